Context: an optimization exercise on an open-source flow, tuned for small area. The choices shown serve that exercise and are no tape-out recipe.
At most, simulation tests tie the RTL to the original design; equivalence was not proved.
Order is by start time. A run may have started before the one above it ended, and the first run may already hold edits.
Some runs may be left out. An edit can pass the tests and still lose a function that they never use.
Only the layout flow was run in runs 1 and 3; the RTL was not checked for function there.
No activity file was given, so power comes from the tool's default toggle rates.

===== flow/run.sh =====
#!/bin/bash
# synth_recipe.tcl (not shown) runs the flow's synth.tcl, then flattens the netlist and writes it again
# the make line also repeats each setting of config.mk as NAME=value (left out here)
make -C /OpenROAD-flow-scripts/flow DESIGN_CONFIG=/design/flow/config.mk WORK_HOME=/design/flow/orfs CLKGATE_MAP_FILE= SYNTH_SCRIPT=/design/flow/synth_recipe.tcl finish

===== flow/config.mk =====
export PLATFORM = sky130hd
export DESIGN_NAME = retire_unit
export DESIGN_NICKNAME = retire_unit
export VERILOG_FILES = /design/flow/design.v
export SDC_FILE = /design/flow/constraint.sdc
export NUM_CORES = 4
export LEC_CHECK = 0
export CAP_MARGIN = 20
export CORE_MARGIN = 2
export CORE_UTILIZATION = 40
export SLEW_MARGIN = 20

===== flow/constraint.sdc =====
create_clock -name core_clock -period 6.0 [get_ports {clk}]
set_input_delay 1.2000 -clock core_clock [delete_from_list [all_inputs] [get_ports {clk}]]
set_output_delay 1.2000 -clock core_clock [all_outputs]
set_load 0.01 [all_outputs]

===== flow/design.v =====
package retire_unit_pkg;
    localparam int DISPATCH_WIDTH       = 2;
    localparam int PHYS_REGS_ADDR_WIDTH = 6;
    localparam int ARCH_REGS            = 32;
    localparam int FREE_Q_DEPTH         = 64;
    localparam int FREE_Q_ADDR_WIDTH    = $clog2(FREE_Q_DEPTH);
    localparam int COMMIT_W             = 1 + PHYS_REGS_ADDR_WIDTH + 5 + 32 + 32 + 1 + 1 + 1 + 13;
    typedef logic [PHYS_REGS_ADDR_WIDTH-1:0] phys_reg_t;
    typedef struct packed {
        logic        en;
        phys_reg_t   phys_rd;
        logic [4:0]  arch_rd;
        logic [31:0] pc;
        logic [31:0] instr;
        logic        is_branch_instr;
        logic        branch_correct;
        logic        branch_taken;
        logic [12:0] br_offset;
    } rob_commit_t;
endpackage
import retire_unit_pkg::*;
module free_reg_queue
(
    input  logic                  clk,
    input  logic                  rst_n,
    input  logic [1:0]            push_valid,
    input  logic [1:0][PHYS_REGS_ADDR_WIDTH-1:0]       push_data,
    input  logic                  pop_ready,
    output logic [1:0]            out_valid,
    output logic [1:0][PHYS_REGS_ADDR_WIDTH-1:0]       out_data,
    output logic                  overflow
);
    localparam int CW = FREE_Q_ADDR_WIDTH + 1;
    localparam logic [CW-1:0] DEPTH = CW'(FREE_Q_DEPTH);
    localparam logic [FREE_Q_ADDR_WIDTH-1:0] PTR_ONE = FREE_Q_ADDR_WIDTH'(1);
    logic [PHYS_REGS_ADDR_WIDTH-1:0] mem [0:FREE_Q_DEPTH-1];
    logic [FREE_Q_ADDR_WIDTH-1:0] rd_ptr;
    logic [FREE_Q_ADDR_WIDTH-1:0] wr_ptr;
    logic [CW-1:0]                count;
    logic [CW-1:0]                count_after_pop;
    logic [CW-1:0]                space;
    logic [1:0]                   pop_n;
    logic [1:0]                   n_req;
    logic [1:0]                   n_acc;
    logic                         drop;
    logic [PHYS_REGS_ADDR_WIDTH-1:0] first_data;
    always_comb begin
        out_valid       = {count >= CW'(2), count >= CW'(1)};
        out_data[0]     = out_valid[0] ? mem[rd_ptr] : '0;
        out_data[1]     = out_valid[1] ? mem[rd_ptr + PTR_ONE] : '0;
        pop_n           = '0;
        if (pop_ready) pop_n = out_valid[1] ? 2'd2 : {1'b0, out_valid[0]};
        count_after_pop = count - CW'(pop_n);
        n_req           = {1'b0, push_valid[0]} + {1'b0, push_valid[1]};
        first_data      = push_valid[0] ? push_data[0] : push_data[1];
        space           = DEPTH - count_after_pop;
        n_acc           = (space >= CW'(n_req)) ? n_req : space[1:0];
        drop            = (n_acc != n_req);
    end
    always_ff @(posedge clk or negedge rst_n) begin
        if (!rst_n) begin
            rd_ptr   <= '0;
            wr_ptr   <= '0;
            count    <= '0;
            overflow <= 1'b0;
        end else begin
            rd_ptr <= rd_ptr + FREE_Q_ADDR_WIDTH'(pop_n);
            wr_ptr <= wr_ptr + FREE_Q_ADDR_WIDTH'(n_acc);
            count  <= count_after_pop + CW'(n_acc);
            if (drop) overflow <= 1'b1;
        end
    end
    always_ff @(posedge clk) begin
        if (n_acc != 2'd0) mem[wr_ptr] <= first_data;
        if (n_acc == 2'd2) mem[wr_ptr + PTR_ONE] <= push_data[1];
    end
endmodule
import retire_unit_pkg::*;
module retire_unit
(
    input  logic                                clk,
    input  logic                                rst_n,
    input  logic [DISPATCH_WIDTH*COMMIT_W-1:0]      commit_if,
    output logic [DISPATCH_WIDTH-1:0]           free_valid,
    output logic [DISPATCH_WIDTH*PHYS_REGS_ADDR_WIDTH-1:0]     free_phys,
    input  logic                                free_ready,
    output logic                                redirect_valid,
    output logic [31:0]                         redirect_pc,
    output logic [ARCH_REGS*PHYS_REGS_ADDR_WIDTH-1:0]          rrat,
    output logic [63:0]                         instret,
    output logic                                free_q_overflow
);
    logic [DISPATCH_WIDTH-1:0][PHYS_REGS_ADDR_WIDTH-1:0]   free_phys_q;
    logic [ARCH_REGS-1:0][PHYS_REGS_ADDR_WIDTH-1:0]  rrat_q;
    retire_unit_pkg::rob_commit_t                c0;
    retire_unit_pkg::rob_commit_t                c1;
    logic                       mispredict0;
    logic                       mispredict1;
    logic                       retire0;
    logic                       retire1;
    logic                       wr0;
    logic                       wr1;
    logic [1:0]                 push_valid;
    logic [1:0][PHYS_REGS_ADDR_WIDTH-1:0]            push_data;
    logic [ARCH_REGS-1:0][PHYS_REGS_ADDR_WIDTH-1:0]  rrat_d;
    logic                       unused_instr;
    logic [31:0]                target0;
    logic [31:0]                target1;
    assign free_phys    = free_phys_q;
    assign rrat         = rrat_q;
    assign c0           = commit_if[COMMIT_W-1:0];
    assign c1           = commit_if[2*COMMIT_W-1:COMMIT_W];
    assign unused_instr = ^{c0.instr, c1.instr};
    assign target0 = c0.pc + (c0.branch_taken ? {{19{c0.br_offset[12]}}, c0.br_offset} : 32'd4);
    assign target1 = c1.pc + (c1.branch_taken ? {{19{c1.br_offset[12]}}, c1.br_offset} : 32'd4);
    always_comb begin
        mispredict0 = c0.en & c0.is_branch_instr & ~c0.branch_correct;
        retire0     = c0.en;
        retire1     = c1.en & ~mispredict0;
        mispredict1 = retire1 & c1.is_branch_instr & ~c1.branch_correct;
        wr0         = retire0 && (c0.arch_rd != 5'd0);
        wr1         = retire1 && (c1.arch_rd != 5'd0);
        push_valid  = {c1.en && (c1.arch_rd != 5'd0), wr0};
        push_data[0] = rrat_q[c0.arch_rd];
        if (!retire1)
            push_data[1] = c1.phys_rd;
        else if (wr0 && (c0.arch_rd == c1.arch_rd))
            push_data[1] = c0.phys_rd;
        else
            push_data[1] = rrat_q[c1.arch_rd];
        rrat_d = rrat_q;
        if (wr0) rrat_d[c0.arch_rd] = c0.phys_rd;
        if (wr1) rrat_d[c1.arch_rd] = c1.phys_rd;
    end
    always_ff @(posedge clk or negedge rst_n) begin
        if (!rst_n) begin
            redirect_valid <= 1'b0;
            redirect_pc    <= '0;
            for (int i = 0; i < ARCH_REGS; i++) rrat_q[i] <= PHYS_REGS_ADDR_WIDTH'(i);
        end else begin
            redirect_valid <= mispredict0 | mispredict1;
            if (mispredict0)
                redirect_pc <= target0;
            else if (mispredict1)
                redirect_pc <= target1;
            rrat_q <= rrat_d;
        end
    end
    logic [63:0] instret_q;
    always_ff @(posedge clk or negedge rst_n) begin
        if (!rst_n) instret_q <= '0;
        else        instret_q <= instret_q + 64'(retire0) + 64'(retire1);
    end
    assign instret = instret_q;
    free_reg_queue u_free_q (
        .clk        (clk),
        .rst_n      (rst_n),
        .push_valid (push_valid),
        .push_data  (push_data),
        .pop_ready  (free_ready),
        .out_valid  (free_valid),
        .out_data   (free_phys_q),
        .overflow   (free_q_overflow)
    );
endmodule

==> results of run 1 <==
==> flip-flops by register name, indices dropped and copies added (netlist names) <==
name               cells
rrat_q               192
redirect_valid         1
u_free_q.rd_ptr        6
u_free_q.wr_ptr        6
u_free_q.mem         384
u_free_q.overflow      1
redirect_pc           32
u_free_q.count         7
instret_q             64
==> layer usage <==
layer	wire length (um)	global-route usage, %	vias up
met5	34	0	-
met1	73700	41.2	20400
met2	88800	49.9	2550
met4	13900	18.9	8
li1	-	-	16900
met3	20100	6.66	613
==> power groups by stage <==
stage	logic (W)	clock network [W]	registers (W)
3_3_place_gp	0.0124	0	0.00803
5_1_grt	0.0133	0.00571	0.00808
4_1_cts	0.0126	0.00554	0.00795
3_5_place_dp	0.0125	0	0.00800
6_report	0.0127	0.00548	0.00814
2_1_floorplan	0.00716	0	0.00731
==> cell type report <==
| cell class | count | area, um2 | share of cell area [%] |
|---|---|---|---|
| clock buffers | 106 | 2280 | 3.94 |
| repair buffers | 724 | 6820 | 11.8 |
| diodes | 11 | 27.5 | 0.0477 |
| well taps | 1524 | 1910 | 3.30 |
| clock inverters | 50 | 661 | 1.14 |
| flip-flops and latches | 693 | 19400 | 33.5 |
| inverters | 56 | 210 | 0.364 |
| multi-input cells | 3014 | 26500 | 45.9 |
==> through the flow <==
stage          instances  worst slack (ns)  area [um2]
2_1_floorplan       4078             0.268       47000
3_3_place_gp        6010            0.0400       54800
3_5_place_dp        6011          -0.00886       54800
4_1_cts             6167            0.0955       57700
5_1_grt             6173           0.00656       57700
6_report            6178             0.352       57800
==> logic make-up after synthesis <==
| family | Yosys count | share of synthesized area, % |
|---|---|---|
| multiplexers | 778 | 26.2 |
| flip-flops | 693 | 41.2 |
| AO/OA/AOI/OAI | 864 | 12.4 |
| buffers and inverters | 371 | 3.06 |
| AND/OR/NAND/NOR | 1104 | 11.2 |
| adder cells (fa/ha/maj) | 104 | 2.91 |
| XOR/XNOR | 164 | 3.08 |
==> path summary, 6_finish.rpt <==
| kind | depth (start not counted) | endpoint |
|---|---|---|
| max | 9 | free_phys[8] |
| min reg2reg | 1 | instret_q[63] |
| max reg2reg | 18 | u_free_q.mem[47][0] |
| min | 1 | instret_q[63] |
| min in group asynchronous | 1 | instret_q[6] |
| max in group asynchronous | 2 | u_free_q.rd_ptr[0] |
==> layout by cell type (no fill, tap or decap), drive strengths merged, types with 57 or more instances in the layout <==
master / count
clkdlybuf4s50: 421
o22ai: 57
buf: 303
a21oi: 188
inv: 58
mux4: 360
clkbuf: 106
ha: 95
o21ai: 169
dfrtp: 229
edfxtp: 384
nor2: 265
dfstp: 80
nand2: 408
xor2: 58
nor3: 78
a22oi: 69
mux2i: 410
xnor2: 105
nand3: 114
==> worst register-to-register path, cell delays in order (launching register included) <==
cell	delay, ns
sky130_fd_sc_hd__dfrtp_1	0.42
sky130_fd_sc_hd__or4_1	0.60
sky130_fd_sc_hd__nor3_2	0.22
sky130_fd_sc_hd__buf_4	0.25
sky130_fd_sc_hd__inv_1	0.09
sky130_fd_sc_hd__nand2_1	0.22
sky130_fd_sc_hd__ha_1	0.30
sky130_fd_sc_hd__a2111oi_1	0.52
sky130_fd_sc_hd__o21ai_0	0.18
sky130_fd_sc_hd__or4b_1	0.50
sky130_fd_sc_hd__a221o_1	0.37
sky130_fd_sc_hd__mux2i_1	0.20
sky130_fd_sc_hd__buf_4	0.17
sky130_fd_sc_hd__nand2b_1	0.12
sky130_fd_sc_hd__or2_1	0.46
sky130_fd_sc_hd__buf_4	0.26
sky130_fd_sc_hd__nor2_4	0.15
sky130_fd_sc_hd__buf_4	0.16
sky130_fd_sc_hd__mux2i_1	0.22
==> summary.txt, run 1 <==
=================================================================================
Status .............................................................  timing/DRC/antenna clean
Global-route wire length before repair .............................    281000 um
Final weighted congestion in routability-driven placement ..........         1.04
Hold_sp ............................................................ instret_q[63]
Die Height .........................................................       347 um
Average detailed-routed wire length per instance ...................      31.8 um
Category of the worst setup path capture point .....................  output port
Highest achievable clock rate ......................................      177 MHz
Startpoint class of the critical path ..............................         flop
Effective utilization at floorplan .................................        40.4%
Total setup buffers inserted after CTS .............................            0
Remaining design rule violation count ..............................            0
Data required time of the worst path ...............................      4.80 ns
Largest net degree at the start of global routing ..................          126
Utilization of the core after routing ..............................        49.6%
Total standard cell area after synthesis ...........................    47000 um2
Clock net sink count ...............................................          693
Count of hold-fix buffers inserted at cts ..........................            0
RR Startpoint ...................................................... u_free_q.count[2]
Post-synth EDFFs ...................................................          384
Aggregate routed wire length .......................................    197000 um
Worst-case headroom to the max-slew limit ..........................        15.9%
Fraction of the cycle the final worst path needs ...................        94.1%
Reg power frac .....................................................        30.9%
Classification of the worst-slack hold path ........................      reg2reg
Maximum level of the CTS H-tree ....................................            3
Worst reg-to-reg setup slack .......................................      0.43 ns
Number of gates resized after cts ..................................            0
Start point of the critical path ................................... u_free_q.rd_ptr[1]
HPWL after detailed placement ......................................    144000 um
Via count of the first global-routing pass .........................        39.1k
Clock slew seen by the registers of the worst setup and hold paths .      0.06 ns
Clock network fraction of design power .............................        20.8%
Number of slew-limit violations in the final report ................            0
Horizontal die dimension ...........................................       347 um
Number of synthesized register bits ................................          693
Cell family with the largest share of critical-path delay .......... buffers and inverters
Number of warning messages in the yosys log ........................            2
Biggest area contributors in the synthesized netlist ............... sky130_fd_sc_hd__edfxtp_1 25%, sky130_fd_sc_hd__mux4_2 17%, sky130_fd_sc_hd__dfrtp_1 12%
Switching share of power ...........................................        40.9%
Total number of placement rows .....................................          125
I/O Pins ...........................................................          491
Number of antenna violations at the first check in global routing ..           16
Standby leakage power ..............................................      22.1 nW
Sequential fraction of the synthesis area ..........................        41.2%
Total routing usage reported by global routing .....................        32.0%
Number of fill cells ...............................................        10.5k
Transition time at the pin with the least slew margin ..............      1.25 ns
Router iterations before antenna repair ............................            7
Fraction of final layout cells with drive strength greater than 1 ..        21.3%
Number of vias per cell ............................................         6.54
Die Area ...........................................................   120000 um2
Dominant cell by count in the synthesized netlist .................. sky130_fd_sc_hd__mux2i_1
Crit path kind .....................................................      reg2out
Gate count after technology mapping ................................         4078
RSZ-0062 raised after global routing ...............................           no
Async set-or-reset flop fraction in the synthesized netlist ........        44.6%
Number of violations of the max-capacitance limit ..................            0
Leading cell types by count after synthesis ........................ 410 x sky130_fd_sc_hd__mux2i_1, 384 x sky130_fd_sc_hd__edfxtp_1, 376 x sky130_fd_sc_hd__nand2_1
Count of cell types in the netlist .................................           86
PD cells ...........................................................   456 nW/um2
Setup_tns ..........................................................         0 ns
Synth Area per Inst ................................................     11.5 um2
Internal power .....................................................     0.0156 W
Pwr Total ..........................................................     0.0263 W
Vias ...............................................................        40.4k
Dominant cell type by area after synthesis ......................... sky130_fd_sc_hd__edfxtp_1
Root buffer cell ................................................... sky130_fd_sc_hd__clkbuf_16
Buffers and inverters on the worst path ............................            3
Relative contribution of combinational cells to total power ........        48.3%
Maximum count of clock buffers along a single path .................            3
Overflow after GRT .................................................            0
Input/output buffers ...............................................          426
Smallest hold slack ................................................     0.474 ns
DRC marker count from the first detailed-route iteration ...........         5157
Total core area ....................................................   116000 um2
Switching pwr ......................................................     0.0108 W
Period minus WS final ..............................................      5.65 ns
List of cells traversed by the critical path ....................... buf_4 > nand3_1 > xor2_2 > buf_4 > mux4_2 > nor2b_1 > a211oi_1 > a211oi_1 > clkdlybuf4s50_1
Layout Skew ........................................................    0.0464 ns
Final Hold Vio Count ...............................................            0
Area fraction of the dominant cell type after synthesis ............        24.5%
Arrival time worst endpoint ........................................      4.45 ns
Most used DFF post-synth ........................................... sky130_fd_sc_hd__edfxtp_1
CTS tree ...........................................................         done
Layout overhead on the synthesized area ............................        22.8%
Setup Viol. Count Final ............................................            0
CP max FO ..........................................................           27
Peak supply drop ...................................................       432 uV
Residual antenna-violating net count after detailed routing ........            0
Worst skew pair latency ............................................      0.69 ns
Net count of the finished layout ...................................         4864
Number of buffers inserted during clock tree synthesis .............           84
Slowest-stage cell, CP ............................................. sky130_fd_sc_hd__dfrtp_4
Biggest cell delay along the critical path .........................      0.67 ns
=================================================================================
==> run 2: changes to the inputs <==
==> flow/design.v (replaced) <==
package retire_unit_pkg;
    localparam int DISPATCH_WIDTH       = 2;
    localparam int PHYS_REGS_ADDR_WIDTH = 6;
    localparam int ARCH_REGS            = 32;
    localparam int FREE_Q_DEPTH         = 64;
    localparam int FREE_Q_ADDR_WIDTH    = $clog2(FREE_Q_DEPTH);
    localparam int COMMIT_W             = 1 + PHYS_REGS_ADDR_WIDTH + 5 + 32 + 32 + 1 + 1 + 1 + 13;
    typedef logic [PHYS_REGS_ADDR_WIDTH-1:0] phys_reg_t;
    typedef struct packed {
        logic        en;
        phys_reg_t   phys_rd;
        logic [4:0]  arch_rd;
        logic [31:0] pc;
        logic [31:0] instr;
        logic        is_branch_instr;
        logic        branch_correct;
        logic        branch_taken;
        logic [12:0] br_offset;
    } rob_commit_t;
endpackage
import retire_unit_pkg::*;
module free_reg_queue
(
    input  logic                  clk,
    input  logic                  rst_n,
    input  logic [1:0]            push_valid,
    input  logic [1:0][PHYS_REGS_ADDR_WIDTH-1:0]       push_data,
    input  logic                  pop_ready,
    output logic [1:0]            out_valid,
    output logic [1:0][PHYS_REGS_ADDR_WIDTH-1:0]       out_data,
    output logic                  overflow
);
    localparam int W  = PHYS_REGS_ADDR_WIDTH;
    localparam int AW = FREE_Q_ADDR_WIDTH;       
    localparam int BW = AW - 1;                  
    localparam int BD = FREE_Q_DEPTH / 2;        
    logic [W-1:0]    mem_e [0:BD-1];
    logic [W-1:0]    mem_o [0:BD-1];
    logic [AW-1:0]   rd_ptr;
    logic [AW-1:0]   wr_ptr;
    logic [AW:0]     count;
    logic [1:0]      pop_n;
    logic [AW:0]     cap;
    logic            acc1;       
    logic            acc2;       
    logic            drop;
    logic [W-1:0]    first_data;
    logic [BW-1:0]   e_raddr, o_raddr, e_waddr, o_waddr;
    logic            e_we, o_we;
    logic [W-1:0]    e_wdata, o_wdata;
    logic [W-1:0]    e_rdata, o_rdata;
    logic [BD-1:0]   e_rsel, o_rsel, e_wsel, o_wsel;
    always_comb begin
        out_valid  = {count >= 7'd2, count != 7'd0};
        pop_n      = pop_ready ? {out_valid[1], out_valid[0] & ~out_valid[1]} : 2'd0;
        cap        = count - {5'd0, pop_n};
        acc1       = (push_valid[0] | push_valid[1]) & ~cap[AW];
        acc2       = push_valid[0] & push_valid[1] & ~cap[AW] & ~(&cap[AW-1:0]);
        drop       = ((push_valid[0] | push_valid[1]) & cap[AW])
                   | (push_valid[0] & push_valid[1] & (&cap[AW-1:0]));
        first_data = push_valid[0] ? push_data[0] : push_data[1];
        e_waddr = wr_ptr[AW-1:1] + {{(BW-1){1'b0}}, wr_ptr[0]};
        o_waddr = wr_ptr[AW-1:1];
        e_we    = wr_ptr[0] ? acc2 : acc1;
        o_we    = wr_ptr[0] ? acc1 : acc2;
        e_wdata = wr_ptr[0] ? push_data[1] : first_data;
        o_wdata = wr_ptr[0] ? first_data : push_data[1];
        e_raddr = rd_ptr[AW-1:1] + {{(BW-1){1'b0}}, rd_ptr[0]};
        o_raddr = rd_ptr[AW-1:1];
        for (int i = 0; i < BD; i++) begin
            e_rsel[i] = (e_raddr == BW'(i));
            o_rsel[i] = (o_raddr == BW'(i));
            e_wsel[i] = e_we & (e_waddr == BW'(i));
            o_wsel[i] = o_we & (o_waddr == BW'(i));
        end
        e_rdata = '0;
        o_rdata = '0;
        for (int i = 0; i < BD; i++) begin
            e_rdata = e_rdata | ({W{e_rsel[i]}} & mem_e[i]);
            o_rdata = o_rdata | ({W{o_rsel[i]}} & mem_o[i]);
        end
        out_data[0] = rd_ptr[0] ? o_rdata : e_rdata;
        out_data[1] = rd_ptr[0] ? e_rdata : o_rdata;
    end
    always_ff @(posedge clk or negedge rst_n) begin
        if (!rst_n) begin
            rd_ptr   <= '0;
            wr_ptr   <= '0;
            count    <= '0;
            overflow <= 1'b0;
        end else begin
            rd_ptr <= rd_ptr + AW'(pop_n);
            wr_ptr <= wr_ptr + AW'({acc2, acc1 & ~acc2});
            count  <= cap + 7'({acc2, acc1 & ~acc2});
            if (drop) overflow <= 1'b1;
        end
    end
    always_ff @(posedge clk) begin
        for (int i = 0; i < BD; i++) begin
            if (e_wsel[i]) mem_e[i] <= e_wdata;
            if (o_wsel[i]) mem_o[i] <= o_wdata;
        end
    end
endmodule
import retire_unit_pkg::*;
module retire_unit
(
    input  logic                                clk,
    input  logic                                rst_n,
    input  logic [DISPATCH_WIDTH*COMMIT_W-1:0]      commit_if,
    output logic [DISPATCH_WIDTH-1:0]           free_valid,
    output logic [DISPATCH_WIDTH*PHYS_REGS_ADDR_WIDTH-1:0]     free_phys,
    input  logic                                free_ready,
    output logic                                redirect_valid,
    output logic [31:0]                         redirect_pc,
    output logic [ARCH_REGS*PHYS_REGS_ADDR_WIDTH-1:0]          rrat,
    output logic [63:0]                         instret,
    output logic                                free_q_overflow
);
    localparam int W = PHYS_REGS_ADDR_WIDTH;
    logic [DISPATCH_WIDTH-1:0][W-1:0]   free_phys_q;
    logic [ARCH_REGS-1:1][W-1:0]  rrat_q;
    retire_unit_pkg::rob_commit_t                c0;
    retire_unit_pkg::rob_commit_t                c1;
    logic                       mispredict0;
    logic                       mispredict1;
    logic                       retire0;
    logic                       retire1;
    logic                       wr0;
    logic                       wr1;
    logic [1:0]                 push_valid;
    logic [1:0][W-1:0]          push_data;
    logic [ARCH_REGS-1:1]       dec0, dec1;
    logic [W-1:0]               rd0, rd1;
    logic                       unused_instr;
    logic [31:0]                sel_pc;
    logic                       sel_taken;
    logic [12:0]                sel_off;
    logic [31:0]                target;
    assign free_phys    = free_phys_q;
    assign c0           = commit_if[COMMIT_W-1:0];
    assign c1           = commit_if[2*COMMIT_W-1:COMMIT_W];
    assign unused_instr = ^{c0.instr, c1.instr};
    always_comb begin
        rrat[W-1:0] = '0;
        for (int a = 1; a < ARCH_REGS; a++) rrat[a*W +: W] = rrat_q[a];
    end
    assign sel_pc    = mispredict0 ? c0.pc : c1.pc;
    assign sel_taken = mispredict0 ? c0.branch_taken : c1.branch_taken;
    assign sel_off   = mispredict0 ? c0.br_offset : c1.br_offset;
    assign target    = sel_pc + (sel_taken ? {{19{sel_off[12]}}, sel_off} : 32'd4);
    always_comb begin
        mispredict0 = c0.en & c0.is_branch_instr & ~c0.branch_correct;
        retire0     = c0.en;
        retire1     = c1.en & ~mispredict0;
        mispredict1 = retire1 & c1.is_branch_instr & ~c1.branch_correct;
        wr0         = retire0 && (c0.arch_rd != 5'd0);
        wr1         = retire1 && (c1.arch_rd != 5'd0);
        push_valid  = {c1.en && (c1.arch_rd != 5'd0), wr0};
        for (int a = 1; a < ARCH_REGS; a++) begin
            dec0[a] = (c0.arch_rd == 5'(a));
            dec1[a] = (c1.arch_rd == 5'(a));
        end
        rd0 = '0;
        rd1 = '0;
        for (int a = 1; a < ARCH_REGS; a++) begin
            rd0 = rd0 | ({W{dec0[a]}} & rrat_q[a]);
            rd1 = rd1 | ({W{dec1[a]}} & rrat_q[a]);
        end
        push_data[0] = rd0;
        if (!retire1)
            push_data[1] = c1.phys_rd;
        else if (wr0 && (c0.arch_rd == c1.arch_rd))
            push_data[1] = c0.phys_rd;
        else
            push_data[1] = rd1;
    end
    always_ff @(posedge clk or negedge rst_n) begin
        if (!rst_n) begin
            redirect_valid <= 1'b0;
            for (int a = 1; a < ARCH_REGS; a++) rrat_q[a] <= W'(a);
        end else begin
            redirect_valid <= mispredict0 | mispredict1;
            for (int a = 1; a < ARCH_REGS; a++) begin
                if (wr1 && dec1[a])      rrat_q[a] <= c1.phys_rd;
                else if (wr0 && dec0[a]) rrat_q[a] <= c0.phys_rd;
            end
        end
    end
    always_ff @(posedge clk) redirect_pc <= target;
    logic [63:0] instret_q;
    logic [64:0] inc_c;
    always_comb begin
        inc_c[0] = 1'b0;
        inc_c[1] = instret_q[0] & (retire0 ^ retire1);
        inc_c[2] = instret_q[1] & ((retire0 & retire1) | inc_c[1]);
        for (int i = 2; i < 64; i++) inc_c[i+1] = instret_q[i] & inc_c[i];
    end
    always_ff @(posedge clk or negedge rst_n) begin
        if (!rst_n) instret_q <= '0;
        else begin
            instret_q[0] <= instret_q[0] ^ (retire0 ^ retire1);
            instret_q[1] <= instret_q[1] ^ ((retire0 & retire1) | inc_c[1]);
            for (int i = 2; i < 64; i++) instret_q[i] <= instret_q[i] ^ inc_c[i];
        end
    end
    assign instret = instret_q;
    free_reg_queue u_free_q (
        .clk        (clk),
        .rst_n      (rst_n),
        .push_valid (push_valid),
        .push_data  (push_data),
        .pop_ready  (free_ready),
        .out_valid  (free_valid),
        .out_data   (free_phys_q),
        .overflow   (free_q_overflow)
    );
endmodule
==> run 2 against run 1 <==
  * The layout now fails its checks (setup timing)
  * Final cell count fell by 25%
  * Non-clock buffer count down 139
  * Combinational power shrank 47%
  * Cell area shrank 26%
  * Die area fell by 29%
  * Global-route usage grew 2.0 points
  * Worst setup slack lost 5.7 ns
  * Sequential power shrank 8.2%
  * Largest cell class is now flip-flops and latches
==> summary.txt, run 2 <==
=================================================================================
Effective utilization at floorplan .................................        40.2%   -0.26 points
Sequential fraction of the synthesis area ..........................        57.0%   +16 points
Leading cell types by count after synthesis ........................ 384 x sky130_fd_sc_hd__edfxtp_1, 368 x sky130_fd_sc_hd__nor2_1, 260 x sky130_fd_sc_hd__a21oi_1
Number of vias per cell ............................................         6.22   -4.8%
Transition time at the pin with the least slew margin ..............      1.24 ns   -0.0135 ns
Overflow after GRT .................................................            0   unchanged
Adder and majority gate portion of the synthesized area ............        4.29%   +1.4 points
Cell seen most often among critical-path stages .................... sky130_fd_sc_hd__ha_4
Period minus WS final ..............................................     11.38 ns   +5.73 ns
Horizontal die dimension ...........................................       293 um   -15%
Standby leakage power ..............................................      17.4 nW   -22%
Status ............................................................. failed layout checks
Switching pwr ......................................................    0.00729 W   -32%
Relative contribution of combinational cells to total power ........        35.7%   -13 points
Largest net degree at the start of global routing ..................          126   unchanged
Worst Setup Slack post-DPL .........................................     -6.65 ns   -6.64 ns
Vias ...............................................................        28.7k   -29%
Clock slew seen by the registers of the worst setup and hold paths .      0.06 ns   about the same
Global-route wire length before repair .............................    210000 um   -25%
Category of the worst setup path capture point .....................         flop
Final worst setup slack ............................................     -5.38 ns   -5.73 ns
Met3 Use GR ........................................................        6.63%   -0.033 points
Number of buffers inserted during clock tree synthesis .............           77   -8.3%
Die Height .........................................................       293 um   -15%
Post-synth EDFFs ...................................................          384   unchanged
Number of synthesized register bits ................................          687   -0.87%
Clock net sink count ...............................................          687   -0.87%
Fraction of the cycle the final worst path needs ...................         190%   +96 points
Biggest cell delay along the critical path .........................      0.37 ns   -0.30 ns
Fraction of final layout cells with drive strength greater than 1 ..        14.4%   -6.9 points
Number of slew-limit violations in the final report ................            0   unchanged
RSZ-0062 raised after global routing ...............................          yes
Root buffer cell ................................................... sky130_fd_sc_hd__clkbuf_16
Smallest hold slack ................................................     0.461 ns   -0.0134 ns
Arrival time worst endpoint ........................................     11.89 ns   +7.44 ns
Combinational family with the most area after synthesis ............ compound AO/OA/AOI/OAI gates
Global-route met2 utilization ......................................        53.4%   +3.5 points
Number of warning messages in the yosys log ........................            4   +2
Layout Cells excl Fill .............................................         4608   -25%
HPWL after detailed placement ......................................    108000 um   -25%
Number of violations of the max-capacitance limit ..................            0   unchanged
Aggregate routed wire length .......................................    149000 um   -24%
Area share of xor/xnor cells in the synthesized design .............        1.33%   -1.8 points
Sequential cell area ...............................................    19100 um2   -1.6%
Most frequent cells in the layout .................................. 415 x sky130_fd_sc_hd__clkdlybuf4s50_1, 384 x sky130_fd_sc_hd__edfxtp_1, 366 x sky130_fd_sc_hd__nor2_1
Most common cell after layout, fill and taps aside ................. sky130_fd_sc_hd__clkdlybuf4s50_1
Setup Viol. Count Final ............................................           36   +36
Via count of the first global-routing pass .........................        28.2k   -28%
Total core area ....................................................    83300 um2   -28%
Remaining design rule violation count ..............................            0   unchanged
Clock network fraction of design power .............................        24.8%   +4.0 points
CTS tree ...........................................................         done
Residual antenna-violating net count after detailed routing ........            0   unchanged
Worst skew pair latency ............................................      0.65 ns   -0.04 ns
Reasons for failing layout checks .................................. setup timing
Slowest-stage cell, CP ............................................. sky130_fd_sc_hd__fa_2
Layout Skew ........................................................    0.0382 ns   -0.00825 ns
Simple-gate share of the synthesized area ..........................        13.6%   +2.4 points
DRC marker count from the first detailed-route iteration ...........         3592   -30%
Total routing usage reported by global routing .....................        33.9%   +2.0 points
Most used DFF post-synth ........................................... sky130_fd_sc_hd__edfxtp_1
Maximum level of the CTS H-tree ....................................            3   unchanged
Grt peak-use layer .................................................         met2
Global-route track usage on met1 ...................................        45.8%   +4.6 points
Gate count after technology mapping ................................         2974   -27%
Internal power .....................................................     0.0116 W   -25%
Classification of the worst-slack hold path ........................      reg2reg
Worst-case headroom to the max-slew limit ..........................        17.0%   +1.1 points
Input/output buffers ...............................................          420   -1.4%
Average detailed-routed wire length per instance ...................      32.3 um   +1.5%
Biggest regs ....................................................... u_free_q.mem_e x192, u_free_q.mem_o x192, rrat_q x186
Cell Count Post-Placement ..........................................         4457   -26%
Multiplexer fraction of the synthesized cell area ..................        7.57%   -19 points
Count of cell types in the netlist .................................           80   -7.0%
Biggest area contributors in the synthesized netlist ............... sky130_fd_sc_hd__edfxtp_1 34%, sky130_fd_sc_hd__dfrtp_1 14%, sky130_fd_sc_hd__mux2i_1 6.5%
Setup_tns ..........................................................    -98.26 ns   -98.26 ns
Number of antenna violations at the first check in global routing ..            8   -8
Crit path kind .....................................................       in2reg
CP max FO ..........................................................            2   -93%
Maximum count of clock buffers along a single path .................            3   unchanged
Net count of the finished layout ...................................         3758   -23%
Layout overhead on the synthesized area ............................        28.6%
Async set-or-reset flop fraction in the synthesized netlist ........        39.4%   -5.1 points
Synth Area per Inst ................................................     11.2 um2   -2.5%
Reg power frac .....................................................        39.5%   +8.6 points
Data required time of the worst path ...............................      6.51 ns   +1.71 ns
Switching share of power ...........................................        38.5%   -2.4 points
Die Area ...........................................................    86000 um2   -29%
I/O Pins ...........................................................          491   unchanged
Startpoint class of the critical path ..............................   input port
Router iterations before antenna repair ............................            6   -1
Total standard cell area after synthesis ...........................    33400 um2   -29%
Count of hold-fix buffers inserted at cts ..........................            0   unchanged
Dominant cell type by area after synthesis ......................... sky130_fd_sc_hd__edfxtp_1
PD cells ...........................................................   440 nW/um2   -3.5%
Final Hold Vio Count ...............................................            0   unchanged
Dominant cell by count in the synthesized netlist .................. sky130_fd_sc_hd__edfxtp_1
Multi-input gate area in the final layout ..........................    14500 um2   -45%
Number of fill cells ...............................................         7285   -30%
Utilization of the core after routing ..............................        51.7%   +2.0 points
Total number of placement rows .....................................          106   -15%
Highest achievable clock rate ......................................     87.9 MHz   -50%
Final weighted congestion in routability-driven placement ..........         1.03   -0.86%
Peak supply drop ...................................................       430 uV   -0.46%
Compound-cell area share of the yosys netlist ......................        13.6%   +1.2 points
Area fraction of the dominant cell type after synthesis ............        34.5%   +10 points
=================================================================================
-- run 2: cell count changes after synthesis, sizes merged, moves of 72 or more --
cell / change
mux2i: -194
mux4: -356
nor2: +104
a21oi: +73
a22oi: +72
o21ai: -136
nand2: -168
clkbuf: -101
-- run 2: cell families after synthesis --
group | count (synthesis)
simple gates | 990
flops | 687
compound gates | 675
mux | 245
buf+inv | 215
fa+ha+maj | 111
xor+xnor | 50
other cells | 1
-- run 2: final timing paths --
| check | from | endpoint | slack (ns) | cells past startpoint |
|---|---|---|---|---|
| worst min register to register | instret_q[63] | instret_q[63] | 0.46 | 1 |
| max in group asynchronous | rst_n | u_free_q.wr_ptr[5] | 4.05 | 2 |
| worst max-delay path | commit_if[91] | instret_q[63] | -5.38 | 68 |
| worst max register to register | instret_q[0] | instret_q[63] | -4.73 | 64 |
| worst min-delay path | instret_q[63] | instret_q[63] | 0.46 | 1 |
| min in group asynchronous | rst_n | instret_q[6] | 0.53 | 1 |
-- run 2: area by class of cell --
cell class | instances | share of cell area, %
Sequential cell | 687 | 44.3
Multi-Input combinational cell | 2077 | 33.7
Timing Repair Buffer | 585 | 12.8
Clock buffer | 102 | 4.91
Tap cell | 1080 | 3.14
Clock inverter | 40 | 0.919
Inverter | 32 | 0.279
Antenna cell | 5 | 0.0291
-- run 2: routing by layer --
layer	share of wire, %	routed length [um]
met5	0.0081	12
met2	45	67600
met1	40	60300
met3	9.1	13500
met4	5.0	7380
-- run 2: power groups by stage --
stage | Combinational, W | Clock, W | Sequential, W
floorplan | 0.00327 | 0 | 0.00684
global placement | 0.00660 | 0 | 0.00747
detailed placement | 0.00667 | 0 | 0.00745
CTS | 0.00673 | 0.00476 | 0.00738
global route | 0.00716 | 0.00495 | 0.00745
finish | 0.00676 | 0.00470 | 0.00747
-- run 2: worst max-delay path: cells and delay by family --
family,cells,cell delay (ns)
xor+xnor,1,0.15
simple gates,3,0.44
fa+ha+maj,63,9.94
buf+inv,1,0.08
-- run 2: what timing repair did --
action / CTS / global route
setup buffers: 3 / 1
pin swaps: 5 / 0
gates resized for setup: 20 / 3
setup endpoints to repair: 48 / 44
-- run 2: stage by stage --
stage | cell area, um2 | total power (W)
2_1_floorplan | 34300 | 0.0101
4_1_cts | 43000 | 0.0189
5_1_grt | 43000 | 0.0196
6_report | 43000 | 0.0189
3_3_place_gp | 40400 | 0.0141
3_5_place_dp | 40400 | 0.0141
==> run 3: changes to the inputs <==
--- a/flow/design.v
+++ b/flow/design.v
@@ -133,9 +133,10 @@
     logic [ARCH_REGS-1:1]       dec0, dec1;
     logic [W-1:0]               rd0, rd1;
+    logic [ARCH_REGS-1:1]       s0, s1, hold;
+    logic [ARCH_REGS-1:1][W-1:0] rrat_d;
     logic                       unused_instr;
     logic [31:0]                sel_pc;
     logic                       sel_taken;
     logic [12:0]                sel_off;
-    logic [31:0]                target;
     assign free_phys    = free_phys_q;
     assign c0           = commit_if[COMMIT_W-1:0];
@@ -146,8 +147,41 @@
         for (int a = 1; a < ARCH_REGS; a++) rrat[a*W +: W] = rrat_q[a];
     end
+    logic [12:0]  addend;
+    logic [13:0]  lo_c;
+    logic [12:0]  lo_sum;
+    logic         sel_sign;
+    logic [12:0]  rpc_lo_q;
+    logic [18:0]  rpc_hi_q;
+    logic         rpc_inc_q, rpc_dec_q;
+    logic [19:0]  hi_p1, hi_p0;
     assign sel_pc    = mispredict0 ? c0.pc : c1.pc;
     assign sel_taken = mispredict0 ? c0.branch_taken : c1.branch_taken;
     assign sel_off   = mispredict0 ? c0.br_offset : c1.br_offset;
-    assign target    = sel_pc + (sel_taken ? {{19{sel_off[12]}}, sel_off} : 32'd4);
+    assign addend    = sel_taken ? sel_off : 13'd4;
+    assign sel_sign  = sel_taken & sel_off[12];
+    always_comb begin
+        lo_c[0] = 1'b0;
+        for (int i = 0; i < 13; i++) begin
+            lo_sum[i]  = sel_pc[i] ^ addend[i] ^ lo_c[i];
+            lo_c[i+1]  = (sel_pc[i] & addend[i]) | (lo_c[i] & (sel_pc[i] ^ addend[i]));
+        end
+    end
+    always_ff @(posedge clk) begin
+        rpc_lo_q  <= lo_sum;
+        rpc_hi_q  <= sel_pc[31:13];
+        rpc_inc_q <= lo_c[13] & ~sel_sign;
+        rpc_dec_q <= ~lo_c[13] & sel_sign;
+    end
+    always_comb begin
+        hi_p1[0] = 1'b1;
+        hi_p0[0] = 1'b1;
+        for (int i = 0; i < 19; i++) begin
+            hi_p1[i+1] = hi_p1[i] & rpc_hi_q[i];
+            hi_p0[i+1] = hi_p0[i] & ~rpc_hi_q[i];
+        end
+        redirect_pc[12:0] = rpc_lo_q;
+        for (int i = 0; i < 19; i++)
+            redirect_pc[13+i] = rpc_hi_q[i] ^ ((rpc_inc_q & hi_p1[i]) | (rpc_dec_q & hi_p0[i]));
+    end
     always_comb begin
         mispredict0 = c0.en & c0.is_branch_instr & ~c0.branch_correct;
@@ -168,4 +202,11 @@
             rd1 = rd1 | ({W{dec1[a]}} & rrat_q[a]);
         end
+        for (int a = 1; a < ARCH_REGS; a++) begin
+            s1[a]     = wr1 & dec1[a];
+            s0[a]     = wr0 & dec0[a] & ~s1[a];
+            hold[a]   = ~(s0[a] | s1[a]);
+            rrat_d[a] = ({W{hold[a]}} & rrat_q[a]) | ({W{s0[a]}} & c0.phys_rd)
+                      | ({W{s1[a]}} & c1.phys_rd);
+        end
         push_data[0] = rd0;
         if (!retire1)
@@ -182,26 +223,24 @@
         end else begin
             redirect_valid <= mispredict0 | mispredict1;
-            for (int a = 1; a < ARCH_REGS; a++) begin
-                if (wr1 && dec1[a])      rrat_q[a] <= c1.phys_rd;
-                else if (wr0 && dec0[a]) rrat_q[a] <= c0.phys_rd;
-            end
-        end
-    end
-    always_ff @(posedge clk) redirect_pc <= target;
+            for (int a = 1; a < ARCH_REGS; a++) rrat_q[a] <= rrat_d[a];
+        end
+    end
     logic [63:0] instret_q;
-    logic [64:0] inc_c;
-    always_comb begin
-        inc_c[0] = 1'b0;
-        inc_c[1] = instret_q[0] & (retire0 ^ retire1);
-        inc_c[2] = instret_q[1] & ((retire0 & retire1) | inc_c[1]);
-        for (int i = 2; i < 64; i++) inc_c[i+1] = instret_q[i] & inc_c[i];
+    logic [63:0] inc_c;
+    logic        inc_any;
+    always_comb begin
+        inc_c[0] = retire0 ^ retire1;
+        inc_c[1] = (retire0 & retire1) | (instret_q[0] & inc_c[0]);
+        inc_any  = (retire0 | retire1) & (instret_q[0] | (retire0 & retire1));
+        for (int i = 2; i < 64; i++) begin
+            if (i == 16)      inc_c[i] = inc_any & (&instret_q[15:1]);
+            else if (i == 32) inc_c[i] = inc_any & (&instret_q[31:1]);
+            else if (i == 48) inc_c[i] = inc_any & (&instret_q[47:1]);
+            else              inc_c[i] = instret_q[i-1] & inc_c[i-1];
+        end
     end
     always_ff @(posedge clk or negedge rst_n) begin
         if (!rst_n) instret_q <= '0;
-        else begin
-            instret_q[0] <= instret_q[0] ^ (retire0 ^ retire1);
-            instret_q[1] <= instret_q[1] ^ ((retire0 & retire1) | inc_c[1]);
-            for (int i = 2; i < 64; i++) instret_q[i] <= instret_q[i] ^ inc_c[i];
-        end
+        else        instret_q <= instret_q ^ inc_c;
     end
     assign instret = instret_q;
==> run 3 against run 2 <==
  * The run now finishes clean
  * Cell area shrank 1.9%
  * Non-clock buffer count down 31
  * Hold slack improved by 0.012 ns
  * Utilization decreased by 1.1 points
  * Clock skew grew 0.018 ns
  * Sequential share of layout area rose by 0.96 points
  * Maximum frequency is 94% higher
  * Register-to-register slack improved by 5.5 ns
  * Critical endpoint is now rpc_lo_q[12]
==> summary.txt, run 3 <==
=================================================================================
Total number of placement rows .....................................          106   unchanged
Reg power frac .....................................................        38.4%   -1.1 points
Setup Viol. Count Final ............................................            0   -100%
Number of antenna violations at the first check in global routing ..           10   +2
Biggest regs ....................................................... u_free_q.mem_e x192, u_free_q.mem_o x192, rrat_q x186
Number of fill cells ...............................................         7328   +0.59%
Wire length the detailed router placed on met1 .....................     59100 um   -2.0%
Overflow after GRT .................................................            0   unchanged
Sequential cell area ...............................................    19100 um2   +0.21%
Relative contribution of combinational cells to total power ........        37.2%   +1.5 points
Metal2 WL ..........................................................     66000 um   -2.4%
Slowest-stage cell, CP ............................................. sky130_fd_sc_hd__fa_1
HPWL after detailed placement ......................................    107000 um   -1.1%
Die Height .........................................................       294 um   +0.23%
Layout Skew ........................................................    0.0561 ns   +0.0179 ns
Largest net degree at the start of global routing ..................          145   +15%
Routed wire length on met3 .........................................     13000 um   -4.0%
Layout overhead on the synthesized area ............................        25.6%
Number of vias per cell ............................................         6.20   -0.35%
Peak supply drop ...................................................       499 uV   +16%
Vias ...............................................................        28.5k   -0.45%
Internal power .....................................................     0.0117 W   +0.26%
PD cells ...........................................................   453 nW/um2   +3.1%
Async set-or-reset flop fraction in the synthesized netlist ........        39.3%   -0.11 points
Number of slew-limit violations in the final report ................            0   unchanged
Router iterations before antenna repair ............................            8   +2
Switching share of power ...........................................        39.1%   +0.53 points
Data required time of the worst path ...............................      6.55 ns   +0.04 ns
Most common cell after layout, fill and taps aside ................. sky130_fd_sc_hd__clkdlybuf4s50_1
Effective utilization at floorplan .................................        40.3%   +0.13 points
RSZ-0062 raised after global routing ...............................           no
Transition time at the pin with the least slew margin ..............      1.23 ns   -0.0111 ns
Synth Area per Inst ................................................     11.1 um2   -1.3%
Sequential fraction of the synthesis area ..........................        56.8%   -0.15 points
Most frequent cells in the layout .................................. 416 x sky130_fd_sc_hd__clkdlybuf4s50_1, 384 x sky130_fd_sc_hd__edfxtp_1, 367 x sky130_fd_sc_hd__nor2_1
Fraction of final layout cells with drive strength greater than 1 ..        11.9%   -2.5 points
Input/output buffers ...............................................          420   unchanged
Post-synth EDFFs ...................................................          384   unchanged
Cell seen most often among critical-path stages .................... sky130_fd_sc_hd__fa_2
Top routing layer in use ...........................................         met5
Multi-input gate area in the final layout ..........................    13800 um2   -4.7%
Average detailed-routed wire length per instance ...................      31.7 um   -1.7%
List of cells traversed by the critical path ....................... clkdlybuf4s15_1 > buf_12 > nand2_4 > nor2_4 > mux2i_4 > a21oi_2 > ha_2 > inv_2 > fa_2 > fa_2 > inv_2 > fa_2 > fa_2 > fa_2 > fa_2 > fa_2 > fa_2 > fa_2 > fa_2 > fa_2 > inv_2 > fa_1 > inv_1
Status .............................................................  timing/DRC/antenna clean
Number of violations of the max-capacitance limit ..................            0   unchanged
Category of the worst setup path capture point .....................         flop
Via count of the first global-routing pass .........................        28.2k   +0.22%
Startpoint class of the critical path ..............................   input port
Cell family with the largest share of critical-path delay ..........  adder cells
Worst-case headroom to the max-slew limit ..........................        17.7%   +0.75 points
Number of buffers inserted during clock tree synthesis .............           76   -1.3%
Maximum count of clock buffers along a single path .................            3   unchanged
Highest achievable clock rate ......................................      170 MHz   +94%
Buffers and inverters on the worst path ............................            6   +5
CP max FO ..........................................................            3   +1
Classification of the worst-slack hold path ........................      reg2reg
Period minus WS final ..............................................      5.88 ns   -5.50 ns
CTS tree ...........................................................         done
Net count of the finished layout ...................................         3734   -0.64%
Count of cell types in the netlist .................................           87   +8.8%
Clock net sink count ...............................................          689   +0.29%
Count of hold-fix buffers inserted at cts ..........................            0   unchanged
Final Hold Vio Count ...............................................            0   unchanged
Aggregate routed wire length .......................................    146000 um   -1.8%
Final weighted congestion in routability-driven placement ..........         1.05   +2.0%
Area fraction of the dominant cell type after synthesis ............        34.3%   -0.16 points
DRC marker count from the first detailed-route iteration ...........         3403   -5.3%
Dominant cell type by area after synthesis ......................... sky130_fd_sc_hd__edfxtp_1
Dominant cell by count in the synthesized netlist .................. sky130_fd_sc_hd__edfxtp_1
I/O Pins ...........................................................          491   unchanged
Switching pwr ......................................................    0.00748 W   +2.5%
Smallest hold slack ................................................     0.472 ns   +0.0117 ns
Clock network fraction of design power .............................        24.4%   -0.4 points
Maximum level of the CTS H-tree ....................................            3   unchanged
Arrival time worst endpoint ........................................      6.43 ns   -5.46 ns
Standby leakage power ..............................................      17.2 nW   -0.73%
Most used DFF post-synth ........................................... sky130_fd_sc_hd__edfxtp_1
Biggest cell delay along the critical path .........................      0.40 ns   +0.03 ns
Residual antenna-violating net count after detailed routing ........            0   unchanged
Total routing usage reported by global routing .....................        33.2%   -0.70 points
Remaining design rule violation count ..............................            0   unchanged
Biggest area contributors in the synthesized netlist ............... sky130_fd_sc_hd__edfxtp_1 34%, sky130_fd_sc_hd__dfrtp_1 14%, sky130_fd_sc_hd__mux2i_1 6.8%
Number of warning messages in the yosys log ........................            4   unchanged
Leading cell types by count after synthesis ........................ 384 x sky130_fd_sc_hd__edfxtp_1, 370 x sky130_fd_sc_hd__nor2_1, 260 x sky130_fd_sc_hd__nand2_1
Fraction of the cycle the final worst path needs ...................        98.0%   -92 points
Global-route wire length before repair .............................    207000 um   -1.1%
Worst skew pair latency ............................................      0.66 ns   about the same
Number of synthesized register bits ................................          689   +0.29%
Pwr Total ..........................................................     0.0191 W   +1.1%
Clock slew seen by the registers of the worst setup and hold paths .      0.06 ns   about the same
Die Area ...........................................................    86400 um2   +0.46%
Root buffer cell ................................................... sky130_fd_sc_hd__clkbuf_16
Total standard cell area after synthesis ...........................    33600 um2   +0.47%
Total core area ....................................................    83400 um2   +0.16%
Horizontal die dimension ...........................................       294 um   +0.23%
Gate count after technology mapping ................................         3026   +1.7%
Crit path kind .....................................................       in2reg
=================================================================================
==> run 3: cell count changes after synthesis, moves of 12 or more <==
cell,previous run,this run
sky130_fd_sc_hd__a22o_1,42,13
sky130_fd_sc_hd__a221oi_1,41,19
sky130_fd_sc_hd__a21oi_1,260,245
sky130_fd_sc_hd__nor4_1,5,19
sky130_fd_sc_hd__mux2i_1,216,229
sky130_fd_sc_hd__nand2_1,240,260
sky130_fd_sc_hd__a22oi_1,141,157
sky130_fd_sc_hd__a31oi_1,24,39
sky130_fd_sc_hd__nor3_1,22,36
sky130_fd_sc_hd__nand4_1,54,72
sky130_fd_sc_hd__ha_1,105,72
sky130_fd_sc_hd__a32oi_1,34,22
sky130_fd_sc_hd__buf_2,22,42
==> run 3: kinds of logic after synthesis <==
family                     share of synthesized area, %
other                                            0.0112
adders and majority gates                          3.69
buffers and inverters                              2.93
AOI/OAI and AO/OA                                  12.0
xor gates and xnor gates                           1.32
and+or+nand+nor                                    15.3
muxes                                              7.99
DFF                                                56.8
==> run 3: worst paths after layout <==
kind / start / end / slack, ns / cells past startpoint
setup reg to reg: u_free_q.count[3] / u_free_q.mem_o[22][3] / 0.81 / 11
max in group asynchronous: rst_n / rrat_q[129] / 4.06 / 2
hold reg to reg: instret_q[63] / instret_q[63] / 0.47 / 1
hold / removal: instret_q[63] / instret_q[63] / 0.47 / 1
setup / recovery: commit_if[91] / rpc_lo_q[12] / 0.12 / 23
min in group asynchronous: rst_n / instret_q[30] / 0.55 / 1
==> run 3: metrics by stage <==
step                cells  TNS [ns]  utilization [%]  area [um2]  worst slack [ns]
floorplan            3031    -0.521                -       33700            -0.293
global placement     4456     -7.29             47.6       39700            -0.919
detailed placement   4457     -8.55             47.6       39700            -0.958
CTS                  4596         0             50.5       42200            0.0217
global route         4601         0             50.6       42200            0.0188
finish               4603         0             50.6       42200             0.122
==> run 3: final cells by class <==
cell class,instances,area share (%)
diodes,4,0.0237
clock buffers,103,4.86
clock inverters,36,0.999
inverters,30,0.267
multi-input cells,2107,32.7
flip-flops and latches,689,45.2
well taps,1080,3.20
repair buffers,554,12.7
==> run 3: timing repair <==
item,in CTS,in global routing
gates resized for setup,7,0
setup buffers,0,3
setup endpoints to repair,3,4
pin swaps,3,3
==> run 3: power by group through the flow <==
stage	logic, W	registers, W	clock network [W]
final	0.00713	0.00735	0.00467
after global routing	0.00754	0.00734	0.00493
after CTS	0.00707	0.00728	0.00474
after detailed placement	0.00703	0.00735	0
after global placement	0.00693	0.00737	0
after floorplan	0.00358	0.00680	0
==> run 3: worst reg2reg max path: stages (launching register included) <==
cell	delay [ns]
sky130_fd_sc_hd__dfrtp_1	0.46
sky130_fd_sc_hd__or3_1	0.42
sky130_fd_sc_hd__or4_1	0.57
sky130_fd_sc_hd__nor2_1	0.23
sky130_fd_sc_hd__ha_1	0.22
sky130_fd_sc_hd__inv_1	0.06
sky130_fd_sc_hd__fa_1	0.49
sky130_fd_sc_hd__or3_1	0.46
sky130_fd_sc_hd__xnor2_1	0.22
sky130_fd_sc_hd__o41a_1	0.58
sky130_fd_sc_hd__or3b_1	0.53
sky130_fd_sc_hd__nor2_1	0.60
==> run 3: layer usage <==
layer,global-route usage [%],vias to the layer above
li1,-,12100
met1,44.3,14200
met2,51.7,1752
met3,7.05,377
met4,15.9,8
met5,0,-
==> run 4: changes to the inputs <==
--- a/flow/design.v
+++ b/flow/design.v
@@ -19,4 +19,60 @@
     } rob_commit_t;
 endpackage
+module ru_ao222n (input logic a1, a2, b1, b2, c1, c2, output logic y);
+    assign y = ~((a1 & a2) | (b1 & b2) | (c1 & c2));
+endmodule
+module ru_ao22n (input logic a1, a2, b1, b2, output logic y);
+    assign y = ~((a1 & a2) | (b1 & b2));
+endmodule
+module ru_nand2 (input logic a, b, output logic y);
+    assign y = ~(a & b);
+endmodule
+module ru_nand3 (input logic a, b, c, output logic y);
+    assign y = ~(a & b & c);
+endmodule
+module ru_nand4 (input logic a, b, c, d, output logic y);
+    assign y = ~(a & b & c & d);
+endmodule
+module ru_or3 (input logic a, b, c, output logic y);
+    assign y = a | b | c;
+endmodule
+module ru_inv (input logic a, output logic y);
+    assign y = ~a;
+endmodule
+module ru_sel32 (input logic [31:0] sel, input logic [31:0] d, output logic y);
+    logic [10:0] t;
+    logic [2:0]  n;
+    for (genvar i = 0; i < 10; i++) begin : g_t
+        ru_ao222n u_t (.a1(sel[3*i]), .a2(d[3*i]), .b1(sel[3*i+1]), .b2(d[3*i+1]),
+                       .c1(sel[3*i+2]), .c2(d[3*i+2]), .y(t[i]));
+    end
+    ru_ao22n u_t10 (.a1(sel[30]), .a2(d[30]), .b1(sel[31]), .b2(d[31]), .y(t[10]));
+    ru_nand4 u_n0 (.a(t[0]), .b(t[1]), .c(t[2]), .d(t[3]), .y(n[0]));
+    ru_nand4 u_n1 (.a(t[4]), .b(t[5]), .c(t[6]), .d(t[7]), .y(n[1]));
+    ru_nand3 u_n2 (.a(t[8]), .b(t[9]), .c(t[10]), .y(n[2]));
+    ru_or3   u_o  (.a(n[0]), .b(n[1]), .c(n[2]), .y(y));
+endmodule
+module ru_sel31 (input logic [31:1] sel, input logic [31:1] d, output logic y);
+    logic [10:0] t;
+    logic [2:0]  n;
+    for (genvar i = 0; i < 10; i++) begin : g_t
+        ru_ao222n u_t (.a1(sel[3*i+1]), .a2(d[3*i+1]), .b1(sel[3*i+2]), .b2(d[3*i+2]),
+                       .c1(sel[3*i+3]), .c2(d[3*i+3]), .y(t[i]));
+    end
+    ru_nand2 u_t10 (.a(sel[31]), .b(d[31]), .y(t[10]));
+    ru_nand4 u_n0 (.a(t[0]), .b(t[1]), .c(t[2]), .d(t[3]), .y(n[0]));
+    ru_nand4 u_n1 (.a(t[4]), .b(t[5]), .c(t[6]), .d(t[7]), .y(n[1]));
+    ru_nand3 u_n2 (.a(t[8]), .b(t[9]), .c(t[10]), .y(n[2]));
+    ru_or3   u_o  (.a(n[0]), .b(n[1]), .c(n[2]), .y(y));
+endmodule
+module ru_dec32 (input logic en, input logic [4:0] a, output logic [31:0] y);
+    logic [3:0] lo;
+    logic [7:0] hi;
+    always_comb begin
+        for (int i = 0; i < 4; i++) lo[i] = en & (a[1:0] == 2'(i));
+        for (int i = 0; i < 8; i++) hi[i] = (a[4:2] == 3'(i));
+        for (int i = 0; i < 32; i++) y[i] = lo[i % 4] & hi[i / 4];
+    end
+endmodule
 import retire_unit_pkg::*;
 module free_reg_queue
@@ -35,6 +91,6 @@
     localparam int BW = AW - 1;                  
     localparam int BD = FREE_Q_DEPTH / 2;        
-    logic [W-1:0]    mem_e [0:BD-1];
-    logic [W-1:0]    mem_o [0:BD-1];
+    logic [BD-1:0][W-1:0] mem_e;
+    logic [BD-1:0][W-1:0] mem_o;
     logic [AW-1:0]   rd_ptr;
     logic [AW-1:0]   wr_ptr;
@@ -45,10 +101,10 @@
     logic            acc2;       
     logic            drop;
-    logic [W-1:0]    first_data;
-    logic [BW-1:0]   e_raddr, o_raddr, e_waddr, o_waddr;
+    logic [BW-1:0]   e_raddr, e_waddr;
     logic            e_we, o_we;
     logic [W-1:0]    e_wdata, o_wdata;
     logic [W-1:0]    e_rdata, o_rdata;
     logic [BD-1:0]   e_rsel, o_rsel, e_wsel, o_wsel;
+    logic [W-1:0][BD-1:0] e_bits, o_bits;
     always_comb begin
         out_valid  = {count >= 7'd2, count != 7'd0};
@@ -59,27 +115,25 @@
         drop       = ((push_valid[0] | push_valid[1]) & cap[AW])
                    | (push_valid[0] & push_valid[1] & (&cap[AW-1:0]));
-        first_data = push_valid[0] ? push_data[0] : push_data[1];
         e_waddr = wr_ptr[AW-1:1] + {{(BW-1){1'b0}}, wr_ptr[0]};
-        o_waddr = wr_ptr[AW-1:1];
         e_we    = wr_ptr[0] ? acc2 : acc1;
         o_we    = wr_ptr[0] ? acc1 : acc2;
-        e_wdata = wr_ptr[0] ? push_data[1] : first_data;
-        o_wdata = wr_ptr[0] ? first_data : push_data[1];
+        e_wdata = (~wr_ptr[0] & push_valid[0]) ? push_data[0] : push_data[1];
+        o_wdata = ( wr_ptr[0] & push_valid[0]) ? push_data[0] : push_data[1];
         e_raddr = rd_ptr[AW-1:1] + {{(BW-1){1'b0}}, rd_ptr[0]};
-        o_raddr = rd_ptr[AW-1:1];
-        for (int i = 0; i < BD; i++) begin
-            e_rsel[i] = (e_raddr == BW'(i));
-            o_rsel[i] = (o_raddr == BW'(i));
-            e_wsel[i] = e_we & (e_waddr == BW'(i));
-            o_wsel[i] = o_we & (o_waddr == BW'(i));
-        end
-        e_rdata = '0;
-        o_rdata = '0;
-        for (int i = 0; i < BD; i++) begin
-            e_rdata = e_rdata | ({W{e_rsel[i]}} & mem_e[i]);
-            o_rdata = o_rdata | ({W{o_rsel[i]}} & mem_o[i]);
-        end
+        for (int b = 0; b < W; b++)
+            for (int i = 0; i < BD; i++) begin
+                e_bits[b][i] = mem_e[i][b];
+                o_bits[b][i] = mem_o[i][b];
+            end
         out_data[0] = rd_ptr[0] ? o_rdata : e_rdata;
         out_data[1] = rd_ptr[0] ? e_rdata : o_rdata;
+    end
+    ru_dec32 u_erdec (.en(1'b1), .a(e_raddr),          .y(e_rsel));
+    ru_dec32 u_ordec (.en(1'b1), .a(rd_ptr[AW-1:1]),   .y(o_rsel));
+    ru_dec32 u_ewdec (.en(e_we), .a(e_waddr),          .y(e_wsel));
+    ru_dec32 u_owdec (.en(o_we), .a(wr_ptr[AW-1:1]),   .y(o_wsel));
+    for (genvar b = 0; b < W; b++) begin : g_rd
+        ru_sel32 u_e (.sel(e_rsel), .d(e_bits[b]), .y(e_rdata[b]));
+        ru_sel32 u_o (.sel(o_rsel), .d(o_bits[b]), .y(o_rdata[b]));
     end
     always_ff @(posedge clk or negedge rst_n) begin
@@ -128,8 +182,9 @@
     logic                       retire1;
     logic                       wr0;
-    logic                       wr1;
     logic [1:0]                 push_valid;
     logic [1:0][W-1:0]          push_data;
-    logic [ARCH_REGS-1:1]       dec0, dec1;
+    logic [31:0]                dec0, dec1;
+    logic                       same_rd;
+    logic [W-1:0][ARCH_REGS-1:1] rrat_bits;
     logic [W-1:0]               rd0, rd1;
     logic [ARCH_REGS-1:1]       s0, s1, hold;
@@ -190,30 +245,32 @@
         mispredict1 = retire1 & c1.is_branch_instr & ~c1.branch_correct;
         wr0         = retire0 && (c0.arch_rd != 5'd0);
-        wr1         = retire1 && (c1.arch_rd != 5'd0);
         push_valid  = {c1.en && (c1.arch_rd != 5'd0), wr0};
-        for (int a = 1; a < ARCH_REGS; a++) begin
-            dec0[a] = (c0.arch_rd == 5'(a));
-            dec1[a] = (c1.arch_rd == 5'(a));
-        end
-        rd0 = '0;
-        rd1 = '0;
-        for (int a = 1; a < ARCH_REGS; a++) begin
-            rd0 = rd0 | ({W{dec0[a]}} & rrat_q[a]);
-            rd1 = rd1 | ({W{dec1[a]}} & rrat_q[a]);
-        end
-        for (int a = 1; a < ARCH_REGS; a++) begin
-            s1[a]     = wr1 & dec1[a];
-            s0[a]     = wr0 & dec0[a] & ~s1[a];
-            hold[a]   = ~(s0[a] | s1[a]);
-            rrat_d[a] = ({W{hold[a]}} & rrat_q[a]) | ({W{s0[a]}} & c0.phys_rd)
-                      | ({W{s1[a]}} & c1.phys_rd);
-        end
+        same_rd     = wr0 && (c0.arch_rd == c1.arch_rd);
         push_data[0] = rd0;
         if (!retire1)
             push_data[1] = c1.phys_rd;
-        else if (wr0 && (c0.arch_rd == c1.arch_rd))
+        else if (same_rd)
             push_data[1] = c0.phys_rd;
         else
             push_data[1] = rd1;
+        for (int a = 1; a < ARCH_REGS; a++) begin
+            s1[a]   = dec1[a];
+            s0[a]   = dec0[a] & ~dec1[a];
+            hold[a] = ~(dec0[a] | dec1[a]);
+        end
+        for (int b = 0; b < W; b++)
+            for (int a = 1; a < ARCH_REGS; a++) rrat_bits[b][a] = rrat_q[a][b];
+    end
+    ru_dec32 u_dec0 (.en(retire0), .a(c0.arch_rd), .y(dec0));
+    ru_dec32 u_dec1 (.en(retire1), .a(c1.arch_rd), .y(dec1));
+    for (genvar b = 0; b < W; b++) begin : g_rat
+        ru_sel31 u_rd0 (.sel(dec0[31:1]), .d(rrat_bits[b][31:1]), .y(rd0[b]));
+        ru_sel31 u_rd1 (.sel(dec1[31:1]), .d(rrat_bits[b][31:1]), .y(rd1[b]));
+        for (genvar a = 1; a < ARCH_REGS; a++) begin : g_e
+            logic nd;
+            ru_ao222n u_m (.a1(hold[a]), .a2(rrat_q[a][b]), .b1(s0[a]), .b2(c0.phys_rd[b]),
+                           .c1(s1[a]), .c2(c1.phys_rd[b]), .y(nd));
+            ru_inv    u_i (.a(nd), .y(rrat_d[a][b]));
+        end
     end
     always_ff @(posedge clk or negedge rst_n) begin
--- a/flow/config.mk
+++ b/flow/config.mk
@@ -10,2 +10,4 @@
 export CORE_UTILIZATION = 40
 export SLEW_MARGIN = 20
+export SYNTH_HIERARCHICAL = 1
+export SYNTH_MINIMUM_KEEP_SIZE = 0
==> run 4 against run 3 <==
  * Combinational power shrank 39%
  * First-iteration DRC count grew 40%
  * Hold slack gained 0.023 ns
  * Largest cell class unchanged
==> summary.txt, run 4 <==
=================================================================================
RR Startpoint ...................................................... u_free_q.count[3]
Biggest regs ....................................................... u_free_q.mem_e x192, u_free_q.mem_o x192, rrat_q x186
Total number of placement rows .....................................          101   -4.7%
PD cells ...........................................................   401 nW/um2   -12%
Relative contribution of combinational cells to total power ........        28.1%   -9.1 points
Aggregate routed wire length .......................................    108000 um   -26%
Total standard cell area after synthesis ...........................    30500 um2   -9.3%
Global-route wire length before repair .............................    158000 um   -24%
Router iterations before antenna repair ............................           14   +6
Layout overhead on the synthesized area ............................        27.1%
Instance area after placement ......................................    36300 um2   -8.6%
Root buffer cell ................................................... sky130_fd_sc_hd__clkbuf_16
Worst hold path cell count .........................................            1   unchanged
Status .............................................................  timing/DRC/antenna clean
Residual antenna-violating net count after detailed routing ........            0   unchanged
Number of fill cells ...............................................         6441   -12%
Worst reg-to-reg setup slack .......................................      0.79 ns   -0.02 ns
Worst-case headroom to the max-slew limit ..........................        36.7%   +19 points
Vias ...............................................................        24.6k   -14%
Routed wire length on met3 .........................................     12300 um   -5.2%
RSZ-0062 raised after global routing ...............................           no
Setup_tns ..........................................................         0 ns   unchanged
Layout Skew ........................................................    0.0356 ns   -0.0204 ns
Switching pwr ......................................................    0.00518 W   -31%
Arrival time worst endpoint ........................................      6.35 ns   -0.08 ns
HPWL after detailed placement ......................................     75700 um   -29%
Fin area ...........................................................    38700 um2   -8.2%
Number of warning messages in the yosys log ........................            9   +5
Buffers and inverters on the worst path ............................            5   -1
Clock slew seen by the registers of the worst setup and hold paths .      0.06 ns   about the same
Crit path kind .....................................................       in2reg
Setup Viol. Count Final ............................................            0   unchanged
Peak supply drop ...................................................       201 uV   -60%
Wire length the detailed router placed on met1 .....................     42500 um   -28%
Effective utilization at floorplan .................................        40.3%   about the same
Most frequent cells in the layout .................................. 426 x sky130_fd_sc_hd__a222oi_1, 416 x sky130_fd_sc_hd__clkdlybuf4s50_1, 384 x sky130_fd_sc_hd__edfxtp_1
Slowest-stage cell, CP ............................................. sky130_fd_sc_hd__fa_2
Average detailed-routed wire length per instance ...................      27.9 um   -12%
Gate count after technology mapping ................................         2304   -24%
Utilization of the core after routing ..............................        51.2%   +0.57 points
Cell seen most often among critical-path stages .................... sky130_fd_sc_hd__fa_2
DRC marker count from the first detailed-route iteration ...........         4777   +40%
Overflow after GRT .................................................            0   unchanged
Highest achievable clock rate ......................................      170 MHz   +0.16%
Net count of the finished layout ...................................         3109   -17%
Remaining design rule violation count ..............................            0   unchanged
Data required time of the worst path ...............................      6.48 ns   -0.07 ns
Worst Setup Slack post-DPL .........................................    -0.762 ns   +0.196 ns
Number of slew-limit violations in the final report ................            0   unchanged
Final worst setup slack ............................................     0.132 ns   +0.00934 ns
Reg power frac .....................................................        43.0%   +4.6 points
Final Hold Vio Count ...............................................            0   unchanged
CP max FO ..........................................................            2   -1
Standby leakage power ..............................................      15.4 nW   -11%
Startpoint class of the critical path ..............................   input port
Switching share of power ...........................................        33.3%   -5.7 points
List of cells traversed by the critical path ....................... dlygate4sd2_1 > and3b_2 > mux2i_4 > a21oi_2 > ha_2 > inv_2 > fa_2 > fa_2 > inv_2 > fa_2 > fa_2 > fa_2 > fa_2 > fa_2 > fa_2 > fa_2 > inv_2 > fa_2 > inv_1 > fa_2 > fa_2 > nor2b_1
Internal power .....................................................     0.0104 W   -11%
Number of antenna violations at the first check in global routing ..            3   -7
Via count of the first global-routing pass .........................        24.5k   -13%
Sink of the worst hold path ........................................ instret_q[63]
Period minus WS final ..............................................      5.87 ns   -0.00934 ns
Classification of the worst-slack hold path ........................      reg2reg
Most common cell after layout, fill and taps aside ................. sky130_fd_sc_hd__a222oi_1
Largest net degree at the start of global routing ..................          122   -16%
Clock network fraction of design power .............................        28.9%   +4.5 points
Synth Area per Inst ................................................     13.2 um2   +19%
Cell family with the largest share of critical-path delay ..........  adder cells
Endpoint of the worst-slack reg-to-reg timing path ................. u_free_q.mem_e[19]
Top routing layer in use ...........................................         met5
Maximum count of clock buffers along a single path .................            3   unchanged
Metal2 WL ..........................................................     49700 um   -25%
Start point of the critical path ................................... commit_if[91]
Horizontal die dimension ...........................................       280 um   -4.7%
Number of buffers inserted during clock tree synthesis .............           76   unchanged
Maximum level of the CTS H-tree ....................................            3   unchanged
Total core area ....................................................    75700 um2   -9.3%
Clock net sink count ...............................................          689   unchanged
Input/output buffers ...............................................          420   unchanged
Number of violations of the max-capacitance limit ..................            0   unchanged
Fraction of the cycle the final worst path needs ...................        97.8%   -0.16 points
Transition time at the pin with the least slew margin ..............     0.949 ns   -0.280 ns
I/O Pins ...........................................................          491   unchanged
Multi-input gate area in the final layout ..........................    10500 um2   -24%
Number of vias per cell ............................................         6.36   +2.6%
CTS tree ...........................................................         done
Fraction of final layout cells with drive strength greater than 1 ..        11.6%   -0.23 points
Die Area ...........................................................    78400 um2   -9.2%
Biggest cell delay along the critical path .........................      0.40 ns   about the same
Die Height .........................................................       280 um   -4.7%
Hold_sp ............................................................ instret_q[63]
Worst skew pair latency ............................................      0.63 ns   -0.03 ns
Category of the worst setup path capture point .....................         flop
Depth of the worst register-to-register path .......................           14   +3
Final weighted congestion in routability-driven placement ..........        0.982   -6.7%
Sequential cell area ...............................................    19100 um2   unchanged
Total routing usage reported by global routing .....................        26.9%   -6.4 points
=================================================================================
run 4: routing by layer:
layer  global-route usage (%)  up-vias
li1                         -    10500
met1                     35.3    12300
met4                     8.75        6
met5                        0        -
met3                     8.64      242
met2                     42.1     1487
run 4: power groups by stage:
stage	registers [W]	logic (W)	clock network, W
floorplan	0.00656	0.00198	0
global placement	0.00671	0.00428	0
detailed placement	0.00672	0.00433	0
CTS	0.00665	0.00435	0.00457
global route	0.00674	0.00465	0.00476
finish	0.00668	0.00437	0.00449
run 4: worst max-delay path by stage:
stage	depth (start not counted)	endpoint	slack (ns)
after floorplan	23	rpc_inc_q	-0.18
after global placement	23	rpc_inc_q	-0.76
after detailed placement	23	rpc_inc_q	-0.76
after CTS	22	rpc_inc_q	0.04
after global routing	22	rpc_inc_q	0.004
final	22	rpc_inc_q	0.13
run 4: final cells by class:
cell class,instances,share of cell area [%]
sequential,689,49.3
multi-input combinational,1372,27.2
timing repair buffer,484,12.2
clock buffer,96,5.24
tap,978,3.16
inverter,212,2.05
clock inverter,40,0.914
antenna,2,0.0129
run 4: per-stage QoR:
step / total power (W) / hold slack [ns] / instances
finish: 0.0155 / 0.495 / 3873
global placement: 0.0110 / 0.465 / 3734
detailed placement: 0.0110 / 0.479 / 3734
floorplan: 0.00855 / 0.502 / 2324
CTS: 0.0156 / 0.487 / 3870
global route: 0.0162 / 0.511 / 3871
run 4: timing repair:
action                                  CTS  global route
setup buffers                             0             1
hold buffers                              0             0
gates cloned                              0             0
resized for setup                         3            14
endpoints found under the setup margin    3            15
==> run 5: changes to the inputs <==
--- a/flow/config.mk
+++ b/flow/config.mk
@@ -6,8 +6,11 @@
 export NUM_CORES = 4
 export LEC_CHECK = 0
-export CAP_MARGIN = 20
+export CAP_MARGIN = 0
 export CORE_MARGIN = 2
-export CORE_UTILIZATION = 40
-export SLEW_MARGIN = 20
+export CORE_UTILIZATION = 60
+export CTS_BUF_LIST = sky130_fd_sc_hd__clkbuf_8
+export CTS_CLUSTER_SIZE = 20
+export GPL_TIMING_DRIVEN = 0
+export SLEW_MARGIN = 0
 export SYNTH_HIERARCHICAL = 1
 export SYNTH_MINIMUM_KEEP_SIZE = 0
==> run 5 against run 4 <==
  * Non-clock buffer count down 6
  * Critical endpoint is now free_phys[2]
  * Synthesized cell count is the same
  * Worst setup slack got worse by 0.065 ns
  * Count of clock-buffer cells in the layout is 36 higher
  * Still clean
  * Register-to-register slack lost 0.49 ns
==> summary.txt, run 5 <==
=================================================================================
Gate count after technology mapping ................................         2304   unchanged
Layout Cells excl Fill .............................................         3633   -6.2%
Clock net sink count ...............................................          689   unchanged
Root buffer cell ................................................... sky130_fd_sc_hd__clkbuf_8
Aggregate routed wire length .......................................    103000 um   -4.7%
Input/output buffers ...............................................          420   unchanged
Transition time at the pin with the least slew margin ..............      1.09 ns   +0.143 ns
Number of vias per cell ............................................         7.00   +10%
Clock slew seen by the registers of the worst setup and hold paths .      0.06 ns   about the same
Standby leakage power ..............................................      15.4 nW   about the same
Vias ...............................................................        25.4k   +3.2%
Period minus WS final ..............................................      5.93 ns   +0.0653 ns
Maximum count of clock buffers along a single path .................            3   unchanged
Crit path kind .....................................................      reg2out
Synth Area per Inst ................................................     13.2 um2   unchanged
Die Height .........................................................       229 um   -18%
Effective utilization at floorplan .................................        60.7%   +20 points
Highest achievable clock rate ......................................      169 MHz   -1.1%
Largest net degree at the start of global routing ..................          119   -2.5%
Number of violations of the max-capacitance limit ..................            0   unchanged
Fraction of the cycle the final worst path needs ...................        98.9%   +1.1 points
Worst-case headroom to the max-slew limit ..........................        27.2%   -9.5 points
Layout overhead on the synthesized area ............................        24.9%
Pwr Total ..........................................................     0.0150 W   -3.1%
Via count of the first global-routing pass .........................        25.1k   +2.3%
Peak supply drop ...................................................       280 uV   +39%
Total standard cell area after synthesis ...........................    30500 um2   unchanged
Global-route track usage on met1 ...................................        50.4%   +15 points
HPWL after detailed placement ......................................     69900 um   -7.7%
Met3 Use GR ........................................................        11.9%   +3.3 points
Most common cell after layout, fill and taps aside ................. sky130_fd_sc_hd__a222oi_1
Final Hold Vio Count ...............................................            0   unchanged
Biggest regs ....................................................... u_free_q.mem_e x192, u_free_q.mem_o x192, rrat_q x186
Remaining design rule violation count ..............................            0   unchanged
CP max FO ..........................................................            8   +6
Global-route met2 utilization ......................................        58.5%   +16 points
Average detailed-routed wire length per instance ...................      28.3 um   +1.6%
PD cells ...........................................................   395 nW/um2   -1.4%
Utilization of the core after routing ..............................        75.9%   +25 points
Router iterations before antenna repair ............................           22   +8
Total routing usage reported by global routing .....................        38.3%   +11 points
Number of antenna violations at the first check in global routing ..            2   -1
Maximum level of the CTS H-tree ....................................            3   unchanged
Residual antenna-violating net count after detailed routing ........            0   unchanged
Number of buffers inserted during clock tree synthesis .............          109   +43%
Classification of the worst-slack hold path ........................     in2async
Fraction of final layout cells with drive strength greater than 1 ..        12.2%   +0.59 points
Die Area ...........................................................    52600 um2   -33%
Status .............................................................  timing/DRC/antenna clean
Startpoint class of the critical path ..............................         flop
Total number of placement rows .....................................           82   -19%
Setup Viol. Count Final ............................................            0   unchanged
Number of warning messages in the yosys log ........................            9   unchanged
Global-route wire length before repair .............................    152000 um   -4.0%
RR Startpoint ...................................................... u_free_q.count[3]
Layout Skew ........................................................    0.0468 ns   +0.0112 ns
CTS tree ...........................................................         done
Total core area ....................................................    50200 um2   -34%
Worst skew pair latency ............................................      0.74 ns   +0.11 ns
Final weighted congestion in routability-driven placement ..........         1.02   +3.5%
Overflow after GRT .................................................            0   unchanged
Cell Count Post-Placement ..........................................         3420   -8.4%
Horizontal die dimension ...........................................       229 um   -18%
Most frequent cells in the layout .................................. 426 x sky130_fd_sc_hd__a222oi_1, 404 x sky130_fd_sc_hd__clkdlybuf4s50_1, 384 x sky130_fd_sc_hd__edfxtp_1
Arrival time worst endpoint ........................................      4.73 ns   -1.62 ns
I/O Pins ...........................................................          491   unchanged
Number of slew-limit violations in the final report ................            0   unchanged
Net count of the finished layout ...................................         3136   +0.87%
DRC marker count from the first detailed-route iteration ...........         5658   +18%
Data required time of the worst path ...............................      4.80 ns   -1.68 ns
Category of the worst setup path capture point .....................  output port
Grt peak-use layer .................................................         met2
Start point of the critical path ................................... u_free_q.rd_ptr[0]
=================================================================================
run 5: changes by cell type in the layout (fill, tap and decap cells not counted), moves of 13 or more:
cell,before,now
sky130_fd_sc_hd__buf_2,0,15
sky130_fd_sc_hd__buf_4,60,15
sky130_fd_sc_hd__clkbuf_1,16,29
sky130_fd_sc_hd__clkbuf_16,77,0
sky130_fd_sc_hd__clkbuf_8,3,133
sky130_fd_sc_hd__inv_1,209,246
run 5: power by group:
part	switching, W	leakage, nW	internal, W
combinational	0.00250	7.02	0.00189
clock	0.00188	1.30	0.00213
sequential	0.000739	7.09	0.00590
run 5: what timing repair did:
action                                  in CTS  in global routing
pin swaps                                    1                  2
endpoints found under the setup margin     425                 16
resized for setup                           19                 13
cloned                                       0                  0
hold endpoints to repair                     0                  0
setup buffers                                8                  0
hold buffers                                 0                  0
run 5: worst max-delay path, stage by stage (launching register included):
cell and delay [ns]:
sky130_fd_sc_hd__dfrtp_1 0.48, sky130_fd_sc_hd__ha_1 0.22, sky130_fd_sc_hd__ha_1 0.22, sky130_fd_sc_hd__nand3_1 0.20, sky130_fd_sc_hd__xnor2_4 0.32, sky130_fd_sc_hd__nand4b_1 0.26
sky130_fd_sc_hd__nor2_1 0.19, sky130_fd_sc_hd__a222oi_1 0.59, sky130_fd_sc_hd__nand4_1 0.24, sky130_fd_sc_hd__or3_1 0.50, sky130_fd_sc_hd__mux2_2 0.30, sky130_fd_sc_hd__clkdlybuf4s50_1 0.48
run 5: metal layers:
layer	part of all wire (%)	up-vias
li1	-	10600
met4	4.9	4
met3	14	370
met2	45	2019
met5	0.084	-
met1	36	12400
run 5: final timing paths:
check | to | slack, ns | cells after the start
max | free_phys[2] | 0.07 | 11
min | instret_q[15] | 0.37 | 1
max reg2reg | u_free_q.mem_o[21] | 0.30 | 14
min reg2reg | instret_q[63] | 0.46 | 1
max in group asynchronous | instret_q[46] | 4.68 | 2
min in group core_clock | instret_q[63] | 0.46 | 1
run 5: layout make-up:
cell class                      count  area, um2
Fill cell                        3268      12100
Tap cell                          672        841
Timing Repair Buffer              432       4300
Sequential cell                   689      19100
Clock inverter                     75        429
Antenna cell                        3       7.51
Buffer                             46        225
Inverter                          212        796
Clock buffer                      132       1820
Multi-Input combinational cell   1372      10600
run 5: through the flow:
stage / setup TNS, ns / setup slack, ns / hold slack, ns / cell area [um2]
after floorplan: -0.448 / -0.185 / 0.502 / 30600
after global placement: -2099.70 / -7.58 / 0.462 / 35700
after detailed placement: -399.95 / -2.43 / 0.457 / 35700
after CTS: 0 / 0.0275 / 0.358 / 38000
after global routing: -0.338 / -0.0569 / 0.388 / 38100
final: 0 / 0.0663 / 0.367 / 38100
==> run 6: changes to the inputs <==
==> flow/flow/run.sh (new file) <==
#!/bin/bash
# Standard layout, with the port buffers made of the smallest buffer cell and
# clock tree synthesis without dummy loads.
set -euo pipefail
bash standard.sh \
  "BUFFER_PORTS_ARGS=-buffer_cell sky130_fd_sc_hd__buf_1" \
  "CTS_ARGS=-sink_clustering_enable -repair_clock_nets -dont_use_dummy_load" \
  finish > standard_make.log 2>&1
==> flow/standard.sh (new file) <==
#!/bin/bash
# synth_recipe.tcl (not shown) runs the flow's synth.tcl, then flattens the netlist and writes it again
# the make line also repeats each setting of config.mk as NAME=value (left out here)
make -C /OpenROAD-flow-scripts/flow DESIGN_CONFIG=/design/flow/config.mk WORK_HOME=/design/flow/orfs CLKGATE_MAP_FILE= SYNTH_SCRIPT=/design/flow/synth_recipe.tcl "${@:-finish}"
==> flow/config.mk (replaced) <==
export PLATFORM = sky130hd
export DESIGN_NAME = retire_unit
export DESIGN_NICKNAME = retire_unit
export VERILOG_FILES = /design/flow/design.v
export SDC_FILE = /design/flow/constraint.sdc
export NUM_CORES = 4
export LEC_CHECK = 0
export CAP_MARGIN = 20
export CORE_MARGIN = 2
export CORE_UTILIZATION = 40
export SLEW_MARGIN = 20
export SYNTH_HIERARCHICAL = 1
export SYNTH_MINIMUM_KEEP_SIZE = 0
removed: flow/run.sh
==> run 6 against run 5 <==
  * Combinational power decreased by 15%
  * Utilization decreased by 29 points
  * Maximum frequency increased by 2.5%
  * Still clean on timing, DRC and antenna
  * Critical path type is now in2reg
==> summary.txt, run 6 <==
=================================================================================
Final weighted congestion in routability-driven placement ..........        0.947   -6.8%
Pwr Total ..........................................................     0.0142 W   -5.6%
Peak supply drop ...................................................       252 uV   -9.9%
Number of slew-limit violations in the final report ................            0   unchanged
Final Hold Vio Count ...............................................            0   unchanged
Maximum level of the CTS H-tree ....................................            3   unchanged
Crit path kind .....................................................       in2reg
HPWL after detailed placement ......................................     73500 um   +5.2%
Fin area ...........................................................    35500 um2   -6.8%
Status .............................................................  timing/DRC/antenna clean
Termination of the worst setup path ................................    rpc_inc_q
Setup_tns ..........................................................         0 ns   unchanged
Cell Count Post-Placement ..........................................         3725   +8.9%
Die Height .........................................................       280 um   +22%
Setup Viol. Count Final ............................................            0   unchanged
Cell seen most often among critical-path stages .................... sky130_fd_sc_hd__fa_2
Total standard cell area after synthesis ...........................    30500 um2   unchanged
Die Area ...........................................................    78400 um2   +49%
Internal power .....................................................    0.00929 W   -6.4%
Biggest cell delay along the critical path .........................      0.39 ns   -0.20 ns
Worst hold path cell count .........................................            1
I/O Pins ...........................................................          491   unchanged
Period minus WS final ..............................................      5.79 ns   -0.142 ns
Category of the worst setup path capture point .....................         flop
Start point of the critical path ................................... commit_if[14]
Number of warning messages in the yosys log ........................            9   unchanged
Layout Skew ........................................................    0.0381 ns   -0.00868 ns
Total setup buffers inserted after CTS .............................            0   -8
Relative contribution of combinational cells to total power ........        26.3%   -2.9 points
Average detailed-routed wire length per instance ...................      27.7 um   -2.1%
Router iterations before antenna repair ............................           12   -45%
Wire length the detailed router placed on met1 .....................     40800 um   +9.2%
Reg power frac .....................................................        46.6%   +2.5 points
Remaining design rule violation count ..............................            0   unchanged
Instance area after placement ......................................    33600 um2   -5.8%
Biggest regs ....................................................... u_free_q.mem_e x192, u_free_q.mem_o x192, rrat_q x186
Fraction of final layout cells with drive strength greater than 1 ..        10.2%   -2.0 points
Total number of placement rows .....................................          101   +23%
CP max FO ..........................................................            3   -5
Number of buffers inserted during clock tree synthesis .............           74   -32%
Number of violations of the max-capacitance limit ..................            0   unchanged
Number of antenna violations at the first check in global routing ..            4   +2
Data required time of the worst path ...............................      6.45 ns   +1.65 ns
Standby leakage power ..............................................      14.0 nW   -9.1%
Effective utilization at floorplan .................................        40.3%   -20 points
Clock net sink count ...............................................          689   unchanged
Overflow after GRT .................................................            0   unchanged
Most frequent cells in the layout .................................. 426 x sky130_fd_sc_hd__a222oi_1, 411 x sky130_fd_sc_hd__buf_1, 384 x sky130_fd_sc_hd__edfxtp_1
Horizontal die dimension ...........................................       280 um   +22%
Final worst setup slack ............................................     0.209 ns   +0.142 ns
Slowest-stage cell, CP ............................................. sky130_fd_sc_hd__fa_2
Routed wire length on met3 .........................................     12600 um   -9.4%
PD cells ...........................................................   400 nW/um2   +1.3%
Synth Area per Inst ................................................     13.2 um2   unchanged
Metal2 WL ..........................................................     47700 um   +2.6%
Arrival time worst endpoint ........................................      6.24 ns   +1.51 ns
Via count of the first global-routing pass .........................        24.3k   -3.2%
Most common cell after layout, fill and taps aside ................. sky130_fd_sc_hd__a222oi_1
Layout overhead on the synthesized area ............................        16.4%
Worst skew pair latency ............................................      0.61 ns   -0.13 ns
RR Startpoint ...................................................... u_free_q.count[2]
Endpoint of the worst-slack reg-to-reg timing path ................. u_free_q.mem_o[2]
Highest achievable clock rate ......................................      173 MHz   +2.5%
Aggregate routed wire length .......................................    105000 um   +2.5%
Total core area ....................................................    75700 um2   +51%
Clock slew seen by the registers of the worst setup and hold paths .      0.05 ns   about the same
CTS tree ...........................................................         done
Worst reg-to-reg setup slack .......................................      0.47 ns   +0.17 ns
Switching share of power ...........................................        34.6%   +0.54 points
Net count of the finished layout ...................................         3097   -1.2%
Top routing layer in use ...........................................         met5
Residual antenna-violating net count after detailed routing ........            0   unchanged
DRC marker count from the first detailed-route iteration ...........         4548   -20%
Switching pwr ......................................................    0.00491 W   -4.1%
Global-route wire length before repair .............................    156000 um   +2.4%
List of cells traversed by the critical path ....................... buf_1 > and3b_1 > mux2i_4 > a21oi_1 > ha_1 > inv_1 > fa_2 > fa_1 > inv_1 > fa_2 > fa_2 > fa_2 > fa_2 > fa_2 > fa_2 > fa_2 > inv_2 > fa_1 > inv_1 > fa_2 > fa_2 > nor2b_1
Count of hold-fix buffers inserted at cts ..........................            0   unchanged
Number of fill cells ...............................................         6834   +110%
Startpoint class of the critical path ..............................   input port
Worst-case headroom to the max-slew limit ..........................        34.2%   +7.0 points
Maximum count of clock buffers along a single path .................            3   unchanged
Root buffer cell ................................................... sky130_fd_sc_hd__clkbuf_16
Number of gates resized after cts ..................................            0   -19
Total routing usage reported by global routing .....................        26.3%   -12 points
Fraction of the cycle the final worst path needs ...................        96.5%   -2.4 points
Depth of the worst register-to-register path .......................           14   unchanged
Layout Cells excl Fill .............................................         3801   +4.6%
Number of vias per cell ............................................         6.41   -8.3%
Gate count after technology mapping ................................         2304   unchanged
Classification of the worst-slack hold path ........................      reg2reg
Input/output buffers ...............................................          420   unchanged
Largest net degree at the start of global routing ..................          127   +6.7%
Transition time at the pin with the least slew margin ..............     0.983 ns   -0.109 ns
RSZ-0062 raised after global routing ...............................           no
Vias ...............................................................        24.4k   -4.1%
Clock network fraction of design power .............................        27.1%   +0.4 points
Worst Setup Slack post-DPL .........................................    -0.363 ns   +2.06 ns
=================================================================================
-- run 6: layout make-up --
cell class              instances  area, um2  area share, %
clock buffers                  74       1850           5.22
inverters                     212        796           2.24
flip-flops and latches        689      19100           53.8
well taps                     978       1220           3.45
diodes                          2       5.00         0.0141
multi-input cells            1372      10500           29.5
repair buffers                474       2020           5.70
-- run 6: worst max-delay path, delay by kind of cell --
family,cells,cell delay (ns)
and+or+nand+nor,2,0.45
AOI/OAI and AO/OA,1,0.07
buffers and inverters,5,0.35
adders and majority gates,13,3.89
muxes,1,0.27
-- run 6: metal layers --
layer | global-route usage [%] | vias up
met4 | 10.8 | 6
met3 | 8.44 | 281
met2 | 40.8 | 1522
met5 | 0 | -
li1 | - | 10400
met1 | 34.0 | 12100
-- run 6: worst min path at each step --
stage	start	end	slack [ns]
2_1_floorplan	instret_q[63]	instret_q[63]	0.50
3_3_place_gp	instret_q[63]	instret_q[63]	0.46
3_5_place_dp	instret_q[63]	instret_q[63]	0.46
4_1_cts	instret_q[63]	instret_q[63]	0.47
5_1_grt	instret_q[63]	instret_q[63]	0.48
6_report	instret_q[63]	instret_q[63]	0.47
-- run 6: metrics by stage --
stage	hold slack [ns]	util [%]
after floorplan	0.502	-
after global placement	0.455	44.4
after detailed placement	0.463	44.4
after CTS	0.472	46.8
after global routing	0.483	46.8
final	0.469	46.9
-- run 6: power by group through the flow --
| stage | clock network (W) | registers, W | logic, W |
|---|---|---|---|
| final | 0.00385 | 0.00662 | 0.00373 |
| after global routing | 0.00410 | 0.00669 | 0.00403 |
| after CTS | 0.00393 | 0.00659 | 0.00372 |
| after detailed placement | 0 | 0.00668 | 0.00370 |
| after global placement | 0 | 0.00665 | 0.00366 |
| after floorplan | 0 | 0.00656 | 0.00198 |
==> run 7: changes to the inputs <==
--- a/flow/design.v
+++ b/flow/design.v
@@ -184,9 +184,11 @@
     logic [1:0]                 push_valid;
     logic [1:0][W-1:0]          push_data;
-    logic [31:0]                dec0, dec1;
+    logic [31:0]                dec1;
     logic                       same_rd;
     logic [W-1:0][ARCH_REGS-1:1] rrat_bits;
     logic [W-1:0]               rd0, rd1;
-    logic [ARCH_REGS-1:1]       s0, s1, hold;
+    logic [ARCH_REGS-1:1]       hold;
+    logic [31:0]                wdec0;
+    logic                       wr0_only;
     logic [ARCH_REGS-1:1][W-1:0] rrat_d;
     logic                       unused_instr;
@@ -247,5 +249,6 @@
         push_valid  = {c1.en && (c1.arch_rd != 5'd0), wr0};
         same_rd     = wr0 && (c0.arch_rd == c1.arch_rd);
-        push_data[0] = rd0;
+        wr0_only     = retire0 & ~(same_rd & retire1);
+        push_data[0] = rd0 | ({W{same_rd & retire1}} & rd1);
         if (!retire1)
             push_data[1] = c1.phys_rd;
@@ -254,21 +257,18 @@
         else
             push_data[1] = rd1;
-        for (int a = 1; a < ARCH_REGS; a++) begin
-            s1[a]   = dec1[a];
-            s0[a]   = dec0[a] & ~dec1[a];
-            hold[a] = ~(dec0[a] | dec1[a]);
-        end
+        for (int a = 1; a < ARCH_REGS; a++)
+            hold[a] = ~(wdec0[a] | dec1[a]);
         for (int b = 0; b < W; b++)
             for (int a = 1; a < ARCH_REGS; a++) rrat_bits[b][a] = rrat_q[a][b];
     end
-    ru_dec32 u_dec0 (.en(retire0), .a(c0.arch_rd), .y(dec0));
     ru_dec32 u_dec1 (.en(retire1), .a(c1.arch_rd), .y(dec1));
+    ru_dec32 u_wdec0 (.en(wr0_only), .a(c0.arch_rd), .y(wdec0));
     for (genvar b = 0; b < W; b++) begin : g_rat
-        ru_sel31 u_rd0 (.sel(dec0[31:1]), .d(rrat_bits[b][31:1]), .y(rd0[b]));
+        ru_sel31 u_rd0 (.sel(wdec0[31:1]), .d(rrat_bits[b][31:1]), .y(rd0[b]));
         ru_sel31 u_rd1 (.sel(dec1[31:1]), .d(rrat_bits[b][31:1]), .y(rd1[b]));
         for (genvar a = 1; a < ARCH_REGS; a++) begin : g_e
             logic nd;
-            ru_ao222n u_m (.a1(hold[a]), .a2(rrat_q[a][b]), .b1(s0[a]), .b2(c0.phys_rd[b]),
-                           .c1(s1[a]), .c2(c1.phys_rd[b]), .y(nd));
+            ru_ao222n u_m (.a1(hold[a]), .a2(rrat_q[a][b]), .b1(wdec0[a]), .b2(c0.phys_rd[b]),
+                           .c1(dec1[a]), .c2(c1.phys_rd[b]), .y(nd));
             ru_inv    u_i (.a(nd), .y(rrat_d[a][b]));
         end
==> flow/flow/run.sh (replaced) <==
#!/bin/bash
# Standard layout, with the port buffers made of the smallest buffer cell and
# a clock tree of clkbuf_8 leaf clusters without dummy loads.
set -euo pipefail
bash standard.sh \
  "BUFFER_PORTS_ARGS=-buffer_cell sky130_fd_sc_hd__buf_1" \
  "CTS_ARGS=-sink_clustering_enable -repair_clock_nets -dont_use_dummy_load -buf_list sky130_fd_sc_hd__clkbuf_8 -sink_clustering_size 16 -sink_clustering_max_diameter 60" \
  finish > standard_make.log 2>&1
==> run 7 against run 6 <==
  * Cell area fell by 2.7%
  * Flip-flop and latch count stayed put
  * Synthesized cell count fell by 0.87%
  * Critical path depth is the same
  * Critical endpoint unchanged
==> summary.txt, run 7 <==
=================================================================================
Peak supply drop ...................................................       231 uV   -8.3%
Residual antenna-violating net count after detailed routing ........            0   unchanged
Fin area ...........................................................    34500 um2   -2.7%
Cell seen most often among critical-path stages .................... sky130_fd_sc_hd__fa_2
Gate count after technology mapping ................................         2284   -0.87%
Die Area ...........................................................    78000 um2   -0.51%
List of cells traversed by the critical path ....................... buf_1 > nand2_8 > nor2_4 > mux2i_2 > buf_4 > a21o_1 > fa_2 > fa_2 > inv_2 > fa_2 > fa_2 > fa_2 > fa_2 > fa_2 > fa_2 > fa_2 > inv_2 > fa_2 > inv_2 > fa_2 > fa_2 > nor2b_1
Total standard cell area after synthesis ...........................    30300 um2   -0.52%
Number of buffers inserted during clock tree synthesis .............           57   -23%
Status .............................................................  timing/DRC/antenna clean
Met3 Use GR ........................................................        6.64%   -1.8 points
Effective utilization at floorplan .................................        40.6%   +0.33 points
Maximum count of clock buffers along a single path .................            3   unchanged
Router iterations before antenna repair ............................           15   +3
Fraction of the cycle the final worst path needs ...................        96.5%   about the same
Number of antenna violations at the first check in global routing ..            7   +3
Startpoint class of the critical path ..............................   input port
Global-route track usage on met1 ...................................        33.7%   -0.34 points
Most frequent cells in the layout .................................. 426 x sky130_fd_sc_hd__a222oi_1, 415 x sky130_fd_sc_hd__buf_1, 384 x sky130_fd_sc_hd__edfxtp_1
DRC marker count from the first detailed-route iteration ...........         4659   +2.4%
Synth Area per Inst ................................................     13.3 um2   +0.35%
Setup_tns ..........................................................         0 ns   unchanged
Number of gates resized after cts ..................................            0   unchanged
Remaining design rule violation count ..............................            0   unchanged
Classification of the worst-slack hold path ........................      reg2reg
Count of hold-fix buffers inserted at cts ..........................            0   unchanged
Aggregate routed wire length .......................................    102000 um   -3.5%
Via count of the first global-routing pass .........................        23.8k   -2.2%
Total number of placement rows .....................................          100   -0.99%
Clock slew seen by the registers of the worst setup and hold paths .      0.08 ns   +0.03 ns
Utilization of the core after routing ..............................        46.2%   -0.67 points
Die Height .........................................................       279 um   -0.26%
Final weighted congestion in routability-driven placement ..........        0.941   -0.62%
Biggest cell delay along the critical path .........................      0.40 ns   about the same
Largest net degree at the start of global routing ..................          168   +32%
Crit path kind .....................................................       in2reg
Overflow after GRT .................................................            0   unchanged
Global-route met2 utilization ......................................        40.1%   -0.65 points
Maximum level of the CTS H-tree ....................................            2   -1
Fraction of final layout cells with drive strength greater than 1 ..        11.0%   +0.79 points
Input/output buffers ...............................................          420   unchanged
Slowest-stage cell, CP ............................................. sky130_fd_sc_hd__fa_2
Category of the worst setup path capture point .....................         flop
Grt peak-use layer .................................................         met2
Worst-case headroom to the max-slew limit ..........................        30.3%   -3.9 points
Biggest regs ....................................................... u_free_q.mem_e x192, u_free_q.mem_o x192, rrat_q x186
Net count of the finished layout ...................................         3094   -0.097%
Cell Count Post-Placement ..........................................         3730   +0.13%
Setup Viol. Count Final ............................................            0   unchanged
Instance area after placement ......................................    33700 um2   +0.28%
Most common cell after layout, fill and taps aside ................. sky130_fd_sc_hd__a222oi_1
Standby leakage power ..............................................      13.6 nW   -3.0%
Layout Skew ........................................................    0.0925 ns   +0.0543 ns
Transition time at the pin with the least slew margin ..............      1.05 ns   +0.0625 ns
CP max FO ..........................................................            3   unchanged
Average detailed-routed wire length per instance ...................      26.8 um   -3.3%
Total core area ....................................................    74700 um2   -1.3%
CTS tree ...........................................................         done
PD cells ...........................................................   366 nW/um2   -8.5%
Root buffer cell ................................................... sky130_fd_sc_hd__clkbuf_8
Layout Cells excl Fill .............................................         3791   -0.26%
Buffers and inverters on the worst path ............................            5   unchanged
Number of slew-limit violations in the final report ................            0   unchanged
Total setup buffers inserted after CTS .............................            0   unchanged
Pwr Total ..........................................................     0.0126 W   -11%
Period minus WS final ..............................................      5.79 ns   -0.00397 ns
Global-route wire length before repair .............................    151000 um   -3.1%
Total routing usage reported by global routing .....................        25.2%   -1.0 points
Final Hold Vio Count ...............................................            0   unchanged
Arrival time worst endpoint ........................................      6.32 ns   +0.08 ns
HPWL after detailed placement ......................................     71600 um   -2.5%
Horizontal die dimension ...........................................       279 um   -0.26%
Cell family with the largest share of critical-path delay ..........  adder cells
I/O Pins ...........................................................          491   unchanged
Vias ...............................................................        24.2k   -0.77%
RSZ-0062 raised after global routing ...............................           no
Data required time of the worst path ...............................      6.53 ns   +0.08 ns
Layout overhead on the synthesized area ............................        13.8%
Number of vias per cell ............................................         6.38   -0.51%
Highest achievable clock rate ......................................      173 MHz   about the same
Number of violations of the max-capacitance limit ..................            0   unchanged
Clock net sink count ...............................................          689   unchanged
Worst skew pair latency ............................................      0.71 ns   +0.10 ns
Number of warning messages in the yosys log ........................            9   unchanged
=================================================================================
-- run 7: path summary, 6_finish.rpt --
kind                              startpoint           endpoint  slack (ns)  cells after the start
setup reg to reg           u_free_q.count[2]  u_free_q.mem_e[3]        0.44                     14
setup / recovery               commit_if[91]          rpc_inc_q        0.21                     22
max in group asynchronous              rst_n        rrat_q[145]        4.52                      2
hold reg to reg                instret_q[15]      instret_q[15]        0.50                      1
hold / removal                 instret_q[15]      instret_q[15]        0.50                      1
min in group asynchronous              rst_n        rrat_q[121]        0.61                      2
-- run 7: layout make-up --
class,instances,area (um2)
Antenna cell,4,10.0
Inverter,207,777
Multi-Input combinational cell,1359,10400
Fill cell,6738,40200
Timing Repair Buffer,506,2260
Clock buffer,57,785
Sequential cell,689,19100
Tap cell,969,1210
-- run 7: through the flow --
step / hold slack, ns / worst slack [ns]
5_1_grt: 0.521 / 0.0592
3_3_place_gp: 0.462 / -0.409
3_5_place_dp: 0.487 / -0.456
2_1_floorplan: 0.502 / -0.134
4_1_cts: 0.502 / 0.246
6_report: 0.499 / 0.213
-- run 7: layer usage --
layer / wire (um) / vias up
met4: 3540 / 6
li1: - / 10400
met1: 40100 / 12100
met5: 41 / -
met3: 10900 / 217
met2: 47100 / 1441
-- run 7: where the power goes --
part | switching, W | internal, W
combinational | 0.00252 | 0.00127
clock | 0.00147 | 0.000843
sequential | 0.000685 | 0.00584
total | 0.00468 | 0.00795
==> run 8: changes to the inputs <==
--- a/flow/design.v
+++ b/flow/design.v
@@ -22,7 +22,4 @@
     assign y = ~((a1 & a2) | (b1 & b2) | (c1 & c2));
 endmodule
-module ru_ao22n (input logic a1, a2, b1, b2, output logic y);
-    assign y = ~((a1 & a2) | (b1 & b2));
-endmodule
 module ru_nand2 (input logic a, b, output logic y);
     assign y = ~(a & b);
@@ -37,9 +34,12 @@
     assign y = a | b | c;
 endmodule
+module ru_nor2 (input logic a, b, output logic y);
+    assign y = ~(a | b);
+endmodule
 module ru_inv (input logic a, output logic y);
     assign y = ~a;
 endmodule
 module ru_sel32 (input logic [31:0] sel, input logic [31:0] d, output logic y);
-    logic [10:0] t;
+    logic [11:0] t;
     logic [2:0]  n;
     for (genvar i = 0; i < 10; i++) begin : g_t
@@ -47,8 +47,9 @@
                        .c1(sel[3*i+2]), .c2(d[3*i+2]), .y(t[i]));
     end
-    ru_ao22n u_t10 (.a1(sel[30]), .a2(d[30]), .b1(sel[31]), .b2(d[31]), .y(t[10]));
-    ru_nand4 u_n0 (.a(t[0]), .b(t[1]), .c(t[2]), .d(t[3]), .y(n[0]));
-    ru_nand4 u_n1 (.a(t[4]), .b(t[5]), .c(t[6]), .d(t[7]), .y(n[1]));
-    ru_nand3 u_n2 (.a(t[8]), .b(t[9]), .c(t[10]), .y(n[2]));
+    ru_nand2 u_t10 (.a(sel[30]), .b(d[30]), .y(t[10]));
+    ru_nand2 u_t11 (.a(sel[31]), .b(d[31]), .y(t[11]));
+    ru_nand4 u_n0 (.a(t[0]), .b(t[1]), .c(t[2]),  .d(t[3]),  .y(n[0]));
+    ru_nand4 u_n1 (.a(t[4]), .b(t[5]), .c(t[6]),  .d(t[7]),  .y(n[1]));
+    ru_nand4 u_n2 (.a(t[8]), .b(t[9]), .c(t[10]), .d(t[11]), .y(n[2]));
     ru_or3   u_o  (.a(n[0]), .b(n[1]), .c(n[2]), .y(y));
 endmodule
@@ -67,10 +68,37 @@
 endmodule
 module ru_dec32 (input logic en, input logic [4:0] a, output logic [31:0] y);
-    logic [3:0] lo;
-    logic [7:0] hi;
-    always_comb begin
-        for (int i = 0; i < 4; i++) lo[i] = en & (a[1:0] == 2'(i));
-        for (int i = 0; i < 8; i++) hi[i] = (a[4:2] == 3'(i));
-        for (int i = 0; i < 32; i++) y[i] = lo[i % 4] & hi[i / 4];
+    logic [4:0] an;
+    logic [3:0] lo_n;
+    logic [7:0] hi_n;
+    for (genvar k = 0; k < 5; k++) begin : g_inv
+        ru_inv u_i (.a(a[k]), .y(an[k]));
+    end
+    for (genvar i = 0; i < 4; i++) begin : g_lo
+        ru_nand3 u_n (.a(en), .b(i[1] ? a[1] : an[1]), .c(i[0] ? a[0] : an[0]), .y(lo_n[i]));
+    end
+    for (genvar i = 0; i < 8; i++) begin : g_hi
+        ru_nand3 u_n (.a(i[2] ? a[4] : an[4]), .b(i[1] ? a[3] : an[3]), .c(i[0] ? a[2] : an[2]),
+                      .y(hi_n[i]));
+    end
+    for (genvar i = 0; i < 32; i++) begin : g_y
+        ru_nor2 u_y (.a(lo_n[i % 4]), .b(hi_n[i / 4]), .y(y[i]));
+    end
+endmodule
+module ru_dec32n (input logic [4:0] a, output logic [31:0] y);
+    logic [4:0] an;
+    logic [3:0] lo_n;
+    logic [7:0] hi_n;
+    for (genvar k = 0; k < 5; k++) begin : g_inv
+        ru_inv u_i (.a(a[k]), .y(an[k]));
+    end
+    for (genvar i = 0; i < 4; i++) begin : g_lo
+        ru_nand2 u_n (.a(i[1] ? a[1] : an[1]), .b(i[0] ? a[0] : an[0]), .y(lo_n[i]));
+    end
+    for (genvar i = 0; i < 8; i++) begin : g_hi
+        ru_nand3 u_n (.a(i[2] ? a[4] : an[4]), .b(i[1] ? a[3] : an[3]), .c(i[0] ? a[2] : an[2]),
+                      .y(hi_n[i]));
+    end
+    for (genvar i = 0; i < 32; i++) begin : g_y
+        ru_nor2 u_y (.a(lo_n[i % 4]), .b(hi_n[i / 4]), .y(y[i]));
     end
 endmodule
@@ -101,4 +129,5 @@
     logic            acc2;       
     logic            drop;
+    logic            full0, full1;
     logic [BW-1:0]   e_raddr, e_waddr;
     logic            e_we, o_we;
@@ -111,8 +140,10 @@
         pop_n      = pop_ready ? {out_valid[1], out_valid[0] & ~out_valid[1]} : 2'd0;
         cap        = count - {5'd0, pop_n};
-        acc1       = (push_valid[0] | push_valid[1]) & ~cap[AW];
-        acc2       = push_valid[0] & push_valid[1] & ~cap[AW] & ~(&cap[AW-1:0]);
-        drop       = ((push_valid[0] | push_valid[1]) & cap[AW])
-                   | (push_valid[0] & push_valid[1] & (&cap[AW-1:0]));
+        full0      = count[AW] & ~pop_ready;
+        full1      = (&count[AW-1:0]) & ~pop_ready;
+        acc1       = (push_valid[0] | push_valid[1]) & ~full0;
+        acc2       = push_valid[0] & push_valid[1] & ~full0 & ~full1;
+        drop       = ((push_valid[0] | push_valid[1]) & full0)
+                   | (push_valid[0] & push_valid[1] & full1);
         e_waddr = wr_ptr[AW-1:1] + {{(BW-1){1'b0}}, wr_ptr[0]};
         e_we    = wr_ptr[0] ? acc2 : acc1;
@@ -129,6 +160,6 @@
         out_data[1] = rd_ptr[0] ? e_rdata : o_rdata;
     end
-    ru_dec32 u_erdec (.en(1'b1), .a(e_raddr),          .y(e_rsel));
-    ru_dec32 u_ordec (.en(1'b1), .a(rd_ptr[AW-1:1]),   .y(o_rsel));
+    ru_dec32n u_erdec (.a(e_raddr),        .y(e_rsel));
+    ru_dec32n u_ordec (.a(rd_ptr[AW-1:1]), .y(o_rsel));
     ru_dec32 u_ewdec (.en(e_we), .a(e_waddr),          .y(e_wsel));
     ru_dec32 u_owdec (.en(o_we), .a(wr_ptr[AW-1:1]),   .y(o_wsel));
@@ -189,6 +220,5 @@
     logic [W-1:0]               rd0, rd1;
     logic [ARCH_REGS-1:1]       hold;
-    logic [31:0]                wdec0;
-    logic                       wr0_only;
+    logic [31:0]                dec0, wdec0;
     logic [ARCH_REGS-1:1][W-1:0] rrat_d;
     logic                       unused_instr;
@@ -205,10 +235,15 @@
     end
     logic [12:0]  addend;
-    logic [13:0]  lo_c;
-    logic [12:0]  lo_sum;
+    logic [13:0]  add_c;
+    logic [12:0]  add_s;
     logic         sel_sign;
-    logic [12:0]  rpc_lo_q;
+    logic [6:0]   rpc_lo_q;
+    logic         rpc_c7_q;
+    logic [5:0]   rpc_mid_q;
+    logic         rpc_c13_q;
+    logic         rpc_sign_q;
     logic [18:0]  rpc_hi_q;
-    logic         rpc_inc_q, rpc_dec_q;
+    logic [6:0]   mid_c;
+    logic         hi_inc, hi_dec;
     logic [19:0]  hi_p1, hi_p0;
     assign sel_pc    = mispredict0 ? c0.pc : c1.pc;
@@ -218,17 +253,24 @@
     assign sel_sign  = sel_taken & sel_off[12];
     always_comb begin
-        lo_c[0] = 1'b0;
+        add_c[0] = 1'b0;
         for (int i = 0; i < 13; i++) begin
-            lo_sum[i]  = sel_pc[i] ^ addend[i] ^ lo_c[i];
-            lo_c[i+1]  = (sel_pc[i] & addend[i]) | (lo_c[i] & (sel_pc[i] ^ addend[i]));
+            add_s[i]   = sel_pc[i] ^ addend[i] ^ ((i == 7) ? 1'b0 : add_c[i]);
+            add_c[i+1] = (sel_pc[i] & addend[i])
+                       | (((i == 7) ? 1'b0 : add_c[i]) & (sel_pc[i] ^ addend[i]));
         end
     end
     always_ff @(posedge clk) begin
-        rpc_lo_q  <= lo_sum;
-        rpc_hi_q  <= sel_pc[31:13];
-        rpc_inc_q <= lo_c[13] & ~sel_sign;
-        rpc_dec_q <= ~lo_c[13] & sel_sign;
+        rpc_lo_q   <= add_s[6:0];
+        rpc_c7_q   <= add_c[7];
+        rpc_mid_q  <= add_s[12:7];
+        rpc_c13_q  <= add_c[13];
+        rpc_sign_q <= sel_sign;
+        rpc_hi_q   <= sel_pc[31:13];
     end
     always_comb begin
+        mid_c[0] = rpc_c7_q;
+        for (int i = 0; i < 6; i++) mid_c[i+1] = mid_c[i] & rpc_mid_q[i];
+        hi_inc   = (rpc_c13_q | mid_c[6]) & ~rpc_sign_q;
+        hi_dec   = ~(rpc_c13_q | mid_c[6]) & rpc_sign_q;
         hi_p1[0] = 1'b1;
         hi_p0[0] = 1'b1;
@@ -237,7 +279,8 @@
             hi_p0[i+1] = hi_p0[i] & ~rpc_hi_q[i];
         end
-        redirect_pc[12:0] = rpc_lo_q;
+        redirect_pc[6:0] = rpc_lo_q;
+        for (int i = 0; i < 6; i++) redirect_pc[7+i] = rpc_mid_q[i] ^ mid_c[i];
         for (int i = 0; i < 19; i++)
-            redirect_pc[13+i] = rpc_hi_q[i] ^ ((rpc_inc_q & hi_p1[i]) | (rpc_dec_q & hi_p0[i]));
+            redirect_pc[13+i] = rpc_hi_q[i] ^ ((hi_inc & hi_p1[i]) | (hi_dec & hi_p0[i]));
     end
     always_comb begin
@@ -249,6 +292,5 @@
         push_valid  = {c1.en && (c1.arch_rd != 5'd0), wr0};
         same_rd     = wr0 && (c0.arch_rd == c1.arch_rd);
-        wr0_only     = retire0 & ~(same_rd & retire1);
-        push_data[0] = rd0 | ({W{same_rd & retire1}} & rd1);
+        push_data[0] = rd0;
         if (!retire1)
             push_data[1] = c1.phys_rd;
@@ -257,13 +299,16 @@
         else
             push_data[1] = rd1;
-        for (int a = 1; a < ARCH_REGS; a++)
-            hold[a] = ~(wdec0[a] | dec1[a]);
+        for (int a = 1; a < ARCH_REGS; a++) begin
+            wdec0[a] = dec0[a] & ~dec1[a];
+            hold[a]  = ~(dec0[a] | dec1[a]);
+        end
+        wdec0[0] = 1'b0;
         for (int b = 0; b < W; b++)
             for (int a = 1; a < ARCH_REGS; a++) rrat_bits[b][a] = rrat_q[a][b];
     end
     ru_dec32 u_dec1 (.en(retire1), .a(c1.arch_rd), .y(dec1));
-    ru_dec32 u_wdec0 (.en(wr0_only), .a(c0.arch_rd), .y(wdec0));
+    ru_dec32 u_dec0 (.en(retire0), .a(c0.arch_rd), .y(dec0));
     for (genvar b = 0; b < W; b++) begin : g_rat
-        ru_sel31 u_rd0 (.sel(wdec0[31:1]), .d(rrat_bits[b][31:1]), .y(rd0[b]));
+        ru_sel31 u_rd0 (.sel(dec0[31:1]), .d(rrat_bits[b][31:1]), .y(rd0[b]));
         ru_sel31 u_rd1 (.sel(dec1[31:1]), .d(rrat_bits[b][31:1]), .y(rd1[b]));
         for (genvar a = 1; a < ARCH_REGS; a++) begin : g_e
@@ -286,13 +331,15 @@
     logic [63:0] inc_c;
     logic        inc_any;
+    logic [7:0] seg_ones;    
     always_comb begin
         inc_c[0] = retire0 ^ retire1;
         inc_c[1] = (retire0 & retire1) | (instret_q[0] & inc_c[0]);
         inc_any  = (retire0 | retire1) & (instret_q[0] | (retire0 & retire1));
+        seg_ones[0] = 1'b1;
+        seg_ones[1] = &instret_q[7:1];
+        for (int k = 2; k < 8; k++) seg_ones[k] = seg_ones[k-1] & (&instret_q[8*k-1 -: 8]);
         for (int i = 2; i < 64; i++) begin
-            if (i == 16)      inc_c[i] = inc_any & (&instret_q[15:1]);
-            else if (i == 32) inc_c[i] = inc_any & (&instret_q[31:1]);
-            else if (i == 48) inc_c[i] = inc_any & (&instret_q[47:1]);
-            else              inc_c[i] = instret_q[i-1] & inc_c[i-1];
+            if (i % 8 == 0) inc_c[i] = inc_any & seg_ones[i/8];
+            else            inc_c[i] = instret_q[i-1] & inc_c[i-1];
         end
     end
--- a/flow/config.mk
+++ b/flow/config.mk
@@ -8,5 +8,5 @@
 export CAP_MARGIN = 20
 export CORE_MARGIN = 2
-export CORE_UTILIZATION = 40
+export CORE_UTILIZATION = 50
 export SLEW_MARGIN = 20
 export SYNTH_HIERARCHICAL = 1
==> run 8 against run 7 <==
  * Still clean on timing, DRC and antenna
  * Register-to-register slack better by 2.2 ns
  * Hold slack worse by 0.12 ns
  * Critical path depth shrank 10
  * Sequential power rose by 2%
  * Synthesized cell count is 2.2% higher
  * Final cell count is 5.0% lower
  * Wire length decreased by 3.0%
  * Combinational power rose by 18%
  * Via count down 0.39%
  * Worst setup slack better by 0.15 ns
  * Flip-flop and latch count grew 1
  * Cell area shrank 2.0%
  * Largest power group unchanged
==> summary.txt, run 8 <==
=================================================================================
Status .............................................................  timing/DRC/antenna clean
CP max FO ..........................................................           14   +11
Via count of the first global-routing pass .........................        23.1k   -2.6%
HPWL after detailed placement ......................................     70000 um   -2.2%
Largest net degree at the start of global routing ..................          169   +0.60%
Switching share of power ...........................................        38.6%   +1.6 points
Cell Count Post-Placement ..........................................         3543   -5.0%
Transition time at the pin with the least slew margin ..............      1.02 ns   -0.0285 ns
Crit path kind .....................................................      reg2out
Metal2 WL ..........................................................     44800 um   -5.0%
Total standard cell area after synthesis ...........................    30400 um2   +0.15%
Setup_tns ..........................................................         0 ns   unchanged
Peak supply drop ...................................................       226 uV   -2.2%
Classification of the worst-slack hold path ........................     in2async
Aggregate routed wire length .......................................     98700 um   -3.0%
Relative contribution of combinational cells to total power ........        33.6%   +3.6 points
Pwr Total ..........................................................     0.0134 W   +5.9%
CTS tree ...........................................................         done
Worst-case headroom to the max-slew limit ..........................        32.0%   +1.7 points
DRC marker count from the first detailed-route iteration ...........         4624   -0.75%
Number of slew-limit violations in the final report ................            0   unchanged
Worst skew pair latency ............................................      0.70 ns   about the same
Fraction of the cycle the final worst path needs ...................        94.0%   -2.5 points
Standby leakage power ..............................................      13.5 nW   -0.74%
Input/output buffers ...............................................          420   unchanged
Effective utilization at floorplan .................................        50.4%   +9.8 points
Clock network fraction of design power .............................        16.8%   -1.5 points
Remaining design rule violation count ..............................            0   unchanged
RSZ-0062 raised after global routing ...............................           no
Maximum level of the CTS H-tree ....................................            2   unchanged
Total core area ....................................................    60200 um2   -19%
Router iterations before antenna repair ............................           14   -1
Residual antenna-violating net count after detailed routing ........            0   unchanged
Top routing layer in use ...........................................         met5
Biggest regs ....................................................... u_free_q.mem_e x192, u_free_q.mem_o x192, rrat_q x186
Die Height .........................................................       250 um   -10%
Final Hold Vio Count ...............................................            0   unchanged
Smallest hold slack ................................................     0.379 ns   -0.120 ns
Category of the worst setup path capture point .....................  output port
Setup Viol. Count Final ............................................            0   unchanged
Final weighted congestion in routability-driven placement ..........        0.994   +5.6%
Switching pwr ......................................................    0.00516 W   +10%
Synth Area per Inst ................................................     13.0 um2   -2.0%
Die Area ...........................................................    62700 um2   -20%
Maximum count of clock buffers along a single path .................            3   unchanged
Root buffer cell ................................................... sky130_fd_sc_hd__clkbuf_8
Wire length the detailed router placed on met1 .....................     39500 um   -1.5%
Fraction of final layout cells with drive strength greater than 1 ..        6.64%   -4.4 points
Layout Skew ........................................................    0.0566 ns   -0.0358 ns
I/O Pins ...........................................................          491   unchanged
Total number of placement rows .....................................           90   -10%
Routed wire length on met3 .........................................     11100 um   +2.4%
Total routing usage reported by global routing .....................        30.6%   +5.4 points
Most frequent cells in the layout .................................. 426 x sky130_fd_sc_hd__a222oi_1, 414 x sky130_fd_sc_hd__buf_1, 384 x sky130_fd_sc_hd__edfxtp_1
Highest achievable clock rate ......................................      177 MHz   +2.6%
Vias ...............................................................        24.1k   -0.39%
Number of antenna violations at the first check in global routing ..           10   +3
Clock slew seen by the registers of the worst setup and hold paths .      0.09 ns   about the same
Global-route wire length before repair .............................    146000 um   -3.0%
Overflow after GRT .................................................            0   unchanged
Net count of the finished layout ...................................         3108   +0.45%
Final worst setup slack ............................................     0.360 ns   +0.147 ns
Horizontal die dimension ...........................................       250 um   -10%
Worst Setup Slack post-DPL .........................................     0.545 ns   +1.00 ns
Reg power frac .....................................................        49.6%   -2.1 points
Internal power .....................................................    0.00821 W   +3.3%
Period minus WS final ..............................................      5.64 ns   -0.147 ns
Layout overhead on the synthesized area ............................        11.4%
Number of vias per cell ............................................         6.69   +4.9%
Layout Cells excl Fill .............................................         3600   -5.0%
Number of buffers inserted during clock tree synthesis .............           54   -5.3%
Arrival time worst endpoint ........................................      4.44 ns   -1.88 ns
PD cells ...........................................................   395 nW/um2   +8.0%
Average detailed-routed wire length per instance ...................      27.4 um   +2.2%
Startpoint class of the critical path ..............................         flop
Most common cell after layout, fill and taps aside ................. sky130_fd_sc_hd__a222oi_1
Data required time of the worst path ...............................      4.80 ns   -1.73 ns
Gate count after technology mapping ................................         2334   +2.2%
Clock net sink count ...............................................          690   +0.15%
Count of hold-fix buffers inserted at cts ..........................            0   unchanged
Number of violations of the max-capacitance limit ..................            0   unchanged
Number of warning messages in the yosys log ........................            8   -1
=================================================================================
[run 8: worst max-delay path: stages (launching register included)]
cell and delay [ns]:
sky130_fd_sc_hd__dfrtp_2 0.55, sky130_fd_sc_hd__ha_1 0.25, sky130_fd_sc_hd__ha_1 0.19, sky130_fd_sc_hd__nand3_1 0.12, sky130_fd_sc_hd__xnor2_2 0.30, sky130_fd_sc_hd__inv_1 0.14, sky130_fd_sc_hd__nand3_1 0.22, sky130_fd_sc_hd__nor2_1 0.17
sky130_fd_sc_hd__a222oi_1 0.65, sky130_fd_sc_hd__nand4_1 0.25, sky130_fd_sc_hd__or3_1 0.47, sky130_fd_sc_hd__mux2_1 0.31, sky130_fd_sc_hd__buf_1 0.13
[run 8: final timing paths]
check | from | end | slack [ns] | cells past startpoint
worst max-delay path | u_free_q.rd_ptr[0] | free_phys[0] | 0.36 | 12
worst min-delay path | rst_n | rrat_q[43] | 0.38 | 1
worst max register to register | instret_q[0] | instret_q[63] | 2.67 | 13
worst min register to register | instret_q[63] | instret_q[63] | 0.48 | 1
max in group asynchronous | rst_n | instret_q[55] | 4.41 | 2
min in group core_clock | instret_q[63] | instret_q[63] | 0.48 | 1
[run 8: final cells by class]
| class | instances | area [um2] |
|---|---|---|
| well taps | 782 | 978 |
| clock buffers | 54 | 743 |
| repair buffers | 452 | 1850 |
| diodes | 3 | 7.51 |
| multi-input cells | 1367 | 10200 |
| fillers | 5074 | 26400 |
| flip-flops and latches | 690 | 19100 |
| inverters | 252 | 946 |
[run 8: metrics by stage]
| stage | cell area [um2] | utilization, % |
|---|---|---|
| after floorplan | 30400 | - |
| after global placement | 33100 | 54.9 |
| after detailed placement | 33100 | 54.9 |
| after CTS | 33800 | 56.1 |
| after global routing | 33800 | 56.1 |
| final | 33800 | 56.1 |
[run 8: timing repair]
action	4_1_cts	5_1_grt
endpoints found under the setup margin	0	12
setup buffers	0	0
resized for setup	0	2
[run 8: power by group through the flow]
stage	Clock (W)	Sequential [W]	Combinational [W]
after CTS	0.00231	0.00661	0.00448
final	0.00225	0.00664	0.00449
after detailed placement	0	0.00670	0.00446
after global routing	0.00246	0.00670	0.00488
after global placement	0	0.00667	0.00437
after floorplan	0	0.00659	0.00250
[run 8: metal layers]
layer	track usage, %	up-vias
met3	8.42	235
met1	42.7	12000
met4	8.61	14
li1	-	10400
met5	0	-
met2	47.4	1424
==> run 9: changes to the inputs <==
--- a/flow/design.v
+++ b/flow/design.v
@@ -103,4 +103,24 @@
     end
 endmodule
+module ru_dec32x (input logic en, input logic [4:0] a, output logic [31:0] yr, yw);
+    logic [4:0] an;
+    logic [3:0] lo_n, low_n;
+    logic [7:0] hi_n;
+    for (genvar k = 0; k < 5; k++) begin : g_inv
+        ru_inv u_i (.a(a[k]), .y(an[k]));
+    end
+    for (genvar i = 0; i < 4; i++) begin : g_lo
+        ru_nand2 u_n (.a(i[1] ? a[1] : an[1]), .b(i[0] ? a[0] : an[0]), .y(lo_n[i]));
+        ru_nand3 u_w (.a(en), .b(i[1] ? a[1] : an[1]), .c(i[0] ? a[0] : an[0]), .y(low_n[i]));
+    end
+    for (genvar i = 0; i < 8; i++) begin : g_hi
+        ru_nand3 u_n (.a(i[2] ? a[4] : an[4]), .b(i[1] ? a[3] : an[3]), .c(i[0] ? a[2] : an[2]),
+                      .y(hi_n[i]));
+    end
+    for (genvar i = 0; i < 32; i++) begin : g_y
+        ru_nor2 u_r (.a(lo_n[i % 4]),  .b(hi_n[i / 4]), .y(yr[i]));
+        ru_nor2 u_w (.a(low_n[i % 4]), .b(hi_n[i / 4]), .y(yw[i]));
+    end
+endmodule
 import retire_unit_pkg::*;
 module free_reg_queue
@@ -205,5 +225,6 @@
     localparam int W = PHYS_REGS_ADDR_WIDTH;
     logic [DISPATCH_WIDTH-1:0][W-1:0]   free_phys_q;
-    logic [ARCH_REGS-1:1][W-1:0]  rrat_q;
+    logic [ARCH_REGS-1:1][W-1:0]  rrat_q;      
+    logic [ARCH_REGS-1:1][W-1:0]  rrat_s;      
     retire_unit_pkg::rob_commit_t                c0;
     retire_unit_pkg::rob_commit_t                c1;
@@ -215,5 +236,5 @@
     logic [1:0]                 push_valid;
     logic [1:0][W-1:0]          push_data;
-    logic [31:0]                dec1;
+    logic [31:0]                dec1, rdec1;
     logic                       same_rd;
     logic [W-1:0][ARCH_REGS-1:1] rrat_bits;
@@ -307,14 +328,20 @@
             for (int a = 1; a < ARCH_REGS; a++) rrat_bits[b][a] = rrat_q[a][b];
     end
-    ru_dec32 u_dec1 (.en(retire1), .a(c1.arch_rd), .y(dec1));
+    ru_dec32x u_dec1 (.en(retire1), .a(c1.arch_rd), .yr(rdec1), .yw(dec1));
     ru_dec32 u_dec0 (.en(retire0), .a(c0.arch_rd), .y(dec0));
     for (genvar b = 0; b < W; b++) begin : g_rat
         ru_sel31 u_rd0 (.sel(dec0[31:1]), .d(rrat_bits[b][31:1]), .y(rd0[b]));
-        ru_sel31 u_rd1 (.sel(dec1[31:1]), .d(rrat_bits[b][31:1]), .y(rd1[b]));
+        ru_sel31 u_rd1 (.sel(rdec1[31:1]), .d(rrat_bits[b][31:1]), .y(rd1[b]));
         for (genvar a = 1; a < ARCH_REGS; a++) begin : g_e
             logic nd;
             ru_ao222n u_m (.a1(hold[a]), .a2(rrat_q[a][b]), .b1(wdec0[a]), .b2(c0.phys_rd[b]),
                            .c1(dec1[a]), .c2(c1.phys_rd[b]), .y(nd));
-            ru_inv    u_i (.a(nd), .y(rrat_d[a][b]));
+            if (a[b]) begin : g_set
+                assign rrat_d[a][b] = nd;
+                ru_inv u_i (.a(rrat_s[a][b]), .y(rrat_q[a][b]));
+            end else begin : g_clr
+                ru_inv u_i (.a(nd), .y(rrat_d[a][b]));
+                assign rrat_q[a][b] = rrat_s[a][b];
+            end
         end
     end
@@ -322,8 +349,8 @@
         if (!rst_n) begin
             redirect_valid <= 1'b0;
-            for (int a = 1; a < ARCH_REGS; a++) rrat_q[a] <= W'(a);
+            rrat_s         <= '0;
         end else begin
             redirect_valid <= mispredict0 | mispredict1;
-            for (int a = 1; a < ARCH_REGS; a++) rrat_q[a] <= rrat_d[a];
+            rrat_s         <= rrat_d;
         end
     end
==> flow/flow/run.sh (replaced) <==
#!/bin/bash
# Standard layout, with the port buffers made of the smallest buffer cell and
# a clock tree of clkbuf_8 leaf clusters without dummy loads.
set -euo pipefail
bash standard.sh \
  "BUFFER_PORTS_ARGS=-buffer_cell sky130_fd_sc_hd__buf_1" \
  "CTS_ARGS=-sink_clustering_enable -repair_clock_nets -dont_use_dummy_load -buf_list sky130_fd_sc_hd__clkbuf_8 -sink_clustering_size 16 -sink_clustering_max_diameter 70" \
  finish > standard_make.log 2>&1
==> run 9 against run 8 <==
  * Still clean
  * Count of clock-buffer cells in the layout shrank 1
  * Clock skew is 0.022 ns higher
  * Worst setup slack worse by 0.065 ns
  * Via count increased by 2.5%
  * Utilization is 1.3 points lower
  * Power is 0.76% higher
  * Flip-flop and latch count stayed put
  * Global-route usage up 1.8 points
  * Non-clock buffer count shrank 7
==> summary.txt, run 9 <==
=================================================================================
Category of the worst setup path capture point .....................  output port
Average detailed-routed wire length per instance ...................      29.0 um   +5.8%
Global-route wire length before repair .............................    155000 um   +5.6%
Biggest regs ....................................................... u_free_q.mem_e x192, u_free_q.mem_o x192, rrat_s x186
Total standard cell area after synthesis ...........................    31200 um2   +2.7%
Synth Area per Inst ................................................     12.6 um2   -3.1%
Fraction of final layout cells with drive strength greater than 1 ..        3.98%   -2.7 points
Number of slew-limit violations in the final report ................            0   unchanged
Status .............................................................  timing/DRC/antenna clean
Setup Viol. Count Final ............................................            0   unchanged
I/O Pins ...........................................................          491   unchanged
Pwr Total ..........................................................     0.0135 W   +0.76%
Overflow after GRT .................................................            0   unchanged
Number of warning messages in the yosys log ........................            8   unchanged
Maximum level of the CTS H-tree ....................................            2   unchanged
Fraction of the cycle the final worst path needs ...................        95.1%   +1.1 points
Standby leakage power ..............................................      13.5 nW   about the same
Effective utilization at floorplan .................................        50.5%   +0.14 points
Number of buffers inserted during clock tree synthesis .............           53   -1.9%
Setup_tns ..........................................................         0 ns   unchanged
Die Area ...........................................................    64400 um2   +2.7%
Crit path kind .....................................................      reg2out
Final Hold Vio Count ...............................................            0   unchanged
Utilization of the core after routing ..............................        54.9%   -1.3 points
Transition time at the pin with the least slew margin ..............     0.962 ns   -0.0553 ns
Most common cell after layout, fill and taps aside ................. sky130_fd_sc_hd__a222oi_1
Multi-input gate area in the final layout ..........................    10300 um2   +1.2%
RR Startpoint ...................................................... instret_q[0]
Root buffer cell ................................................... sky130_fd_sc_hd__clkbuf_8
Start point of the critical path ................................... u_free_q.rd_ptr[0]
Classification of the worst-slack hold path ........................     in2async
Data required time of the worst path ...............................      4.80 ns   about the same
CTS tree ...........................................................         done
Clock net sink count ...............................................          690   unchanged
Via count of the first global-routing pass .........................        23.5k   +1.7%
Input/output buffers ...............................................          420   unchanged
Highest achievable clock rate ......................................      175 MHz   -1.1%
Most frequent cells in the layout .................................. 426 x sky130_fd_sc_hd__a222oi_1, 407 x sky130_fd_sc_hd__buf_1, 384 x sky130_fd_sc_hd__edfxtp_1
Gate count after technology mapping ................................         2475   +6.0%
Net count of the finished layout ...................................         3135   +0.87%
Router iterations before antenna repair ............................           15   +1
Total core area ....................................................    61700 um2   +2.4%
Arrival time worst endpoint ........................................      4.51 ns   +0.07 ns
Final weighted congestion in routability-driven placement ..........         1.02   +2.5%
Layout overhead on the synthesized area ............................        8.52%
Peak supply drop ...................................................       245 uV   +8.5%
Horizontal die dimension ...........................................       254 um   +1.3%
Final worst setup slack ............................................     0.295 ns   -0.0652 ns
Startpoint class of the critical path ..............................         flop
Biggest cell delay along the critical path .........................      0.59 ns   -0.06 ns
Number of violations of the max-capacitance limit ..................            0   unchanged
Maximum count of clock buffers along a single path .................            3   unchanged
Clock slew seen by the registers of the worst setup and hold paths .      0.11 ns   +0.02 ns
Worst skew pair latency ............................................      0.70 ns   about the same
Total routing usage reported by global routing .....................        32.5%   +1.8 points
Residual antenna-violating net count after detailed routing ........            0   unchanged
HPWL after detailed placement ......................................     75800 um   +8.2%
Die Height .........................................................       254 um   +1.3%
Slowest-stage cell, CP ............................................. sky130_fd_sc_hd__dfrtp_2
CP max FO ..........................................................           14   unchanged
Period minus WS final ..............................................      5.71 ns   +0.0652 ns
Aggregate routed wire length .......................................    107000 um   +8.2%
Cell Count Post-Placement ..........................................         3626   +2.3%
Total setup buffers inserted after CTS .............................            0   unchanged
DRC marker count from the first detailed-route iteration ...........         5205   +13%
Sequential cell area ...............................................    19000 um2   -0.52%
List of cells traversed by the critical path ....................... ha_1 > ha_1 > nand3_1 > xnor2_1 > inv_1 > nand3_1 > nor2_1 > a222oi_1 > nand4_1 > or3_1 > mux2_1 > buf_1
Largest net degree at the start of global routing ..................          148   -12%
Layout Cells excl Fill .............................................         3681   +2.3%
Worst-case headroom to the max-slew limit ..........................        35.7%   +3.8 points
Worst Setup Slack post-DPL .........................................     0.790 ns   +0.245 ns
Layout Skew ........................................................    0.0786 ns   +0.0220 ns
RSZ-0062 raised after global routing ...............................           no
Number of gates resized after cts ..................................            0   unchanged
Number of fill cells ...............................................         5466   +7.7%
Remaining design rule violation count ..............................            0   unchanged
Count of hold-fix buffers inserted at cts ..........................            0   unchanged
Number of vias per cell ............................................         6.71   +0.25%
Total number of placement rows .....................................           91   +1.1%
PD cells ...........................................................   398 nW/um2   +0.68%
Number of antenna violations at the first check in global routing ..            9   -1
Vias ...............................................................        24.7k   +2.5%
=================================================================================
## run 9: per-stage QoR
step           hold slack [ns]  area [um2]
2_1_floorplan            0.502       31200
3_3_place_gp             0.481       33100
3_5_place_dp             0.485       33100
4_1_cts                  0.377       33800
5_1_grt                  0.396       33800
6_report                 0.405       33900
## run 9: path summary, 6_finish.rpt
check	to	slack, ns	cells after the start
min in group core_clock	instret_q[39]	0.50	1
worst min register to register	instret_q[39]	0.50	1
worst min-delay path	rrat_s[63]	0.41	1
worst max-delay path	free_phys[3]	0.29	12
worst max register to register	instret_q[63]	2.77	13
max in group asynchronous	rrat_s[74]	4.45	2
## run 9: cell type report
cell class / count / share of cell area, %
diodes: 2 / 0.0148
clock buffers: 53 / 2.15
inverters: 252 / 2.79
multi-input cells: 1402 / 30.4
flip-flops and latches: 690 / 56.2
well taps: 837 / 3.09
repair buffers: 445 / 5.33
## run 9: critical path: cells and delay by family, from the launching register on
family / cells / cell delay (ns)
flip-flops: 1 / 0.59
adder cells (fa/ha/maj): 2 / 0.43
XOR/XNOR: 1 / 0.36
buffers and inverters: 2 / 0.28
AND/OR/NAND/NOR: 5 / 1.34
AO/OA/AOI/OAI: 1 / 0.49
multiplexers: 1 / 0.31
## run 9: where the power goes
group,total [W],switching [W],internal [W]
clock,0.00225,0.00146,0.000788
combinational,0.00482,0.00332,0.00149
sequential,0.00641,0.000562,0.00585
## run 9: metal layers
layer | vias to the layer above | share of wire, % | global-route usage [%]
li1 | 10500 | - | -
met5 | - | 0.025 | 0
met2 | 1660 | 45 | 49.4
met1 | 12300 | 39 | 45.0
met3 | 263 | 12 | 8.60
met4 | 4 | 3.9 | 11.8
==> run 10: changes to the inputs <==
--- a/flow/design.v
+++ b/flow/design.v
@@ -141,9 +141,8 @@
     logic [BD-1:0][W-1:0] mem_e;
     logic [BD-1:0][W-1:0] mem_o;
-    logic [AW-1:0]   rd_ptr;
-    logic [AW-1:0]   wr_ptr;
+    logic [AW:0]     rd_ptr;
+    logic [AW:0]     wr_ptr;
     logic [AW:0]     count;
     logic [1:0]      pop_n;
-    logic [AW:0]     cap;
     logic            acc1;       
     logic            acc2;       
@@ -157,7 +156,7 @@
     logic [W-1:0][BD-1:0] e_bits, o_bits;
     always_comb begin
+        count      = wr_ptr - rd_ptr;
         out_valid  = {count >= 7'd2, count != 7'd0};
         pop_n      = pop_ready ? {out_valid[1], out_valid[0] & ~out_valid[1]} : 2'd0;
-        cap        = count - {5'd0, pop_n};
         full0      = count[AW] & ~pop_ready;
         full1      = (&count[AW-1:0]) & ~pop_ready;
@@ -192,10 +191,8 @@
             rd_ptr   <= '0;
             wr_ptr   <= '0;
-            count    <= '0;
             overflow <= 1'b0;
         end else begin
-            rd_ptr <= rd_ptr + AW'(pop_n);
-            wr_ptr <= wr_ptr + AW'({acc2, acc1 & ~acc2});
-            count  <= cap + 7'({acc2, acc1 & ~acc2});
+            rd_ptr <= rd_ptr + 7'(pop_n);
+            wr_ptr <= wr_ptr + 7'({acc2, acc1 & ~acc2});
             if (drop) overflow <= 1'b1;
         end
@@ -242,4 +239,5 @@
     logic [ARCH_REGS-1:1]       hold;
     logic [31:0]                dec0, wdec0;
+    logic                       wr0_only;
     logic [ARCH_REGS-1:1][W-1:0] rrat_d;
     logic                       unused_instr;
@@ -320,14 +318,11 @@
         else
             push_data[1] = rd1;
-        for (int a = 1; a < ARCH_REGS; a++) begin
-            wdec0[a] = dec0[a] & ~dec1[a];
-            hold[a]  = ~(dec0[a] | dec1[a]);
-        end
-        wdec0[0] = 1'b0;
+        wr0_only = retire0 & ~(same_rd & retire1);
+        for (int a = 1; a < ARCH_REGS; a++) hold[a] = ~(wdec0[a] | dec1[a]);
         for (int b = 0; b < W; b++)
             for (int a = 1; a < ARCH_REGS; a++) rrat_bits[b][a] = rrat_q[a][b];
     end
     ru_dec32x u_dec1 (.en(retire1), .a(c1.arch_rd), .yr(rdec1), .yw(dec1));
-    ru_dec32 u_dec0 (.en(retire0), .a(c0.arch_rd), .y(dec0));
+    ru_dec32x u_dec0 (.en(wr0_only), .a(c0.arch_rd), .yr(dec0), .yw(wdec0));
     for (genvar b = 0; b < W; b++) begin : g_rat
         ru_sel31 u_rd0 (.sel(dec0[31:1]), .d(rrat_bits[b][31:1]), .y(rd0[b]));
==> run 10 against run 9 <==
  * Sequential share of layout area grew 0.39 points
  * Critical path depth grew 3
  * Combinational power grew 1%
  * Via count shrank 0.73%
  * Clock power shrank 3%
  * Final cell count shrank 2.0%
  * Non-clock buffer count shrank 2
  * Power shrank 0.62%
  * Sequential power shrank 1%
  * Global-route usage shrank 0.47 points
  * Hold slack gained 0.065 ns
  * Largest power group unchanged
  * Highest routed layer unchanged
==> summary.txt, run 10 <==
=================================================================================
Most common cell after layout, fill and taps aside ................. sky130_fd_sc_hd__a222oi_1
CP max FO ..........................................................            5   -9
Die Area ...........................................................    63500 um2   -1.3%
Setup Viol. Count Final ............................................            0   unchanged
Number of fill cells ...............................................         5221   -4.5%
Setup_tns ..........................................................         0 ns   unchanged
HPWL after detailed placement ......................................     73200 um   -3.3%
Global-route wire length before repair .............................    151000 um   -2.0%
Total core area ....................................................    60600 um2   -1.8%
CTS tree ...........................................................         done
Die Height .........................................................       252 um   -0.67%
Total setup buffers inserted after CTS .............................            0   unchanged
Number of violations of the max-capacitance limit ..................            0   unchanged
Synth Area per Inst ................................................     12.6 um2   -0.24%
Layout Skew ........................................................    0.0795 ns   +0.000927 ns
Number of warning messages in the yosys log ........................            8   unchanged
Number of slew-limit violations in the final report ................            0   unchanged
Biggest regs ....................................................... u_free_q.mem_e x192, u_free_q.mem_o x192, rrat_s x186
Aggregate routed wire length .......................................    104000 um   -2.3%
Effective utilization at floorplan .................................        50.8%   +0.24 points
Fin area ...........................................................    33400 um2   -1.4%
Worst skew pair latency ............................................      0.68 ns   -0.02 ns
Largest net degree at the start of global routing ..................          143   -3.4%
Fraction of final layout cells with drive strength greater than 1 ..        4.57%   +0.60 points
Cell family with the largest share of critical-path delay .......... simple AND/OR/NAND/NOR gates
Transition time at the pin with the least slew margin ..............     0.941 ns   -0.0205 ns
Data required time of the worst path ...............................      4.80 ns   about the same
Overflow after GRT .................................................            0   unchanged
Maximum count of clock buffers along a single path .................            3   unchanged
Clock slew seen by the registers of the worst setup and hold paths .      0.10 ns   about the same
Remaining design rule violation count ..............................            0   unchanged
Gate count after technology mapping ................................         2447   -1.1%
Via count of the first global-routing pass .........................        23.8k   +1.0%
Slowest-stage cell, CP ............................................. sky130_fd_sc_hd__or4b_4
Standby leakage power ..............................................      13.3 nW   -1.5%
Pwr Total ..........................................................     0.0134 W   -0.62%
Number of buffers inserted during clock tree synthesis .............           52   -1.9%
Input/output buffers ...............................................          420   unchanged
RSZ-0062 raised after global routing ...............................           no
Number of antenna violations at the first check in global routing ..           11   +2
Layout overhead on the synthesized area ............................        8.52%   about the same
Final Hold Vio Count ...............................................            0   unchanged
Root buffer cell ................................................... sky130_fd_sc_hd__clkbuf_8
Vias ...............................................................        24.5k   -0.73%
Category of the worst setup path capture point .....................  output port
Number of vias per cell ............................................         6.80   +1.3%
Period minus WS final ..............................................      5.83 ns   +0.127 ns
Classification of the worst-slack hold path ........................      reg2reg
Total routing usage reported by global routing .....................        32.0%   -0.47 points
Fraction of the cycle the final worst path needs ...................        97.2%   +2.1 points
Status .............................................................  timing/DRC/antenna clean
Instance area after placement ......................................    32600 um2   -1.4%
Count of hold-fix buffers inserted at cts ..........................            0   unchanged
List of cells traversed by the critical path ....................... ha_1 > ha_1 > ha_1 > ha_1 > ha_1 > ha_1 > or2_2 > inv_1 > ha_1 > or4b_4 > or4_4 > or4_4 > o31a_1 > xnor2_2 > clkbuf_2
PD cells ...........................................................   401 nW/um2   +0.74%
Most frequent cells in the layout .................................. 426 x sky130_fd_sc_hd__a222oi_1, 405 x sky130_fd_sc_hd__buf_1, 384 x sky130_fd_sc_hd__edfxtp_1
DRC marker count from the first detailed-route iteration ...........         4867   -6.5%
Average detailed-routed wire length per instance ...................      28.9 um   -0.33%
I/O Pins ...........................................................          491   unchanged
Crit path kind .....................................................      reg2out
Cell seen most often among critical-path stages .................... sky130_fd_sc_hd__ha_1
Residual antenna-violating net count after detailed routing ........            0   unchanged
Total number of placement rows .....................................           90   -1.1%
Arrival time worst endpoint ........................................      4.63 ns   +0.12 ns
Number of gates resized after cts ..................................            0   unchanged
Router iterations before antenna repair ............................           22   +7
Peak supply drop ...................................................       223 uV   -8.9%
Total standard cell area after synthesis ...........................    30800 um2   -1.4%
Worst-case headroom to the max-slew limit ..........................        37.3%   +1.5 points
Highest achievable clock rate ......................................      171 MHz   -2.2%
Startpoint class of the critical path ..............................         flop
Clock net sink count ...............................................          685   -0.72%
Horizontal die dimension ...........................................       252 um   -0.67%
Maximum level of the CTS H-tree ....................................            2   unchanged
Net count of the finished layout ...................................         3104   -0.99%
Final weighted congestion in routability-driven placement ..........        0.991   -2.8%
Buffers and inverters on the worst path ............................            2   unchanged
Biggest cell delay along the critical path .........................      0.50 ns   -0.09 ns
=================================================================================
==> run 10: changes by cell type in the layout (fill, tap and decap cells not counted), moves of 6 or more <==
cell,change
sky130_fd_sc_hd__nor2_1,+32
sky130_fd_sc_hd__or4_1,-6
sky130_fd_sc_hd__ha_1,-9
sky130_fd_sc_hd__mux2_2,+14
sky130_fd_sc_hd__o31ai_1,-6
sky130_fd_sc_hd__nor2b_1,-30
sky130_fd_sc_hd__a21oi_1,+9
sky130_fd_sc_hd__mux2i_1,+8
sky130_fd_sc_hd__a31oi_1,-7
sky130_fd_sc_hd__mux2_1,-14
==> run 10: per-layer routing <==
metal | part of all wire (%) | track usage, % | wire [um] | up-vias
li1 | - | - | - | 10400
met1 | 38 | 42.0 | 40100 | 12200
met2 | 45 | 49.7 | 47100 | 1605
met3 | 12 | 10.5 | 12900 | 283
met4 | 3.9 | 11.8 | 4100 | 18
met5 | 0.14 | 0 | 151 | -
==> run 10: path summary, 6_finish.rpt <==
path                                          from             endpoint  slack, ns  depth (start not counted)
worst max-delay path                      rpc_c7_q      redirect_pc[24]       0.17                         15
worst min-delay path                 instret_q[63]        instret_q[63]       0.47                          1
worst max register to register  u_free_q.rd_ptr[5]  u_free_q.mem_e[175]       1.85                          9
worst min register to register       instret_q[63]        instret_q[63]       0.47                          1
max in group asynchronous                    rst_n          rrat_s[177]       3.95                          2
min in group asynchronous                    rst_n           rrat_s[47]       0.67                          1
==> run 10: final cells by class <==
type	instances	area [um2]	area share [%]
Sequential cell	685	18900	56.6
Inverter	246	923	2.77
Clock buffer	52	716	2.14
Multi-Input combinational cell	1395	10100	30.2
Timing Repair Buffer	443	1780	5.34
Tap cell	782	978	2.93
Antenna cell	5	12.5	0.0375
==> run 10: where the power goes <==
group | switching, W | total (W) | internal, W
registers | 0.000531 | 0.00634 | 0.00581
clock network | 0.00140 | 0.00218 | 0.000773
logic | 0.00336 | 0.00488 | 0.00152
==> run 10: stage by stage <==
step           hold WS [ns]  util, %  setup slack (ns)  std cells
2_1_floorplan         0.498        -              1.16       2452
4_1_cts               0.483     55.1            0.0867       3603
3_5_place_dp          0.462     53.9             0.702       3551
3_3_place_gp          0.458     53.9             0.716       3551
6_report              0.471     55.1             0.168       3608
5_1_grt               0.504     55.1           0.00132       3605

==> port drivers added, routing unchanged <==
The results above use ideal ports. As a check the final layouts listed here were re-extracted and re-timed, cells and wires unchanged.
Step 1 assumes that a clkbuf_16 drives the clock port and a buf_2 every other input.
Step 2 also shifts input and output timing later by t, the mid clock arrival at the registers, as if the neighbouring blocks saw the same clock.
Slacks: ideal / step 1 / step 2; pairs: ideal / step 1.
run | t (ns) | setup WS [ns] | worst hold slack (ns) | worst register clock-pin slew, ns
run 1 | 0.742 | 0.352 / 0.281 / -0.127 | 0.474 / 0.474 / 0.474 | 0.07 / 0.07
run 2 | 0.702 | -5.380 / -5.364 / -6.065 | 0.461 / 0.461 / 0.461 | 0.08 / 0.08
run 3 | 0.704 | 0.122 / 0.148 / -0.547 | 0.472 / 0.472 / 0.472 | 0.07 / 0.07
run 4 | 0.677 | 0.132 / 0.170 / -0.507 | 0.495 / 0.495 / 0.495 | 0.06 / 0.06
run 5 | 0.780 | 0.066 / 0.004 / -0.639 | 0.367 / 0.356 / 0.464 | 0.07 / 0.07
run 6 | 0.657 | 0.209 / 0.212 / -0.445 | 0.469 / 0.469 / 0.469 | 0.06 / 0.06
run 7 | 0.733 | 0.213 / 0.214 / -0.519 | 0.499 / 0.499 / 0.499 | 0.11 / 0.11
run 8 | 0.726 | 0.360 / 0.299 / 0.273 | 0.379 / 0.340 / 0.476 | 0.11 / 0.11
run 9 | 0.727 | 0.295 / 0.229 / 0.813 | 0.405 / 0.365 / 0.499 | 0.11 / 0.11
run 10 | 0.709 | 0.168 / 0.104 / 0.742 | 0.471 / 0.471 / 0.471 | 0.11 / 0.11
Met with ideal ports but missed after step 2: setup timing in 6 of these runs. For run 7, which loses most, drivers alone change the setup slack by +0.001 ns; drivers and shift together by -0.732 ns.
